Context: an optimization exercise on an open-source flow, tuned for small area, a short achievable clock period and few clock cycles per item. The choices shown serve that exercise and are no tape-out recipe.
RTL that was checked went through simulation tests only; none was proved equivalent to the original.
The runs stand in the order in which they began. Some may have run side by side, so a run need not build on the results above it, and the first need not be the original design.
Some runs may be left out. An edit can pass the tests and still lose a function that they never use.
Function not checked in runs 2 to 4, 8 to 13 and 19: the RTL went through the layout flow alone.

### design/flow/config.mk
export PLATFORM = sky130hd
export DESIGN_NAME = tomasulo_core
export DESIGN_NICKNAME = tomasulo_core
export VERILOG_FILES = /design/flow/design.v
export SDC_FILE = /design/flow/constraint.sdc
export NUM_CORES = 4
export LEC_CHECK = 0
export CAP_MARGIN = 20
export CORE_MARGIN = 2
export CORE_UTILIZATION = 40
export SLEW_MARGIN = 20
### design/flow/constraint.sdc
create_clock -name core_clock -period 9.0 [get_ports {clk}]
set_input_delay 1.8000 -clock core_clock [delete_from_list [all_inputs] [get_ports {clk}]]
set_output_delay 1.8000 -clock core_clock [all_outputs]
set_load 0.01 [all_outputs]
### design/flow/design.v
package tomasulo_pkg;
  localparam int data_w   = 32;
  localparam int reg_w    = 3;
  localparam int num_regs = 8;
  localparam int op_w     = 3;
  localparam int instr_w  = 12;
  typedef logic [data_w-1:0] data_t;
  typedef logic [reg_w-1:0]  reg_idx_t;
  typedef logic [op_w-1:0]   opcode_t;
  localparam opcode_t op_nop = 3'd0;
  localparam opcode_t op_ld  = 3'd1;
  localparam opcode_t op_st  = 3'd2;
  localparam opcode_t op_add = 3'd3;
  localparam opcode_t op_mul = 3'd4;
  localparam int rs_depth = 4;
  localparam int add_latency = 2;
  localparam int mul_latency = 4;
  typedef enum logic {
    fu_add,
    fu_mul
  } fu_kind_t;
  typedef struct packed {
    logic     valid;
    reg_idx_t dest;
    data_t    data;
  } cdb_t;
endpackage
`timescale 1ns/10ps
module issue_unit (
  input  logic                             clk,
  input  logic                             rst,
  input  logic                             instr_req,
  input  logic [tomasulo_pkg::instr_w-1:0] instr,
  input  tomasulo_pkg::data_t              rd_a_val,
  input  tomasulo_pkg::data_t              rd_b_val,
  input  logic                             rd_a_busy,
  input  logic                             rd_b_busy,
  input  logic                             dest_busy,
  output logic                             instr_ack,
  output tomasulo_pkg::reg_idx_t           rd_a_addr,
  output tomasulo_pkg::reg_idx_t           rd_b_addr,
  output tomasulo_pkg::reg_idx_t           dest_addr,
  output logic                             mark_busy,
  output logic                             add_issue_valid,
  output logic                             mul_issue_valid,
  input  logic                             add_issue_full,
  input  logic                             mul_issue_full
);
  tomasulo_pkg::opcode_t  op;
  tomasulo_pkg::reg_idx_t dest;
  tomasulo_pkg::reg_idx_t src_a;
  tomasulo_pkg::reg_idx_t src_b;
  logic     is_add;
  logic     is_mul;
  logic     dest_free;
  logic     can_issue;
  logic     accept;
  assign {op, dest, src_a, src_b} = instr;
  assign rd_a_addr = src_a;
  assign rd_b_addr = src_b;
  assign dest_addr = dest;
  always_comb begin
    is_add = (op == tomasulo_pkg::op_add);
    is_mul = (op == tomasulo_pkg::op_mul);
    dest_free = (dest == '0) || !dest_busy;
    if (is_add) begin
      can_issue = dest_free && !add_issue_full;
    end else if (is_mul) begin
      can_issue = dest_free && !mul_issue_full;
    end else begin
      can_issue = 1'b1;
    end
  end
  assign accept = instr_req && !instr_ack && can_issue;
  assign mark_busy = accept && (is_add || is_mul) && (dest != '0);
  assign add_issue_valid = accept && is_add;
  assign mul_issue_valid = accept && is_mul;
  always_ff @(posedge clk) begin
    if (rst) begin
      instr_ack <= 1'b0;
    end else if (accept) begin
      instr_ack <= 1'b1;
    end else if (instr_ack && !instr_req) begin
      instr_ack <= 1'b0;
    end
  end
endmodule
`timescale 1ns/10ps
module register_status_file (
  input  logic                   clk,
  input  logic                   rst,
  input  tomasulo_pkg::reg_idx_t rd_a_addr,
  input  tomasulo_pkg::reg_idx_t rd_b_addr,
  input  tomasulo_pkg::reg_idx_t dest_addr,
  input  tomasulo_pkg::reg_idx_t dbg_addr,
  input  logic                   mark_busy,
  input  tomasulo_pkg::cdb_t     cdb,
  output tomasulo_pkg::data_t    rd_a_val,
  output tomasulo_pkg::data_t    rd_b_val,
  output tomasulo_pkg::data_t    dbg_data,
  output logic                   rd_a_busy,
  output logic                   rd_b_busy,
  output logic                   dest_busy,
  output logic                   dbg_busy
);
  tomasulo_pkg::data_t               regs [tomasulo_pkg::num_regs];
  logic [tomasulo_pkg::num_regs-1:0] busy;
  logic                cdb_wr;
  assign cdb_wr = cdb.valid && (cdb.dest != '0);
  function automatic logic [tomasulo_pkg::data_w-1:0] read_val(input logic [tomasulo_pkg::reg_w-1:0] addr);
    logic [tomasulo_pkg::data_w-1:0] val;
    if (addr == '0) begin
      val = '0;
    end else if (cdb_wr && (cdb.dest == addr)) begin
      val = cdb.data;
    end else begin
      val = regs[addr];
    end
    read_val = val;
  endfunction
  function automatic logic read_busy(input logic [tomasulo_pkg::reg_w-1:0] addr);
    read_busy = busy[addr] && !(cdb_wr && (cdb.dest == addr));
  endfunction
  always_comb begin
    rd_a_val  = read_val(rd_a_addr);
    rd_b_val  = read_val(rd_b_addr);
    rd_a_busy = read_busy(rd_a_addr);
    rd_b_busy = read_busy(rd_b_addr);
    dest_busy = read_busy(dest_addr);
  end
  assign dbg_data = regs[dbg_addr];
  assign dbg_busy = busy[dbg_addr];
  always_ff @(posedge clk) begin
    if (rst) begin
      for (int r = 0; r < tomasulo_pkg::num_regs; r++) begin
        regs[r] <= tomasulo_pkg::data_t'(r);
      end
      busy <= '0;
    end else begin
      if (cdb_wr) begin
        regs[cdb.dest] <= cdb.data;
        busy[cdb.dest] <= 1'b0;
      end
      if (mark_busy && (dest_addr != '0)) begin
        busy[dest_addr] <= 1'b1;
      end
    end
  end
endmodule
`timescale 1ns/10ps
module reservation_station (
  input  logic                   clk,
  input  logic                   rst,
  input  tomasulo_pkg::cdb_t     cdb,
  input  logic                   iss_valid,
  input  tomasulo_pkg::reg_idx_t iss_dest,
  input  logic                   iss_a_ready,
  input  tomasulo_pkg::reg_idx_t iss_a_tag,
  input  tomasulo_pkg::data_t    iss_a_val,
  input  logic                   iss_b_ready,
  input  tomasulo_pkg::reg_idx_t iss_b_tag,
  input  tomasulo_pkg::data_t    iss_b_val,
  output logic                   iss_full,
  output logic                   disp_valid,
  output tomasulo_pkg::reg_idx_t disp_dest,
  output tomasulo_pkg::data_t    disp_a,
  output tomasulo_pkg::data_t    disp_b,
  input  logic                   disp_ready
);
  typedef logic [$clog2(tomasulo_pkg::rs_depth)-1:0] slot_t;
  logic [tomasulo_pkg::rs_depth-1:0] in_use;
  logic [tomasulo_pkg::rs_depth-1:0] a_rdy;
  logic [tomasulo_pkg::rs_depth-1:0] b_rdy;
  tomasulo_pkg::reg_idx_t            dest_q [tomasulo_pkg::rs_depth];
  tomasulo_pkg::reg_idx_t            a_tag  [tomasulo_pkg::rs_depth];
  tomasulo_pkg::reg_idx_t            b_tag  [tomasulo_pkg::rs_depth];
  tomasulo_pkg::data_t               a_val  [tomasulo_pkg::rs_depth];
  tomasulo_pkg::data_t               b_val  [tomasulo_pkg::rs_depth];
  logic [tomasulo_pkg::rs_depth-1:0] a_hit;
  logic [tomasulo_pkg::rs_depth-1:0] b_hit;
  logic [tomasulo_pkg::rs_depth-1:0] ready;
  slot_t               alloc_idx;
  slot_t               disp_idx;
  logic                disp_any;
  logic                do_alloc;
  logic                do_disp;
  always_comb begin
    for (int i = 0; i < tomasulo_pkg::rs_depth; i++) begin
      a_hit[i] = in_use[i] && !a_rdy[i] && cdb.valid && (cdb.dest == a_tag[i]);
      b_hit[i] = in_use[i] && !b_rdy[i] && cdb.valid && (cdb.dest == b_tag[i]);
    end
  end
  assign ready = in_use & a_rdy & b_rdy;
  always_comb begin
    alloc_idx = '0;
    disp_idx  = '0;
    disp_any  = 1'b0;
    for (int i = tomasulo_pkg::rs_depth - 1; i >= 0; i--) begin
      if (!in_use[i]) begin
        alloc_idx = slot_t'(i);
      end
      if (ready[i]) begin
        disp_idx = slot_t'(i);
        disp_any = 1'b1;
      end
    end
  end
  assign iss_full = &in_use;
  assign do_alloc = iss_valid && !iss_full;
  assign disp_valid = disp_any;
  assign disp_dest  = dest_q[disp_idx];
  assign disp_a     = a_val[disp_idx];
  assign disp_b     = b_val[disp_idx];
  assign do_disp    = disp_valid && disp_ready;
  always_ff @(posedge clk) begin
    if (rst) begin
      in_use <= '0;
      a_rdy  <= '0;
      b_rdy  <= '0;
    end else begin
      a_rdy <= a_rdy | a_hit;
      b_rdy <= b_rdy | b_hit;
      if (do_disp) begin
        in_use[disp_idx] <= 1'b0;
      end
      if (do_alloc) begin
        in_use[alloc_idx] <= 1'b1;
        a_rdy[alloc_idx]  <= iss_a_ready;
        b_rdy[alloc_idx]  <= iss_b_ready;
      end
    end
  end
  always_ff @(posedge clk) begin
    for (int i = 0; i < tomasulo_pkg::rs_depth; i++) begin
      if (a_hit[i]) begin
        a_val[i] <= cdb.data;
      end
      if (b_hit[i]) begin
        b_val[i] <= cdb.data;
      end
    end
    if (do_alloc) begin
      dest_q[alloc_idx] <= iss_dest;
      a_tag[alloc_idx]  <= iss_a_tag;
      b_tag[alloc_idx]  <= iss_b_tag;
      a_val[alloc_idx]  <= iss_a_val;
      b_val[alloc_idx]  <= iss_b_val;
    end
  end
endmodule
`timescale 1ns/10ps
module functional_unit #(
  parameter logic                   kind    = tomasulo_pkg::fu_add,
  parameter int                     latency = tomasulo_pkg::add_latency
) (
  input  logic                   clk,
  input  logic                   rst,
  input  logic                   disp_valid,
  input  tomasulo_pkg::reg_idx_t disp_dest,
  input  tomasulo_pkg::data_t    disp_a,
  input  tomasulo_pkg::data_t    disp_b,
  output logic                   disp_ready,
  output logic                   res_valid_o,
  output tomasulo_pkg::reg_idx_t res_dest,
  output tomasulo_pkg::data_t    res_data_o,
  input  logic                   res_grant
);
  typedef logic [$clog2(latency + 1)-1:0] count_t;
  logic     running;
  logic     res_valid;
  count_t   count;
  logic     start;
  logic     finish;
  tomasulo_pkg::reg_idx_t dest_q;
  tomasulo_pkg::data_t    op_a;
  tomasulo_pkg::data_t    op_b;
  tomasulo_pkg::data_t    result;
  tomasulo_pkg::data_t    res_data;
  assign disp_ready = !running && !res_valid;
  assign start      = disp_valid && disp_ready;
  assign finish     = running && (count == '0);
  assign result = (kind == tomasulo_pkg::fu_add) ? op_a + op_b : op_a * op_b;
  assign res_valid_o = res_valid;
  assign res_dest    = dest_q;
  assign res_data_o  = res_data;
  always_ff @(posedge clk) begin
    if (rst) begin
      running   <= 1'b0;
      res_valid <= 1'b0;
      count     <= '0;
    end else begin
      if (start) begin
        running <= 1'b1;
        count   <= count_t'(latency - 1);
      end else if (finish) begin
        running   <= 1'b0;
        res_valid <= 1'b1;
      end else if (running) begin
        count <= count - 1'b1;
      end
      if (res_valid && res_grant) begin
        res_valid <= 1'b0;
      end
    end
  end
  always_ff @(posedge clk) begin
    if (start) begin
      dest_q <= disp_dest;
      op_a   <= disp_a;
      op_b   <= disp_b;
    end
    if (finish) begin
      res_data <= result;
    end
  end
endmodule
`timescale 1ns/10ps
module cdb_arbiter (
  input  logic                   add_valid,
  input  tomasulo_pkg::reg_idx_t add_dest,
  input  tomasulo_pkg::data_t    add_data,
  output logic                   add_grant,
  input  logic                   mul_valid,
  input  tomasulo_pkg::reg_idx_t mul_dest,
  input  tomasulo_pkg::data_t    mul_data,
  output logic                   mul_grant,
  output tomasulo_pkg::cdb_t     cdb
);
  assign add_grant = add_valid;
  assign mul_grant = mul_valid && !add_valid;
  always_comb begin
    cdb = '0;
    if (add_grant) begin
      cdb.valid = 1'b1;
      cdb.dest  = add_dest;
      cdb.data  = add_data;
    end else if (mul_grant) begin
      cdb.valid = 1'b1;
      cdb.dest  = mul_dest;
      cdb.data  = mul_data;
    end
  end
endmodule
`timescale 1ns/10ps
module tomasulo_core (
  input  logic                             clk,
  input  logic                             rst,
  input  logic                             instr_req,
  input  logic [tomasulo_pkg::instr_w-1:0] instr,
  input  logic [tomasulo_pkg::reg_w-1:0]   dbg_addr,
  output logic                             instr_ack,
  output logic [tomasulo_pkg::data_w-1:0]  dbg_data,
  output logic                             dbg_busy,
  output logic                             wb_valid,
  output logic [tomasulo_pkg::reg_w-1:0]   wb_dest,
  output logic [tomasulo_pkg::data_w-1:0]  wb_data
);
  tomasulo_pkg::data_t    rd_a_val;
  tomasulo_pkg::data_t    rd_b_val;
  logic     rd_a_busy;
  logic     rd_b_busy;
  logic     dest_busy;
  tomasulo_pkg::reg_idx_t rd_a_addr;
  tomasulo_pkg::reg_idx_t rd_b_addr;
  tomasulo_pkg::reg_idx_t dest_addr;
  logic     mark_busy;
  tomasulo_pkg::cdb_t     cdb;
  logic     add_iss_valid;
  logic     mul_iss_valid;
  logic     add_iss_full;
  logic     mul_iss_full;
  logic     add_disp_valid;
  tomasulo_pkg::reg_idx_t add_disp_dest;
  tomasulo_pkg::data_t    add_disp_a;
  tomasulo_pkg::data_t    add_disp_b;
  logic     add_disp_ready;
  logic     mul_disp_valid;
  tomasulo_pkg::reg_idx_t mul_disp_dest;
  tomasulo_pkg::data_t    mul_disp_a;
  tomasulo_pkg::data_t    mul_disp_b;
  logic     mul_disp_ready;
  logic     add_res_valid;
  tomasulo_pkg::reg_idx_t add_res_dest;
  tomasulo_pkg::data_t    add_res_data;
  logic     add_res_grant;
  logic     mul_res_valid;
  tomasulo_pkg::reg_idx_t mul_res_dest;
  tomasulo_pkg::data_t    mul_res_data;
  logic     mul_res_grant;
  issue_unit issue_unit_inst (
    .clk(clk), .rst(rst),
    .instr_req(instr_req), .instr(instr), .instr_ack(instr_ack),
    .rd_a_val(rd_a_val), .rd_b_val(rd_b_val),
    .rd_a_busy(rd_a_busy), .rd_b_busy(rd_b_busy), .dest_busy(dest_busy),
    .rd_a_addr(rd_a_addr), .rd_b_addr(rd_b_addr), .dest_addr(dest_addr),
    .mark_busy(mark_busy),
    .add_issue_valid(add_iss_valid), .mul_issue_valid(mul_iss_valid),
    .add_issue_full(add_iss_full), .mul_issue_full(mul_iss_full)
  );
  register_status_file regfile_inst (
    .clk(clk), .rst(rst),
    .rd_a_addr(rd_a_addr), .rd_b_addr(rd_b_addr), .dest_addr(dest_addr),
    .dbg_addr(dbg_addr), .mark_busy(mark_busy), .cdb(cdb),
    .rd_a_val(rd_a_val), .rd_b_val(rd_b_val), .dbg_data(dbg_data),
    .rd_a_busy(rd_a_busy), .rd_b_busy(rd_b_busy), .dest_busy(dest_busy),
    .dbg_busy(dbg_busy)
  );
  reservation_station add_rs_inst (
    .clk(clk), .rst(rst), .cdb(cdb),
    .iss_valid(add_iss_valid), .iss_dest(dest_addr),
    .iss_a_ready(!rd_a_busy), .iss_a_tag(rd_a_addr), .iss_a_val(rd_a_val),
    .iss_b_ready(!rd_b_busy), .iss_b_tag(rd_b_addr), .iss_b_val(rd_b_val),
    .iss_full(add_iss_full),
    .disp_valid(add_disp_valid), .disp_dest(add_disp_dest),
    .disp_a(add_disp_a), .disp_b(add_disp_b), .disp_ready(add_disp_ready)
  );
  reservation_station mul_rs_inst (
    .clk(clk), .rst(rst), .cdb(cdb),
    .iss_valid(mul_iss_valid), .iss_dest(dest_addr),
    .iss_a_ready(!rd_a_busy), .iss_a_tag(rd_a_addr), .iss_a_val(rd_a_val),
    .iss_b_ready(!rd_b_busy), .iss_b_tag(rd_b_addr), .iss_b_val(rd_b_val),
    .iss_full(mul_iss_full),
    .disp_valid(mul_disp_valid), .disp_dest(mul_disp_dest),
    .disp_a(mul_disp_a), .disp_b(mul_disp_b), .disp_ready(mul_disp_ready)
  );
  functional_unit #(.kind(tomasulo_pkg::fu_add), .latency(tomasulo_pkg::add_latency)) add_unit_inst (
    .clk(clk), .rst(rst),
    .disp_valid(add_disp_valid), .disp_dest(add_disp_dest),
    .disp_a(add_disp_a), .disp_b(add_disp_b), .disp_ready(add_disp_ready),
    .res_valid_o(add_res_valid), .res_dest(add_res_dest), .res_data_o(add_res_data),
    .res_grant(add_res_grant)
  );
  functional_unit #(.kind(tomasulo_pkg::fu_mul), .latency(tomasulo_pkg::mul_latency)) mul_unit_inst (
    .clk(clk), .rst(rst),
    .disp_valid(mul_disp_valid), .disp_dest(mul_disp_dest),
    .disp_a(mul_disp_a), .disp_b(mul_disp_b), .disp_ready(mul_disp_ready),
    .res_valid_o(mul_res_valid), .res_dest(mul_res_dest), .res_data_o(mul_res_data),
    .res_grant(mul_res_grant)
  );
  cdb_arbiter cdb_arbiter_inst (
    .add_valid(add_res_valid), .add_dest(add_res_dest), .add_data(add_res_data),
    .add_grant(add_res_grant),
    .mul_valid(mul_res_valid), .mul_dest(mul_res_dest), .mul_data(mul_res_data),
    .mul_grant(mul_res_grant),
    .cdb(cdb)
  );
  assign wb_valid = cdb.valid;
  assign wb_dest  = cdb.dest;
  assign wb_data  = cdb.data;
endmodule
### design/flow/run.sh
#!/bin/bash
# synth_recipe.tcl (not shown) runs the flow's synth.tcl, then flattens the netlist and writes it again
# the make line also repeats each setting of config.mk as NAME=value (left out here)
make -C /OpenROAD-flow-scripts/flow DESIGN_CONFIG=/design/flow/config.mk WORK_HOME=/design/flow/orfs CLKGATE_MAP_FILE= SYNTH_SCRIPT=/design/flow/synth_recipe.tcl finish
==> results of run 1 <==
-- final timing paths --
kind	start	to	slack, ns	depth (start not counted)
hold reg to reg	issue_unit_inst.instr_ack$_SDFFE_PP0P_	issue_unit_inst.instr_ack$_SDFFE_PP0P_	0.48	2
setup / recovery	mul_unit_inst.op_b[8]$_DFFE_PP_	mul_unit_inst.res_data[30]$_DFFE_PP_	1.50	21
hold / removal	issue_unit_inst.instr_ack$_SDFFE_PP0P_	issue_unit_inst.instr_ack$_SDFFE_PP0P_	0.48	2
setup reg to reg	mul_unit_inst.op_b[8]$_DFFE_PP_	mul_unit_inst.res_data[30]$_DFFE_PP_	1.50	21
-- flip-flops by register name (all words and copies together), names as in the netlist, 128 cells and up --
name and cells:
regfile_inst.regs 256, add_rs_inst.b_val 128, mul_rs_inst.b_val 128, add_rs_inst.a_val 128
mul_rs_inst.a_val 128
-- routing by layer --
metal	GRT usage [%]	vias up	wire, um
met5	0	-	13
met4	9.470	2	8518
met3	3.795	420	18860
met2	41.41	2412	103200
met1	34.16	24040	85490
li1	-	20450	-
-- cells by family (layout without fill, tap and decap cells) --
kind of cell	after synthesis	after routing
AO/OA/AOI/OAI	1184	1184
adder cells (fa/ha/maj)	588	588
other	0	1
XOR/XNOR	167	167
multiplexers	304	304
flip-flops	1080	1080
buffers and inverters	868	897
AND/OR/NAND/NOR	1643	1643
-- critical path, delay by kind of cell (launching register included) --
family	cells	cell delay, ns
compound gates	5	1.05
xor+xnor	1	0.12
fa+ha+maj	9	4.14
buf+inv	3	0.17
flops	1	1.07
simple gates	3	0.69
-- cells in the final DEF, fill, tap and decap left out, types with 20 or more instances in the layout --
master / n
a211oi_1: 73
a21o_1: 26
a21oi_1: 124
a222oi_1: 67
a22oi_1: 108
and2_1: 291
buf_4: 131
clkbuf_1: 32
clkbuf_16: 119
clkdlybuf4s50_1: 77
clkinv_1: 22
clkinv_2: 20
dfxtp_1: 41
edfxtp_1: 1038
fa_1: 409
ha_1: 179
inv_1: 460
mux2_2: 34
mux2i_1: 134
mux4_2: 136
nand2_1: 768
nand3_1: 35
nor2_1: 370
nor3_1: 33
o211ai_1: 71
o21ai_0: 588
o21ai_1: 46
xnor2_1: 141
xor2_1: 26
-- per-stage QoR --
stage	instances	hold WS, ns	utilization, %	setup slack (ns)	instance area [um^2]
after floorplan	5834	0.4655	-	2.194	66610
after global placement	7826	0.4766	42.19	1.587	69690
after detailed placement	7830	0.4798	42.21	1.509	69720
after CTS	8046	0.4849	44.42	1.525	73370
after global routing	8052	0.5089	44.47	1.079	73460
final	8053	0.4833	44.47	1.504	73460
-- layout make-up --
cell class              count  area (um^2)
fillers                 15230        91720
flip-flops and latches   1080        32010
multi-input cells        3886        31460
clock buffers             155         3153
well taps                2189         2739
repair buffers            218         1857
inverters                 463         1739
clock inverters            61        498.0
diodes                      1        2.502
==> run notes, run 1 <==
max cap viols 0; Commonest cells post-synth edfxtp_1, nand2_1, o21ai_0; Die X 412.1 um; largest net degree at the start of global routing 100; hold crit path type register to register; post-synthesis mux area share 7.187%; initial antenna violation count 7; Setup Buffers After CTS 0; Worst-Skew Late Latency 0.75 ns; CP Capture Type register; Simple-Gate Fraction of Synth Area 11.06%; row cnt 149; CTS sink cnt 1080; clock slew at reported path FFs 0.07 ns; Cell variety after synth 72; CTS H-tree depth 3; Worst Path Required 9.48 ns; GPL Wtd Cong 0.8892; EDFF count, synth 1038; setup_tns 0 ns; Cell Area, Synth 0.06661 mm^2; Final Max Slew Viols 0; FFs w/ async S/R, synth 0%; crit-path cells nand2_1, fa_1, inv_1, fa_1, fa_1, inv_1, fa_1, inv_1, fa_1, ha_1, fa_1, fa_1, ha_1, and3_1, and3_1, o2111ai_1, a21bo_2, a21oi_1, a211o_1, a21oi_1, xnor2_1; Setup Skew 0.03200 ns; post-synthesis adder-cell area fraction 15.65%; Worst Path Max Fanout 24; CTS Hold Bufs 0; Area contributors post-synth edfxtp_1, fa_1, mux4_2; Layout area overhead 10.29%; Synth Net Count 6440; CTS resizes 0; Die H 412.1 um; Setup-failing EPs final 0; RSZ-0062 raised after global routing no; fin crit share 83.29%; sequential area share after synthesis 48.06%; post-synthesis compound-gate area fraction 10.86%; Yosys top cell by area edfxtp_1; Final Hold Viols 0; post-layout min period 7.496 ns; CTS tree built; via count 47320; share of cells above drive strength 1 9.176%; CP peak stage delay 1.07 ns; largest family of logic cells by synthesized area adder cells; global-route wire length before repair 316.1 mm; DR WL/cell 26.83 um; vias in the first global route 47210; die area 0.1698 mm^2; WP data arrival 7.97 ns; total CTS buffers 117; Max Clk Rate 0.1334 GHz; Initial Utilization 40.33%; Synth top area share 46.80%; Rel. slew slack 20.04%; Yosys reg bits 1080; IO buf count 87; gate count of the mapped netlist 5834; xor-xnor portion of the synthesized cell area 2.196%; detailed placement HPWL 142.9 mm; Most used DFF post-synth edfxtp_1; Synth Warn # 6; Top Ports 88; Antenna Violating Nets Remaining 0; core area 0.1652 mm^2; Initial DRT Pass Iterations 9; GRT Residual Overflow 0; fin nets 6372; Avg Cell Area, Syn 11.42 um^2; CP Class register to register; Routed WL 216.1 mm; initial DRC count 5835; drt drc 0; root buffer cell clkbuf_16; Tightest Pin Transition 1.194 ns; critical path's slowest cell edfxtp_1; Max Root-Sink Buffers 3; count leader, synth edfxtp_1; Via density 5.876; startpoint class of the critical path register; GRT Overall Usage 25.33%; most frequent CP cell fa_1; status timing/DRC/antenna clean
Testbench counts, summed over its fixed seeds: cycles 15,007, instrs 4,800.
Power of run 1 is not shown: the default activity estimate is doubtful for this run.
==> run 2: changes to the inputs <==
==> design/flow/design.v (replaced) <==
package tomasulo_pkg;
  localparam int data_w   = 32;
  localparam int reg_w    = 3;
  localparam int num_regs = 8;
  localparam int op_w     = 3;
  localparam int instr_w  = 12;
  localparam logic [op_w-1:0] op_nop = 3'd0;
  localparam logic [op_w-1:0] op_ld  = 3'd1;
  localparam logic [op_w-1:0] op_st  = 3'd2;
  localparam logic [op_w-1:0] op_add = 3'd3;
  localparam logic [op_w-1:0] op_mul = 3'd4;
endpackage
`timescale 1ns/10ps
module mul_csa_step (
  input  logic [31:0] a,
  input  logic [12:0] d,
  input  logic [31:0] ps,
  input  logic [31:0] pc,
  output logic [31:0] s,
  output logic [31:0] c,
  output logic [0:0] x
);
  logic [5:0] one;
  logic [5:0] two;
  logic [5:0] neg;
  logic [31:0] pp0;
  logic [29:0] pp1;
  logic [27:0] pp2;
  logic [25:0] pp3;
  logic [23:0] pp4;
  logic [21:0] pp5;
  logic t1, t2, t3, t4, t5, t6, t7, t8, t9, t10, t11, t12, t13, t14, t15, t16;
  logic t17, t18, t19, t20, t21, t22, t23, t24, t25, t26, t27, t28, t29, t30, t31, t32;
  logic t33, t34, t35, t36, t37, t38, t39, t40, t41, t42, t43, t44, t45, t46, t47, t48;
  logic t49, t50, t51, t52, t53, t54, t55, t56, t57, t58, t59, t60, t61, t62, t63, t64;
  logic t65, t66, t67, t68, t69, t70, t71, t72, t73, t74, t75, t76, t77, t78, t79, t80;
  logic t81, t82, t83, t84, t85, t86, t87, t88, t89, t90, t91, t92, t93, t94, t95, t96;
  logic t97, t98, t99, t100, t101, t102, t103, t104, t105, t106, t107, t108, t109, t110, t111, t112;
  logic t113, t114, t115, t116, t117, t118, t119, t120, t121, t122, t123, t124, t125, t126, t127, t128;
  logic t129, t130, t131, t132, t133, t134, t135, t136, t137, t138, t139, t140, t141, t142, t143, t144;
  logic t145, t146, t147, t148, t149, t150, t151, t152, t153, t154, t155, t156, t157, t158, t159, t160;
  logic t161, t162, t163, t164, t165, t166, t167, t168, t169, t170, t171, t172, t173, t174, t175, t176;
  logic t177, t178, t179, t180, t181, t182, t183, t184, t185, t186, t187, t188, t189, t190, t191, t192;
  logic t193, t194, t195, t196, t197, t198, t199, t200, t201, t202, t203, t204, t205, t206, t207, t208;
  logic t209, t210, t211, t212, t213, t214, t215, t216, t217, t218, t219, t220, t221, t222, t223, t224;
  logic t225, t226, t227, t228, t229, t230, t231, t232, t233, t234, t235, t236, t237, t238, t239, t240;
  logic t241, t242, t243, t244, t245, t246, t247, t248, t249, t250, t251, t252, t253, t254, t255, t256;
  logic t257, t258, t259, t260, t261, t262, t263, t264, t265, t266, t267, t268, t269, t270, t271, t272;
  logic t273, t274, t275, t276, t277, t278, t279, t280, t281, t282, t283, t284, t285, t286, t287, t288;
  logic t289, t290, t291, t292, t293, t294;
  assign one[0] = d[1] ^ d[0];
  assign two[0] = (d[2] & ~d[1] & ~d[0]) | (~d[2] & d[1] & d[0]);
  assign neg[0] = d[2];
  assign pp0[0] = (one[0] & a[0]) ^ neg[0];
  assign pp0[1] = ((one[0] & a[1]) | (two[0] & a[0])) ^ neg[0];
  assign pp0[2] = ((one[0] & a[2]) | (two[0] & a[1])) ^ neg[0];
  assign pp0[3] = ((one[0] & a[3]) | (two[0] & a[2])) ^ neg[0];
  assign pp0[4] = ((one[0] & a[4]) | (two[0] & a[3])) ^ neg[0];
  assign pp0[5] = ((one[0] & a[5]) | (two[0] & a[4])) ^ neg[0];
  assign pp0[6] = ((one[0] & a[6]) | (two[0] & a[5])) ^ neg[0];
  assign pp0[7] = ((one[0] & a[7]) | (two[0] & a[6])) ^ neg[0];
  assign pp0[8] = ((one[0] & a[8]) | (two[0] & a[7])) ^ neg[0];
  assign pp0[9] = ((one[0] & a[9]) | (two[0] & a[8])) ^ neg[0];
  assign pp0[10] = ((one[0] & a[10]) | (two[0] & a[9])) ^ neg[0];
  assign pp0[11] = ((one[0] & a[11]) | (two[0] & a[10])) ^ neg[0];
  assign pp0[12] = ((one[0] & a[12]) | (two[0] & a[11])) ^ neg[0];
  assign pp0[13] = ((one[0] & a[13]) | (two[0] & a[12])) ^ neg[0];
  assign pp0[14] = ((one[0] & a[14]) | (two[0] & a[13])) ^ neg[0];
  assign pp0[15] = ((one[0] & a[15]) | (two[0] & a[14])) ^ neg[0];
  assign pp0[16] = ((one[0] & a[16]) | (two[0] & a[15])) ^ neg[0];
  assign pp0[17] = ((one[0] & a[17]) | (two[0] & a[16])) ^ neg[0];
  assign pp0[18] = ((one[0] & a[18]) | (two[0] & a[17])) ^ neg[0];
  assign pp0[19] = ((one[0] & a[19]) | (two[0] & a[18])) ^ neg[0];
  assign pp0[20] = ((one[0] & a[20]) | (two[0] & a[19])) ^ neg[0];
  assign pp0[21] = ((one[0] & a[21]) | (two[0] & a[20])) ^ neg[0];
  assign pp0[22] = ((one[0] & a[22]) | (two[0] & a[21])) ^ neg[0];
  assign pp0[23] = ((one[0] & a[23]) | (two[0] & a[22])) ^ neg[0];
  assign pp0[24] = ((one[0] & a[24]) | (two[0] & a[23])) ^ neg[0];
  assign pp0[25] = ((one[0] & a[25]) | (two[0] & a[24])) ^ neg[0];
  assign pp0[26] = ((one[0] & a[26]) | (two[0] & a[25])) ^ neg[0];
  assign pp0[27] = ((one[0] & a[27]) | (two[0] & a[26])) ^ neg[0];
  assign pp0[28] = ((one[0] & a[28]) | (two[0] & a[27])) ^ neg[0];
  assign pp0[29] = ((one[0] & a[29]) | (two[0] & a[28])) ^ neg[0];
  assign pp0[30] = ((one[0] & a[30]) | (two[0] & a[29])) ^ neg[0];
  assign pp0[31] = ((one[0] & a[31]) | (two[0] & a[30])) ^ neg[0];
  assign one[1] = d[3] ^ d[2];
  assign two[1] = (d[4] & ~d[3] & ~d[2]) | (~d[4] & d[3] & d[2]);
  assign neg[1] = d[4];
  assign pp1[0] = (one[1] & a[0]) ^ neg[1];
  assign pp1[1] = ((one[1] & a[1]) | (two[1] & a[0])) ^ neg[1];
  assign pp1[2] = ((one[1] & a[2]) | (two[1] & a[1])) ^ neg[1];
  assign pp1[3] = ((one[1] & a[3]) | (two[1] & a[2])) ^ neg[1];
  assign pp1[4] = ((one[1] & a[4]) | (two[1] & a[3])) ^ neg[1];
  assign pp1[5] = ((one[1] & a[5]) | (two[1] & a[4])) ^ neg[1];
  assign pp1[6] = ((one[1] & a[6]) | (two[1] & a[5])) ^ neg[1];
  assign pp1[7] = ((one[1] & a[7]) | (two[1] & a[6])) ^ neg[1];
  assign pp1[8] = ((one[1] & a[8]) | (two[1] & a[7])) ^ neg[1];
  assign pp1[9] = ((one[1] & a[9]) | (two[1] & a[8])) ^ neg[1];
  assign pp1[10] = ((one[1] & a[10]) | (two[1] & a[9])) ^ neg[1];
  assign pp1[11] = ((one[1] & a[11]) | (two[1] & a[10])) ^ neg[1];
  assign pp1[12] = ((one[1] & a[12]) | (two[1] & a[11])) ^ neg[1];
  assign pp1[13] = ((one[1] & a[13]) | (two[1] & a[12])) ^ neg[1];
  assign pp1[14] = ((one[1] & a[14]) | (two[1] & a[13])) ^ neg[1];
  assign pp1[15] = ((one[1] & a[15]) | (two[1] & a[14])) ^ neg[1];
  assign pp1[16] = ((one[1] & a[16]) | (two[1] & a[15])) ^ neg[1];
  assign pp1[17] = ((one[1] & a[17]) | (two[1] & a[16])) ^ neg[1];
  assign pp1[18] = ((one[1] & a[18]) | (two[1] & a[17])) ^ neg[1];
  assign pp1[19] = ((one[1] & a[19]) | (two[1] & a[18])) ^ neg[1];
  assign pp1[20] = ((one[1] & a[20]) | (two[1] & a[19])) ^ neg[1];
  assign pp1[21] = ((one[1] & a[21]) | (two[1] & a[20])) ^ neg[1];
  assign pp1[22] = ((one[1] & a[22]) | (two[1] & a[21])) ^ neg[1];
  assign pp1[23] = ((one[1] & a[23]) | (two[1] & a[22])) ^ neg[1];
  assign pp1[24] = ((one[1] & a[24]) | (two[1] & a[23])) ^ neg[1];
  assign pp1[25] = ((one[1] & a[25]) | (two[1] & a[24])) ^ neg[1];
  assign pp1[26] = ((one[1] & a[26]) | (two[1] & a[25])) ^ neg[1];
  assign pp1[27] = ((one[1] & a[27]) | (two[1] & a[26])) ^ neg[1];
  assign pp1[28] = ((one[1] & a[28]) | (two[1] & a[27])) ^ neg[1];
  assign pp1[29] = ((one[1] & a[29]) | (two[1] & a[28])) ^ neg[1];
  assign one[2] = d[5] ^ d[4];
  assign two[2] = (d[6] & ~d[5] & ~d[4]) | (~d[6] & d[5] & d[4]);
  assign neg[2] = d[6];
  assign pp2[0] = (one[2] & a[0]) ^ neg[2];
  assign pp2[1] = ((one[2] & a[1]) | (two[2] & a[0])) ^ neg[2];
  assign pp2[2] = ((one[2] & a[2]) | (two[2] & a[1])) ^ neg[2];
  assign pp2[3] = ((one[2] & a[3]) | (two[2] & a[2])) ^ neg[2];
  assign pp2[4] = ((one[2] & a[4]) | (two[2] & a[3])) ^ neg[2];
  assign pp2[5] = ((one[2] & a[5]) | (two[2] & a[4])) ^ neg[2];
  assign pp2[6] = ((one[2] & a[6]) | (two[2] & a[5])) ^ neg[2];
  assign pp2[7] = ((one[2] & a[7]) | (two[2] & a[6])) ^ neg[2];
  assign pp2[8] = ((one[2] & a[8]) | (two[2] & a[7])) ^ neg[2];
  assign pp2[9] = ((one[2] & a[9]) | (two[2] & a[8])) ^ neg[2];
  assign pp2[10] = ((one[2] & a[10]) | (two[2] & a[9])) ^ neg[2];
  assign pp2[11] = ((one[2] & a[11]) | (two[2] & a[10])) ^ neg[2];
  assign pp2[12] = ((one[2] & a[12]) | (two[2] & a[11])) ^ neg[2];
  assign pp2[13] = ((one[2] & a[13]) | (two[2] & a[12])) ^ neg[2];
  assign pp2[14] = ((one[2] & a[14]) | (two[2] & a[13])) ^ neg[2];
  assign pp2[15] = ((one[2] & a[15]) | (two[2] & a[14])) ^ neg[2];
  assign pp2[16] = ((one[2] & a[16]) | (two[2] & a[15])) ^ neg[2];
  assign pp2[17] = ((one[2] & a[17]) | (two[2] & a[16])) ^ neg[2];
  assign pp2[18] = ((one[2] & a[18]) | (two[2] & a[17])) ^ neg[2];
  assign pp2[19] = ((one[2] & a[19]) | (two[2] & a[18])) ^ neg[2];
  assign pp2[20] = ((one[2] & a[20]) | (two[2] & a[19])) ^ neg[2];
  assign pp2[21] = ((one[2] & a[21]) | (two[2] & a[20])) ^ neg[2];
  assign pp2[22] = ((one[2] & a[22]) | (two[2] & a[21])) ^ neg[2];
  assign pp2[23] = ((one[2] & a[23]) | (two[2] & a[22])) ^ neg[2];
  assign pp2[24] = ((one[2] & a[24]) | (two[2] & a[23])) ^ neg[2];
  assign pp2[25] = ((one[2] & a[25]) | (two[2] & a[24])) ^ neg[2];
  assign pp2[26] = ((one[2] & a[26]) | (two[2] & a[25])) ^ neg[2];
  assign pp2[27] = ((one[2] & a[27]) | (two[2] & a[26])) ^ neg[2];
  assign one[3] = d[7] ^ d[6];
  assign two[3] = (d[8] & ~d[7] & ~d[6]) | (~d[8] & d[7] & d[6]);
  assign neg[3] = d[8];
  assign pp3[0] = (one[3] & a[0]) ^ neg[3];
  assign pp3[1] = ((one[3] & a[1]) | (two[3] & a[0])) ^ neg[3];
  assign pp3[2] = ((one[3] & a[2]) | (two[3] & a[1])) ^ neg[3];
  assign pp3[3] = ((one[3] & a[3]) | (two[3] & a[2])) ^ neg[3];
  assign pp3[4] = ((one[3] & a[4]) | (two[3] & a[3])) ^ neg[3];
  assign pp3[5] = ((one[3] & a[5]) | (two[3] & a[4])) ^ neg[3];
  assign pp3[6] = ((one[3] & a[6]) | (two[3] & a[5])) ^ neg[3];
  assign pp3[7] = ((one[3] & a[7]) | (two[3] & a[6])) ^ neg[3];
  assign pp3[8] = ((one[3] & a[8]) | (two[3] & a[7])) ^ neg[3];
  assign pp3[9] = ((one[3] & a[9]) | (two[3] & a[8])) ^ neg[3];
  assign pp3[10] = ((one[3] & a[10]) | (two[3] & a[9])) ^ neg[3];
  assign pp3[11] = ((one[3] & a[11]) | (two[3] & a[10])) ^ neg[3];
  assign pp3[12] = ((one[3] & a[12]) | (two[3] & a[11])) ^ neg[3];
  assign pp3[13] = ((one[3] & a[13]) | (two[3] & a[12])) ^ neg[3];
  assign pp3[14] = ((one[3] & a[14]) | (two[3] & a[13])) ^ neg[3];
  assign pp3[15] = ((one[3] & a[15]) | (two[3] & a[14])) ^ neg[3];
  assign pp3[16] = ((one[3] & a[16]) | (two[3] & a[15])) ^ neg[3];
  assign pp3[17] = ((one[3] & a[17]) | (two[3] & a[16])) ^ neg[3];
  assign pp3[18] = ((one[3] & a[18]) | (two[3] & a[17])) ^ neg[3];
  assign pp3[19] = ((one[3] & a[19]) | (two[3] & a[18])) ^ neg[3];
  assign pp3[20] = ((one[3] & a[20]) | (two[3] & a[19])) ^ neg[3];
  assign pp3[21] = ((one[3] & a[21]) | (two[3] & a[20])) ^ neg[3];
  assign pp3[22] = ((one[3] & a[22]) | (two[3] & a[21])) ^ neg[3];
  assign pp3[23] = ((one[3] & a[23]) | (two[3] & a[22])) ^ neg[3];
  assign pp3[24] = ((one[3] & a[24]) | (two[3] & a[23])) ^ neg[3];
  assign pp3[25] = ((one[3] & a[25]) | (two[3] & a[24])) ^ neg[3];
  assign one[4] = d[9] ^ d[8];
  assign two[4] = (d[10] & ~d[9] & ~d[8]) | (~d[10] & d[9] & d[8]);
  assign neg[4] = d[10];
  assign pp4[0] = (one[4] & a[0]) ^ neg[4];
  assign pp4[1] = ((one[4] & a[1]) | (two[4] & a[0])) ^ neg[4];
  assign pp4[2] = ((one[4] & a[2]) | (two[4] & a[1])) ^ neg[4];
  assign pp4[3] = ((one[4] & a[3]) | (two[4] & a[2])) ^ neg[4];
  assign pp4[4] = ((one[4] & a[4]) | (two[4] & a[3])) ^ neg[4];
  assign pp4[5] = ((one[4] & a[5]) | (two[4] & a[4])) ^ neg[4];
  assign pp4[6] = ((one[4] & a[6]) | (two[4] & a[5])) ^ neg[4];
  assign pp4[7] = ((one[4] & a[7]) | (two[4] & a[6])) ^ neg[4];
  assign pp4[8] = ((one[4] & a[8]) | (two[4] & a[7])) ^ neg[4];
  assign pp4[9] = ((one[4] & a[9]) | (two[4] & a[8])) ^ neg[4];
  assign pp4[10] = ((one[4] & a[10]) | (two[4] & a[9])) ^ neg[4];
  assign pp4[11] = ((one[4] & a[11]) | (two[4] & a[10])) ^ neg[4];
  assign pp4[12] = ((one[4] & a[12]) | (two[4] & a[11])) ^ neg[4];
  assign pp4[13] = ((one[4] & a[13]) | (two[4] & a[12])) ^ neg[4];
  assign pp4[14] = ((one[4] & a[14]) | (two[4] & a[13])) ^ neg[4];
  assign pp4[15] = ((one[4] & a[15]) | (two[4] & a[14])) ^ neg[4];
  assign pp4[16] = ((one[4] & a[16]) | (two[4] & a[15])) ^ neg[4];
  assign pp4[17] = ((one[4] & a[17]) | (two[4] & a[16])) ^ neg[4];
  assign pp4[18] = ((one[4] & a[18]) | (two[4] & a[17])) ^ neg[4];
  assign pp4[19] = ((one[4] & a[19]) | (two[4] & a[18])) ^ neg[4];
  assign pp4[20] = ((one[4] & a[20]) | (two[4] & a[19])) ^ neg[4];
  assign pp4[21] = ((one[4] & a[21]) | (two[4] & a[20])) ^ neg[4];
  assign pp4[22] = ((one[4] & a[22]) | (two[4] & a[21])) ^ neg[4];
  assign pp4[23] = ((one[4] & a[23]) | (two[4] & a[22])) ^ neg[4];
  assign one[5] = d[11] ^ d[10];
  assign two[5] = (d[12] & ~d[11] & ~d[10]) | (~d[12] & d[11] & d[10]);
  assign neg[5] = d[12];
  assign pp5[0] = (one[5] & a[0]) ^ neg[5];
  assign pp5[1] = ((one[5] & a[1]) | (two[5] & a[0])) ^ neg[5];
  assign pp5[2] = ((one[5] & a[2]) | (two[5] & a[1])) ^ neg[5];
  assign pp5[3] = ((one[5] & a[3]) | (two[5] & a[2])) ^ neg[5];
  assign pp5[4] = ((one[5] & a[4]) | (two[5] & a[3])) ^ neg[5];
  assign pp5[5] = ((one[5] & a[5]) | (two[5] & a[4])) ^ neg[5];
  assign pp5[6] = ((one[5] & a[6]) | (two[5] & a[5])) ^ neg[5];
  assign pp5[7] = ((one[5] & a[7]) | (two[5] & a[6])) ^ neg[5];
  assign pp5[8] = ((one[5] & a[8]) | (two[5] & a[7])) ^ neg[5];
  assign pp5[9] = ((one[5] & a[9]) | (two[5] & a[8])) ^ neg[5];
  assign pp5[10] = ((one[5] & a[10]) | (two[5] & a[9])) ^ neg[5];
  assign pp5[11] = ((one[5] & a[11]) | (two[5] & a[10])) ^ neg[5];
  assign pp5[12] = ((one[5] & a[12]) | (two[5] & a[11])) ^ neg[5];
  assign pp5[13] = ((one[5] & a[13]) | (two[5] & a[12])) ^ neg[5];
  assign pp5[14] = ((one[5] & a[14]) | (two[5] & a[13])) ^ neg[5];
  assign pp5[15] = ((one[5] & a[15]) | (two[5] & a[14])) ^ neg[5];
  assign pp5[16] = ((one[5] & a[16]) | (two[5] & a[15])) ^ neg[5];
  assign pp5[17] = ((one[5] & a[17]) | (two[5] & a[16])) ^ neg[5];
  assign pp5[18] = ((one[5] & a[18]) | (two[5] & a[17])) ^ neg[5];
  assign pp5[19] = ((one[5] & a[19]) | (two[5] & a[18])) ^ neg[5];
  assign pp5[20] = ((one[5] & a[20]) | (two[5] & a[19])) ^ neg[5];
  assign pp5[21] = ((one[5] & a[21]) | (two[5] & a[20])) ^ neg[5];
  assign t1 = pp0[10] ^ pp1[8];
  assign t2 = pp0[10] & pp1[8];
  assign t3 = pp0[11] ^ pp1[9];
  assign t4 = pp0[11] & pp1[9];
  assign t5 = pp0[12] ^ pp1[10] ^ pp2[8];
  assign t6 = (pp0[12] & pp1[10]) | (pp0[12] & pp2[8]) | (pp1[10] & pp2[8]);
  assign t7 = pp3[6] ^ pp4[4];
  assign t8 = pp3[6] & pp4[4];
  assign t9 = pp0[13] ^ pp1[11] ^ pp2[9];
  assign t10 = (pp0[13] & pp1[11]) | (pp0[13] & pp2[9]) | (pp1[11] & pp2[9]);
  assign t11 = pp3[7] ^ pp4[5] ^ pp5[3];
  assign t12 = (pp3[7] & pp4[5]) | (pp3[7] & pp5[3]) | (pp4[5] & pp5[3]);
  assign t13 = pp0[14] ^ pp1[12] ^ pp2[10];
  assign t14 = (pp0[14] & pp1[12]) | (pp0[14] & pp2[10]) | (pp1[12] & pp2[10]);
  assign t15 = pp3[8] ^ pp4[6] ^ pp5[4];
  assign t16 = (pp3[8] & pp4[6]) | (pp3[8] & pp5[4]) | (pp4[6] & pp5[4]);
  assign t17 = pp0[15] ^ pp1[13] ^ pp2[11];
  assign t18 = (pp0[15] & pp1[13]) | (pp0[15] & pp2[11]) | (pp1[13] & pp2[11]);
  assign t19 = pp3[9] ^ pp4[7] ^ pp5[5];
  assign t20 = (pp3[9] & pp4[7]) | (pp3[9] & pp5[5]) | (pp4[7] & pp5[5]);
  assign t21 = pp0[16] ^ pp1[14] ^ pp2[12];
  assign t22 = (pp0[16] & pp1[14]) | (pp0[16] & pp2[12]) | (pp1[14] & pp2[12]);
  assign t23 = pp3[10] ^ pp4[8] ^ pp5[6];
  assign t24 = (pp3[10] & pp4[8]) | (pp3[10] & pp5[6]) | (pp4[8] & pp5[6]);
  assign t25 = pp0[17] ^ pp1[15] ^ pp2[13];
  assign t26 = (pp0[17] & pp1[15]) | (pp0[17] & pp2[13]) | (pp1[15] & pp2[13]);
  assign t27 = pp3[11] ^ pp4[9] ^ pp5[7];
  assign t28 = (pp3[11] & pp4[9]) | (pp3[11] & pp5[7]) | (pp4[9] & pp5[7]);
  assign t29 = pp0[18] ^ pp1[16] ^ pp2[14];
  assign t30 = (pp0[18] & pp1[16]) | (pp0[18] & pp2[14]) | (pp1[16] & pp2[14]);
  assign t31 = pp3[12] ^ pp4[10] ^ pp5[8];
  assign t32 = (pp3[12] & pp4[10]) | (pp3[12] & pp5[8]) | (pp4[10] & pp5[8]);
  assign t33 = pp0[19] ^ pp1[17] ^ pp2[15];
  assign t34 = (pp0[19] & pp1[17]) | (pp0[19] & pp2[15]) | (pp1[17] & pp2[15]);
  assign t35 = pp3[13] ^ pp4[11] ^ pp5[9];
  assign t36 = (pp3[13] & pp4[11]) | (pp3[13] & pp5[9]) | (pp4[11] & pp5[9]);
  assign t37 = pp0[20] ^ pp1[18] ^ pp2[16];
  assign t38 = (pp0[20] & pp1[18]) | (pp0[20] & pp2[16]) | (pp1[18] & pp2[16]);
  assign t39 = pp3[14] ^ pp4[12] ^ pp5[10];
  assign t40 = (pp3[14] & pp4[12]) | (pp3[14] & pp5[10]) | (pp4[12] & pp5[10]);
  assign t41 = pp0[21] ^ pp1[19] ^ pp2[17];
  assign t42 = (pp0[21] & pp1[19]) | (pp0[21] & pp2[17]) | (pp1[19] & pp2[17]);
  assign t43 = pp3[15] ^ pp4[13] ^ pp5[11];
  assign t44 = (pp3[15] & pp4[13]) | (pp3[15] & pp5[11]) | (pp4[13] & pp5[11]);
  assign t45 = pp0[22] ^ pp1[20] ^ pp2[18];
  assign t46 = (pp0[22] & pp1[20]) | (pp0[22] & pp2[18]) | (pp1[20] & pp2[18]);
  assign t47 = pp3[16] ^ pp4[14] ^ pp5[12];
  assign t48 = (pp3[16] & pp4[14]) | (pp3[16] & pp5[12]) | (pp4[14] & pp5[12]);
  assign t49 = pp0[23] ^ pp1[21] ^ pp2[19];
  assign t50 = (pp0[23] & pp1[21]) | (pp0[23] & pp2[19]) | (pp1[21] & pp2[19]);
  assign t51 = pp3[17] ^ pp4[15] ^ pp5[13];
  assign t52 = (pp3[17] & pp4[15]) | (pp3[17] & pp5[13]) | (pp4[15] & pp5[13]);
  assign t53 = pp0[24] ^ pp1[22] ^ pp2[20];
  assign t54 = (pp0[24] & pp1[22]) | (pp0[24] & pp2[20]) | (pp1[22] & pp2[20]);
  assign t55 = pp3[18] ^ pp4[16] ^ pp5[14];
  assign t56 = (pp3[18] & pp4[16]) | (pp3[18] & pp5[14]) | (pp4[16] & pp5[14]);
  assign t57 = pp0[25] ^ pp1[23] ^ pp2[21];
  assign t58 = (pp0[25] & pp1[23]) | (pp0[25] & pp2[21]) | (pp1[23] & pp2[21]);
  assign t59 = pp3[19] ^ pp4[17] ^ pp5[15];
  assign t60 = (pp3[19] & pp4[17]) | (pp3[19] & pp5[15]) | (pp4[17] & pp5[15]);
  assign t61 = pp0[26] ^ pp1[24] ^ pp2[22];
  assign t62 = (pp0[26] & pp1[24]) | (pp0[26] & pp2[22]) | (pp1[24] & pp2[22]);
  assign t63 = pp3[20] ^ pp4[18] ^ pp5[16];
  assign t64 = (pp3[20] & pp4[18]) | (pp3[20] & pp5[16]) | (pp4[18] & pp5[16]);
  assign t65 = pp0[27] ^ pp1[25] ^ pp2[23];
  assign t66 = (pp0[27] & pp1[25]) | (pp0[27] & pp2[23]) | (pp1[25] & pp2[23]);
  assign t67 = pp3[21] ^ pp4[19] ^ pp5[17];
  assign t68 = (pp3[21] & pp4[19]) | (pp3[21] & pp5[17]) | (pp4[19] & pp5[17]);
  assign t69 = pp0[28] ^ pp1[26] ^ pp2[24];
  assign t70 = (pp0[28] & pp1[26]) | (pp0[28] & pp2[24]) | (pp1[26] & pp2[24]);
  assign t71 = pp3[22] ^ pp4[20] ^ pp5[18];
  assign t72 = (pp3[22] & pp4[20]) | (pp3[22] & pp5[18]) | (pp4[20] & pp5[18]);
  assign t73 = pp0[29] ^ pp1[27] ^ pp2[25];
  assign t74 = (pp0[29] & pp1[27]) | (pp0[29] & pp2[25]) | (pp1[27] & pp2[25]);
  assign t75 = pp3[23] ^ pp4[21] ^ pp5[19];
  assign t76 = (pp3[23] & pp4[21]) | (pp3[23] & pp5[19]) | (pp4[21] & pp5[19]);
  assign t77 = pp0[30] ^ pp1[28] ^ pp2[26];
  assign t78 = (pp0[30] & pp1[28]) | (pp0[30] & pp2[26]) | (pp1[28] & pp2[26]);
  assign t79 = pp3[24] ^ pp4[22] ^ pp5[20];
  assign t80 = (pp3[24] & pp4[22]) | (pp3[24] & pp5[20]) | (pp4[22] & pp5[20]);
  assign t81 = pp0[31] ^ pp1[29] ^ pp2[27];
  assign t82 = pp3[25] ^ pp4[23] ^ pp5[21];
  assign t83 = pp0[6] ^ pp1[4];
  assign t84 = pp0[6] & pp1[4];
  assign t85 = pp0[7] ^ pp1[5];
  assign t86 = pp0[7] & pp1[5];
  assign t87 = pp0[8] ^ pp1[6] ^ pp2[4];
  assign t88 = (pp0[8] & pp1[6]) | (pp0[8] & pp2[4]) | (pp1[6] & pp2[4]);
  assign t89 = pp3[2] ^ pp4[0];
  assign t90 = pp3[2] & pp4[0];
  assign t91 = pp0[9] ^ pp1[7] ^ pp2[5];
  assign t92 = (pp0[9] & pp1[7]) | (pp0[9] & pp2[5]) | (pp1[7] & pp2[5]);
  assign t93 = pp3[3] ^ pp4[1];
  assign t94 = pp3[3] & pp4[1];
  assign t95 = t1 ^ pp2[6] ^ pp3[4];
  assign t96 = (t1 & pp2[6]) | (t1 & pp3[4]) | (pp2[6] & pp3[4]);
  assign t97 = pp4[2] ^ pp5[0] ^ neg[5];
  assign t98 = (pp4[2] & pp5[0]) | (pp4[2] & neg[5]) | (pp5[0] & neg[5]);
  assign t99 = t3 ^ pp2[7] ^ pp3[5];
  assign t100 = (t3 & pp2[7]) | (t3 & pp3[5]) | (pp2[7] & pp3[5]);
  assign t101 = pp4[3] ^ pp5[1] ^ t2;
  assign t102 = (pp4[3] & pp5[1]) | (pp4[3] & t2) | (pp5[1] & t2);
  assign t103 = t5 ^ t7 ^ pp5[2];
  assign t104 = (t5 & t7) | (t5 & pp5[2]) | (t7 & pp5[2]);
  assign t105 = ps[0] ^ pc[0] ^ t4;
  assign t106 = (ps[0] & pc[0]) | (ps[0] & t4) | (pc[0] & t4);
  assign t107 = t9 ^ t11 ^ ps[1];
  assign t108 = (t9 & t11) | (t9 & ps[1]) | (t11 & ps[1]);
  assign t109 = pc[1] ^ t6 ^ t8;
  assign t110 = (pc[1] & t6) | (pc[1] & t8) | (t6 & t8);
  assign t111 = t13 ^ t15 ^ ps[2];
  assign t112 = (t13 & t15) | (t13 & ps[2]) | (t15 & ps[2]);
  assign t113 = pc[2] ^ t10 ^ t12;
  assign t114 = (pc[2] & t10) | (pc[2] & t12) | (t10 & t12);
  assign t115 = t17 ^ t19 ^ ps[3];
  assign t116 = (t17 & t19) | (t17 & ps[3]) | (t19 & ps[3]);
  assign t117 = pc[3] ^ t14 ^ t16;
  assign t118 = (pc[3] & t14) | (pc[3] & t16) | (t14 & t16);
  assign t119 = t21 ^ t23 ^ ps[4];
  assign t120 = (t21 & t23) | (t21 & ps[4]) | (t23 & ps[4]);
  assign t121 = pc[4] ^ t18 ^ t20;
  assign t122 = (pc[4] & t18) | (pc[4] & t20) | (t18 & t20);
  assign t123 = t25 ^ t27 ^ ps[5];
  assign t124 = (t25 & t27) | (t25 & ps[5]) | (t27 & ps[5]);
  assign t125 = pc[5] ^ t22 ^ t24;
  assign t126 = (pc[5] & t22) | (pc[5] & t24) | (t22 & t24);
  assign t127 = t29 ^ t31 ^ ps[6];
  assign t128 = (t29 & t31) | (t29 & ps[6]) | (t31 & ps[6]);
  assign t129 = pc[6] ^ t26 ^ t28;
  assign t130 = (pc[6] & t26) | (pc[6] & t28) | (t26 & t28);
  assign t131 = t33 ^ t35 ^ ps[7];
  assign t132 = (t33 & t35) | (t33 & ps[7]) | (t35 & ps[7]);
  assign t133 = pc[7] ^ t30 ^ t32;
  assign t134 = (pc[7] & t30) | (pc[7] & t32) | (t30 & t32);
  assign t135 = t37 ^ t39 ^ ps[8];
  assign t136 = (t37 & t39) | (t37 & ps[8]) | (t39 & ps[8]);
  assign t137 = pc[8] ^ t34 ^ t36;
  assign t138 = (pc[8] & t34) | (pc[8] & t36) | (t34 & t36);
  assign t139 = t41 ^ t43 ^ ps[9];
  assign t140 = (t41 & t43) | (t41 & ps[9]) | (t43 & ps[9]);
  assign t141 = pc[9] ^ t38 ^ t40;
  assign t142 = (pc[9] & t38) | (pc[9] & t40) | (t38 & t40);
  assign t143 = t45 ^ t47 ^ ps[10];
  assign t144 = (t45 & t47) | (t45 & ps[10]) | (t47 & ps[10]);
  assign t145 = pc[10] ^ t42 ^ t44;
  assign t146 = (pc[10] & t42) | (pc[10] & t44) | (t42 & t44);
  assign t147 = t49 ^ t51 ^ ps[11];
  assign t148 = (t49 & t51) | (t49 & ps[11]) | (t51 & ps[11]);
  assign t149 = pc[11] ^ t46 ^ t48;
  assign t150 = (pc[11] & t46) | (pc[11] & t48) | (t46 & t48);
  assign t151 = t53 ^ t55 ^ ps[12];
  assign t152 = (t53 & t55) | (t53 & ps[12]) | (t55 & ps[12]);
  assign t153 = pc[12] ^ t50 ^ t52;
  assign t154 = (pc[12] & t50) | (pc[12] & t52) | (t50 & t52);
  assign t155 = t57 ^ t59 ^ ps[13];
  assign t156 = (t57 & t59) | (t57 & ps[13]) | (t59 & ps[13]);
  assign t157 = pc[13] ^ t54 ^ t56;
  assign t158 = (pc[13] & t54) | (pc[13] & t56) | (t54 & t56);
  assign t159 = t61 ^ t63 ^ ps[14];
  assign t160 = (t61 & t63) | (t61 & ps[14]) | (t63 & ps[14]);
  assign t161 = pc[14] ^ t58 ^ t60;
  assign t162 = (pc[14] & t58) | (pc[14] & t60) | (t58 & t60);
  assign t163 = t65 ^ t67 ^ ps[15];
  assign t164 = (t65 & t67) | (t65 & ps[15]) | (t67 & ps[15]);
  assign t165 = pc[15] ^ t62 ^ t64;
  assign t166 = (pc[15] & t62) | (pc[15] & t64) | (t62 & t64);
  assign t167 = t69 ^ t71 ^ ps[16];
  assign t168 = (t69 & t71) | (t69 & ps[16]) | (t71 & ps[16]);
  assign t169 = pc[16] ^ t66 ^ t68;
  assign t170 = (pc[16] & t66) | (pc[16] & t68) | (t66 & t68);
  assign t171 = t73 ^ t75 ^ ps[17];
  assign t172 = (t73 & t75) | (t73 & ps[17]) | (t75 & ps[17]);
  assign t173 = pc[17] ^ t70 ^ t72;
  assign t174 = (pc[17] & t70) | (pc[17] & t72) | (t70 & t72);
  assign t175 = t77 ^ t79 ^ ps[18];
  assign t176 = (t77 & t79) | (t77 & ps[18]) | (t79 & ps[18]);
  assign t177 = pc[18] ^ t74 ^ t76;
  assign t178 = (pc[18] & t74) | (pc[18] & t76) | (t74 & t76);
  assign t179 = t81 ^ t82 ^ ps[19];
  assign t180 = pc[19] ^ t78 ^ t80;
  assign t181 = pp0[4] ^ pp1[2];
  assign t182 = pp0[4] & pp1[2];
  assign t183 = pp0[5] ^ pp1[3];
  assign t184 = pp0[5] & pp1[3];
  assign t185 = t83 ^ pp2[2] ^ pp3[0];
  assign t186 = (t83 & pp2[2]) | (t83 & pp3[0]) | (pp2[2] & pp3[0]);
  assign t187 = t85 ^ pp2[3] ^ pp3[1];
  assign t188 = (t85 & pp2[3]) | (t85 & pp3[1]) | (pp2[3] & pp3[1]);
  assign t189 = t87 ^ t89 ^ neg[4];
  assign t190 = (t87 & t89) | (t87 & neg[4]) | (t89 & neg[4]);
  assign t191 = t91 ^ t93 ^ t88;
  assign t192 = (t91 & t93) | (t91 & t88) | (t93 & t88);
  assign t193 = t95 ^ t97 ^ t92;
  assign t194 = (t95 & t97) | (t95 & t92) | (t97 & t92);
  assign t195 = t99 ^ t101 ^ t96;
  assign t196 = (t99 & t101) | (t99 & t96) | (t101 & t96);
  assign t197 = t103 ^ t105 ^ t100;
  assign t198 = (t103 & t105) | (t103 & t100) | (t105 & t100);
  assign t199 = t107 ^ t109 ^ t104;
  assign t200 = (t107 & t109) | (t107 & t104) | (t109 & t104);
  assign t201 = t111 ^ t113 ^ t108;
  assign t202 = (t111 & t113) | (t111 & t108) | (t113 & t108);
  assign t203 = t115 ^ t117 ^ t112;
  assign t204 = (t115 & t117) | (t115 & t112) | (t117 & t112);
  assign t205 = t119 ^ t121 ^ t116;
  assign t206 = (t119 & t121) | (t119 & t116) | (t121 & t116);
  assign t207 = t123 ^ t125 ^ t120;
  assign t208 = (t123 & t125) | (t123 & t120) | (t125 & t120);
  assign t209 = t127 ^ t129 ^ t124;
  assign t210 = (t127 & t129) | (t127 & t124) | (t129 & t124);
  assign t211 = t131 ^ t133 ^ t128;
  assign t212 = (t131 & t133) | (t131 & t128) | (t133 & t128);
  assign t213 = t135 ^ t137 ^ t132;
  assign t214 = (t135 & t137) | (t135 & t132) | (t137 & t132);
  assign t215 = t139 ^ t141 ^ t136;
  assign t216 = (t139 & t141) | (t139 & t136) | (t141 & t136);
  assign t217 = t143 ^ t145 ^ t140;
  assign t218 = (t143 & t145) | (t143 & t140) | (t145 & t140);
  assign t219 = t147 ^ t149 ^ t144;
  assign t220 = (t147 & t149) | (t147 & t144) | (t149 & t144);
  assign t221 = t151 ^ t153 ^ t148;
  assign t222 = (t151 & t153) | (t151 & t148) | (t153 & t148);
  assign t223 = t155 ^ t157 ^ t152;
  assign t224 = (t155 & t157) | (t155 & t152) | (t157 & t152);
  assign t225 = t159 ^ t161 ^ t156;
  assign t226 = (t159 & t161) | (t159 & t156) | (t161 & t156);
  assign t227 = t163 ^ t165 ^ t160;
  assign t228 = (t163 & t165) | (t163 & t160) | (t165 & t160);
  assign t229 = t167 ^ t169 ^ t164;
  assign t230 = (t167 & t169) | (t167 & t164) | (t169 & t164);
  assign t231 = t171 ^ t173 ^ t168;
  assign t232 = (t171 & t173) | (t171 & t168) | (t173 & t168);
  assign t233 = t175 ^ t177 ^ t172;
  assign t234 = (t175 & t177) | (t175 & t172) | (t177 & t172);
  assign t235 = t179 ^ t180 ^ t176;
  assign t236 = pp0[2] ^ pp1[0];
  assign t237 = pp0[2] & pp1[0];
  assign t238 = pp0[3] ^ pp1[1];
  assign t239 = pp0[3] & pp1[1];
  assign t240 = t181 ^ pp2[0] ^ neg[2];
  assign t241 = (t181 & pp2[0]) | (t181 & neg[2]) | (pp2[0] & neg[2]);
  assign t242 = t183 ^ pp2[1] ^ t182;
  assign t243 = (t183 & pp2[1]) | (t183 & t182) | (pp2[1] & t182);
  assign t244 = t185 ^ neg[3] ^ t184;
  assign t245 = (t185 & neg[3]) | (t185 & t184) | (neg[3] & t184);
  assign t246 = t187 ^ t84 ^ t186;
  assign t247 = (t187 & t84) | (t187 & t186) | (t84 & t186);
  assign t248 = t189 ^ t86 ^ t188;
  assign t249 = (t189 & t86) | (t189 & t188) | (t86 & t188);
  assign t250 = t191 ^ t90 ^ t190;
  assign t251 = (t191 & t90) | (t191 & t190) | (t90 & t190);
  assign t252 = t193 ^ t94 ^ t192;
  assign t253 = (t193 & t94) | (t193 & t192) | (t94 & t192);
  assign t254 = t195 ^ t98 ^ t194;
  assign t255 = (t195 & t98) | (t195 & t194) | (t98 & t194);
  assign t256 = t197 ^ t102 ^ t196;
  assign t257 = (t197 & t102) | (t197 & t196) | (t102 & t196);
  assign t258 = t199 ^ t106 ^ t198;
  assign t259 = (t199 & t106) | (t199 & t198) | (t106 & t198);
  assign t260 = t201 ^ t110 ^ t200;
  assign t261 = (t201 & t110) | (t201 & t200) | (t110 & t200);
  assign t262 = t203 ^ t114 ^ t202;
  assign t263 = (t203 & t114) | (t203 & t202) | (t114 & t202);
  assign t264 = t205 ^ t118 ^ t204;
  assign t265 = (t205 & t118) | (t205 & t204) | (t118 & t204);
  assign t266 = t207 ^ t122 ^ t206;
  assign t267 = (t207 & t122) | (t207 & t206) | (t122 & t206);
  assign t268 = t209 ^ t126 ^ t208;
  assign t269 = (t209 & t126) | (t209 & t208) | (t126 & t208);
  assign t270 = t211 ^ t130 ^ t210;
  assign t271 = (t211 & t130) | (t211 & t210) | (t130 & t210);
  assign t272 = t213 ^ t134 ^ t212;
  assign t273 = (t213 & t134) | (t213 & t212) | (t134 & t212);
  assign t274 = t215 ^ t138 ^ t214;
  assign t275 = (t215 & t138) | (t215 & t214) | (t138 & t214);
  assign t276 = t217 ^ t142 ^ t216;
  assign t277 = (t217 & t142) | (t217 & t216) | (t142 & t216);
  assign t278 = t219 ^ t146 ^ t218;
  assign t279 = (t219 & t146) | (t219 & t218) | (t146 & t218);
  assign t280 = t221 ^ t150 ^ t220;
  assign t281 = (t221 & t150) | (t221 & t220) | (t150 & t220);
  assign t282 = t223 ^ t154 ^ t222;
  assign t283 = (t223 & t154) | (t223 & t222) | (t154 & t222);
  assign t284 = t225 ^ t158 ^ t224;
  assign t285 = (t225 & t158) | (t225 & t224) | (t158 & t224);
  assign t286 = t227 ^ t162 ^ t226;
  assign t287 = (t227 & t162) | (t227 & t226) | (t162 & t226);
  assign t288 = t229 ^ t166 ^ t228;
  assign t289 = (t229 & t166) | (t229 & t228) | (t166 & t228);
  assign t290 = t231 ^ t170 ^ t230;
  assign t291 = (t231 & t170) | (t231 & t230) | (t170 & t230);
  assign t292 = t233 ^ t174 ^ t232;
  assign t293 = (t233 & t174) | (t233 & t232) | (t174 & t232);
  assign t294 = t235 ^ t178;
  assign s[0] = pp0[0];
  assign c[0] = neg[0];
  assign s[1] = pp0[1];
  assign c[1] = 1'b0;
  assign s[2] = t236;
  assign c[2] = neg[1];
  assign s[3] = t238;
  assign c[3] = t237;
  assign s[4] = t240;
  assign c[4] = t239;
  assign s[5] = t242;
  assign c[5] = t241;
  assign s[6] = t244;
  assign c[6] = t243;
  assign s[7] = t246;
  assign c[7] = t245;
  assign s[8] = t248;
  assign c[8] = t247;
  assign s[9] = t250;
  assign c[9] = t249;
  assign s[10] = t252;
  assign c[10] = t251;
  assign s[11] = t254;
  assign c[11] = t253;
  assign s[12] = t256;
  assign c[12] = t255;
  assign s[13] = t258;
  assign c[13] = t257;
  assign s[14] = t260;
  assign c[14] = t259;
  assign s[15] = t262;
  assign c[15] = t261;
  assign s[16] = t264;
  assign c[16] = t263;
  assign s[17] = t266;
  assign c[17] = t265;
  assign s[18] = t268;
  assign c[18] = t267;
  assign s[19] = t270;
  assign c[19] = t269;
  assign s[20] = t272;
  assign c[20] = t271;
  assign s[21] = t274;
  assign c[21] = t273;
  assign s[22] = t276;
  assign c[22] = t275;
  assign s[23] = t278;
  assign c[23] = t277;
  assign s[24] = t280;
  assign c[24] = t279;
  assign s[25] = t282;
  assign c[25] = t281;
  assign s[26] = t284;
  assign c[26] = t283;
  assign s[27] = t286;
  assign c[27] = t285;
  assign s[28] = t288;
  assign c[28] = t287;
  assign s[29] = t290;
  assign c[29] = t289;
  assign s[30] = t292;
  assign c[30] = t291;
  assign s[31] = t294;
  assign c[31] = t234;
  assign x[0] = t293;
endmodule
`timescale 1ns/10ps
module tomasulo_core (
  input  logic                             clk,
  input  logic                             rst,
  input  logic                             instr_req,
  input  logic [tomasulo_pkg::instr_w-1:0] instr,
  input  logic [tomasulo_pkg::reg_w-1:0]   dbg_addr,
  output logic                             instr_ack,
  output logic [tomasulo_pkg::data_w-1:0]  dbg_data,
  output logic                             dbg_busy,
  output logic                             wb_valid,
  output logic [tomasulo_pkg::reg_w-1:0]   wb_dest,
  output logic [tomasulo_pkg::data_w-1:0]  wb_data
);
  localparam int Q = 3;
  logic [Q-1:0] q_v;
  logic [Q-1:0] q_mul;
  logic [2:0]   q_dest [Q];
  logic [2:0]   q_sa   [Q];
  logic [2:0]   q_sb   [Q];
  logic [1:0] step;
  logic [31:0] ps;
  logic [31:0] pc;
  logic [0:0] px;
  logic [0:0] nx;
  logic [31:0] regs [1:7];
  logic [2:0]  op;
  logic [2:0]  i_dest;
  logic [2:0]  i_sa;
  logic [2:0]  i_sb;
  logic        i_add;
  logic        i_mul;
  logic        i_alu;
  logic        accept;
  logic        push;
  logic        pop;
  logic        mstep;
  logic        mlast;
  logic [31:0] rd_a;
  logic [31:0] rd_b;
  logic [31:0] sum;
  logic [12:0] digit;
  logic [31:0] ns;
  logic [31:0] nc;
  logic        opnd_zero;
  logic [31:0] wd_hi;
  assign {op, i_dest, i_sa, i_sb} = instr;
  assign i_add = (op == tomasulo_pkg::op_add);
  assign i_mul = (op == tomasulo_pkg::op_mul);
  assign i_alu = i_add || i_mul;
  assign mstep = q_v[0] && q_mul[0] && (step != 2'd3);
  assign pop   = q_v[0] && !mstep;
  assign mlast = q_v[0] && q_mul[0] && (step == 2'd2);
  assign accept = instr_req && !instr_ack && (!i_alu || !q_v[Q-1] || pop);
  assign push   = accept && i_alu;
  always_ff @(posedge clk) begin
    if (rst) begin
      instr_ack <= 1'b0;
    end else if (accept) begin
      instr_ack <= 1'b1;
    end else if (!instr_req) begin
      instr_ack <= 1'b0;
    end
  end
  logic [Q-1:0] q_here;
  logic [Q:0]   q_vx;
  assign q_vx = {1'b0, q_v};
  always_comb begin
    for (int i = 0; i < Q; i++) begin
      if (pop) begin
        q_here[i] = push && q_vx[i] && !q_vx[i + 1];
      end else begin
        q_here[i] = push && !q_vx[i] && ((i == 0) || q_vx[(i + Q) % (Q + 1)]);
      end
    end
  end
  always_ff @(posedge clk) begin
    if (rst) begin
      q_v  <= '0;
      step <= '0;
    end else begin
      for (int i = 0; i < Q; i++) begin
        q_v[i] <= (pop ? q_vx[i + 1] : q_v[i]) || q_here[i];
      end
      if (pop) begin
        step <= '0;
      end else if (mstep) begin
        step <= step + 1'b1;
      end
    end
  end
  always_ff @(posedge clk) begin
    for (int i = 0; i < Q; i++) begin
      if (q_here[i]) begin
        q_mul[i]  <= i_mul;
        q_dest[i] <= i_dest;
        q_sa[i]   <= i_sa;
        q_sb[i]   <= i_sb;
      end else if (pop && (i + 1 < Q)) begin
        q_mul[i]  <= q_mul[(i + 1) % Q];
        q_dest[i] <= q_dest[(i + 1) % Q];
        q_sa[i]   <= q_sa[(i + 1) % Q];
        q_sb[i]   <= q_sb[(i + 1) % Q];
      end else if ((i == 0) && mlast) begin
        q_sa[i] <= 3'd0;
        q_sb[i] <= 3'd0;
      end
    end
  end
  always_comb begin
    rd_a = {ps[31] ^ (^px), ps[30:0]};
    rd_b = pc;
    for (int k = 1; k < 8; k++) begin
      if (q_sa[0] == 3'(k)) rd_a = regs[k];
      if (q_sb[0] == 3'(k)) rd_b = regs[k];
    end
  end
  assign sum = rd_a + rd_b;
  assign opnd_zero = (q_sa[0] == 3'd0) || (q_sb[0] == 3'd0);
  always_comb begin
    case (step)
      2'd0: digit = {4'b0, rd_b[31:24], rd_b[23]};
      2'd1: digit = {rd_b[23:12], rd_b[11]};
      2'd2: digit = {rd_b[11:0], 1'b0};
      default: digit = '0;
    endcase
    if (opnd_zero) digit = '0;
  end
  mul_csa_step csa_inst (.a(rd_a), .d(digit), .ps(ps), .pc(pc), .s(ns), .c(nc), .x(nx));
  always_ff @(posedge clk) begin
    if (rst || !mstep) begin
      ps <= '0;
      pc <= '0;
      px <= '0;
    end else begin
      ps <= ns;
      pc <= nc;
      px <= nx;
    end
  end
  assign wd_hi = rst ? 32'd0 : sum;
  always_ff @(posedge clk) begin
    for (int k = 1; k < 8; k++) begin
      if (rst || (pop && (q_dest[0] == 3'(k)))) begin
        regs[k] <= {wd_hi[31:3], rst ? 3'(k) : sum[2:0]};
      end
    end
  end
  always_ff @(posedge clk) begin
    if (rst) begin
      wb_valid <= 1'b0;
    end else begin
      wb_valid <= pop;
    end
    wb_dest <= q_dest[0];
    wb_data <= sum;
  end
  always_comb begin
    dbg_data = '0;
    for (int k = 1; k < 8; k++) begin
      if (dbg_addr == 3'(k)) dbg_data = regs[k];
    end
  end
  always_comb begin
    dbg_busy = wb_valid && (wb_dest == dbg_addr);
    for (int i = 0; i < Q; i++) begin
      if (q_v[i] && (q_dest[i] == dbg_addr)) dbg_busy = 1'b1;
    end
    if (dbg_addr == 3'd0) dbg_busy = 1'b0;
  end
endmodule
--- a/design/flow/config.mk
+++ b/design/flow/config.mk
@@ -5,7 +5,9 @@
 export SDC_FILE = /design/flow/constraint.sdc
 export NUM_CORES = 4
 export LEC_CHECK = 0
+export ABC_CLOCK_PERIOD_IN_PS = 4000
 export CAP_MARGIN = 20
 export CORE_MARGIN = 2
-export CORE_UTILIZATION = 40
+export CORE_UTILIZATION = 55
+export SETUP_SLACK_MARGIN = 4.0
 export SLEW_MARGIN = 20
==> run notes, run 2 <==
status timing/DRC/antenna clean; EDFF count, synth 254 (-76%); max reg flops 224 (-13%); Rel. slew slack 25.84% (+5.8 points); CTS tree built; Routed WL 101.8 mm (-53%); Synth top area share 29.97% (-17 points); max cap viols 0 (unchanged); post-synthesis adder-cell area fraction 12.62% (-3.0 points); most common cell after layout, fill and taps aside edfxtp_1; Commonest cells post-synth edfxtp_1, inv_1, a22oi_1; Top Ports 88 (unchanged); largest net degree at the start of global routing 50 (-50%); total CTS buffers 41 (-65%); final std cells w/o fill 3088 (-62%); Cell variety after synth 81 (+13%); post-layout min period 5.751 ns (-1.746 ns); CP Capture Type register; Simple-Gate Fraction of Synth Area 8.462% (-2.6 points); RSZ-0062 raised after global routing yes; Most used DFF post-synth edfxtp_1; post-synthesis mux area share 13.65% (+6.5 points); Worst Path Required 9.51 ns (+0.03 ns); GPL Wtd Cong 0.9509 (+6.9%); CTS H-tree depth 2 (-1); Worst Path Max Fanout 7 (-71%); DR WL/cell 32.96 um (+23%); register name with the most flops regs; setup_tns 0 ns (unchanged); core area 0.04548 mm^2 (-72%); CP Class register to register; capture point of the worst reg-to-reg path ps[14]$_SDFF_PP0_; Synth Warn # 5 (-1); root buffer cell clkbuf_16; fin nets 2648 (-58%); Yosys reg bits 360 (-67%); GRT Overall Usage 42.05% (+17 points); Layout area overhead 24.70%; Die X 219.1 um (-47%); placed cell count 2823 (-64%); most frequent cells in the layout edfxtp_1, inv_1, xnor2_1, buf_4, nand2_1; post-synthesis compound-gate area fraction 13.45% (+2.6 points); Via density 6.940 (+18%); clock slew at reported path FFs 0.06 ns (about the same); reg-to-reg slack, setup 3.25 ns (+1.75 ns); critical path endpoint ps[14]$_SDFF_PP0_; Final Max Slew Viols 0 (unchanged); FFs w/ async S/R, synth 0% (unchanged); die area 0.04801 mm^2 (-72%); detailed placement HPWL 65.49 mm (-54%); CTS sink cnt 360 (-67%); Max Clk Rate 0.1739 GHz (+30%); hold crit path type register to register; sequential area share after synthesis 38.31% (-9.7 points); WP data arrival 6.26 ns (-1.71 ns); share of cells above drive strength 1 30.39% (+21 points); Cell Area, Synth 0.02545 mm^2 (-62%); Worst-Skew Late Latency 0.59 ns (-0.16 ns); initial antenna violation count 11 (+4); Setup Skew 0.03867 ns (+0.006672 ns); vias in the first global route 20620 (-56%); Critical R2R Launch q_sb[0][0]$_DFFE_PP_; Largest regs regs: 224 flops, ps: 32 flops, wb_data: 32 flops; cells on worst reg2reg path 20 (-4.8%); CTS Hold Bufs 0 (unchanged); drt drc 0 (unchanged); Final Hold Viols 0 (unchanged); Placement Setup Slack 1.742 ns (+0.2327 ns); startpoint class of the critical path register; Setup crit start q_sb[0][0]$_DFFE_PP_; IO buf count 87 (unchanged); Synth Net Count 2438 (-62%); fin crit share 63.90% (-19 points); gate count of the mapped netlist 2242 (-62%); Yosys top cell by area edfxtp_1; Area contributors post-synth edfxtp_1, fa_1, dfxtp_1; GRT Residual Overflow 0 (unchanged); Setup-failing EPs final 0 (unchanged); Max Root-Sink Buffers 3 (unchanged); Initial Utilization 55.96% (+16 points); row cnt 78 (-48%); worst path setup slack after routing 3.249 ns (+1.746 ns); Tightest Pin Transition 1.112 ns (-0.08180 ns); Die H 219.1 um (-47%); via count 21430 (-55%); xor-xnor portion of the synthesized cell area 7.616% (+5.4 points); global-route wire length before repair 143.0 mm (-55%); Antenna Violating Nets Remaining 0 (unchanged); count leader, synth edfxtp_1; initial DRC count 3543 (-39%); Avg Cell Area, Syn 11.35 um^2 (-0.58%); largest family of logic cells by synthesized area multiplexers; Initial DRT Pass Iterations 7 (-2)
## run 2: changes by cell type after synthesis, sizes merged, moves of 64 or more
cell and delta:
mux2i -70, ha -132, inv -277, o211ai -65, nand2 -648, a21oi -70, nor2 -309, dfxtp +64
and2 -229, o21ai -564, clkbuf -240, fa -278, edfxtp -784, a211oi -68
## run 2: worst min path at each step
stage / from / endpoint / slack (ns) / cells past startpoint
2_1_floorplan: q_dest[0][1]$_DFFE_PP_ / wb_dest[1]$_DFF_P_ / 0.47 / 0
3_3_place_gp: q_mul[2]$_DFFE_PP_ / q_mul[1]$_DFFE_PP_ / 0.50 / 2
3_5_place_dp: q_dest[0][1]$_DFFE_PP_ / wb_dest[1]$_DFF_P_ / 0.51 / 0
4_1_cts: q_dest[0][1]$_DFFE_PP_ / wb_dest[1]$_DFF_P_ / 0.54 / 0
5_1_grt: q_sa[2][1]$_DFFE_PP_ / q_sa[1][1]$_DFFE_PP_ / 0.56 / 1
6_report: q_dest[0][0]$_DFFE_PP_ / wb_dest[0]$_DFF_P_ / 0.55 / 0
## run 2: routing by layer
metal  global-route usage, %  wire (um)  vias to the layer above
li1                        -          -                     8599
met1                   54.60      36510                    10580
met2                   62.12      43630                     1784
met3                   13.49      13880                      462
met4                   24.14       7728                        6
met5                       0         39                        -
## run 2: area by class of cell
| class | count | area, um^2 |
|---|---|---|
| clock buffer | 62 | 1237 |
| antenna | 4 | 10.01 |
| multi-input combinational | 1541 | 15550 |
| clock inverter | 13 | 130.1 |
| timing repair buffer | 323 | 3593 |
| sequential | 360 | 9749 |
| inverter | 185 | 710.7 |
| fill | 3354 | 13740 |
| tap | 600 | 750.7 |
## run 2: critical path, stage by stage, from the launching register on
cell	delay, ns
edfxtp_1	0.42
buf_6	0.18
buf_12	0.14
mux4_2	0.56
a221o_1	0.44
a21oi_2	0.14
o221ai_2	0.12
buf_6	0.16
or3_4	0.35
a21oi_4	0.24
buf_6	0.16
buf_12	0.13
a22oi_2	0.10
xnor2_2	0.18
fa_2	0.58
inv_1	0.06
fa_2	0.56
inv_1	0.06
fa_2	0.53
fa_2	0.44
nor2_2	0.11
## run 2: logic make-up after synthesis
| family | after synthesis |
|---|---|
| compound gates | 488 |
| xor+xnor | 218 |
| fa+ha+maj | 178 |
| buf+inv | 346 |
| flops | 360 |
| mux | 222 |
| simple gates | 430 |
## run 2: what timing repair did
item                       CTS  global route
resized for setup          316           179
cloned                      18             5
pin swaps                  129           101
setup buffers              109            54
setup endpoints to repair  246           185
## run 2: through the flow
| stage | hold WS [ns] | area (um^2) | util [%] |
|---|---|---|---|
| 5_1_grt | 0.5630 | 31720 | 69.76 |
| 2_1_floorplan | 0.4711 | 25710 | - |
| 6_report | 0.5465 | 31730 | 69.78 |
| 3_3_place_gp | 0.5025 | 26890 | 59.12 |
| 4_1_cts | 0.5420 | 30600 | 67.27 |
| 3_5_place_dp | 0.5147 | 26910 | 59.17 |
Power of run 2 is not shown: the default activity estimate is doubtful for this run.
==> run 3: changes to the inputs <==
==> design/flow/config.mk (replaced) <==
export PLATFORM = sky130hd
export DESIGN_NAME = tomasulo_core
export DESIGN_NICKNAME = tomasulo_core
export VERILOG_FILES = /design/flow/design.v
export SDC_FILE = /design/flow/constraint.sdc
export NUM_CORES = 4
export LEC_CHECK = 0
export CAP_MARGIN = 20
export CORE_MARGIN = 2
export CORE_UTILIZATION = 55
export SETUP_SLACK_MARGIN = 3.3
export SLEW_MARGIN = 20
==> run notes, run 3 <==
Die X 219.1 um (unchanged); Tightest Pin Transition 1.009 ns (-0.1030 ns); hold worst-path end q_mul[1]$_DFFE_PP_; most frequent cells in the layout edfxtp_1, inv_1, a22oi_1; Yosys top cell by area edfxtp_1; GRT Residual Overflow 0 (unchanged); Setup-failing EPs final 0 (unchanged); Reg area 0.009749 mm^2 (unchanged); Worst Path Max Fanout 35 (+28); fin nets 2587 (-2.3%); Critical R2R Launch q_sa[0][2]$_DFFE_PP_; Routed WL 96.52 mm (-5.2%); core area 0.04548 mm^2 (unchanged); setup_tns 0 ns (unchanged); CTS sink cnt 360 (unchanged); multi-input logic area 0.01504 mm^2 (-3.3%); RSZ-0062 raised after global routing yes; CP peak stage delay 0.70 ns (+0.12 ns); DP Area 0.02673 mm^2 (-0.67%); reg-to-reg slack, setup 3.30 ns (+0.05 ns); Area contributors post-synth edfxtp_1, fa_1, dfxtp_1; # fillers 3446 (+2.7%); fin crit share 63.29% (-0.61 points); post-layout min period 5.696 ns (-0.05498 ns); Antenna Violating Nets Remaining 0 (unchanged); detailed placement HPWL 65.10 mm (-0.60%); total CTS buffers 41 (unchanged); worst path setup slack after routing 3.304 ns (+0.05498 ns); Synth Warn # 5 (unchanged); startpoint class of the critical path register; Yosys reg bits 360 (unchanged); row cnt 78 (unchanged); Synth top area share 29.97% (unchanged); hold crit path type register to register; EDFF count, synth 254 (unchanged); largest net degree at the start of global routing 50 (unchanged); Initial DRT Pass Iterations 6 (-1); initial antenna violation count 9 (-2); GPL Wtd Cong 0.9797 (+3.0%); Max Root-Sink Buffers 3 (unchanged); critical path's slowest cell nor2b_1; max cap viols 0 (unchanged); CP Class register to register; cells on worst reg2reg path 15 (-25%); hold_sp q_mul[2]$_DFFE_PP_; max reg flops 224 (unchanged); final hold slack 0.5195 ns (-0.02703 ns); Initial Utilization 55.96% (unchanged); register name with the most flops regs; root buffer cell clkbuf_16; die area 0.04801 mm^2 (unchanged); CTS H-tree depth 2 (unchanged); CTS tree built; Via density 6.843 (-1.4%); share of cells above drive strength 1 22.77% (-7.6 points); vias in the first global route 19730 (-4.3%); fin area 0.03052 mm^2 (-3.8%); DR WL/cell 31.89 um (-3.3%); Final Max Slew Viols 0 (unchanged); Largest regs regs: 224 flops, ps: 32 flops, wb_data: 32 flops; Placement Setup Slack 1.725 ns (-0.01689 ns); crit-path cells buf_4, mux2_2, ha_1, a21o_1, a21oi_1, o21bai_1, a21o_1, a211oi_1, o21ai_0, buf_4, a221o_1, a21oi_1, o21ai_0, xnor2_1, nor2b_1; FFs w/ async S/R, synth 0% (unchanged); Avg Cell Area, Syn 11.35 um^2 (unchanged); initial DRC count 2907 (-18%); Commonest cells post-synth edfxtp_1, inv_1, a22oi_1; Top Ports 88 (unchanged); via count 20710 (-3.3%); Synth Net Count 2438 (unchanged); WHS Path Cells 2 (+2); global-route wire length before repair 135.9 mm (-5.0%); Worst Path Required 9.29 ns (-0.22 ns); status timing/DRC/antenna clean; Layout area overhead 19.92%; GRT Overall Usage 39.72% (-2.3 points); sequential area share after synthesis 38.31% (unchanged); Rel. slew slack 32.00% (+6.2 points); WP data arrival 5.98 ns (-0.28 ns); CP Capture Type register; Most used DFF post-synth edfxtp_1; Cell Area, Synth 0.02545 mm^2 (unchanged); Setup Skew 0.02561 ns (-0.01306 ns); Cell variety after synth 81 (unchanged); gate count of the mapped netlist 2242 (unchanged); Final Hold Viols 0 (unchanged); Max Clk Rate 0.1756 GHz (+0.97%); Die H 219.1 um (unchanged); count leader, synth edfxtp_1; drt drc 0 (unchanged); clock slew at reported path FFs 0.06 ns (about the same); most common cell after layout, fill and taps aside edfxtp_1; capture point of the worst reg-to-reg path regs[6][25]$_DFFE_PP_; Worst-Skew Late Latency 0.60 ns (about the same); IO buf count 87 (unchanged); CTS Hold Bufs 0 (unchanged)
==> run 3: cell counts after synthesis <==
Identical to the previous run, type by type.
==> run 3: per-stage QoR <==
stage | utilization (%) | std cells
2_1_floorplan | - | 2242
3_3_place_gp | 58.72 | 2822
3_5_place_dp | 58.78 | 2823
4_1_cts | 64.20 | 2958
5_1_grt | 67.08 | 3024
6_report | 67.10 | 3027
==> run 3: worst max-delay path by stage <==
stage                              start                    end  slack (ns)  cells past startpoint
CTS                 q_sb[0][0]$_DFFE_PP_      ps[22]$_SDFF_PP0_        3.26                     19
finish              q_sa[0][2]$_DFFE_PP_  regs[6][25]$_DFFE_PP_        3.30                     15
detailed placement  q_sb[0][2]$_DFFE_PP_      ps[22]$_SDFF_PP0_        1.72                     16
global route        q_sb[0][2]$_DFFE_PP_      ps[18]$_SDFF_PP0_        3.21                     20
global placement    q_sb[0][2]$_DFFE_PP_      ps[21]$_SDFF_PP0_        1.76                     16
floorplan           q_sa[0][0]$_DFFE_PP_  regs[1][28]$_DFFE_PP_        3.38                     21
==> run 3: per-layer routing <==
metal	global-route usage, %	part of all wire [%]	vias to the layer above
li1	-	-	8477
met1	54.76	38	10320
met2	57.97	43	1554
met3	10.03	13	359
met4	20.92	6.0	6
met5	0	0.042	-
==> run 3: area by class of cell <==
type                       instances  share of cell area, %
antenna                            3                0.02460
clock buffer                      54                  3.690
clock inverter                    22                 0.8036
inverter                         185                  2.341
multi-input combinational       1538                  49.27
sequential                       360                  31.95
tap                              600                  2.460
timing repair buffer             265                  9.459
==> run 3: kinds of logic after synthesis <==
group,after synthesis,synth area share (%)
compound gates,488,13.45
simple gates,430,8.462
flops,360,38.31
buf+inv,346,5.890
mux,222,13.65
xor+xnor,218,7.616
fa+ha+maj,178,12.62
==> run 3: critical path, delay by kind of cell, from the launching register on <==
family / cells / cell delay (ns)
xor gates and xnor gates: 1 / 0.41
and+or+nand+nor: 1 / 0.70
buffers and inverters: 2 / 0.86
muxes: 1 / 0.58
AOI/OAI and AO/OA: 9 / 1.92
adders and majority gates: 1 / 0.36
DFF: 1 / 0.52
==> run 3: repair_timing <==
action	4_1_cts	5_1_grt
gates resized for setup	118	134
pin swaps	17	83
setup buffers	51	60
setup endpoints to repair	141	99
gates cloned	8	6
Power of run 3 is not shown: the default activity estimate is doubtful for this run.
==> run 4: changes to the inputs <==
--- a/design/flow/config.mk
+++ b/design/flow/config.mk
@@ -8,5 +8,5 @@
 export CAP_MARGIN = 20
 export CORE_MARGIN = 2
 export CORE_UTILIZATION = 55
-export SETUP_SLACK_MARGIN = 3.3
+export SETUP_SLACK_MARGIN = 2.5
 export SLEW_MARGIN = 20
==> run notes, run 4 <==
Yosys top cell by area edfxtp_1; CTS Hold Bufs 0 (unchanged); max cap viols 0 (unchanged); fin crit share 71.49% (+8.2 points); sequential area share after synthesis 38.31% (unchanged); EDFF count, synth 254 (unchanged); Largest regs regs: 224 flops, ps: 32 flops, wb_data: 32 flops; WHS Path Cells 1 (-1); Rel. slew slack 26.88% (-5.1 points); Area contributors post-synth edfxtp_1, fa_1, dfxtp_1; Setup crit start q_sb[0][2]$_DFFE_PP_; Worst-Skew Late Latency 0.60 ns (about the same); Commonest cells post-synth edfxtp_1, inv_1, a22oi_1; initial antenna violation count 12 (+3); hold crit path type register to register; startpoint class of the critical path register; Synth Net Count 2438 (unchanged); via count 19880 (-4.1%); row cnt 78 (unchanged); max reg flops 224 (unchanged); global-route wire length before repair 131.0 mm (-3.6%); final hold slack 0.5472 ns (+0.02776 ns); post-layout min period 6.434 ns (+0.7377 ns); Layout area overhead 11.55%; GRT Overall Usage 38.32% (-1.4 points); Synth top area share 29.97% (unchanged); Die X 219.1 um (unchanged); Via density 6.830 (-0.19%); CTS sink cnt 360 (unchanged); status timing/DRC/antenna clean; Cell variety after synth 81 (unchanged); Yosys reg bits 360 (unchanged); die area 0.04801 mm^2 (unchanged); Initial DRT Pass Iterations 7 (+1); most common cell after layout, fill and taps aside edfxtp_1; WP data arrival 6.92 ns (+0.94 ns); Synth Warn # 5 (unchanged); GR Util met1 53.02% (-1.7 points); Worst Path Max Fanout 40 (+14%); met3 usage 9.757% (-0.28 points); total CTS buffers 41 (unchanged); Avg Cell Area, Syn 11.35 um^2 (unchanged); Initial Utilization 55.96% (unchanged); GRT Residual Overflow 0 (unchanged); Most used DFF post-synth edfxtp_1; register name with the most flops regs; Top Ports 88 (unchanged); cells on worst reg2reg path 16 (+1); Setup Skew 0.02648 ns (+0.0008713 ns); count leader, synth edfxtp_1; Worst Path Required 9.49 ns (+0.20 ns); share of cells above drive strength 1 14.42% (-8.4 points); Antenna Violating Nets Remaining 0 (unchanged); CP Class register to register; global route hottest layer met2; Tightest Pin Transition 1.093 ns (+0.08354 ns); initial DRC count 2911 (+0.14%); hold_sp q_sb[2][2]$_DFFE_PP_; core area 0.04548 mm^2 (unchanged); drt drc 0 (unchanged); FFs w/ async S/R, synth 0% (unchanged); Final Max Slew Viols 0 (unchanged); Max Root-Sink Buffers 3 (unchanged); GPL Wtd Cong 0.9414 (-3.9%); most frequent cells in the layout edfxtp_1, inv_1, a22oi_1; setup_tns 0 ns (unchanged); RSZ-0062 raised after global routing yes; CP Capture Type register; Routed WL 91.11 mm (-5.6%); largest net degree at the start of global routing 65 (+30%); DR WL/cell 31.31 um (-1.8%); gate count of the mapped netlist 2242 (unchanged); M2 GR Usage 56.94% (-1.0 points); fin nets 2472 (-4.4%); Cell Area, Synth 0.02545 mm^2 (unchanged); root buffer cell clkbuf_16; CTS tree built; clock slew at reported path FFs 0.06 ns (about the same); Max Clk Rate 0.1554 GHz (-11%); Die H 219.1 um (unchanged); detailed placement HPWL 63.95 mm (-1.8%); Setup-failing EPs final 0 (unchanged); Final Hold Viols 0 (unchanged); CTS H-tree depth 2 (unchanged); Critical R2R Launch q_sb[0][2]$_DFFE_PP_; IO buf count 87 (unchanged); vias in the first global route 19140 (-3.0%)
run 4: cell counts after synthesis:
Identical to the previous run, type by type.
run 4: routing by layer:
layer  part of all wire, %  routed length [um]  vias up
met3                    13               11420      273
met5                 0.063                  57        -
li1                      -                   -     8243
met2                    44               39920     1378
met1                    39               35330     9973
met4                   4.8                4371        8
run 4: cell type report:
class / instances / area [um^2]
clock inverter: 18 / 246.5
fill: 3787 / 17090
antenna: 1 / 2.502
tap: 600 / 750.7
sequential: 360 / 9749
clock buffer: 58 / 1192
inverter: 185 / 694.4
multi-input combinational: 1536 / 14340
timing repair buffer: 152 / 1411
run 4: critical path, stage by stage (launching register included):
cell and delay (ns):
edfxtp_1 0.38, buf_4 0.51, inv_1 0.24, buf_4 0.31, and2_1 0.18, a221o_1 0.33
a2bb2oi_2 0.41, nand2b_1 0.60, inv_1 0.52, buf_8 0.30, xnor2_1 0.24, fa_1 0.48
fa_1 0.55, inv_1 0.07, fa_1 0.54, fa_1 0.50, and2_1 0.15
run 4: per-stage QoR:
step / utilization (%) / instances / area, um^2 / setup slack, ns
floorplan: - / 2242 / 25450 / 3.182
global placement: 58.67 / 2816 / 26680 / 1.550
detailed placement: 58.74 / 2817 / 26710 / 1.461
CTS: 62.21 / 2900 / 28290 / 2.442
global route: 62.42 / 2909 / 28390 / 2.304
finish: 62.42 / 2910 / 28390 / 2.566
run 4: final timing paths:
path | slack [ns] | end
setup / recovery | 2.57 | ps[18]$_SDFF_PP0_
hold / removal | 0.55 | q_sb[1][2]$_DFFE_PP_
setup reg to reg | 2.57 | ps[18]$_SDFF_PP0_
hold reg to reg | 0.55 | q_sb[1][2]$_DFFE_PP_
run 4: cells by family (layout without fill, tap and decap cells):
family | Yosys count | after routing | synth area share [%]
AO/OA/AOI/OAI | 488 | 488 | 13.45
XOR/XNOR | 218 | 218 | 7.616
adder cells (fa/ha/maj) | 178 | 178 | 12.62
buffers and inverters | 346 | 413 | 5.890
flip-flops | 360 | 360 | 38.31
multiplexers | 222 | 222 | 13.65
other | 0 | 1 | 0
AND/OR/NAND/NOR | 430 | 430 | 8.462
run 4: timing repair:
action,CTS,global route
pin swaps,2,2
setup endpoints to repair,66,93
setup buffers,7,8
resized for setup,19,2
Power of run 4 is not shown: the default activity estimate is doubtful for this run.
==> run 5: changes to the inputs <==
--- a/design/flow/design.v
+++ b/design/flow/design.v
@@ -13,16 +13,15 @@
 `timescale 1ns/10ps
 module mul_csa_step (
   input  logic [31:0] a,
-  input  logic [12:0] d,
+  input  logic [5:0] one,
+  input  logic [5:0] two,
+  input  logic [5:0] neg,
   input  logic [31:0] ps,
   input  logic [31:0] pc,
   output logic [31:0] s,
   output logic [31:0] c,
   output logic [0:0] x
 );
-  logic [5:0] one;
-  logic [5:0] two;
-  logic [5:0] neg;
   logic [31:0] pp0;
   logic [29:0] pp1;
   logic [27:0] pp2;
@@ -48,9 +47,6 @@
   logic t257, t258, t259, t260, t261, t262, t263, t264, t265, t266, t267, t268, t269, t270, t271, t272;
   logic t273, t274, t275, t276, t277, t278, t279, t280, t281, t282, t283, t284, t285, t286, t287, t288;
   logic t289, t290, t291, t292, t293, t294;
-  assign one[0] = d[1] ^ d[0];
-  assign two[0] = (d[2] & ~d[1] & ~d[0]) | (~d[2] & d[1] & d[0]);
-  assign neg[0] = d[2];
   assign pp0[0] = (one[0] & a[0]) ^ neg[0];
   assign pp0[1] = ((one[0] & a[1]) | (two[0] & a[0])) ^ neg[0];
   assign pp0[2] = ((one[0] & a[2]) | (two[0] & a[1])) ^ neg[0];
@@ -83,9 +79,6 @@
   assign pp0[29] = ((one[0] & a[29]) | (two[0] & a[28])) ^ neg[0];
   assign pp0[30] = ((one[0] & a[30]) | (two[0] & a[29])) ^ neg[0];
   assign pp0[31] = ((one[0] & a[31]) | (two[0] & a[30])) ^ neg[0];
-  assign one[1] = d[3] ^ d[2];
-  assign two[1] = (d[4] & ~d[3] & ~d[2]) | (~d[4] & d[3] & d[2]);
-  assign neg[1] = d[4];
   assign pp1[0] = (one[1] & a[0]) ^ neg[1];
   assign pp1[1] = ((one[1] & a[1]) | (two[1] & a[0])) ^ neg[1];
   assign pp1[2] = ((one[1] & a[2]) | (two[1] & a[1])) ^ neg[1];
@@ -116,9 +109,6 @@
   assign pp1[27] = ((one[1] & a[27]) | (two[1] & a[26])) ^ neg[1];
   assign pp1[28] = ((one[1] & a[28]) | (two[1] & a[27])) ^ neg[1];
   assign pp1[29] = ((one[1] & a[29]) | (two[1] & a[28])) ^ neg[1];
-  assign one[2] = d[5] ^ d[4];
-  assign two[2] = (d[6] & ~d[5] & ~d[4]) | (~d[6] & d[5] & d[4]);
-  assign neg[2] = d[6];
   assign pp2[0] = (one[2] & a[0]) ^ neg[2];
   assign pp2[1] = ((one[2] & a[1]) | (two[2] & a[0])) ^ neg[2];
   assign pp2[2] = ((one[2] & a[2]) | (two[2] & a[1])) ^ neg[2];
@@ -147,9 +137,6 @@
   assign pp2[25] = ((one[2] & a[25]) | (two[2] & a[24])) ^ neg[2];
   assign pp2[26] = ((one[2] & a[26]) | (two[2] & a[25])) ^ neg[2];
   assign pp2[27] = ((one[2] & a[27]) | (two[2] & a[26])) ^ neg[2];
-  assign one[3] = d[7] ^ d[6];
-  assign two[3] = (d[8] & ~d[7] & ~d[6]) | (~d[8] & d[7] & d[6]);
-  assign neg[3] = d[8];
   assign pp3[0] = (one[3] & a[0]) ^ neg[3];
   assign pp3[1] = ((one[3] & a[1]) | (two[3] & a[0])) ^ neg[3];
   assign pp3[2] = ((one[3] & a[2]) | (two[3] & a[1])) ^ neg[3];
@@ -176,9 +163,6 @@
   assign pp3[23] = ((one[3] & a[23]) | (two[3] & a[22])) ^ neg[3];
   assign pp3[24] = ((one[3] & a[24]) | (two[3] & a[23])) ^ neg[3];
   assign pp3[25] = ((one[3] & a[25]) | (two[3] & a[24])) ^ neg[3];
-  assign one[4] = d[9] ^ d[8];
-  assign two[4] = (d[10] & ~d[9] & ~d[8]) | (~d[10] & d[9] & d[8]);
-  assign neg[4] = d[10];
   assign pp4[0] = (one[4] & a[0]) ^ neg[4];
   assign pp4[1] = ((one[4] & a[1]) | (two[4] & a[0])) ^ neg[4];
   assign pp4[2] = ((one[4] & a[2]) | (two[4] & a[1])) ^ neg[4];
@@ -203,9 +187,6 @@
   assign pp4[21] = ((one[4] & a[21]) | (two[4] & a[20])) ^ neg[4];
   assign pp4[22] = ((one[4] & a[22]) | (two[4] & a[21])) ^ neg[4];
   assign pp4[23] = ((one[4] & a[23]) | (two[4] & a[22])) ^ neg[4];
-  assign one[5] = d[11] ^ d[10];
-  assign two[5] = (d[12] & ~d[11] & ~d[10]) | (~d[12] & d[11] & d[10]);
-  assign neg[5] = d[12];
   assign pp5[0] = (one[5] & a[0]) ^ neg[5];
   assign pp5[1] = ((one[5] & a[1]) | (two[5] & a[0])) ^ neg[5];
   assign pp5[2] = ((one[5] & a[2]) | (two[5] & a[1])) ^ neg[5];
@@ -614,6 +595,9 @@
   logic [0:0] px;
   logic [0:0] nx;
   logic [31:0] regs [1:7];
+  logic [5:0] b_one;
+  logic [5:0] b_two;
+  logic [5:0] b_neg;
   logic [2:0]  op;
   logic [2:0]  i_dest;
   logic [2:0]  i_sa;
@@ -629,11 +613,15 @@
   logic [31:0] rd_a;
   logic [31:0] rd_b;
   logic [31:0] sum;
-  logic [12:0] digit;
   logic [31:0] ns;
   logic [31:0] nc;
-  logic        opnd_zero;
   logic [31:0] wd_hi;
+  logic [12:0] nd;
+  logic [12:0] dsel;
+  logic [2:0]  nh_sa;
+  logic [2:0]  nh_sb;
+  logic [8:0] pf;
+  logic [12:0] pfd;
   assign {op, i_dest, i_sa, i_sb} = instr;
   assign i_add = (op == tomasulo_pkg::op_add);
   assign i_mul = (op == tomasulo_pkg::op_mul);
@@ -706,17 +694,41 @@
     end
   end
   assign sum = rd_a + rd_b;
-  assign opnd_zero = (q_sa[0] == 3'd0) || (q_sb[0] == 3'd0);
   always_comb begin
     case (step)
-      2'd0: digit = {4'b0, rd_b[31:24], rd_b[23]};
-      2'd1: digit = {rd_b[23:12], rd_b[11]};
-      2'd2: digit = {rd_b[11:0], 1'b0};
-      default: digit = '0;
+      2'd0: nd = {rd_b[23:12], rd_b[11]};
+      2'd1: nd = {rd_b[11:0], 1'b0};
+      default: nd = '0;
     endcase
-    if (opnd_zero) digit = '0;
   end
-  mul_csa_step csa_inst (.a(rd_a), .d(digit), .ps(ps), .pc(pc), .s(ns), .c(nc), .x(nx));
+  assign nh_sa = (pop && q_v[1 % Q] && (Q > 1)) ? q_sa[1 % Q] : i_sa;
+  assign nh_sb = (pop && q_v[1 % Q] && (Q > 1)) ? q_sb[1 % Q] : i_sb;
+  always_comb begin
+    pf = '0;
+    for (int k = 1; k < 8; k++) begin
+      if (nh_sb == 3'(k)) pf = regs[k][31:23];
+    end
+    if (pop && (q_dest[0] == nh_sb) && (nh_sb != 3'd0)) pf = sum[31:23];
+  end
+  assign pfd = {4'b0, pf[8:1], pf[0]};
+  always_comb begin
+    if (mstep) begin
+      dsel = ((q_sa[0] == 3'd0) || (q_sb[0] == 3'd0)) ? '0 : nd;
+    end else begin
+      dsel = ((nh_sa == 3'd0) || (nh_sb == 3'd0)) ? '0 : pfd;
+      dsel[12:9] = '0;
+    end
+  end
+  always_ff @(posedge clk) begin
+    for (int i = 0; i < 6; i++) begin
+      b_one[i] <= dsel[2 * i + 1] ^ dsel[2 * i];
+      b_two[i] <= (dsel[2 * i + 2] & ~dsel[2 * i + 1] & ~dsel[2 * i]) |
+                  (~dsel[2 * i + 2] & dsel[2 * i + 1] & dsel[2 * i]);
+      b_neg[i] <= dsel[2 * i + 2];
+    end
+  end
+  mul_csa_step csa_inst (.a(rd_a), .one(b_one), .two(b_two), .neg(b_neg),
+                         .ps(ps), .pc(pc), .s(ns), .c(nc), .x(nx));
   always_ff @(posedge clk) begin
     if (rst || !mstep) begin
       ps <= '0;
--- a/design/flow/config.mk
+++ b/design/flow/config.mk
@@ -8,5 +8,5 @@
 export CAP_MARGIN = 20
 export CORE_MARGIN = 2
 export CORE_UTILIZATION = 55
-export SETUP_SLACK_MARGIN = 2.5
+export SETUP_SLACK_MARGIN = 3.0
 export SLEW_MARGIN = 20
==> run notes, run 5 <==
gate count of the mapped netlist 2318 (+3.4%); critical path's slowest cell clkdlybuf4s50_1; CTS sink cnt 378 (+5.0%); IO buf count 87 (unchanged); Worst Path Max Fanout 22 (-45%); status timing/DRC/antenna clean; Commonest cells post-synth edfxtp_1, a22oi_1, inv_1; Most used DFF post-synth edfxtp_1; most common cell after layout, fill and taps aside edfxtp_1; Initial DRT Pass Iterations 6 (-1); post-layout min period 5.860 ns (-0.5742 ns); CTS tree built; Die X 223.5 um (+2.0%); Setup-failing EPs final 0 (unchanged); # fillers 3929 (+3.7%); GPL Wtd Cong 0.9782 (+3.9%); Yosys reg bits 378 (+5.0%); final std cells w/o fill 2975 (+2.2%); Tightest Pin Transition 1.177 ns (+0.08394 ns); setup_tns 0 ns (unchanged); initial antenna violation count 8 (-4); Rel. slew slack 20.87% (-6.0 points); CTS H-tree depth 2 (unchanged); initial DRC count 2975 (+2.2%); EDFF count, synth 254 (unchanged); WP data arrival 4.06 ns (-2.86 ns); Top Ports 88 (unchanged); Final Max Slew Viols 0 (unchanged); Routed WL 93.46 mm (+2.6%); GRT Residual Overflow 0 (unchanged); Yosys top cell by area edfxtp_1; GRT Overall Usage 37.52% (-0.80 points); CP Capture Type primary output; Via density 6.864 (+0.49%); share of cells above drive strength 1 15.20% (+0.77 points); Max Clk Rate 0.1707 GHz (+9.8%); fin crit share 65.11% (-6.4 points); count leader, synth edfxtp_1; most frequent cells in the layout edfxtp_1, a22oi_1, inv_1; row cnt 80 (+2.6%); Antenna Violating Nets Remaining 0 (unchanged); register name with the most flops regs; Cell variety after synth 82 (+1.2%); Final Hold Viols 0 (unchanged); CTS Hold Bufs 0 (unchanged); max reg flops 224 (unchanged); hold crit path type register to register; root buffer cell clkbuf_16; placed cell count 2881 (+2.3%); max cap viols 0 (unchanged); Cell Area, Synth 0.02649 mm^2 (+4.1%); Setup Skew 0.01421 ns (-0.01227 ns); largest net degree at the start of global routing 60 (-7.7%); RSZ-0062 raised after global routing no; drt drc 0 (unchanged); Initial Utilization 55.60% (-0.36 points); Synth Net Count 2514 (+3.1%); CP Class primary input to primary output; die area 0.04994 mm^2 (+4.0%); Layout area overhead 10.60%; CP peak stage delay 0.58 ns (-0.02 ns); FFs w/ async S/R, synth 0% (unchanged); sequential area share after synthesis 38.16% (-0.15 points); core area 0.04765 mm^2 (+4.8%); Synth Warn # 5 (unchanged); fin nets 2516 (+1.8%); total CTS buffers 44 (+7.3%); Worst-Skew Late Latency 0.59 ns (about the same); Synth top area share 28.79% (-1.2 points); via count 20420 (+2.7%); final hold slack 0.5413 ns (-0.005956 ns); DR WL/cell 31.42 um (+0.34%); Max Root-Sink Buffers 3 (unchanged); Die H 223.5 um (+2.0%); most frequent CP cell buf_6; Worst Path Required 7.20 ns (-2.29 ns); Final Util 61.49% (-0.93 points); detailed placement HPWL 64.48 mm (+0.83%); crit-path cells buf_6, buf_4, nand2_1, nor2_4, buf_6, a22oi_1, nand3_1, clkdlybuf4s50_1; global-route wire length before repair 135.7 mm (+3.6%); critical path's top delay family buffers and inverters; Largest regs regs: 224 flops, ps: 32 flops, wb_data: 32 flops; vias in the first global route 19960 (+4.3%); Avg Cell Area, Syn 11.43 um^2 (+0.68%); clock slew at reported path FFs 0.06 ns (about the same); Area contributors post-synth edfxtp_1, fa_1, mux4_2; Worst Path Buf+Inv 4 (-2); startpoint class of the critical path primary input
## run 5: cell count changes after synthesis, sizes merged, moves of 13 or more
cell / delta
a22oi: +44
clkbuf: +16
dfxtp: +18
inv: -13
mux2: +18
mux4: +19
o22ai: -42
xnor2: -57
xor2: +64
## run 5: routing by layer
metal | vias up | part of all wire (%) | wire length [um] | GRT usage (%)
li1 | 8480 | - | - | -
met1 | 10350 | 39 | 36680 | 51.95
met2 | 1326 | 45 | 41630 | 56.74
met3 | 262 | 11 | 10360 | 8.719
met4 | 4 | 5.1 | 4767 | 16.54
met5 | - | 0.028 | 26 | 0
## run 5: repair_timing
item,in CTS,in global routing
setup endpoints to repair,26,67
gates resized for setup,11,6
setup buffers,0,7
hold endpoints to repair,0,0
## run 5: cell type report
cell class / instances / area, um^2 / share of cell area (%)
Antenna cell: 4 / 10.01 / 0.03416
Multi-Input combinational cell: 1584 / 15020 / 51.27
Clock inverter: 27 / 291.5 / 0.9950
Timing Repair Buffer: 140 / 1291 / 4.407
Inverter: 172 / 648.1 / 2.212
Sequential cell: 378 / 10110 / 34.52
Tap cell: 615 / 769.5 / 2.626
Clock buffer: 55 / 1152 / 3.933
## run 5: cell families after synthesis
| kind of cell | share of synthesized area, % |
|---|---|
| and+or+nand+nor | 8.100 |
| DFF | 38.16 |
| adders and majority gates | 12.12 |
| muxes | 15.17 |
| xor gates and xnor gates | 7.373 |
| buffers and inverters | 5.422 |
| AOI/OAI and AO/OA | 13.65 |
## run 5: final timing paths
kind | to | slack [ns] | cells after the start | start
min | q_mul[1]$_DFFE_PP_ | 0.54 | 2 | q_mul[2]$_DFFE_PP_
max reg2reg | b_two[2]$_DFF_P_ | 3.20 | 13 | q_sa[0][1]$_DFFE_PP_
max | dbg_data[21] | 3.14 | 8 | dbg_addr[0]
min reg2reg | q_mul[1]$_DFFE_PP_ | 0.54 | 2 | q_mul[2]$_DFFE_PP_
## run 5: tightest hold or removal path: cells and delay by family, from the launching register on
family	cells	cell delay [ns]
AOI/OAI and AO/OA	1	0.06
DFF	1	0.32
and+or+nand+nor	1	0.04
## run 5: per-stage QoR
stage | setup slack, ns | cell area, um^2
2_1_floorplan | 3.828 | 26490
3_3_place_gp | 2.445 | 27690
3_5_place_dp | 2.377 | 27710
4_1_cts | 3.018 | 29200
5_1_grt | 3.039 | 29290
6_report | 3.140 | 29300
Testbench counts for the RTL of run 5, summed over its fixed seeds: cycles 9,877, instrs 4,800.
Power of run 5 is not shown: the default activity estimate is doubtful for this run.
==> run 6: changes to the inputs <==
--- a/design/flow/config.mk
+++ b/design/flow/config.mk
@@ -8,5 +8,5 @@
 export CAP_MARGIN = 20
 export CORE_MARGIN = 2
 export CORE_UTILIZATION = 55
-export SETUP_SLACK_MARGIN = 3.0
+export SETUP_SLACK_MARGIN = 4.0
 export SLEW_MARGIN = 20
==> run notes, run 6 <==
max cap viols 0 (unchanged); global-route wire length before repair 142.3 mm (+4.9%); Cell variety after synth 82 (unchanged); max reg flops 224 (unchanged); count leader, synth edfxtp_1; Yosys reg bits 378 (unchanged); Top Ports 88 (unchanged); Largest regs regs: 224 flops, ps: 32 flops, wb_data: 32 flops; FFs w/ async S/R, synth 0% (unchanged); Cell Area, Synth 0.02649 mm^2 (unchanged); core area 0.04765 mm^2 (unchanged); Setup Skew 0.02031 ns (+0.006099 ns); row cnt 80 (unchanged); fin nets 2555 (+1.6%); CP Class primary input to primary output; Avg Cell Area, Syn 11.43 um^2 (unchanged); WP data arrival 3.37 ns (-0.69 ns); # fillers 3866 (-1.6%); die area 0.04994 mm^2 (unchanged); Via density 6.992 (+1.9%); GRT Residual Overflow 0 (unchanged); Max Clk Rate 0.1936 GHz (+13%); CTS Hold Bufs 0 (unchanged); total CTS buffers 44 (unchanged); EDFF count, synth 254 (unchanged); Worst Path Required 7.20 ns (about the same); clock slew at reported path FFs 0.05 ns (about the same); post-layout min period 5.167 ns (-0.6929 ns); IO buf count 87 (unchanged); Worst Path Max Fanout 19 (-14%); Synth Warn # 5 (unchanged); Tightest Pin Transition 1.208 ns (+0.03074 ns); RSZ-0062 raised after global routing yes; register name with the most flops regs; Routed WL 99.51 mm (+6.5%); CP Capture Type primary output; Setup-failing EPs final 0 (unchanged); root buffer cell clkbuf_16; Yosys top cell by area edfxtp_1; Die H 223.5 um (unchanged); startpoint class of the critical path primary input; Area contributors post-synth edfxtp_1, fa_1, mux4_2; CTS tree built; Synth Net Count 2514 (unchanged); Worst-Skew Late Latency 0.61 ns (+0.02 ns); status timing/DRC/antenna clean; Most used DFF post-synth edfxtp_1; CTS H-tree depth 2 (unchanged); Synth top area share 28.79% (unchanged); Max Root-Sink Buffers 3 (unchanged); most frequent cells in the layout edfxtp_1, a22oi_1, inv_1; Rel. slew slack 19.50% (-1.4 points); Commonest cells post-synth edfxtp_1, a22oi_1, inv_1; share of cells above drive strength 1 19.12% (+3.9 points); vias in the first global route 20530 (+2.9%); hold crit path type register to register; Antenna Violating Nets Remaining 0 (unchanged); GPL Wtd Cong 0.9599 (-1.9%); largest net degree at the start of global routing 59 (-1.7%); sequential area share after synthesis 38.16% (unchanged); drt drc 0 (unchanged); DR WL/cell 33.03 um (+5.1%); fin crit share 57.41% (-7.7 points); initial DRC count 3262 (+9.6%); Initial Utilization 55.60% (unchanged); gate count of the mapped netlist 2318 (unchanged); most common cell after layout, fill and taps aside edfxtp_1; via count 21070 (+3.2%); setup_tns 0 ns (unchanged); CTS sink cnt 378 (unchanged); GRT Overall Usage 39.61% (+2.1 points); Final Hold Viols 0 (unchanged); Final Max Slew Viols 0 (unchanged); Die X 223.5 um (unchanged); Layout area overhead 14.79%; initial antenna violation count 8 (unchanged); Initial DRT Pass Iterations 8 (+2); detailed placement HPWL 64.51 mm (about the same)
run 6: cell types whose count changed in the layout (fill, tap and decap cells not counted), sizes merged, moves of 6 or more:
cell,previous run,this run
dlymetal6s2s,0,6
buf,56,100
bufbuf,0,6
dlygate4sd2,0,11
clkbuf,56,66
clkinv,16,10
clkdlybuf4s50,83,52
run 6: per-layer routing:
layer  global-route usage (%)  wire [um]  share of wire, %  vias up
met1                    53.32      37590                38    10660
met4                    21.27       5666               5.7        0
met2                    60.57      44510                45     1561
li1                         -          -                 -     8549
met3                    8.244      11740                12      301
met5                        0          0                 0        -
run 6: stage by stage:
step / instance area, um^2 / instances / util [%] / setup WS, ns / hold WS, ns
final: 30410 / 3013 / 63.82 / 3.833 / 0.5332
after global placement: 27740 / 2883 / 58.21 / 2.695 / 0.5068
after detailed placement: 27740 / 2883 / 58.21 / 2.686 / 0.5211
after floorplan: 26500 / 2318 / - / 4.046 / 0.3462
after CTS: 30010 / 3001 / 62.99 / 3.764 / 0.5365
after global routing: 30400 / 3010 / 63.81 / 3.813 / 0.5704
run 6: worst paths after layout:
check	start	endpoint	slack (ns)	cells past startpoint
max	dbg_addr[2]	dbg_data[6]	3.83	8
min	q_sb[2][1]$_DFFE_PP_	q_sb[1][1]$_DFFE_PP_	0.53	2
max reg2reg	q_sa[0][0]$_DFFE_PP_	ps[14]$_SDFF_PP0_	4.11	14
min reg2reg	q_sb[2][1]$_DFFE_PP_	q_sb[1][1]$_DFFE_PP_	0.53	2
run 6: what timing repair did:
| item | CTS | global route |
|---|---|---|
| pin swaps | 11 | 16 |
| setup buffers | 27 | 5 |
| gates cloned | 9 | 3 |
| gates resized for setup | 126 | 85 |
| endpoints found under the setup margin | 200 | 195 |
run 6: layout make-up:
type                    count  area [um^2]  area share, %
repair buffers            179         2034          6.691
clock buffers              62         1209          3.975
inverters                 172        651.9          2.144
flip-flops and latches    378        10110          33.26
clock inverters            20        317.8          1.045
multi-input cells        1584        15300          50.33
diodes                      3        7.507        0.02469
well taps                 615        769.5          2.531
run 6: cell families (layout without fill, tap and decap cells):
group,count (synthesis),count (layout),synth area share (%)
AO/OA/AOI/OAI,504,504,13.65
AND/OR/NAND/NOR,428,428,8.100
flip-flops,378,378,38.16
buffers and inverters,356,433,5.422
multiplexers,251,251,15.17
XOR/XNOR,223,223,7.373
adder cells (fa/ha/maj),178,178,12.12
other,0,3,0
run 6: worst max-delay path: stages:
cell and delay, ns:
buf_16 0.18, buf_6 0.26, nor3b_4 0.08, buf_4 0.15, bufbuf_16 0.29, a22oi_1 0.16
nand3_1 0.12, dlygate4sd2_1 0.30
Power of run 6 is not shown: the default activity estimate is doubtful for this run.
==> run 7: changes to the inputs <==
--- a/design/flow/config.mk
+++ b/design/flow/config.mk
@@ -8,5 +8,7 @@
 export CAP_MARGIN = 20
 export CORE_MARGIN = 2
 export CORE_UTILIZATION = 55
+export CTS_BUF_LIST = sky130_fd_sc_hd__clkbuf_8
+export CTS_CLUSTER_SIZE = 24
 export SETUP_SLACK_MARGIN = 4.0
 export SLEW_MARGIN = 20
==> run notes, run 7 <==
setup_tns 0 ns (unchanged); placed cell count 2883 (unchanged); largest net degree at the start of global routing 59 (unchanged); root buffer cell clkbuf_8; CP Capture Type primary output; Die X 223.5 um (unchanged); DR WL/cell 32.30 um (-2.2%); GRT Overall Usage 39.83% (+0.22 points); startpoint class of the critical path primary input; max cap viols 0 (unchanged); Tightest Pin Transition 1.167 ns (-0.04013 ns); drt drc 0 (unchanged); GPL Wtd Cong 0.9599 (unchanged); Via density 6.905 (-1.3%); worst path setup slack after routing 3.933 ns (+0.09969 ns); most frequent CP cell buf_16; WP data arrival 3.27 ns (-0.10 ns); Initial DRT Pass Iterations 8 (unchanged); detailed placement HPWL 64.51 mm (unchanged); Cell variety after synth 82 (unchanged); Avg Cell Area, Syn 11.43 um^2 (unchanged); Antenna Violating Nets Remaining 0 (unchanged); Area contributors post-synth edfxtp_1, fa_1, mux4_2; initial antenna violation count 11 (+3); global-route wire length before repair 142.8 mm (+0.35%); Synth top area share 28.79% (unchanged); EDFF count, synth 254 (unchanged); via count 21340 (+1.3%); Yosys reg bits 378 (unchanged); fin nets 2610 (+2.2%); Placement Setup Slack 2.686 ns (unchanged); CTS tree built; multi-input logic area 0.01528 mm^2 (-0.16%); Commonest cells post-synth edfxtp_1, a22oi_1, inv_1; Max Root-Sink Buffers 3 (unchanged); Cell Area, Synth 0.02649 mm^2 (unchanged); hold crit path type register to register; Worst Path Required 7.20 ns (about the same); IO buf count 87 (unchanged); post-layout min period 5.067 ns (-0.09969 ns); Initial Utilization 55.60% (unchanged); CP peak stage delay 0.49 ns (+0.19 ns); CTS sink cnt 378 (unchanged); Rel. slew slack 22.17% (+2.7 points); # fillers 3882 (+0.41%); DP Area 0.02774 mm^2 (unchanged); FFs w/ async S/R, synth 0% (unchanged); Reg area 0.01011 mm^2 (unchanged); Synth Net Count 2514 (unchanged); Largest regs regs: 224 flops, ps: 32 flops, wb_data: 32 flops; Final Max Slew Viols 0 (unchanged); critical path's slowest cell clkdlybuf4s50_1; most common cell after layout, fill and taps aside edfxtp_1; fin area 0.03058 mm^2 (+0.56%); Synth Warn # 5 (unchanged); Layout area overhead 15.43%; row cnt 80 (unchanged); most frequent cells in the layout edfxtp_1, a22oi_1, inv_1; Top Ports 88 (unchanged); max reg flops 224 (unchanged); GRT Residual Overflow 0 (unchanged); fin crit share 56.30% (-1.1 points); share of cells above drive strength 1 21.37% (+2.2 points); core area 0.04765 mm^2 (unchanged); Most used DFF post-synth edfxtp_1; CP Class primary input to primary output; Die H 223.5 um (unchanged); Setup-failing EPs final 0 (unchanged); Routed WL 99.81 mm (+0.31%); initial DRC count 3152 (-3.4%); final std cells w/o fill 3090 (+2.6%); sequential area share after synthesis 38.16% (unchanged); total CTS buffers 70 (+59%); Max Clk Rate 0.1974 GHz (+2.0%); Worst Path Max Fanout 11 (-8); gate count of the mapped netlist 2318 (unchanged); count leader, synth edfxtp_1; clock slew at reported path FFs 0.05 ns (about the same); register name with the most flops regs; status timing/DRC/antenna clean; CTS H-tree depth 3 (+1); vias in the first global route 20530 (-0.015%); Yosys top cell by area edfxtp_1; RSZ-0062 raised after global routing yes; Worst-Skew Late Latency 0.68 ns (+0.07 ns); Final Hold Viols 0 (unchanged); Setup Skew 0.05722 ns (+0.03691 ns); crit-path cells buf_16, buf_16, mux2_2, a221oi_1, a21oi_1, clkdlybuf4s50_1; die area 0.04994 mm^2 (unchanged)
==> run 7: kinds of logic (layout without fill, tap and decap cells) <==
family | count (synthesis) | in the layout | share of synthesized area, %
flip-flops | 378 | 378 | 38.16
other | 0 | 4 | 0
multiplexers | 251 | 251 | 15.17
AND/OR/NAND/NOR | 428 | 428 | 8.100
XOR/XNOR | 223 | 223 | 7.373
AO/OA/AOI/OAI | 504 | 504 | 13.65
adder cells (fa/ha/maj) | 178 | 178 | 12.12
buffers and inverters | 356 | 509 | 5.422
==> run 7: path summary, 6_finish.rpt <==
kind	from	to	slack, ns	cells past startpoint
max	dbg_addr[2]	dbg_data[1]	3.93	6
min	q_sb[2][1]$_DFFE_PP_	q_sb[1][1]$_DFFE_PP_	0.53	2
max reg2reg	q_sa[0][0]$_DFFE_PP_	ps[19]$_SDFF_PP0_	4.06	12
min reg2reg	q_sb[2][1]$_DFFE_PP_	q_sb[1][1]$_DFFE_PP_	0.53	2
==> run 7: per-stage QoR <==
stage                     hold WS (ns)  utilization (%)
after floorplan                 0.3462                -
after global placement          0.5068            58.21
after detailed placement        0.5211            58.21
after CTS                       0.5369            63.16
after global routing            0.5693            64.16
final                           0.5343            64.18
==> run 7: repair_timing <==
action,4_1_cts,5_1_grt
gates resized for setup,137,93
gates cloned,10,3
hold endpoints to repair,0,0
pin swaps,11,13
setup buffers,33,28
setup endpoints to repair,208,179
hold buffers,0,0
==> run 7: area by class of cell <==
cell class                 instances  share of cell area [%]
multi-input combinational       1584                   49.97
sequential                       378                   33.07
antenna                            4                 0.03273
clock buffer                      81                   3.646
tap                              615                   2.516
clock inverter                    48                   1.142
timing repair buffer             208                   7.484
inverter                         172                   2.132
==> run 7: worst max-delay path, delay by kind of cell <==
family | cells | cell delay [ns]
AO/OA/AOI/OAI | 2 | 0.36
buffers and inverters | 3 | 0.76
multiplexers | 1 | 0.35
==> run 7: layer usage <==
metal	vias up	global-route usage, %	share of wire (%)
li1	8688	-	-
met4	0	19.40	5.5
met2	1546	61.02	45
met1	10790	54.11	38
met3	313	8.613	11
met5	-	0	0
Power of run 7 is not shown: the default activity estimate is doubtful for this run.
==> run 8: changes to the inputs <==
==> design/flow/design.v (replaced) <==
package tomasulo_pkg;
  localparam int data_w   = 32;
  localparam int reg_w    = 3;
  localparam int num_regs = 8;
  localparam int op_w     = 3;
  localparam int instr_w  = 12;
  localparam logic [op_w-1:0] op_nop = 3'd0;
  localparam logic [op_w-1:0] op_ld  = 3'd1;
  localparam logic [op_w-1:0] op_st  = 3'd2;
  localparam logic [op_w-1:0] op_add = 3'd3;
  localparam logic [op_w-1:0] op_mul = 3'd4;
endpackage
`timescale 1ns/10ps
module mul_csa_step (
  input  logic [31:0] a,
  input  logic [3:0] one,
  input  logic [3:0] two,
  input  logic [3:0] neg,
  input  logic [31:0] ps,
  input  logic [31:0] pc,
  output logic [31:0] s,
  output logic [31:0] c,
  output logic [0:0] x
);
  logic [31:0] pp0;
  logic [29:0] pp1;
  logic [27:0] pp2;
  logic [25:0] pp3;
  logic t1, t2, t3, t4, t5, t6, t7, t8, t9, t10, t11, t12, t13, t14, t15, t16;
  logic t17, t18, t19, t20, t21, t22, t23, t24, t25, t26, t27, t28, t29, t30, t31, t32;
  logic t33, t34, t35, t36, t37, t38, t39, t40, t41, t42, t43, t44, t45, t46, t47, t48;
  logic t49, t50, t51, t52, t53, t54, t55, t56, t57, t58, t59, t60, t61, t62, t63, t64;
  logic t65, t66, t67, t68, t69, t70, t71, t72, t73, t74, t75, t76, t77, t78, t79, t80;
  logic t81, t82, t83, t84, t85, t86, t87, t88, t89, t90, t91, t92, t93, t94, t95, t96;
  logic t97, t98, t99, t100, t101, t102, t103, t104, t105, t106, t107, t108, t109, t110, t111, t112;
  logic t113, t114, t115, t116, t117, t118, t119, t120, t121, t122, t123, t124, t125, t126, t127, t128;
  logic t129, t130, t131, t132, t133, t134, t135, t136, t137, t138, t139, t140, t141, t142, t143, t144;
  logic t145, t146, t147, t148, t149, t150, t151, t152, t153, t154, t155, t156, t157, t158, t159, t160;
  logic t161, t162, t163, t164, t165, t166, t167, t168, t169, t170, t171, t172, t173, t174, t175, t176;
  logic t177, t178, t179, t180, t181, t182, t183, t184, t185, t186, t187, t188, t189, t190, t191, t192;
  logic t193, t194, t195, t196, t197, t198, t199, t200, t201, t202, t203, t204, t205, t206, t207, t208;
  logic t209, t210, t211, t212;
  assign pp0[0] = (one[0] & a[0]) ^ neg[0];
  assign pp0[1] = ((one[0] & a[1]) | (two[0] & a[0])) ^ neg[0];
  assign pp0[2] = ((one[0] & a[2]) | (two[0] & a[1])) ^ neg[0];
  assign pp0[3] = ((one[0] & a[3]) | (two[0] & a[2])) ^ neg[0];
  assign pp0[4] = ((one[0] & a[4]) | (two[0] & a[3])) ^ neg[0];
  assign pp0[5] = ((one[0] & a[5]) | (two[0] & a[4])) ^ neg[0];
  assign pp0[6] = ((one[0] & a[6]) | (two[0] & a[5])) ^ neg[0];
  assign pp0[7] = ((one[0] & a[7]) | (two[0] & a[6])) ^ neg[0];
  assign pp0[8] = ((one[0] & a[8]) | (two[0] & a[7])) ^ neg[0];
  assign pp0[9] = ((one[0] & a[9]) | (two[0] & a[8])) ^ neg[0];
  assign pp0[10] = ((one[0] & a[10]) | (two[0] & a[9])) ^ neg[0];
  assign pp0[11] = ((one[0] & a[11]) | (two[0] & a[10])) ^ neg[0];
  assign pp0[12] = ((one[0] & a[12]) | (two[0] & a[11])) ^ neg[0];
  assign pp0[13] = ((one[0] & a[13]) | (two[0] & a[12])) ^ neg[0];
  assign pp0[14] = ((one[0] & a[14]) | (two[0] & a[13])) ^ neg[0];
  assign pp0[15] = ((one[0] & a[15]) | (two[0] & a[14])) ^ neg[0];
  assign pp0[16] = ((one[0] & a[16]) | (two[0] & a[15])) ^ neg[0];
  assign pp0[17] = ((one[0] & a[17]) | (two[0] & a[16])) ^ neg[0];
  assign pp0[18] = ((one[0] & a[18]) | (two[0] & a[17])) ^ neg[0];
  assign pp0[19] = ((one[0] & a[19]) | (two[0] & a[18])) ^ neg[0];
  assign pp0[20] = ((one[0] & a[20]) | (two[0] & a[19])) ^ neg[0];
  assign pp0[21] = ((one[0] & a[21]) | (two[0] & a[20])) ^ neg[0];
  assign pp0[22] = ((one[0] & a[22]) | (two[0] & a[21])) ^ neg[0];
  assign pp0[23] = ((one[0] & a[23]) | (two[0] & a[22])) ^ neg[0];
  assign pp0[24] = ((one[0] & a[24]) | (two[0] & a[23])) ^ neg[0];
  assign pp0[25] = ((one[0] & a[25]) | (two[0] & a[24])) ^ neg[0];
  assign pp0[26] = ((one[0] & a[26]) | (two[0] & a[25])) ^ neg[0];
  assign pp0[27] = ((one[0] & a[27]) | (two[0] & a[26])) ^ neg[0];
  assign pp0[28] = ((one[0] & a[28]) | (two[0] & a[27])) ^ neg[0];
  assign pp0[29] = ((one[0] & a[29]) | (two[0] & a[28])) ^ neg[0];
  assign pp0[30] = ((one[0] & a[30]) | (two[0] & a[29])) ^ neg[0];
  assign pp0[31] = ((one[0] & a[31]) | (two[0] & a[30])) ^ neg[0];
  assign pp1[0] = (one[1] & a[0]) ^ neg[1];
  assign pp1[1] = ((one[1] & a[1]) | (two[1] & a[0])) ^ neg[1];
  assign pp1[2] = ((one[1] & a[2]) | (two[1] & a[1])) ^ neg[1];
  assign pp1[3] = ((one[1] & a[3]) | (two[1] & a[2])) ^ neg[1];
  assign pp1[4] = ((one[1] & a[4]) | (two[1] & a[3])) ^ neg[1];
  assign pp1[5] = ((one[1] & a[5]) | (two[1] & a[4])) ^ neg[1];
  assign pp1[6] = ((one[1] & a[6]) | (two[1] & a[5])) ^ neg[1];
  assign pp1[7] = ((one[1] & a[7]) | (two[1] & a[6])) ^ neg[1];
  assign pp1[8] = ((one[1] & a[8]) | (two[1] & a[7])) ^ neg[1];
  assign pp1[9] = ((one[1] & a[9]) | (two[1] & a[8])) ^ neg[1];
  assign pp1[10] = ((one[1] & a[10]) | (two[1] & a[9])) ^ neg[1];
  assign pp1[11] = ((one[1] & a[11]) | (two[1] & a[10])) ^ neg[1];
  assign pp1[12] = ((one[1] & a[12]) | (two[1] & a[11])) ^ neg[1];
  assign pp1[13] = ((one[1] & a[13]) | (two[1] & a[12])) ^ neg[1];
  assign pp1[14] = ((one[1] & a[14]) | (two[1] & a[13])) ^ neg[1];
  assign pp1[15] = ((one[1] & a[15]) | (two[1] & a[14])) ^ neg[1];
  assign pp1[16] = ((one[1] & a[16]) | (two[1] & a[15])) ^ neg[1];
  assign pp1[17] = ((one[1] & a[17]) | (two[1] & a[16])) ^ neg[1];
  assign pp1[18] = ((one[1] & a[18]) | (two[1] & a[17])) ^ neg[1];
  assign pp1[19] = ((one[1] & a[19]) | (two[1] & a[18])) ^ neg[1];
  assign pp1[20] = ((one[1] & a[20]) | (two[1] & a[19])) ^ neg[1];
  assign pp1[21] = ((one[1] & a[21]) | (two[1] & a[20])) ^ neg[1];
  assign pp1[22] = ((one[1] & a[22]) | (two[1] & a[21])) ^ neg[1];
  assign pp1[23] = ((one[1] & a[23]) | (two[1] & a[22])) ^ neg[1];
  assign pp1[24] = ((one[1] & a[24]) | (two[1] & a[23])) ^ neg[1];
  assign pp1[25] = ((one[1] & a[25]) | (two[1] & a[24])) ^ neg[1];
  assign pp1[26] = ((one[1] & a[26]) | (two[1] & a[25])) ^ neg[1];
  assign pp1[27] = ((one[1] & a[27]) | (two[1] & a[26])) ^ neg[1];
  assign pp1[28] = ((one[1] & a[28]) | (two[1] & a[27])) ^ neg[1];
  assign pp1[29] = ((one[1] & a[29]) | (two[1] & a[28])) ^ neg[1];
  assign pp2[0] = (one[2] & a[0]) ^ neg[2];
  assign pp2[1] = ((one[2] & a[1]) | (two[2] & a[0])) ^ neg[2];
  assign pp2[2] = ((one[2] & a[2]) | (two[2] & a[1])) ^ neg[2];
  assign pp2[3] = ((one[2] & a[3]) | (two[2] & a[2])) ^ neg[2];
  assign pp2[4] = ((one[2] & a[4]) | (two[2] & a[3])) ^ neg[2];
  assign pp2[5] = ((one[2] & a[5]) | (two[2] & a[4])) ^ neg[2];
  assign pp2[6] = ((one[2] & a[6]) | (two[2] & a[5])) ^ neg[2];
  assign pp2[7] = ((one[2] & a[7]) | (two[2] & a[6])) ^ neg[2];
  assign pp2[8] = ((one[2] & a[8]) | (two[2] & a[7])) ^ neg[2];
  assign pp2[9] = ((one[2] & a[9]) | (two[2] & a[8])) ^ neg[2];
  assign pp2[10] = ((one[2] & a[10]) | (two[2] & a[9])) ^ neg[2];
  assign pp2[11] = ((one[2] & a[11]) | (two[2] & a[10])) ^ neg[2];
  assign pp2[12] = ((one[2] & a[12]) | (two[2] & a[11])) ^ neg[2];
  assign pp2[13] = ((one[2] & a[13]) | (two[2] & a[12])) ^ neg[2];
  assign pp2[14] = ((one[2] & a[14]) | (two[2] & a[13])) ^ neg[2];
  assign pp2[15] = ((one[2] & a[15]) | (two[2] & a[14])) ^ neg[2];
  assign pp2[16] = ((one[2] & a[16]) | (two[2] & a[15])) ^ neg[2];
  assign pp2[17] = ((one[2] & a[17]) | (two[2] & a[16])) ^ neg[2];
  assign pp2[18] = ((one[2] & a[18]) | (two[2] & a[17])) ^ neg[2];
  assign pp2[19] = ((one[2] & a[19]) | (two[2] & a[18])) ^ neg[2];
  assign pp2[20] = ((one[2] & a[20]) | (two[2] & a[19])) ^ neg[2];
  assign pp2[21] = ((one[2] & a[21]) | (two[2] & a[20])) ^ neg[2];
  assign pp2[22] = ((one[2] & a[22]) | (two[2] & a[21])) ^ neg[2];
  assign pp2[23] = ((one[2] & a[23]) | (two[2] & a[22])) ^ neg[2];
  assign pp2[24] = ((one[2] & a[24]) | (two[2] & a[23])) ^ neg[2];
  assign pp2[25] = ((one[2] & a[25]) | (two[2] & a[24])) ^ neg[2];
  assign pp2[26] = ((one[2] & a[26]) | (two[2] & a[25])) ^ neg[2];
  assign pp2[27] = ((one[2] & a[27]) | (two[2] & a[26])) ^ neg[2];
  assign pp3[0] = (one[3] & a[0]) ^ neg[3];
  assign pp3[1] = ((one[3] & a[1]) | (two[3] & a[0])) ^ neg[3];
  assign pp3[2] = ((one[3] & a[2]) | (two[3] & a[1])) ^ neg[3];
  assign pp3[3] = ((one[3] & a[3]) | (two[3] & a[2])) ^ neg[3];
  assign pp3[4] = ((one[3] & a[4]) | (two[3] & a[3])) ^ neg[3];
  assign pp3[5] = ((one[3] & a[5]) | (two[3] & a[4])) ^ neg[3];
  assign pp3[6] = ((one[3] & a[6]) | (two[3] & a[5])) ^ neg[3];
  assign pp3[7] = ((one[3] & a[7]) | (two[3] & a[6])) ^ neg[3];
  assign pp3[8] = ((one[3] & a[8]) | (two[3] & a[7])) ^ neg[3];
  assign pp3[9] = ((one[3] & a[9]) | (two[3] & a[8])) ^ neg[3];
  assign pp3[10] = ((one[3] & a[10]) | (two[3] & a[9])) ^ neg[3];
  assign pp3[11] = ((one[3] & a[11]) | (two[3] & a[10])) ^ neg[3];
  assign pp3[12] = ((one[3] & a[12]) | (two[3] & a[11])) ^ neg[3];
  assign pp3[13] = ((one[3] & a[13]) | (two[3] & a[12])) ^ neg[3];
  assign pp3[14] = ((one[3] & a[14]) | (two[3] & a[13])) ^ neg[3];
  assign pp3[15] = ((one[3] & a[15]) | (two[3] & a[14])) ^ neg[3];
  assign pp3[16] = ((one[3] & a[16]) | (two[3] & a[15])) ^ neg[3];
  assign pp3[17] = ((one[3] & a[17]) | (two[3] & a[16])) ^ neg[3];
  assign pp3[18] = ((one[3] & a[18]) | (two[3] & a[17])) ^ neg[3];
  assign pp3[19] = ((one[3] & a[19]) | (two[3] & a[18])) ^ neg[3];
  assign pp3[20] = ((one[3] & a[20]) | (two[3] & a[19])) ^ neg[3];
  assign pp3[21] = ((one[3] & a[21]) | (two[3] & a[20])) ^ neg[3];
  assign pp3[22] = ((one[3] & a[22]) | (two[3] & a[21])) ^ neg[3];
  assign pp3[23] = ((one[3] & a[23]) | (two[3] & a[22])) ^ neg[3];
  assign pp3[24] = ((one[3] & a[24]) | (two[3] & a[23])) ^ neg[3];
  assign pp3[25] = ((one[3] & a[25]) | (two[3] & a[24])) ^ neg[3];
  assign t1 = pp0[6] ^ pp1[4];
  assign t2 = pp0[6] & pp1[4];
  assign t3 = pp0[7] ^ pp1[5];
  assign t4 = pp0[7] & pp1[5];
  assign t5 = pp0[8] ^ pp1[6] ^ pp2[4];
  assign t6 = (pp0[8] & pp1[6]) | (pp0[8] & pp2[4]) | (pp1[6] & pp2[4]);
  assign t7 = pp3[2] ^ ps[0];
  assign t8 = pp3[2] & ps[0];
  assign t9 = pp0[9] ^ pp1[7] ^ pp2[5];
  assign t10 = (pp0[9] & pp1[7]) | (pp0[9] & pp2[5]) | (pp1[7] & pp2[5]);
  assign t11 = pp3[3] ^ ps[1] ^ pc[1];
  assign t12 = (pp3[3] & ps[1]) | (pp3[3] & pc[1]) | (ps[1] & pc[1]);
  assign t13 = pp0[10] ^ pp1[8] ^ pp2[6];
  assign t14 = (pp0[10] & pp1[8]) | (pp0[10] & pp2[6]) | (pp1[8] & pp2[6]);
  assign t15 = pp3[4] ^ ps[2] ^ pc[2];
  assign t16 = (pp3[4] & ps[2]) | (pp3[4] & pc[2]) | (ps[2] & pc[2]);
  assign t17 = pp0[11] ^ pp1[9] ^ pp2[7];
  assign t18 = (pp0[11] & pp1[9]) | (pp0[11] & pp2[7]) | (pp1[9] & pp2[7]);
  assign t19 = pp3[5] ^ ps[3] ^ pc[3];
  assign t20 = (pp3[5] & ps[3]) | (pp3[5] & pc[3]) | (ps[3] & pc[3]);
  assign t21 = pp0[12] ^ pp1[10] ^ pp2[8];
  assign t22 = (pp0[12] & pp1[10]) | (pp0[12] & pp2[8]) | (pp1[10] & pp2[8]);
  assign t23 = pp3[6] ^ ps[4] ^ pc[4];
  assign t24 = (pp3[6] & ps[4]) | (pp3[6] & pc[4]) | (ps[4] & pc[4]);
  assign t25 = pp0[13] ^ pp1[11] ^ pp2[9];
  assign t26 = (pp0[13] & pp1[11]) | (pp0[13] & pp2[9]) | (pp1[11] & pp2[9]);
  assign t27 = pp3[7] ^ ps[5] ^ pc[5];
  assign t28 = (pp3[7] & ps[5]) | (pp3[7] & pc[5]) | (ps[5] & pc[5]);
  assign t29 = pp0[14] ^ pp1[12] ^ pp2[10];
  assign t30 = (pp0[14] & pp1[12]) | (pp0[14] & pp2[10]) | (pp1[12] & pp2[10]);
  assign t31 = pp3[8] ^ ps[6] ^ pc[6];
  assign t32 = (pp3[8] & ps[6]) | (pp3[8] & pc[6]) | (ps[6] & pc[6]);
  assign t33 = pp0[15] ^ pp1[13] ^ pp2[11];
  assign t34 = (pp0[15] & pp1[13]) | (pp0[15] & pp2[11]) | (pp1[13] & pp2[11]);
  assign t35 = pp3[9] ^ ps[7] ^ pc[7];
  assign t36 = (pp3[9] & ps[7]) | (pp3[9] & pc[7]) | (ps[7] & pc[7]);
  assign t37 = pp0[16] ^ pp1[14] ^ pp2[12];
  assign t38 = (pp0[16] & pp1[14]) | (pp0[16] & pp2[12]) | (pp1[14] & pp2[12]);
  assign t39 = pp3[10] ^ ps[8] ^ pc[8];
  assign t40 = (pp3[10] & ps[8]) | (pp3[10] & pc[8]) | (ps[8] & pc[8]);
  assign t41 = pp0[17] ^ pp1[15] ^ pp2[13];
  assign t42 = (pp0[17] & pp1[15]) | (pp0[17] & pp2[13]) | (pp1[15] & pp2[13]);
  assign t43 = pp3[11] ^ ps[9] ^ pc[9];
  assign t44 = (pp3[11] & ps[9]) | (pp3[11] & pc[9]) | (ps[9] & pc[9]);
  assign t45 = pp0[18] ^ pp1[16] ^ pp2[14];
  assign t46 = (pp0[18] & pp1[16]) | (pp0[18] & pp2[14]) | (pp1[16] & pp2[14]);
  assign t47 = pp3[12] ^ ps[10] ^ pc[10];
  assign t48 = (pp3[12] & ps[10]) | (pp3[12] & pc[10]) | (ps[10] & pc[10]);
  assign t49 = pp0[19] ^ pp1[17] ^ pp2[15];
  assign t50 = (pp0[19] & pp1[17]) | (pp0[19] & pp2[15]) | (pp1[17] & pp2[15]);
  assign t51 = pp3[13] ^ ps[11] ^ pc[11];
  assign t52 = (pp3[13] & ps[11]) | (pp3[13] & pc[11]) | (ps[11] & pc[11]);
  assign t53 = pp0[20] ^ pp1[18] ^ pp2[16];
  assign t54 = (pp0[20] & pp1[18]) | (pp0[20] & pp2[16]) | (pp1[18] & pp2[16]);
  assign t55 = pp3[14] ^ ps[12] ^ pc[12];
  assign t56 = (pp3[14] & ps[12]) | (pp3[14] & pc[12]) | (ps[12] & pc[12]);
  assign t57 = pp0[21] ^ pp1[19] ^ pp2[17];
  assign t58 = (pp0[21] & pp1[19]) | (pp0[21] & pp2[17]) | (pp1[19] & pp2[17]);
  assign t59 = pp3[15] ^ ps[13] ^ pc[13];
  assign t60 = (pp3[15] & ps[13]) | (pp3[15] & pc[13]) | (ps[13] & pc[13]);
  assign t61 = pp0[22] ^ pp1[20] ^ pp2[18];
  assign t62 = (pp0[22] & pp1[20]) | (pp0[22] & pp2[18]) | (pp1[20] & pp2[18]);
  assign t63 = pp3[16] ^ ps[14] ^ pc[14];
  assign t64 = (pp3[16] & ps[14]) | (pp3[16] & pc[14]) | (ps[14] & pc[14]);
  assign t65 = pp0[23] ^ pp1[21] ^ pp2[19];
  assign t66 = (pp0[23] & pp1[21]) | (pp0[23] & pp2[19]) | (pp1[21] & pp2[19]);
  assign t67 = pp3[17] ^ ps[15] ^ pc[15];
  assign t68 = (pp3[17] & ps[15]) | (pp3[17] & pc[15]) | (ps[15] & pc[15]);
  assign t69 = pp0[24] ^ pp1[22] ^ pp2[20];
  assign t70 = (pp0[24] & pp1[22]) | (pp0[24] & pp2[20]) | (pp1[22] & pp2[20]);
  assign t71 = pp3[18] ^ ps[16] ^ pc[16];
  assign t72 = (pp3[18] & ps[16]) | (pp3[18] & pc[16]) | (ps[16] & pc[16]);
  assign t73 = pp0[25] ^ pp1[23] ^ pp2[21];
  assign t74 = (pp0[25] & pp1[23]) | (pp0[25] & pp2[21]) | (pp1[23] & pp2[21]);
  assign t75 = pp3[19] ^ ps[17] ^ pc[17];
  assign t76 = (pp3[19] & ps[17]) | (pp3[19] & pc[17]) | (ps[17] & pc[17]);
  assign t77 = pp0[26] ^ pp1[24] ^ pp2[22];
  assign t78 = (pp0[26] & pp1[24]) | (pp0[26] & pp2[22]) | (pp1[24] & pp2[22]);
  assign t79 = pp3[20] ^ ps[18] ^ pc[18];
  assign t80 = (pp3[20] & ps[18]) | (pp3[20] & pc[18]) | (ps[18] & pc[18]);
  assign t81 = pp0[27] ^ pp1[25] ^ pp2[23];
  assign t82 = (pp0[27] & pp1[25]) | (pp0[27] & pp2[23]) | (pp1[25] & pp2[23]);
  assign t83 = pp3[21] ^ ps[19] ^ pc[19];
  assign t84 = (pp3[21] & ps[19]) | (pp3[21] & pc[19]) | (ps[19] & pc[19]);
  assign t85 = pp0[28] ^ pp1[26] ^ pp2[24];
  assign t86 = (pp0[28] & pp1[26]) | (pp0[28] & pp2[24]) | (pp1[26] & pp2[24]);
  assign t87 = pp3[22] ^ ps[20] ^ pc[20];
  assign t88 = (pp3[22] & ps[20]) | (pp3[22] & pc[20]) | (ps[20] & pc[20]);
  assign t89 = pp0[29] ^ pp1[27] ^ pp2[25];
  assign t90 = (pp0[29] & pp1[27]) | (pp0[29] & pp2[25]) | (pp1[27] & pp2[25]);
  assign t91 = pp3[23] ^ ps[21] ^ pc[21];
  assign t92 = (pp3[23] & ps[21]) | (pp3[23] & pc[21]) | (ps[21] & pc[21]);
  assign t93 = pp0[30] ^ pp1[28] ^ pp2[26];
  assign t94 = (pp0[30] & pp1[28]) | (pp0[30] & pp2[26]) | (pp1[28] & pp2[26]);
  assign t95 = pp3[24] ^ ps[22] ^ pc[22];
  assign t96 = (pp3[24] & ps[22]) | (pp3[24] & pc[22]) | (ps[22] & pc[22]);
  assign t97 = pp0[31] ^ pp1[29] ^ pp2[27];
  assign t98 = pp3[25] ^ ps[23] ^ pc[23];
  assign t99 = pp0[4] ^ pp1[2];
  assign t100 = pp0[4] & pp1[2];
  assign t101 = pp0[5] ^ pp1[3];
  assign t102 = pp0[5] & pp1[3];
  assign t103 = t1 ^ pp2[2] ^ pp3[0];
  assign t104 = (t1 & pp2[2]) | (t1 & pp3[0]) | (pp2[2] & pp3[0]);
  assign t105 = t3 ^ pp2[3] ^ pp3[1];
  assign t106 = (t3 & pp2[3]) | (t3 & pp3[1]) | (pp2[3] & pp3[1]);
  assign t107 = t5 ^ t7 ^ pc[0];
  assign t108 = (t5 & t7) | (t5 & pc[0]) | (t7 & pc[0]);
  assign t109 = t9 ^ t11 ^ t6;
  assign t110 = (t9 & t11) | (t9 & t6) | (t11 & t6);
  assign t111 = t13 ^ t15 ^ t10;
  assign t112 = (t13 & t15) | (t13 & t10) | (t15 & t10);
  assign t113 = t17 ^ t19 ^ t14;
  assign t114 = (t17 & t19) | (t17 & t14) | (t19 & t14);
  assign t115 = t21 ^ t23 ^ t18;
  assign t116 = (t21 & t23) | (t21 & t18) | (t23 & t18);
  assign t117 = t25 ^ t27 ^ t22;
  assign t118 = (t25 & t27) | (t25 & t22) | (t27 & t22);
  assign t119 = t29 ^ t31 ^ t26;
  assign t120 = (t29 & t31) | (t29 & t26) | (t31 & t26);
  assign t121 = t33 ^ t35 ^ t30;
  assign t122 = (t33 & t35) | (t33 & t30) | (t35 & t30);
  assign t123 = t37 ^ t39 ^ t34;
  assign t124 = (t37 & t39) | (t37 & t34) | (t39 & t34);
  assign t125 = t41 ^ t43 ^ t38;
  assign t126 = (t41 & t43) | (t41 & t38) | (t43 & t38);
  assign t127 = t45 ^ t47 ^ t42;
  assign t128 = (t45 & t47) | (t45 & t42) | (t47 & t42);
  assign t129 = t49 ^ t51 ^ t46;
  assign t130 = (t49 & t51) | (t49 & t46) | (t51 & t46);
  assign t131 = t53 ^ t55 ^ t50;
  assign t132 = (t53 & t55) | (t53 & t50) | (t55 & t50);
  assign t133 = t57 ^ t59 ^ t54;
  assign t134 = (t57 & t59) | (t57 & t54) | (t59 & t54);
  assign t135 = t61 ^ t63 ^ t58;
  assign t136 = (t61 & t63) | (t61 & t58) | (t63 & t58);
  assign t137 = t65 ^ t67 ^ t62;
  assign t138 = (t65 & t67) | (t65 & t62) | (t67 & t62);
  assign t139 = t69 ^ t71 ^ t66;
  assign t140 = (t69 & t71) | (t69 & t66) | (t71 & t66);
  assign t141 = t73 ^ t75 ^ t70;
  assign t142 = (t73 & t75) | (t73 & t70) | (t75 & t70);
  assign t143 = t77 ^ t79 ^ t74;
  assign t144 = (t77 & t79) | (t77 & t74) | (t79 & t74);
  assign t145 = t81 ^ t83 ^ t78;
  assign t146 = (t81 & t83) | (t81 & t78) | (t83 & t78);
  assign t147 = t85 ^ t87 ^ t82;
  assign t148 = (t85 & t87) | (t85 & t82) | (t87 & t82);
  assign t149 = t89 ^ t91 ^ t86;
  assign t150 = (t89 & t91) | (t89 & t86) | (t91 & t86);
  assign t151 = t93 ^ t95 ^ t90;
  assign t152 = (t93 & t95) | (t93 & t90) | (t95 & t90);
  assign t153 = t97 ^ t98 ^ t94;
  assign t154 = pp0[2] ^ pp1[0];
  assign t155 = pp0[2] & pp1[0];
  assign t156 = pp0[3] ^ pp1[1];
  assign t157 = pp0[3] & pp1[1];
  assign t158 = t99 ^ pp2[0] ^ neg[2];
  assign t159 = (t99 & pp2[0]) | (t99 & neg[2]) | (pp2[0] & neg[2]);
  assign t160 = t101 ^ pp2[1] ^ t100;
  assign t161 = (t101 & pp2[1]) | (t101 & t100) | (pp2[1] & t100);
  assign t162 = t103 ^ neg[3] ^ t102;
  assign t163 = (t103 & neg[3]) | (t103 & t102) | (neg[3] & t102);
  assign t164 = t105 ^ t2 ^ t104;
  assign t165 = (t105 & t2) | (t105 & t104) | (t2 & t104);
  assign t166 = t107 ^ t4 ^ t106;
  assign t167 = (t107 & t4) | (t107 & t106) | (t4 & t106);
  assign t168 = t109 ^ t8 ^ t108;
  assign t169 = (t109 & t8) | (t109 & t108) | (t8 & t108);
  assign t170 = t111 ^ t12 ^ t110;
  assign t171 = (t111 & t12) | (t111 & t110) | (t12 & t110);
  assign t172 = t113 ^ t16 ^ t112;
  assign t173 = (t113 & t16) | (t113 & t112) | (t16 & t112);
  assign t174 = t115 ^ t20 ^ t114;
  assign t175 = (t115 & t20) | (t115 & t114) | (t20 & t114);
  assign t176 = t117 ^ t24 ^ t116;
  assign t177 = (t117 & t24) | (t117 & t116) | (t24 & t116);
  assign t178 = t119 ^ t28 ^ t118;
  assign t179 = (t119 & t28) | (t119 & t118) | (t28 & t118);
  assign t180 = t121 ^ t32 ^ t120;
  assign t181 = (t121 & t32) | (t121 & t120) | (t32 & t120);
  assign t182 = t123 ^ t36 ^ t122;
  assign t183 = (t123 & t36) | (t123 & t122) | (t36 & t122);
  assign t184 = t125 ^ t40 ^ t124;
  assign t185 = (t125 & t40) | (t125 & t124) | (t40 & t124);
  assign t186 = t127 ^ t44 ^ t126;
  assign t187 = (t127 & t44) | (t127 & t126) | (t44 & t126);
  assign t188 = t129 ^ t48 ^ t128;
  assign t189 = (t129 & t48) | (t129 & t128) | (t48 & t128);
  assign t190 = t131 ^ t52 ^ t130;
  assign t191 = (t131 & t52) | (t131 & t130) | (t52 & t130);
  assign t192 = t133 ^ t56 ^ t132;
  assign t193 = (t133 & t56) | (t133 & t132) | (t56 & t132);
  assign t194 = t135 ^ t60 ^ t134;
  assign t195 = (t135 & t60) | (t135 & t134) | (t60 & t134);
  assign t196 = t137 ^ t64 ^ t136;
  assign t197 = (t137 & t64) | (t137 & t136) | (t64 & t136);
  assign t198 = t139 ^ t68 ^ t138;
  assign t199 = (t139 & t68) | (t139 & t138) | (t68 & t138);
  assign t200 = t141 ^ t72 ^ t140;
  assign t201 = (t141 & t72) | (t141 & t140) | (t72 & t140);
  assign t202 = t143 ^ t76 ^ t142;
  assign t203 = (t143 & t76) | (t143 & t142) | (t76 & t142);
  assign t204 = t145 ^ t80 ^ t144;
  assign t205 = (t145 & t80) | (t145 & t144) | (t80 & t144);
  assign t206 = t147 ^ t84 ^ t146;
  assign t207 = (t147 & t84) | (t147 & t146) | (t84 & t146);
  assign t208 = t149 ^ t88 ^ t148;
  assign t209 = (t149 & t88) | (t149 & t148) | (t88 & t148);
  assign t210 = t151 ^ t92 ^ t150;
  assign t211 = (t151 & t92) | (t151 & t150) | (t92 & t150);
  assign t212 = t153 ^ t96;
  assign s[0] = pp0[0];
  assign c[0] = neg[0];
  assign s[1] = pp0[1];
  assign c[1] = 1'b0;
  assign s[2] = t154;
  assign c[2] = neg[1];
  assign s[3] = t156;
  assign c[3] = t155;
  assign s[4] = t158;
  assign c[4] = t157;
  assign s[5] = t160;
  assign c[5] = t159;
  assign s[6] = t162;
  assign c[6] = t161;
  assign s[7] = t164;
  assign c[7] = t163;
  assign s[8] = t166;
  assign c[8] = t165;
  assign s[9] = t168;
  assign c[9] = t167;
  assign s[10] = t170;
  assign c[10] = t169;
  assign s[11] = t172;
  assign c[11] = t171;
  assign s[12] = t174;
  assign c[12] = t173;
  assign s[13] = t176;
  assign c[13] = t175;
  assign s[14] = t178;
  assign c[14] = t177;
  assign s[15] = t180;
  assign c[15] = t179;
  assign s[16] = t182;
  assign c[16] = t181;
  assign s[17] = t184;
  assign c[17] = t183;
  assign s[18] = t186;
  assign c[18] = t185;
  assign s[19] = t188;
  assign c[19] = t187;
  assign s[20] = t190;
  assign c[20] = t189;
  assign s[21] = t192;
  assign c[21] = t191;
  assign s[22] = t194;
  assign c[22] = t193;
  assign s[23] = t196;
  assign c[23] = t195;
  assign s[24] = t198;
  assign c[24] = t197;
  assign s[25] = t200;
  assign c[25] = t199;
  assign s[26] = t202;
  assign c[26] = t201;
  assign s[27] = t204;
  assign c[27] = t203;
  assign s[28] = t206;
  assign c[28] = t205;
  assign s[29] = t208;
  assign c[29] = t207;
  assign s[30] = t210;
  assign c[30] = t209;
  assign s[31] = t212;
  assign c[31] = t152;
  assign x[0] = t211;
endmodule
`timescale 1ns/10ps
module tomasulo_core (
  input  logic                             clk,
  input  logic                             rst,
  input  logic                             instr_req,
  input  logic [tomasulo_pkg::instr_w-1:0] instr,
  input  logic [tomasulo_pkg::reg_w-1:0]   dbg_addr,
  output logic                             instr_ack,
  output logic [tomasulo_pkg::data_w-1:0]  dbg_data,
  output logic                             dbg_busy,
  output logic                             wb_valid,
  output logic [tomasulo_pkg::reg_w-1:0]   wb_dest,
  output logic [tomasulo_pkg::data_w-1:0]  wb_data
);
  localparam int Q = 5;
  logic [Q-1:0] q_v;
  logic [Q-1:0] q_mul;
  logic [2:0]   q_dest [Q];
  logic [2:0]   q_sa   [Q];
  logic [2:0]   q_sb   [Q];
  logic [2:0] step;
  logic [31:0] ps;
  logic [31:0] pc;
  logic [0:0] px;
  logic [0:0] nx;
  logic [31:0] regs [1:7];
  logic [3:0] b_one;
  logic [3:0] b_two;
  logic [3:0] b_neg;
  logic [2:0]  op;
  logic [2:0]  i_dest;
  logic [2:0]  i_sa;
  logic [2:0]  i_sb;
  logic        i_add;
  logic        i_mul;
  logic        i_alu;
  logic        accept;
  logic        push;
  logic        pop;
  logic        mstep;
  logic        mlast;
  logic [31:0] rd_a;
  logic [31:0] rd_b;
  logic [31:0] sum;
  logic [31:0] ns;
  logic [31:0] nc;
  logic [31:0] wd_hi;
  logic [8:0] nd;
  logic [8:0] dsel;
  logic [2:0]  nh_sa;
  logic [2:0]  nh_sb;
  logic [8:0] pf;
  logic [8:0] pfd;
  assign {op, i_dest, i_sa, i_sb} = instr;
  assign i_add = (op == tomasulo_pkg::op_add);
  assign i_mul = (op == tomasulo_pkg::op_mul);
  assign i_alu = i_add || i_mul;
  assign mstep = q_v[0] && q_mul[0] && (step != 3'd4);
  assign pop   = q_v[0] && !mstep;
  assign mlast = q_v[0] && q_mul[0] && (step == 3'd3);
  assign accept = instr_req && !instr_ack && (!i_alu || !q_v[Q-1] || pop);
  assign push   = accept && i_alu;
  always_ff @(posedge clk) begin
    if (rst) begin
      instr_ack <= 1'b0;
    end else if (accept) begin
      instr_ack <= 1'b1;
    end else if (!instr_req) begin
      instr_ack <= 1'b0;
    end
  end
  logic [Q-1:0] q_here;
  logic [Q:0]   q_vx;
  assign q_vx = {1'b0, q_v};
  always_comb begin
    for (int i = 0; i < Q; i++) begin
      if (pop) begin
        q_here[i] = push && q_vx[i] && !q_vx[i + 1];
      end else begin
        q_here[i] = push && !q_vx[i] && ((i == 0) || q_vx[(i + Q) % (Q + 1)]);
      end
    end
  end
  always_ff @(posedge clk) begin
    if (rst) begin
      q_v  <= '0;
      step <= '0;
    end else begin
      for (int i = 0; i < Q; i++) begin
        q_v[i] <= (pop ? q_vx[i + 1] : q_v[i]) || q_here[i];
      end
      if (pop) begin
        step <= '0;
      end else if (mstep) begin
        step <= step + 1'b1;
      end
    end
  end
  always_ff @(posedge clk) begin
    for (int i = 0; i < Q; i++) begin
      if (q_here[i]) begin
        q_mul[i]  <= i_mul;
        q_dest[i] <= i_dest;
        q_sa[i]   <= i_sa;
        q_sb[i]   <= i_sb;
      end else if (pop && (i + 1 < Q)) begin
        q_mul[i]  <= q_mul[(i + 1) % Q];
        q_dest[i] <= q_dest[(i + 1) % Q];
        q_sa[i]   <= q_sa[(i + 1) % Q];
        q_sb[i]   <= q_sb[(i + 1) % Q];
      end else if ((i == 0) && mlast) begin
        q_sa[i] <= 3'd0;
        q_sb[i] <= 3'd0;
      end
    end
  end
  always_comb begin
    rd_a = {ps[31] ^ (^px), ps[30:0]};
    rd_b = pc;
    for (int k = 1; k < 8; k++) begin
      if (q_sa[0] == 3'(k)) rd_a = regs[k];
      if (q_sb[0] == 3'(k)) rd_b = regs[k];
    end
  end
  assign sum = rd_a + rd_b;
  always_comb begin
    case (step)
      3'd0: nd = {rd_b[23:16], rd_b[15]};
      3'd1: nd = {rd_b[15:8], rd_b[7]};
      3'd2: nd = {rd_b[7:0], 1'b0};
      default: nd = '0;
    endcase
  end
  assign nh_sa = (pop && q_v[1 % Q] && (Q > 1)) ? q_sa[1 % Q] : i_sa;
  assign nh_sb = (pop && q_v[1 % Q] && (Q > 1)) ? q_sb[1 % Q] : i_sb;
  always_comb begin
    pf = '0;
    for (int k = 1; k < 8; k++) begin
      if (nh_sb == 3'(k)) pf = regs[k][31:23];
    end
    if (pop && (q_dest[0] == nh_sb) && (nh_sb != 3'd0)) pf = sum[31:23];
  end
  assign pfd = {pf[8:1], pf[0]};
  always_comb begin
    if (mstep) begin
      dsel = ((q_sa[0] == 3'd0) || (q_sb[0] == 3'd0)) ? '0 : nd;
    end else begin
      dsel = ((nh_sa == 3'd0) || (nh_sb == 3'd0)) ? '0 : pfd;
      dsel[8:9] = '0;
    end
  end
  always_ff @(posedge clk) begin
    for (int i = 0; i < 4; i++) begin
      b_one[i] <= dsel[2 * i + 1] ^ dsel[2 * i];
      b_two[i] <= (dsel[2 * i + 2] & ~dsel[2 * i + 1] & ~dsel[2 * i]) |
                  (~dsel[2 * i + 2] & dsel[2 * i + 1] & dsel[2 * i]);
      b_neg[i] <= dsel[2 * i + 2];
    end
  end
  mul_csa_step csa_inst (.a(rd_a), .one(b_one), .two(b_two), .neg(b_neg),
                         .ps(ps), .pc(pc), .s(ns), .c(nc), .x(nx));
  always_ff @(posedge clk) begin
    if (rst || !mstep) begin
      ps <= '0;
      pc <= '0;
      px <= '0;
    end else begin
      ps <= ns;
      pc <= nc;
      px <= nx;
    end
  end
  assign wd_hi = rst ? 32'd0 : sum;
  always_ff @(posedge clk) begin
    for (int k = 1; k < 8; k++) begin
      if (rst || (pop && (q_dest[0] == 3'(k)))) begin
        regs[k] <= {wd_hi[31:3], rst ? 3'(k) : sum[2:0]};
      end
    end
  end
  always_ff @(posedge clk) begin
    if (rst) begin
      wb_valid <= 1'b0;
    end else begin
      wb_valid <= pop;
    end
    wb_dest <= q_dest[0];
    wb_data <= sum;
  end
  always_comb begin
    dbg_data = '0;
    for (int k = 1; k < 8; k++) begin
      if (dbg_addr == 3'(k)) dbg_data = regs[k];
    end
  end
  always_comb begin
    dbg_busy = wb_valid && (wb_dest == dbg_addr);
    for (int i = 0; i < Q; i++) begin
      if (q_v[i] && (q_dest[i] == dbg_addr)) dbg_busy = 1'b1;
    end
    if (dbg_addr == 3'd0) dbg_busy = 1'b0;
  end
endmodule
--- a/design/flow/config.mk
+++ b/design/flow/config.mk
@@ -8,7 +8,5 @@
 export CAP_MARGIN = 20
 export CORE_MARGIN = 2
 export CORE_UTILIZATION = 55
-export CTS_BUF_LIST = sky130_fd_sc_hd__clkbuf_8
-export CTS_CLUSTER_SIZE = 24
 export SETUP_SLACK_MARGIN = 4.0
 export SLEW_MARGIN = 20
==> run notes, run 8 <==
final std cells w/o fill 2696 (-13%); GRT Overall Usage 33.36% (-6.5 points); CTS Hold Bufs 0 (unchanged); CP Class primary input to primary output; CTS tree built; Routed WL 78.36 mm (-21%); initial antenna violation count 1 (-10); Synth Warn # 8 (+3); Cell variety after synth 78 (-4.9%); post-layout min period 4.971 ns (-0.09572 ns); status timing/DRC/antenna clean; met3 usage 6.333% (-2.3 points); Via density 6.605 (-4.3%); Worst Path Max Fanout 8 (-3); CTS sink cnt 395 (+4.5%); Synth top area share 32.56% (+3.8 points); most frequent cells in the layout edfxtp_1, mux4_2, inv_1; total CTS buffers 44 (-37%); clock slew at reported path FFs 0.06 ns (about the same); Worst Path Required 7.20 ns (about the same); via count 17810 (-17%); Final Hold Viols 0 (unchanged); Final Max Slew Viols 0 (unchanged); post-synthesis mux area share 20.50% (+5.3 points); Top Ports 88 (unchanged); GRT Residual Overflow 0 (unchanged); Tightest Pin Transition 1.114 ns (-0.05316 ns); GR Util met1 48.11% (-6.0 points); Avg Cell Area, Syn 12.60 um^2 (+10%); IO buf count 87 (unchanged); fin crit share 55.24% (-1.1 points); Final Util 63.34% (-0.83 points); largest family of logic cells by synthesized area multiplexers; Rel. slew slack 25.72% (+3.5 points); WP data arrival 3.17 ns (-0.10 ns); die area 0.04768 mm^2 (-4.5%); Synth Net Count 2164 (-14%); Worst-Skew Late Latency 0.61 ns (-0.07 ns); Antenna Violating Nets Remaining 0 (unchanged); drt drc 0 (unchanged); initial DRC count 1887 (-40%); GPL Wtd Cong 0.9348 (-2.6%); Setup Skew 0.01765 ns (-0.03957 ns); Die H 218.4 um (-2.3%); placed cell count 2587 (-10%); Most used DFF post-synth edfxtp_1; CP Capture Type primary output; Initial Utilization 55.69% (+0.086 points); detailed placement HPWL 51.89 mm (-20%); Simple-Gate Fraction of Synth Area 6.630% (-1.5 points); register name with the most flops regs; root buffer cell clkbuf_16; post-synthesis compound-gate area fraction 10.53% (-3.1 points); most common cell after layout, fill and taps aside edfxtp_1; post-synthesis adder-cell area fraction 9.784% (-2.3 points); M2 GR Usage 51.52% (-9.5 points); core area 0.04538 mm^2 (-4.8%); fin nets 2218 (-15%); xor-xnor portion of the synthesized cell area 6.031% (-1.3 points); Max Root-Sink Buffers 3 (unchanged); RSZ-0062 raised after global routing yes; share of cells above drive strength 1 23.44% (+2.1 points); Max Clk Rate 0.2012 GHz (+1.9%); vias in the first global route 17720 (-14%); sequential area share after synthesis 42.14% (+4.0 points); global route hottest layer met2; Area contributors post-synth edfxtp_1, mux4_2, dfxtp_1; DR WL/cell 29.06 um (-10%); Cell Area, Synth 0.02527 mm^2 (-4.6%); row cnt 78 (-2.5%); EDFF count, synth 274 (+7.9%); count leader, synth edfxtp_1; gate count of the mapped netlist 2006 (-13%); hold crit path type register to register; max cap viols 0 (unchanged); startpoint class of the critical path primary input; Layout area overhead 13.75%; Yosys top cell by area edfxtp_1; Commonest cells post-synth edfxtp_1, mux4_2, inv_1; setup_tns 0 ns (unchanged); global-route wire length before repair 116.3 mm (-19%); Yosys reg bits 395 (+4.5%); Die X 218.4 um (-2.3%); Setup-failing EPs final 0 (unchanged); FFs w/ async S/R, synth 0% (unchanged); largest net degree at the start of global routing 73 (+24%); CTS H-tree depth 2 (-1); max reg flops 224 (unchanged); Initial DRT Pass Iterations 6 (-2); Largest regs regs: 224 flops, ps: 32 flops, wb_data: 32 flops
run 8: area by class of cell:
type                            instances  area [um^2]
Antenna cell                            1        2.502
Clock buffer                           58         1185
Clock inverter                         23        250.2
Fill cell                            3520        16630
Inverter                              143        536.8
Multi-Input combinational cell       1324        13690
Sequential cell                       395        10650
Tap cell                              600        750.7
Timing Repair Buffer                  152         1675
run 8: repair_timing:
| action | 4_1_cts | 5_1_grt |
|---|---|---|
| resized for setup | 92 | 41 |
| pin swaps | 2 | 4 |
| endpoints found under the setup margin | 150 | 112 |
| cloned | 8 | 1 |
| setup buffers | 15 | 3 |
run 8: metal layers:
metal	share of wire [%]	up-vias	wire, um
met4	3.4	0	2644
met1	43	9189	33420
li1	-	7599	-
met5	0	-	0
met2	46	859	35900
met3	8.2	159	6402
run 8: stage by stage:
| stage | hold WS (ns) | instance area (um^2) | setup WS (ns) |
|---|---|---|---|
| 2_1_floorplan | 0.3462 | 25270 | 3.988 |
| 3_3_place_gp | 0.4804 | 26620 | 2.877 |
| 3_5_place_dp | 0.4995 | 26620 | 2.828 |
| 4_1_cts | 0.5128 | 28620 | 3.913 |
| 5_1_grt | 0.5315 | 28740 | 3.922 |
| 6_report | 0.5142 | 28750 | 4.029 |
run 8: final timing paths:
check	from	end	slack [ns]	cells after the start
worst max-delay path	dbg_addr[2]	dbg_data[27]	4.03	6
worst min-delay path	step[1]$_SDFFE_PP0P_	step[1]$_SDFFE_PP0P_	0.51	2
worst max register to register	q_sa[0][0]$_DFFE_PP_	regs[4][31]$_DFFE_PP_	4.15	15
worst min register to register	step[1]$_SDFFE_PP0P_	step[1]$_SDFFE_PP0P_	0.51	2
run 8: kinds of logic (layout without fill, tap and decap cells):
| kind of cell | after synthesis | in the layout |
|---|---|---|
| AO/OA/AOI/OAI | 379 | 379 |
| XOR/XNOR | 174 | 174 |
| other | 0 | 1 |
| multiplexers | 300 | 300 |
| flip-flops | 395 | 395 |
| adder cells (fa/ha/maj) | 140 | 140 |
| buffers and inverters | 287 | 376 |
| AND/OR/NAND/NOR | 331 | 331 |
run 8: critical path, stage by stage:
cell and delay, ns:
buf_16 0.13, nor2b_4 0.19, buf_6 0.18, a22oi_1 0.11
o21ai_2 0.18, clkdlybuf4s50_1 0.57
Power of run 8 is not shown: the default activity estimate is doubtful for this run.
==> run 9: changes to the inputs <==
==> design/flow/flow/run.sh (new file) <==
#!/bin/bash
# Own layout flow: the standard flow, run whole through standard.sh
# (so synthesis is the standard one), with one change to placement: the
# buffers that global placement puts on every input and output port are
# sky130_fd_sc_hd__buf_2 cells rather than the resizer's default pick.
set -euo pipefail
cp standard.sh standard_sh.log
echo "export BUFFER_PORTS_ARGS = -buffer_cell sky130_fd_sc_hd__buf_2" >> config.mk
cp config.mk config_mk.log
bash standard.sh > standard.log 2>&1
==> design/flow/standard.sh (new file) <==
#!/bin/bash
# synth_recipe.tcl (not shown) runs the flow's synth.tcl, then flattens the netlist and writes it again
# the make line also repeats each setting of config.mk as NAME=value (left out here)
make -C /OpenROAD-flow-scripts/flow DESIGN_CONFIG=/design/flow/config.mk WORK_HOME=/design/flow/orfs CLKGATE_MAP_FILE= SYNTH_SCRIPT=/design/flow/synth_recipe.tcl "${@:-finish}"
--- a/design/flow/config.mk
+++ b/design/flow/config.mk
@@ -10,3 +10,4 @@
 export CORE_UTILIZATION = 55
 export SETUP_SLACK_MARGIN = 4.0
 export SLEW_MARGIN = 20
+export BUFFER_PORTS_ARGS = -buffer_cell sky130_fd_sc_hd__buf_2
removed: design/flow/run.sh
==> run notes, run 9 <==
Synth top area share 32.56% (unchanged); Max Root-Sink Buffers 3 (unchanged); most common cell after layout, fill and taps aside edfxtp_1; Tightest Pin Transition 1.057 ns (-0.05701 ns); Initial DRT Pass Iterations 7 (+1); core area 0.04538 mm^2 (unchanged); startpoint class of the critical path primary input; Worst Path Required 7.20 ns (about the same); clock slew at reported path FFs 0.06 ns (about the same); Worst Path Max Fanout 17 (+9); global-route wire length before repair 115.6 mm (-0.61%); drt drc 0 (unchanged); Setup Skew 0.02383 ns (+0.006182 ns); Synth Net Count 2164 (unchanged); status timing/DRC/antenna clean; Top Ports 88 (unchanged); share of cells above drive strength 1 26.28% (+2.8 points); fin nets 2215 (-0.14%); critical path endpoint dbg_data[4]; fin crit share 55.71% (+0.47 points); Avg Cell Area, Syn 12.60 um^2 (unchanged); GPL Wtd Cong 0.9400 (+0.56%); Final Hold Viols 0 (unchanged); Max Clk Rate 0.1994 GHz (-0.85%); Via density 6.637 (+0.49%); cells on worst reg2reg path 15 (unchanged); Setup-failing EPs final 0 (unchanged); critical path's top delay family buffers and inverters; CTS sink cnt 395 (unchanged); initial DRC count 1864 (-1.2%); CTS tree built; most frequent cells in the layout edfxtp_1, mux4_2, inv_1; Worst Path Buf+Inv 5 (+2); Critical R2R Launch q_sb[0][0]$_DFFE_PP_; Cell variety after synth 78 (unchanged); Rel. slew slack 28.91% (+3.2 points); capture point of the worst reg-to-reg path regs[1][31]$_DFFE_PP_; Worst-Skew Late Latency 0.60 ns (about the same); Commonest cells post-synth edfxtp_1, mux4_2, inv_1; Most used DFF post-synth edfxtp_1; crit-path cells buf_16, nor2b_4, buf_12, buf_4, buf_16, a221oi_1, a21oi_1, buf_2; final std cells w/o fill 2693 (-0.11%); Die H 218.4 um (unchanged); Die X 218.4 um (unchanged); CP Class primary input to primary output; Layout area overhead 12.10%; max reg flops 224 (unchanged); vias in the first global route 17680 (-0.23%); Antenna Violating Nets Remaining 0 (unchanged); CTS H-tree depth 2 (unchanged); count leader, synth edfxtp_1; # diodes 0 (-1); detailed placement HPWL 51.82 mm (-0.13%); largest net degree at the start of global routing 60 (-18%); via count 17870 (+0.38%); gate count of the mapped netlist 2006 (unchanged); placed cell count 2590 (+0.12%); IO buf count 87 (unchanged); EDFF count, synth 274 (unchanged); FFs w/ async S/R, synth 0% (unchanged); Routed WL 78.88 mm (+0.66%); WP data arrival 3.21 ns (+0.04 ns); post-layout min period 5.014 ns (+0.04274 ns); Area contributors post-synth edfxtp_1, mux4_2, dfxtp_1; initial antenna violation count 2 (+1); GRT Overall Usage 33.12% (-0.23 points); Cell Area, Synth 0.02527 mm^2 (unchanged); critical path's slowest cell a221oi_1; hold crit path type register to register; GRT Residual Overflow 0 (unchanged); Synth Warn # 8 (unchanged); Placement Setup Slack 3.014 ns (+0.1859 ns); most frequent CP cell buf_16; worst path setup slack after routing 3.986 ns (-0.04274 ns); root buffer cell clkbuf_16; setup_tns 0 ns (unchanged); max cap viols 0 (unchanged); total CTS buffers 44 (unchanged); Yosys top cell by area edfxtp_1; Yosys reg bits 395 (unchanged); row cnt 78 (unchanged); register name with the most flops regs; cell depth of the worst setup path 8 (+2); die area 0.04768 mm^2 (unchanged); DR WL/cell 29.29 um (+0.78%); Initial Utilization 55.69% (unchanged); Largest regs regs: 224 flops, ps: 32 flops, wb_data: 32 flops; # fillers 3534 (+0.40%); CP Capture Type primary output; RSZ-0062 raised after global routing yes; CP peak stage delay 0.40 ns (-0.17 ns); Final Max Slew Viols 0 (unchanged); sequential area share after synthesis 42.14% (unchanged); Setup crit start dbg_addr[2]; reg-to-reg slack, setup 4.16 ns (about the same)
==> run 9: cell counts after synthesis <==
Identical to the previous run, type by type.
==> run 9: repair_timing <==
item                       4_1_cts  5_1_grt
pin swaps                        0        3
hold buffers                     0        0
cloned                           6        3
hold endpoints to repair         0        0
setup buffers                    8        3
setup endpoints to repair      174       89
gates resized for setup         35       24
==> run 9: area by class of cell <==
cell class	count	area, um^2	area share, %
Multi-Input combinational cell	1324	13630	48.12
Inverter	143	536.8	1.895
Clock buffer	61	1227	4.333
Timing Repair Buffer	149	1324	4.673
Sequential cell	395	10660	37.61
Clock inverter	21	202.7	0.7155
Tap cell	600	750.7	2.650
==> run 9: through the flow <==
stage               util (%)  hold slack, ns  cell area [um^2]
floorplan                  -          0.3462             25270
detailed placement     57.84          0.5039             26250
CTS                    61.96          0.5119             28120
finish                 62.42          0.5149             28330
global placement       57.78          0.4855             26220
global route           62.42          0.5285             28330
==> run 9: per-layer routing <==
layer | part of all wire (%) | vias up | track usage, %
met5 | 0.016 | - | 0
met3 | 7.9 | 149 | 5.289
met2 | 46 | 867 | 51.38
li1 | - | 7589 | -
met4 | 3.7 | 2 | 10.84
met1 | 43 | 9266 | 47.89
==> run 9: worst min-delay path by stage <==
stage / from / end / cells after the start
3_5_place_dp: step[1]$_SDFFE_PP0P_ / step[1]$_SDFFE_PP0P_ / 2
3_3_place_gp: step[1]$_SDFFE_PP0P_ / step[1]$_SDFFE_PP0P_ / 2
4_1_cts: step[1]$_SDFFE_PP0P_ / step[1]$_SDFFE_PP0P_ / 2
2_1_floorplan: q_dest[0][0]$_DFFE_PP_ / wb_dest[0]$_DFF_P_ / 0
6_report: step[1]$_SDFFE_PP0P_ / step[1]$_SDFFE_PP0P_ / 2
5_1_grt: step[1]$_SDFFE_PP0P_ / step[1]$_SDFFE_PP0P_ / 2
==> run 9: kinds of logic (layout without fill, tap and decap cells) <==
kind of cell             Yosys count  after routing  share of synthesized area (%)
AO/OA/AOI/OAI                    379            379                          10.53
AND/OR/NAND/NOR                  331            331                          6.630
flip-flops                       395            395                          42.14
adder cells (fa/ha/maj)          140            140                          9.784
XOR/XNOR                         174            174                          6.031
buffers and inverters            287            374                          4.382
multiplexers                     300            300                          20.50
==> run 9: tightest hold or removal path: cells and delay by family, from the launching register on <==
kind             cells  cell delay (ns)
flip-flops           1             0.34
AND/OR/NAND/NOR      1             0.07
AO/OA/AOI/OAI        1             0.06
Power of run 9 is not shown: the default activity estimate is doubtful for this run.
==> run 10: changes to the inputs <==
==> design/flow/run.sh (new file) <==
#!/bin/bash
# synth_recipe.tcl (not shown) runs the flow's synth.tcl, then flattens the netlist and writes it again
# the make line also repeats each setting of config.mk as NAME=value (left out here)
make -C /OpenROAD-flow-scripts/flow DESIGN_CONFIG=/design/flow/config.mk WORK_HOME=/design/flow/orfs CLKGATE_MAP_FILE= SYNTH_SCRIPT=/design/flow/synth_recipe.tcl finish
--- a/design/flow/config.mk
+++ b/design/flow/config.mk
@@ -8,6 +8,8 @@
 export CAP_MARGIN = 20
 export CORE_MARGIN = 2
 export CORE_UTILIZATION = 55
+export CTS_BUF_LIST = sky130_fd_sc_hd__clkbuf_16
+export CTS_CLUSTER_DIAMETER = 120
+export CTS_CLUSTER_SIZE = 24
 export SETUP_SLACK_MARGIN = 4.0
 export SLEW_MARGIN = 20
-export BUFFER_PORTS_ARGS = -buffer_cell sky130_fd_sc_hd__buf_2
removed: design/flow/flow/run.sh
removed: design/flow/standard.sh
==> run notes, run 10 <==
fin nets 2200 (-0.68%); Via density 6.691 (+0.82%); IO buf count 87 (unchanged); Tightest Pin Transition 1.116 ns (+0.05908 ns); setup_tns 0 ns (unchanged); DR WL/cell 29.67 um (+1.3%); Yosys top cell by area edfxtp_1; global route hottest layer met2; reg-to-reg slack, setup 4.16 ns (about the same); root buffer cell clkbuf_16; most common cell after layout, fill and taps aside edfxtp_1; max cap viols 0 (unchanged); Routed WL 78.84 mm (about the same); Synth top area share 32.56% (unchanged); Worst-Skew Late Latency 0.58 ns (-0.02 ns); detailed placement HPWL 51.89 mm (+0.13%); Area contributors post-synth edfxtp_1, mux4_2, dfxtp_1; GRT Overall Usage 33.33% (+0.21 points); Die H 218.4 um (unchanged); Most used DFF post-synth edfxtp_1; sequential area share after synthesis 42.14% (unchanged); Critical R2R Launch q_sa[0][0]$_DFFE_PP_; GRT Residual Overflow 0 (unchanged); Top Ports 88 (unchanged); register name with the most flops regs; M2 GR Usage 52.10% (+0.72 points); clock slew at reported path FFs 0.10 ns (+0.04 ns); hold_sp step[1]$_SDFFE_PP0P_; Die X 218.4 um (unchanged); total CTS buffers 20 (-55%); Final Hold Viols 0 (unchanged); worst path setup slack after routing 3.993 ns (+0.006820 ns); Worst Path Required 7.20 ns (about the same); capture point of the worst reg-to-reg path b_two[0]$_DFF_P_; global-route wire length before repair 116.3 mm (+0.63%); largest net degree at the start of global routing 55 (-8.3%); GPL Wtd Cong 0.9348 (-0.55%); initial DRC count 1822 (-2.3%); die area 0.04768 mm^2 (unchanged); Antenna Violating Nets Remaining 0 (unchanged); GR Util met1 49.19% (+1.3 points); Worst Path Max Fanout 8 (-9); met3 usage 4.287% (-1.0 points); row cnt 78 (unchanged); most frequent cells in the layout edfxtp_1, mux4_2, inv_1; count leader, synth edfxtp_1; Cell Area, Synth 0.02527 mm^2 (unchanged); cells on worst reg2reg path 15 (unchanged); # fillers 3585 (+1.4%); WHS Path Cells 2 (unchanged); gate count of the mapped netlist 2006 (unchanged); CTS H-tree depth 1 (-1); Setup-failing EPs final 0 (unchanged); Yosys reg bits 395 (unchanged); share of cells above drive strength 1 22.13% (-4.1 points); hold crit path type register to register; startpoint class of the critical path primary input; Initial Utilization 55.69% (unchanged); post-layout min period 5.007 ns (-0.006820 ns); RSZ-0062 raised after global routing yes; Avg Cell Area, Syn 12.60 um^2 (unchanged); CP Class primary input to primary output; core area 0.04538 mm^2 (unchanged); final hold slack 0.5186 ns (+0.003759 ns); vias in the first global route 17590 (-0.46%); CTS Hold Bufs 0 (unchanged); Max Clk Rate 0.1997 GHz (+0.14%); CP Capture Type primary output; drt drc 0 (unchanged); Setup Skew 0.03501 ns (+0.01117 ns); CTS tree built; Max Root-Sink Buffers 3 (unchanged); CTS sink cnt 395 (unchanged); Synth Net Count 2164 (unchanged); FFs w/ async S/R, synth 0% (unchanged); Cell variety after synth 78 (unchanged); fin crit share 55.63% (-0.076 points); max reg flops 224 (unchanged); EDFF count, synth 274 (unchanged); Initial DRT Pass Iterations 5 (-2); Layout area overhead 10.79%; Placement Setup Slack 2.828 ns (-0.1859 ns); Synth Warn # 8 (unchanged); WP data arrival 3.21 ns (about the same); status timing/DRC/antenna clean; hold worst-path end step[1]$_SDFFE_PP0P_; via count 17780 (-0.53%); Largest regs regs: 224 flops, ps: 32 flops, wb_data: 32 flops; initial antenna violation count 1 (-1); Final Max Slew Viols 0 (unchanged); Commonest cells post-synth edfxtp_1, mux4_2, inv_1; Rel. slew slack 25.58% (-3.3 points)
[run 10: cell count changes in the layout (fill, tap and decap cells not counted), sizes merged, moves of 12 or more]
cell / change
buf: -68
clkdlybuf4s50: +51
clkbuf: -40
dlygate4sd2: +21
clkinv: -12
inv: +12
[run 10: area by class of cell]
| type | count | area, um^2 | area share [%] |
|---|---|---|---|
| repair buffers | 158 | 1772 | 6.328 |
| inverters | 143 | 536.8 | 1.917 |
| multi-input cells | 1324 | 13700 | 48.94 |
| well taps | 600 | 750.7 | 2.681 |
| clock buffers | 20 | 500.5 | 1.788 |
| clock inverters | 16 | 81.33 | 0.2905 |
| flip-flops and latches | 395 | 10650 | 38.05 |
| diodes | 1 | 2.502 | 0.008938 |
[run 10: timing repair]
action,CTS,global route
pin swaps,2,5
resized for setup,99,38
cloned,9,1
setup buffers,19,4
setup endpoints to repair,157,109
[run 10: worst max-delay path by stage]
stage                             to                 start
2_1_floorplan            dbg_data[0]           dbg_addr[0]
5_1_grt        regs[7][30]$_DFFE_PP_  q_sa[0][0]$_DFFE_PP_
4_1_cts        regs[5][20]$_DFFE_PP_  q_sa[0][0]$_DFFE_PP_
3_5_place_dp            dbg_data[19]           dbg_addr[0]
3_3_place_gp            dbg_data[19]           dbg_addr[0]
6_report                dbg_data[11]           dbg_addr[2]
[run 10: logic make-up (layout without fill, tap and decap cells)]
logic type | count (synthesis) | in the layout | synth area share, %
flops | 395 | 395 | 42.14
simple gates | 331 | 331 | 6.630
other cells | 0 | 1 | 0
compound gates | 379 | 379 | 10.53
buf+inv | 287 | 337 | 4.382
xor+xnor | 174 | 174 | 6.031
mux | 300 | 300 | 20.50
fa+ha+maj | 140 | 140 | 9.784
[run 10: critical path: stages]
cell,delay [ns]
buf_16,0.13
bufbuf_16,0.29
buf_4,0.13
mux2_2,0.35
a221oi_2,0.26
a21oi_1,0.08
buf_2,0.16
[run 10: through the flow]
| step | utilization, % | instances | cell area, um^2 |
|---|---|---|---|
| 2_1_floorplan | - | 2006 | 25270 |
| 3_3_place_gp | 58.66 | 2587 | 26620 |
| 3_5_place_dp | 58.66 | 2587 | 26620 |
| 4_1_cts | 61.35 | 2651 | 27840 |
| 5_1_grt | 61.69 | 2656 | 28000 |
| 6_report | 61.70 | 2657 | 28000 |
[run 10: per-layer routing]
layer  part of all wire [%]  wire, um  up-vias
met5                  0.016        13        -
met1                     43     33650     9231
met2                     46     36360      886
met3                    7.9      6246      123
met4                    3.2      2562        2
li1                       -         -     7537
Power of run 10 is not shown: the default activity estimate is doubtful for this run.
==> run 11: changes to the inputs <==
==> design/flow/flow/run.sh (new file) <==
#!/bin/bash
# Own layout flow: the standard flow, run whole through standard.sh
# (so synthesis is the standard one), with one change to placement: the
# buffers that global placement puts on every input and output port are
# sky130_fd_sc_hd__buf_2 cells rather than the resizer's default pick.
set -euo pipefail
cp standard.sh standard_sh.log
echo "export BUFFER_PORTS_ARGS = -buffer_cell sky130_fd_sc_hd__buf_2" >> config.mk
cp config.mk config_mk.log
bash standard.sh > standard.log 2>&1
==> design/flow/standard.sh (new file) <==
#!/bin/bash
# synth_recipe.tcl (not shown) runs the flow's synth.tcl, then flattens the netlist and writes it again
# the make line also repeats each setting of config.mk as NAME=value (left out here)
make -C /OpenROAD-flow-scripts/flow DESIGN_CONFIG=/design/flow/config.mk WORK_HOME=/design/flow/orfs CLKGATE_MAP_FILE= SYNTH_SCRIPT=/design/flow/synth_recipe.tcl "${@:-finish}"
--- a/design/flow/config.mk
+++ b/design/flow/config.mk
@@ -11,5 +11,6 @@
 export CTS_BUF_LIST = sky130_fd_sc_hd__clkbuf_16
 export CTS_CLUSTER_DIAMETER = 120
 export CTS_CLUSTER_SIZE = 24
-export SETUP_SLACK_MARGIN = 4.0
+export SETUP_SLACK_MARGIN = 4.5
 export SLEW_MARGIN = 20
+export BUFFER_PORTS_ARGS = -buffer_cell sky130_fd_sc_hd__buf_2
removed: design/flow/run.sh
==> run notes, run 11 <==
status timing/DRC/antenna clean; vias in the first global route 17810 (+1.2%); fin nets 2264 (+2.9%); most common cell after layout, fill and taps aside edfxtp_1; crit-path cells buf_16, nor2b_4, buf_6, buf_12, a22oi_2, o21ai_2, buf_2; cells on worst reg2reg path 17 (+2); register name with the most flops regs; hold crit path type register to register; GRT Residual Overflow 0 (unchanged); total CTS buffers 20 (unchanged); via count 18410 (+3.5%); # fillers 3429 (-4.4%); Cell Area, Synth 0.02527 mm^2 (unchanged); DR WL/cell 30.89 um (+4.1%); post-layout min period 4.813 ns (-0.1937 ns); Max Clk Rate 0.2078 GHz (+4.0%); count leader, synth edfxtp_1; Worst Path Buf+Inv 4 (unchanged); Antenna Violating Nets Remaining 0 (unchanged); Via density 6.767 (+1.1%); metal1 wirelength 34.38 mm (+2.2%); global-route wire length before repair 119.1 mm (+2.3%); core area 0.04538 mm^2 (unchanged); Met3 Routed Length 8.614 mm (+38%); setup_tns 0 ns (unchanged); Avg Cell Area, Syn 12.60 um^2 (unchanged); Rel. slew slack 21.72% (-3.9 points); drt drc 0 (unchanged); Area contributors post-synth edfxtp_1, mux4_2, dfxtp_1; WP data arrival 3.01 ns (-0.20 ns); fin crit share 53.48% (-2.2 points); row cnt 78 (unchanged); Layout area overhead 15.84%; initial DRC count 2361 (+30%); CP Class primary input to primary output; Synth Net Count 2164 (unchanged); Routed WL 84.01 mm (+6.6%); initial antenna violation count 3 (+2); Max Root-Sink Buffers 3 (unchanged); Synth top area share 32.56% (unchanged); Worst Path Max Fanout 8 (unchanged); critical path's slowest cell o21ai_2; gate count of the mapped netlist 2006 (unchanged); Top Ports 88 (unchanged); Tightest Pin Transition 1.164 ns (+0.04787 ns); max cap viols 0 (unchanged); Largest regs regs: 224 flops, ps: 32 flops, wb_data: 32 flops; startpoint class of the critical path primary input; GPL Wtd Cong 0.9291 (-0.61%); Die X 218.4 um (unchanged); root buffer cell clkbuf_16; Yosys top cell by area edfxtp_1; largest net degree at the start of global routing 60 (+9.1%); CP peak stage delay 0.26 ns (-0.09 ns); Initial DRT Pass Iterations 6 (+1); Synth Warn # 8 (unchanged); Setup-failing EPs final 0 (unchanged); Top Layer Used met4; cell depth of the worst setup path 7 (unchanged); critical path's top delay family buffers and inverters; EDFF count, synth 274 (unchanged); FFs w/ async S/R, synth 0% (unchanged); RSZ-0062 raised after global routing yes; max reg flops 224 (unchanged); CTS H-tree depth 1 (unchanged); Final Hold Viols 0 (unchanged); Die H 218.4 um (unchanged); Yosys reg bits 395 (unchanged); WHS Path Cells 2 (unchanged); clock slew at reported path FFs 0.10 ns (about the same); Worst-Skew Late Latency 0.59 ns (about the same); metal2 WL 38.11 mm (+4.8%); CTS tree built; # diodes 0 (-1); Cell variety after synth 78 (unchanged); detailed placement HPWL 52.43 mm (+1.0%); GRT Overall Usage 34.36% (+1.0 points); die area 0.04768 mm^2 (unchanged); final hold slack 0.5142 ns (-0.004402 ns); Most used DFF post-synth edfxtp_1; sequential area share after synthesis 42.14% (unchanged); CTS sink cnt 395 (unchanged); most frequent cells in the layout edfxtp_1, mux4_2, inv_1; Commonest cells post-synth edfxtp_1, mux4_2, inv_1; Final Max Slew Viols 0 (unchanged); Worst Path Required 7.20 ns (about the same); Initial Utilization 55.69% (unchanged); share of cells above drive strength 1 32.55% (+10 points); Setup Skew 0.03681 ns (+0.001807 ns); IO buf count 87 (unchanged); CP Capture Type primary output
run 11: kinds of logic (layout without fill, tap and decap cells):
family | after synthesis | count (layout) | share of synthesized area (%)
simple gates | 331 | 331 | 6.630
buf+inv | 287 | 401 | 4.382
compound gates | 379 | 379 | 10.53
xor+xnor | 174 | 174 | 6.031
flops | 395 | 395 | 42.14
mux | 300 | 300 | 20.50
fa+ha+maj | 140 | 140 | 9.784
run 11: timing repair:
| item | CTS | global route |
|---|---|---|
| resized for setup | 101 | 108 |
| endpoints found under the setup margin | 218 | 162 |
| gates cloned | 17 | 8 |
| pin swaps | 12 | 31 |
| hold buffers | 0 | 0 |
| setup buffers | 40 | 29 |
run 11: cell type report:
| type | count | area, um^2 | share of cell area (%) |
|---|---|---|---|
| multi-input combinational | 1324 | 14410 | 49.21 |
| sequential | 395 | 10650 | 36.39 |
| timing repair buffer | 222 | 2335 | 7.976 |
| tap | 600 | 750.7 | 2.565 |
| inverter | 143 | 536.8 | 1.834 |
| clock buffer | 21 | 525.5 | 1.795 |
| clock inverter | 15 | 66.31 | 0.2265 |
run 11: worst paths after layout:
check | start | slack (ns) | endpoint
worst min register to register | step[1]$_SDFFE_PP0P_ | 0.51 | step[1]$_SDFFE_PP0P_
worst max-delay path | dbg_addr[2] | 4.19 | dbg_data[19]
worst max register to register | q_sa[0][0]$_DFFE_PP_ | 4.49 | b_one[2]$_DFF_P_
worst min-delay path | step[1]$_SDFFE_PP0P_ | 0.51 | step[1]$_SDFFE_PP0P_
run 11: stage by stage:
stage	util, %	area (um^2)	instances	worst slack (ns)
after global routing	64.51	29270	2720	4.207
final	64.51	29270	2720	4.187
after detailed placement	58.18	26400	2589	3.205
after global placement	58.18	26400	2589	3.214
after floorplan	-	25670	2006	4.460
after CTS	62.36	28300	2682	4.244
run 11: worst min-delay path, stage by stage (launching register included):
cell and delay [ns]:
dfxtp_1 0.36, nand2_1 0.07, a21oi_1 0.05
run 11: layer usage:
metal | up-vias | track usage [%]
li1 | 7673 | -
met1 | 9500 | 50.00
met2 | 1076 | 53.73
met3 | 158 | 5.748
met4 | 0 | 9.138
met5 | - | 0
Power of run 11 is not shown: the default activity estimate is doubtful for this run.
==> run 12: changes to the inputs <==
--- a/design/flow/design.v
+++ b/design/flow/design.v
@@ -434,6 +434,31 @@
   assign c[31] = t152;
   assign x[0] = t211;
 endmodule
+module prefix_adder (
+  input  logic [31:0] a,
+  input  logic [31:0] b,
+  output logic [31:0] s
+);
+  logic [31:0] g [6];
+  logic [31:0] p [6];
+  always_comb begin
+    g[0] = a & b;
+    p[0] = a ^ b;
+    for (int l = 0; l < 5; l++) begin
+      for (int i = 0; i < 32; i++) begin
+        if ((i >> l) & 1) begin
+          g[l+1][i] = g[l][i] | (p[l][i] & g[l][((i >> l) << l) - 1]);
+          p[l+1][i] = p[l][i] & p[l][((i >> l) << l) - 1];
+        end else begin
+          g[l+1][i] = g[l][i];
+          p[l+1][i] = p[l][i];
+        end
+      end
+    end
+    s[0] = p[0][0];
+    for (int i = 1; i < 32; i++) s[i] = p[0][i] ^ g[5][i-1];
+  end
+endmodule
 `timescale 1ns/10ps
 module tomasulo_core (
   input  logic                             clk,
@@ -558,7 +583,7 @@
       if (q_sb[0] == 3'(k)) rd_b = regs[k];
     end
   end
-  assign sum = rd_a + rd_b;
+  prefix_adder adder_inst (.a(rd_a), .b(rd_b), .s(sum));
   always_comb begin
     case (step)
       3'd0: nd = {rd_b[23:16], rd_b[15]};
--- a/design/flow/config.mk
+++ b/design/flow/config.mk
@@ -11,6 +11,6 @@
 export CTS_BUF_LIST = sky130_fd_sc_hd__clkbuf_16
 export CTS_CLUSTER_DIAMETER = 120
 export CTS_CLUSTER_SIZE = 24
-export SETUP_SLACK_MARGIN = 4.5
+export SETUP_SLACK_MARGIN = 4.0
 export SLEW_MARGIN = 20
 export BUFFER_PORTS_ARGS = -buffer_cell sky130_fd_sc_hd__buf_2
==> run notes, run 12 <==
Antenna Violating Nets Remaining 0 (unchanged); register name with the most flops regs; row cnt 78 (unchanged); initial DRC count 2380 (+0.80%); post-synthesis adder-cell area fraction 10.07% (+0.29 points); max cap viols 0 (unchanged); Routed WL 80.54 mm (-4.1%); metal2 WL 35.01 mm (-8.1%); Largest regs regs: 224 flops, ps: 32 flops, wb_data: 32 flops; post-synthesis mux area share 17.90% (-2.6 points); xor-xnor portion of the synthesized cell area 5.870% (-0.16 points); FFs w/ async S/R, synth 0% (unchanged); Met3 Routed Length 9.093 mm (+5.6%); CTS sink cnt 395 (unchanged); CTS H-tree depth 1 (unchanged); Cell variety after synth 81 (+3.8%); sequential area share after synthesis 42.23% (+0.090 points); post-synthesis compound-gate area fraction 11.80% (+1.3 points); cells on worst reg2reg path 15 (-2); Worst Path Required 7.20 ns (about the same); via count 18090 (-1.7%); IO buf count 87 (unchanged); setup_tns 0 ns (unchanged); Max Root-Sink Buffers 3 (unchanged); share of cells above drive strength 1 23.73% (-8.8 points); GPL Wtd Cong 0.9540 (+2.7%); largest family of logic cells by synthesized area multiplexers; detailed placement HPWL 53.72 mm (+2.5%); most frequent cells in the layout edfxtp_1, a22oi_1, inv_1; root buffer cell clkbuf_16; Yosys reg bits 395 (unchanged); global-route wire length before repair 117.6 mm (-1.2%); startpoint class of the critical path primary input; # fillers 3659 (+6.7%); post-layout min period 5.035 ns (+0.2221 ns); hold crit path type register to register; Worst-Skew Late Latency 0.57 ns (-0.02 ns); CP Class primary input to primary output; fin crit share 55.95% (+2.5 points); most common cell after layout, fill and taps aside edfxtp_1; gate count of the mapped netlist 2052 (+2.3%); hold_sp step[1]$_SDFFE_PP0P_; clock slew at reported path FFs 0.09 ns (about the same); Simple-Gate Fraction of Synth Area 7.269% (+0.64 points); Top Ports 88 (unchanged); Setup-failing EPs final 0 (unchanged); WP data arrival 3.24 ns (+0.23 ns); Max Clk Rate 0.1986 GHz (-4.4%); Final Max Slew Viols 0 (unchanged); Avg Cell Area, Syn 12.29 um^2 (-2.4%); Cell Area, Synth 0.02522 mm^2 (-0.21%); status timing/DRC/antenna clean; Layout area overhead 8.510%; vias in the first global route 17770 (-0.24%); DR WL/cell 29.89 um (-3.2%); capture point of the worst reg-to-reg path regs[2][31]$_DFFE_PP_; Tightest Pin Transition 1.156 ns (-0.008214 ns); Yosys top cell by area edfxtp_1; count leader, synth edfxtp_1; Die X 218.1 um (-0.11%); drt drc 0 (unchanged); Rel. slew slack 22.93% (+1.2 points); largest net degree at the start of global routing 60 (unchanged); max reg flops 224 (unchanged); CTS Hold Bufs 0 (unchanged); Initial Utilization 55.69% (about the same); Area contributors post-synth edfxtp_1, mux4_2, dfxtp_1; core area 0.04528 mm^2 (-0.22%); CP Capture Type primary output; Commonest cells post-synth edfxtp_1, a22oi_1, inv_1; Synth Warn # 11 (+3); reg-to-reg slack, setup 4.21 ns (-0.28 ns); RSZ-0062 raised after global routing yes; Top Layer Used met4; Die H 218.1 um (-0.11%); WHS Path Cells 2 (unchanged); # diodes 0 (unchanged); hold worst-path end step[1]$_SDFFE_PP0P_; Placement Setup Slack 2.921 ns (-0.2832 ns); metal1 wirelength 33.41 mm (-2.8%); initial antenna violation count 0 (-3); CTS tree built; total CTS buffers 20 (unchanged); Critical R2R Launch q_sa[0][0]$_DFFE_PP_; Synth Net Count 2213 (+2.3%); Most used DFF post-synth edfxtp_1; Via density 6.713 (-0.80%); die area 0.04758 mm^2 (-0.21%); Final Hold Viols 0 (unchanged); worst path setup slack after routing 3.965 ns (-0.2221 ns); Setup Skew 0.02647 ns (-0.01035 ns); EDFF count, synth 274 (unchanged); GRT Residual Overflow 0 (unchanged); Worst Path Max Fanout 13 (+5); fin nets 2242 (-0.97%); Initial DRT Pass Iterations 6 (unchanged); Synth top area share 32.63% (+0.069 points); GRT Overall Usage 33.98% (-0.38 points)
run 12: cell families after synthesis:
kind of cell / after synthesis
compound gates: 402
xor+xnor: 169
fa+ha+maj: 143
buf+inv: 307
flops: 395
mux: 275
simple gates: 361
run 12: repair_timing:
| action | in CTS | in global routing |
|---|---|---|
| pin swaps | 0 | 1 |
| endpoints found under the setup margin | 199 | 117 |
| gates cloned | 3 | 3 |
| gates resized for setup | 47 | 29 |
| setup buffers | 13 | 6 |
| endpoints found under the hold margin | 0 | 0 |
run 12: routing by layer:
| metal | vias to the layer above | GRT usage, % |
|---|---|---|
| met4 | 0 | 13.04 |
| met5 | - | 0 |
| li1 | 7635 | - |
| met1 | 9143 | 49.61 |
| met2 | 1137 | 48.83 |
| met3 | 170 | 8.713 |
run 12: metrics by stage:
step	instance area (um^2)	util [%]	instances	hold slack, ns
after CTS	27080	59.79	2685	0.5128
final	27360	60.43	2694	0.5174
after detailed placement	26120	57.67	2634	0.4981
after global routing	27360	60.43	2694	0.5403
after global placement	26110	57.67	2634	0.4959
after floorplan	25220	-	2052	0.3462
run 12: critical path: stages:
cell	delay, ns
buf_8	0.19
nor2b_4	0.27
a22oi_1	0.11
o21ai_0	0.59
buf_2	0.26
run 12: worst max path at each step:
stage | from | endpoint | cells after the start
finish | dbg_addr[0] | dbg_data[17] | 5
global route | dbg_addr[2] | dbg_data[2] | 8
CTS | q_sa[0][0]$_DFFE_PP_ | regs[1][31]$_DFFE_PP_ | 15
detailed placement | dbg_addr[1] | dbg_data[19] | 7
global placement | dbg_addr[1] | dbg_data[19] | 7
floorplan | dbg_addr[0] | dbg_data[10] | 7
run 12: layout make-up:
class | count | area, um^2 | share of cell area, %
clock buffer | 21 | 525.5 | 1.921
multi-input combinational | 1351 | 13500 | 49.32
timing repair buffer | 149 | 1242 | 4.541
tap | 600 | 750.7 | 2.744
clock inverter | 14 | 76.32 | 0.2789
inverter | 164 | 615.6 | 2.250
sequential | 395 | 10660 | 38.95
Power of run 12 is not shown: the default activity estimate is doubtful for this run.
==> run 13: changes to the inputs <==
--- a/design/flow/config.mk
+++ b/design/flow/config.mk
@@ -11,6 +11,6 @@
 export CTS_BUF_LIST = sky130_fd_sc_hd__clkbuf_16
 export CTS_CLUSTER_DIAMETER = 120
 export CTS_CLUSTER_SIZE = 24
-export SETUP_SLACK_MARGIN = 4.0
+export SETUP_SLACK_MARGIN = 4.5
 export SLEW_MARGIN = 20
 export BUFFER_PORTS_ARGS = -buffer_cell sky130_fd_sc_hd__buf_2
==> run notes, run 13 <==
CTS Hold Bufs 0 (unchanged); max reg flops 224 (unchanged); EDFF count, synth 274 (unchanged); CTS H-tree depth 1 (unchanged); Die H 218.1 um (unchanged); CTS tree built; Avg Cell Area, Syn 12.29 um^2 (unchanged); Final Util 63.81% (+3.4 points); RSZ-0062 raised after global routing yes; IO buf count 87 (unchanged); die area 0.04758 mm^2 (unchanged); Rel. slew slack 22.98% (+0.044 points); crit-path cells buf_16, buf_12, buf_6, nor2b_4, buf_6, buf_12, a22oi_2, nand3_2, buf_6; Most used DFF post-synth edfxtp_1; total CTS buffers 20 (unchanged); most common cell after layout, fill and taps aside edfxtp_1; Final Max Slew Viols 0 (unchanged); fin nets 2299 (+2.5%); Yosys top cell by area edfxtp_1; Top Ports 88 (unchanged); Worst Path Max Fanout 8 (-5); Worst Path Buf+Inv 6 (+4); root buffer cell clkbuf_16; max cap viols 0 (unchanged); Max Root-Sink Buffers 3 (unchanged); Yosys reg bits 395 (unchanged); Worst Path Required 7.20 ns (about the same); Layout area overhead 14.59%; detailed placement HPWL 54.26 mm (+1.0%); Commonest cells post-synth edfxtp_1, a22oi_1, inv_1; Area contributors post-synth edfxtp_1, mux4_2, dfxtp_1; Final Hold Viols 0 (unchanged); DR WL/cell 31.08 um (+4.0%); Cell Area, Synth 0.02522 mm^2 (unchanged); Synth Net Count 2213 (unchanged); largest net degree at the start of global routing 60 (unchanged); clock slew at reported path FFs 0.10 ns (about the same); CP Class primary input to primary output; Setup-failing EPs final 0 (unchanged); worst path setup slack after routing 4.124 ns (+0.1593 ns); post-layout min period 4.876 ns (-0.1593 ns); Cell variety after synth 81 (unchanged); Routed WL 85.55 mm (+6.2%); count leader, synth edfxtp_1; GRT Residual Overflow 0 (unchanged); register name with the most flops regs; Via density 6.814 (+1.5%); CP peak stage delay 0.17 ns (-0.42 ns); global-route wire length before repair 124.1 mm (+5.6%); CTS sink cnt 395 (unchanged); FFs w/ async S/R, synth 0% (unchanged); sequential area share after synthesis 42.23% (unchanged); most frequent cells in the layout edfxtp_1, inv_1, a22oi_1; row cnt 78 (unchanged); Max Clk Rate 0.2051 GHz (+3.3%); gate count of the mapped netlist 2052 (unchanged); critical path's top delay family buffers and inverters; GRT Overall Usage 35.81% (+1.8 points); Antenna Violating Nets Remaining 0 (unchanged); fin crit share 54.18% (-1.8 points); Initial DRT Pass Iterations 6 (unchanged); Initial Utilization 55.69% (unchanged); critical path's slowest cell nand3_2; hold crit path type register to register; via count 18760 (+3.7%); share of cells above drive strength 1 28.95% (+5.2 points); drt drc 0 (unchanged); final std cells w/o fill 2753 (+2.2%); GPL Wtd Cong 0.9074 (-4.9%); Die X 218.1 um (unchanged); initial DRC count 2440 (+2.5%); vias in the first global route 18430 (+3.7%); Synth top area share 32.63% (unchanged); Synth Warn # 11 (unchanged); Worst-Skew Late Latency 0.59 ns (+0.02 ns); setup_tns 0 ns (unchanged); startpoint class of the critical path primary input; initial antenna violation count 0 (unchanged); CP Capture Type primary output; placed cell count 2639 (+0.19%); Tightest Pin Transition 1.155 ns (-0.0006660 ns); core area 0.04528 mm^2 (unchanged); WP data arrival 3.08 ns (-0.16 ns); Largest regs regs: 224 flops, ps: 32 flops, wb_data: 32 flops; most frequent CP cell buf_6; Setup Skew 0.03690 ns (+0.01043 ns); status timing/DRC/antenna clean; Placement Setup Slack 2.330 ns (-0.5912 ns)
run 13: cell types whose count changed in the layout (fill, tap and decap cells not counted), moves of 16 or more:
cell | previous run | this run
buf_4 | 39 | 64
a22oi_1 | 180 | 158
buf_6 | 5 | 21
mux2_4 | 0 | 25
mux2_2 | 118 | 93
a22oi_2 | 0 | 22
run 13: cell families after synthesis:
| kind of cell | after synthesis | synth area share, % |
|---|---|---|
| muxes | 275 | 17.90 |
| buffers and inverters | 307 | 4.853 |
| DFF | 395 | 42.23 |
| xor gates and xnor gates | 169 | 5.870 |
| adders and majority gates | 143 | 10.07 |
| AOI/OAI and AO/OA | 402 | 11.80 |
| and+or+nand+nor | 361 | 7.269 |
run 13: stage by stage:
| step | hold slack [ns] | cell area (um^2) |
|---|---|---|
| 2_1_floorplan | 0.3462 | 25420 |
| 4_1_cts | 0.5158 | 28240 |
| 3_3_place_gp | 0.4936 | 26200 |
| 6_report | 0.5138 | 28900 |
| 3_5_place_dp | 0.5008 | 26200 |
| 5_1_grt | 0.5620 | 28890 |
run 13: final timing paths:
path                                            from                   end  slack (ns)  cells past startpoint
worst max-delay path                     dbg_addr[2]          dbg_data[31]        4.12                      9
worst min-delay path            step[1]$_SDFFE_PP0P_  step[1]$_SDFFE_PP0P_        0.51                      2
worst max register to register  q_sa[0][1]$_DFFE_PP_      b_one[3]$_DFF_P_        4.49                     16
worst min register to register  step[1]$_SDFFE_PP0P_  step[1]$_SDFFE_PP0P_        0.51                      2
run 13: timing repair:
item                                   4_1_cts  5_1_grt
pin swaps                                   18       31
gates cloned                                13        3
setup endpoints to repair                  270      168
resized for setup                          155       85
setup buffers                               39       22
endpoints found under the hold margin        0        0
run 13: final cells by class:
type | count | area, um^2
diodes | 1 | 2.502
clock inverters | 15 | 68.82
repair buffers | 206 | 2203
flip-flops and latches | 395 | 10660
well taps | 600 | 750.7
multi-input cells | 1351 | 14070
fillers | 3468 | 16390
inverters | 164 | 615.6
clock buffers | 21 | 525.5
run 13: worst reg2reg max path: stages, from the launching register on:
cell and delay (ns):
edfxtp_1 0.45, buf_4 0.19, buf_4 0.16, bufbuf_16 0.32, mux4_2 0.33, mux2_2 0.42, ha_1 0.27, a21o_1 0.20
a31o_2 0.31, a311oi_4 0.40, nand2_2 0.16, a211oi_4 0.26, buf_4 0.18, xnor2_4 0.11, a211oi_4 0.39, buf_4 0.20
xnor2_1 0.06
run 13: layer usage:
layer  GRT usage [%]  vias up  share of wire, %
met3           6.541      188                11
met4           12.15        0               3.8
met2           54.36     1223                45
met5               0        -                 0
li1                -     7758                 -
met1           52.08     9590                41
Power of run 13 is not shown: the default activity estimate is doubtful for this run.
==> run 14: changes to the inputs <==
--- a/design/flow/design.v
+++ b/design/flow/design.v
@@ -434,31 +434,6 @@
   assign c[31] = t152;
   assign x[0] = t211;
 endmodule
-module prefix_adder (
-  input  logic [31:0] a,
-  input  logic [31:0] b,
-  output logic [31:0] s
-);
-  logic [31:0] g [6];
-  logic [31:0] p [6];
-  always_comb begin
-    g[0] = a & b;
-    p[0] = a ^ b;
-    for (int l = 0; l < 5; l++) begin
-      for (int i = 0; i < 32; i++) begin
-        if ((i >> l) & 1) begin
-          g[l+1][i] = g[l][i] | (p[l][i] & g[l][((i >> l) << l) - 1]);
-          p[l+1][i] = p[l][i] & p[l][((i >> l) << l) - 1];
-        end else begin
-          g[l+1][i] = g[l][i];
-          p[l+1][i] = p[l][i];
-        end
-      end
-    end
-    s[0] = p[0][0];
-    for (int i = 1; i < 32; i++) s[i] = p[0][i] ^ g[5][i-1];
-  end
-endmodule
 `timescale 1ns/10ps
 module tomasulo_core (
   input  logic                             clk,
@@ -583,7 +558,7 @@
       if (q_sb[0] == 3'(k)) rd_b = regs[k];
     end
   end
-  prefix_adder adder_inst (.a(rd_a), .b(rd_b), .s(sum));
+  assign sum = rd_a + rd_b;
   always_comb begin
     case (step)
       3'd0: nd = {rd_b[23:16], rd_b[15]};
@@ -607,7 +582,6 @@
       dsel = ((q_sa[0] == 3'd0) || (q_sb[0] == 3'd0)) ? '0 : nd;
     end else begin
       dsel = ((nh_sa == 3'd0) || (nh_sb == 3'd0)) ? '0 : pfd;
-      dsel[8:9] = '0;
     end
   end
   always_ff @(posedge clk) begin
==> run notes, run 14 <==
sequential area share after synthesis 41.93% (-0.31 points); CTS H-tree depth 1 (unchanged); Initial Utilization 55.85% (+0.17 points); Synth top area share 32.39% (-0.24 points); Worst Path Required 7.20 ns (about the same); Top Ports 88 (unchanged); max cap viols 0 (unchanged); Rel. slew slack 25.79% (+2.8 points); CTS tree built; GPL Wtd Cong 0.9604 (+5.8%); CP Capture Type primary output; Max Clk Rate 0.2048 GHz (-0.15%); crit-path cells buf_16, buf_12, nor3b_4, buf_4, a22oi_1, nand3_2, buf_2; Worst-Skew Late Latency 0.59 ns (about the same); DR WL/cell 31.00 um (-0.26%); register name with the most flops regs; GRT Overall Usage 37.57% (+1.8 points); hold crit path type register to register; CP peak stage delay 0.34 ns (+0.17 ns); Antenna Violating Nets Remaining 0 (unchanged); Max Root-Sink Buffers 3 (unchanged); initial antenna violation count 8 (+8); setup_tns 0 ns (unchanged); fin crit share 54.26% (+0.081 points); Die X 218.9 um (+0.36%); startpoint class of the critical path primary input; global-route wire length before repair 129.8 mm (+4.5%); most frequent cells in the layout edfxtp_1, nand2_1, a22oi_1; Setup-failing EPs final 0 (unchanged); cells on worst reg2reg path 15 (-1); initial DRC count 2945 (+21%); CTS sink cnt 395 (unchanged); root buffer cell clkbuf_16; Avg Cell Area, Syn 11.71 um^2 (-4.7%); clock slew at reported path FFs 0.10 ns (about the same); Cell Area, Synth 0.02540 mm^2 (+0.73%); Layout area overhead 16.74%; hold worst-path end step[1]$_SDFFE_PP0P_; Commonest cells post-synth edfxtp_1, nand2_1, a22oi_1; Yosys reg bits 395 (unchanged); Yosys top cell by area edfxtp_1; WP data arrival 3.08 ns (about the same); GRT Residual Overflow 0 (unchanged); most common cell after layout, fill and taps aside edfxtp_1; EDFF count, synth 274 (unchanged); IO buf count 87 (unchanged); Worst Path Max Fanout 13 (+5); detailed placement HPWL 58.57 mm (+7.9%); vias in the first global route 18960 (+2.9%); Setup Skew 0.03034 ns (-0.006557 ns); RSZ-0062 raised after global routing yes; Die H 218.9 um (+0.36%); core area 0.04548 mm^2 (+0.43%); drt drc 0 (unchanged); row cnt 78 (unchanged); # fillers 3494 (+0.75%); Final Max Slew Viols 0 (unchanged); Synth Net Count 2327 (+5.2%); Critical R2R Launch q_sa[0][0]$_DFFE_PP_; post-layout min period 4.884 ns (+0.007310 ns); hold_sp step[1]$_SDFFE_PP0P_; Largest regs regs: 224 flops, ps: 32 flops, wb_data: 32 flops; largest net degree at the start of global routing 38 (-37%); status timing/DRC/antenna clean; reg-to-reg slack, setup 4.56 ns (+0.07 ns); Routed WL 89.80 mm (+5.0%); Most used DFF post-synth edfxtp_1; Area contributors post-synth edfxtp_1, mux4_2, dfxtp_1; capture point of the worst reg-to-reg path b_two[0]$_DFF_P_; critical path's slowest cell buf_4; FFs w/ async S/R, synth 0% (unchanged); fin nets 2441 (+6.2%); gate count of the mapped netlist 2169 (+5.7%); Via density 6.851 (+0.54%); Tightest Pin Transition 1.113 ns (-0.04220 ns); Final Hold Viols 0 (unchanged); share of cells above drive strength 1 28.27% (-0.68 points); via count 19850 (+5.8%); Initial DRT Pass Iterations 6 (unchanged); die area 0.04792 mm^2 (+0.72%); Synth Warn # 5 (-6); max reg flops 224 (unchanged); WHS Path Cells 2 (unchanged); Cell variety after synth 80 (-1.2%); count leader, synth edfxtp_1; CP Class primary input to primary output; total CTS buffers 20 (unchanged)
run 14: cell type report:
class	count	area (um^2)	area share, %
Antenna cell	1	2.502	0.008439
Timing Repair Buffer	241	2577	8.692
Tap cell	600	750.7	2.532
Inverter	132	515.5	1.738
Clock buffer	20	500.5	1.688
Sequential cell	395	10660	35.93
Clock inverter	15	76.32	0.2574
Multi-Input combinational cell	1493	14580	49.15
run 14: cell families (layout without fill, tap and decap cells):
group / Yosys count / after routing / share of synthesized area [%]
other cells: 0 / 1 / 0
xor+xnor: 172 / 172 / 5.930
flops: 395 / 395 / 41.93
mux: 251 / 251 / 16.44
fa+ha+maj: 140 / 140 / 9.733
compound gates: 421 / 421 / 12.05
buf+inv: 281 / 408 / 4.330
simple gates: 509 / 509 / 9.590
run 14: how the worst max path moves through the flow:
stage                           start      endpoint  depth (start not counted)
after global routing      dbg_addr[0]  dbg_data[16]                          9
final                     dbg_addr[0]  dbg_data[16]                          7
after detailed placement  dbg_addr[2]  dbg_data[16]                          7
after CTS                 dbg_addr[0]      dbg_busy                          8
after global placement    dbg_addr[2]  dbg_data[16]                          7
after floorplan           dbg_addr[0]  dbg_data[12]                          6
run 14: layer usage:
metal  vias to the layer above  track usage [%]  wire (um)
li1                       8218                -          -
met1                     10110            53.17      35310
met2                      1304            56.41      39410
met3                       212            10.42      11440
met4                         2            11.76       3612
met5                         -                0         13
run 14: per-stage QoR:
| stage | setup slack, ns | utilization, % | std cells | hold WS [ns] | cell area [um^2] |
|---|---|---|---|---|---|
| 6_report | 4.116 | 65.20 | 2897 | 0.5277 | 29650 |
| 5_1_grt | 4.080 | 65.20 | 2896 | 0.5483 | 29650 |
| 4_1_cts | 4.086 | 63.69 | 2867 | 0.5271 | 28970 |
| 3_5_place_dp | 2.913 | 58.39 | 2749 | 0.5130 | 26550 |
| 3_3_place_gp | 2.821 | 58.27 | 2748 | 0.4951 | 26500 |
| 2_1_floorplan | 4.469 | - | 2169 | 0.3427 | 25840 |
run 14: repair_timing:
action	4_1_cts	5_1_grt
hold buffers	0	0
setup buffers	67	27
gates resized for setup	160	98
cloned	16	1
setup endpoints to repair	265	150
pin swaps	27	43
hold endpoints to repair	0	0
run 14: worst max-delay path, delay by kind of cell:
kind                   cells  cell delay (ns)
and+or+nand+nor            2             0.42
buffers and inverters      4             0.71
AOI/OAI and AO/OA          1             0.13
Testbench counts for the RTL of run 14, summed over its fixed seeds: cycles 10,091, instrs 4,800.
Power of run 14 is not shown: the default activity estimate is doubtful for this run.
==> run 15: changes to the inputs <==
==> design/flow/design.v: back to that of run 5 <==
==> run notes, run 15 <==
die area 0.04994 mm^2 (+4.2%); CP Capture Type primary output; Most used DFF post-synth edfxtp_1; WHS Path Cells 2 (unchanged); Avg Cell Area, Syn 11.43 um^2 (-2.4%); Rel. slew slack 16.41% (-9.4 points); Reg area 0.01012 mm^2 (-5.0%); fin nets 2720 (+11%); detailed placement HPWL 65.49 mm (+12%); M2 GR Usage 61.21% (+4.8 points); Yosys top cell by area edfxtp_1; DP Area 0.02739 mm^2 (+3.2%); gate count of the mapped netlist 2318 (+6.9%); Layout area overhead 23.34%; Antenna Violating Nets Remaining 0 (unchanged); global route hottest layer met2; CTS tree built; xor-xnor portion of the synthesized cell area 7.373% (+1.4 points); GPL Wtd Cong 0.9577 (-0.28%); initial antenna violation count 8 (unchanged); root buffer cell clkbuf_16; Simple-Gate Fraction of Synth Area 8.100% (-1.5 points); CTS Hold Bufs 0 (unchanged); cells on worst reg2reg path 16 (+1); EDFF count, synth 254 (-7.3%); max reg flops 224 (unchanged); Via density 7.046 (+2.8%); Area contributors post-synth edfxtp_1, fa_1, mux4_2; Worst Path Required 7.20 ns (about the same); fin crit share 54.54% (+0.28 points); CP Class primary input to primary output; Max Root-Sink Buffers 3 (unchanged); DR WL/cell 33.69 um (+8.7%); register name with the most flops regs; Synth Warn # 5 (unchanged); Cell variety after synth 82 (+2.5%); via count 22220 (+12%); Synth Net Count 2514 (+8.0%); most frequent CP cell buf_12; initial DRC count 3708 (+26%); IO buf count 87 (unchanged); Final Hold Viols 0 (unchanged); count leader, synth edfxtp_1; Worst Path Max Fanout 6 (-7); clock slew at reported path FFs 0.10 ns (about the same); setup_tns 0 ns (unchanged); most frequent cells in the layout edfxtp_1, buf_4, inv_1; critical path's slowest cell mux2_2; fin area 0.03267 mm^2 (+10%); Yosys reg bits 378 (-4.3%); WP data arrival 3.11 ns (+0.03 ns); Worst-Skew Late Latency 0.62 ns (+0.03 ns); GRT Overall Usage 42.10% (+4.5 points); startpoint class of the critical path primary input; Die H 223.5 um (+2.1%); met3 usage 15.08% (+4.7 points); Tightest Pin Transition 1.252 ns (+0.1390 ns); post-synthesis compound-gate area fraction 13.65% (+1.6 points); Max Clk Rate 0.2037 GHz (-0.50%); most common cell after layout, fill and taps aside edfxtp_1; share of cells above drive strength 1 37.56% (+9.3 points); RSZ-0062 raised after global routing yes; global-route wire length before repair 151.2 mm (+17%); hold crit path type register to register; largest net degree at the start of global routing 45 (+18%); Final Max Slew Viols 0 (unchanged); CP peak stage delay 0.26 ns (-0.08 ns); # fillers 3462 (-0.92%); Top Ports 88 (unchanged); post-synthesis adder-cell area fraction 12.12% (+2.4 points); Setup Skew 0.04424 ns (+0.01390 ns); Synth top area share 28.79% (-3.6 points); Die X 223.5 um (+2.1%); vias in the first global route 21280 (+12%); Cell Area, Synth 0.02649 mm^2 (+4.3%); post-synthesis mux area share 15.17% (-1.3 points); Routed WL 106.3 mm (+18%); Initial Utilization 55.60% (-0.26 points); CTS H-tree depth 1 (unchanged); Worst Path Buf+Inv 5 (+1); row cnt 80 (+2.6%); sequential area share after synthesis 38.16% (-3.8 points); multi-input logic area 0.01693 mm^2 (+16%); largest family of logic cells by synthesized area multiplexers; GRT Residual Overflow 0 (unchanged); Final Util 68.58% (+3.4 points); core area 0.04765 mm^2 (+4.8%); Initial DRT Pass Iterations 6 (unchanged); drt drc 0 (unchanged); critical path's top delay family buffers and inverters; post-layout min period 4.908 ns (+0.02479 ns); max cap viols 0 (unchanged); Setup-failing EPs final 0 (unchanged); Commonest cells post-synth edfxtp_1, a22oi_1, inv_1; crit-path cells buf_12, buf_12, buf_4, buf_12, mux2_2, a22o_1, nand2_1, nand3_2, buf_6; total CTS buffers 20 (unchanged); cell depth of the worst setup path 9 (+2); status timing/DRC/antenna clean; FFs w/ async S/R, synth 0% (unchanged); CTS sink cnt 378 (-4.3%); GR Util met1 57.54% (+4.4 points); Largest regs regs: 224 flops, ps: 32 flops, wb_data: 32 flops
==> run 15: metal layers <==
layer	vias up	part of all wire (%)	wire length (um)
met1	11180	37	39250
met2	1801	43	45330
li1	8883	-	-
met5	-	0.012	13
met3	359	15	15980
met4	2	5.3	5680
==> run 15: layout make-up <==
type                       instances  area share [%]
tap                              615           2.355
timing repair buffer             355           10.97
inverter                         172           1.995
sequential                       378           30.97
clock buffer                      20           1.532
antenna                            2         0.01532
clock inverter                    15          0.3561
multi-input combinational       1597           51.81
==> run 15: timing repair <==
| action | 4_1_cts | 5_1_grt |
|---|---|---|
| setup buffers | 138 | 67 |
| cloned | 27 | 3 |
| endpoints found under the setup margin | 272 | 237 |
| gates resized for setup | 299 | 247 |
| pin swaps | 149 | 169 |
==> run 15: stage by stage <==
| step | cells | setup slack [ns] | hold slack [ns] |
|---|---|---|---|
| after floorplan | 2318 | 4.306 | 0.3462 |
| after global placement | 2880 | 2.870 | 0.5079 |
| after detailed placement | 2882 | 2.839 | 0.5195 |
| after CTS | 3082 | 4.107 | 0.5435 |
| after global routing | 3152 | 4.044 | 0.5733 |
| final | 3154 | 4.092 | 0.5402 |
==> run 15: cells by family (layout without fill, tap and decap cells) <==
| family | after synthesis | after routing |
|---|---|---|
| adders and majority gates | 178 | 178 |
| other | 0 | 2 |
| and+or+nand+nor | 428 | 429 |
| buffers and inverters | 356 | 562 |
| muxes | 251 | 263 |
| xor gates and xnor gates | 223 | 223 |
| DFF | 378 | 378 |
| AOI/OAI and AO/OA | 504 | 504 |
==> run 15: worst paths after layout <==
| check | endpoint | slack (ns) | start |
|---|---|---|---|
| setup / recovery | dbg_data[14] | 4.09 | dbg_addr[0] |
| hold / removal | q_mul[1]$_DFFE_PP_ | 0.54 | q_mul[2]$_DFFE_PP_ |
| setup reg to reg | ps[23]$_SDFF_PP0_ | 4.28 | q_sa[0][0]$_DFFE_PP_ |
| hold reg to reg | q_mul[1]$_DFFE_PP_ | 0.54 | q_mul[2]$_DFFE_PP_ |
==> run 15: worst min-delay path: cells and delay by family, from the launching register on <==
kind	cells	cell delay, ns
compound gates	1	0.06
flops	1	0.33
simple gates	1	0.04
Testbench counts for the RTL of run 15, summed over its fixed seeds: cycles 9,877, instrs 4,800.
Power of run 15 is not shown: the default activity estimate is doubtful for this run.
==> run 16: changes to the inputs <==
==> design/flow/design.v: back to that of run 14 <==
--- a/design/flow/config.mk
+++ b/design/flow/config.mk
@@ -7,7 +7,7 @@
 export LEC_CHECK = 0
 export CAP_MARGIN = 20
 export CORE_MARGIN = 2
-export CORE_UTILIZATION = 55
+export CORE_UTILIZATION = 70
 export CTS_BUF_LIST = sky130_fd_sc_hd__clkbuf_16
 export CTS_CLUSTER_DIAMETER = 120
 export CTS_CLUSTER_SIZE = 24
==> run notes, run 16 <==
status timing/DRC/antenna clean; multi-input logic area 0.01469 mm^2 (-13%); max reg flops 224 (unchanged); CTS Hold Bufs 0 (unchanged); Area contributors post-synth edfxtp_1, mux4_2, dfxtp_1; cells on worst reg2reg path 17 (+1); DR WL/cell 32.68 um (-3.0%); drt drc 0 (unchanged); fin area 0.02930 mm^2 (-10%); xor-xnor portion of the synthesized cell area 5.930% (-1.4 points); CP peak stage delay 0.22 ns (-0.04 ns); Synth top area share 32.39% (+3.6 points); initial DRC count 3560 (-4.0%); hold crit path type register to register; critical path's slowest cell buf_12; Worst Path Required 7.20 ns (about the same); core area 0.03566 mm^2 (-25%); row cnt 69 (-14%); IO buf count 87 (unchanged); via count 20850 (-6.2%); largest family of logic cells by synthesized area multiplexers; detailed placement HPWL 55.21 mm (-16%); vias in the first global route 20390 (-4.2%); Final Util 82.17% (+14 points); clock slew at reported path FFs 0.10 ns (about the same); Setup crit start dbg_addr[0]; Synth Warn # 5 (unchanged); hold_sp q_v[3]$_SDFF_PP0_; total CTS buffers 20 (unchanged); Routed WL 89.51 mm (-16%); post-synthesis adder-cell area fraction 9.733% (-2.4 points); Cell variety after synth 80 (-2.4%); CP Capture Type primary output; Most used DFF post-synth edfxtp_1; Layout area overhead 15.34%; reg-to-reg slack, setup 4.41 ns (+0.13 ns); global-route wire length before repair 129.3 mm (-14%); Yosys reg bits 395 (+4.5%); # fillers 1982 (-43%); Via density 7.613 (+8.0%); GPL Wtd Cong 0.9911 (+3.5%); post-layout min period 4.920 ns (+0.01204 ns); CTS sink cnt 395 (+4.5%); Yosys top cell by area edfxtp_1; root buffer cell clkbuf_16; Worst-Skew Late Latency 0.58 ns (-0.04 ns); Antenna Violating Nets Remaining 0 (unchanged); setup_tns 0 ns (unchanged); Max Root-Sink Buffers 3 (unchanged); Max Clk Rate 0.2032 GHz (-0.24%); CP Class primary input to primary output; Critical R2R Launch q_sa[0][2]$_DFFE_PP_; Die X 194.5 um (-13%); WHS Path Cells 2 (unchanged); Synth Net Count 2327 (-7.4%); most common cell after layout, fill and taps aside edfxtp_1; Simple-Gate Fraction of Synth Area 9.590% (+1.5 points); critical path's top delay family buffers and inverters; max cap viols 0 (unchanged); Worst Path Buf+Inv 5 (unchanged); RSZ-0062 raised after global routing yes; final std cells w/o fill 2739 (-13%); CTS H-tree depth 1 (unchanged); Final Hold Viols 0 (unchanged); Rel. slew slack 19.55% (+3.1 points); initial antenna violation count 3 (-5); share of cells above drive strength 1 28.69% (-8.9 points); Setup Skew 0.02977 ns (-0.01448 ns); fin nets 2421 (-11%); sequential area share after synthesis 41.93% (+3.8 points); fin crit share 54.67% (+0.13 points); Reg area 0.01065 mm^2 (+5.3%); FFs w/ async S/R, synth 0% (unchanged); GRT Overall Usage 46.56% (+4.5 points); WP data arrival 3.12 ns (about the same); gate count of the mapped netlist 2169 (-6.4%); Top Ports 88 (unchanged); Tightest Pin Transition 1.207 ns (-0.04535 ns); Largest regs regs: 224 flops, ps: 32 flops, wb_data: 32 flops; EDFF count, synth 274 (+7.9%); hold worst-path end q_v[2]$_SDFF_PP0_; Setup-failing EPs final 0 (unchanged); register name with the most flops regs; DP Area 0.02630 mm^2 (-4.0%); post-synthesis mux area share 16.44% (+1.3 points); placed cell count 2605 (-9.6%); Die H 194.5 um (-13%); Commonest cells post-synth edfxtp_1, nand2_1, a22oi_1; startpoint class of the critical path primary input; Final Max Slew Viols 0 (unchanged); Cell Area, Synth 0.02540 mm^2 (-4.1%); capture point of the worst reg-to-reg path b_one[3]$_DFF_P_; Avg Cell Area, Syn 11.71 um^2 (+2.5%); Initial Utilization 71.24% (+16 points); largest net degree at the start of global routing 60 (+33%); GRT Residual Overflow 0 (unchanged); count leader, synth edfxtp_1; Worst Path Max Fanout 16 (+10); CTS tree built; die area 0.03783 mm^2 (-24%); most frequent cells in the layout edfxtp_1, nand2_1, a22oi_1; crit-path cells buf_16, buf_16, buf_12, nor2_4, buf_12, a22o_1, nand2_1, nand3_2, buf_2; post-synthesis compound-gate area fraction 12.05% (-1.6 points); Initial DRT Pass Iterations 9 (+3)
run 16: changes by cell type in the layout (fill, tap and decap cells not counted), moves of 20 or more:
cell / before / now
buf_6: 59 / 22
xnor2_1: 86 / 125
and2_4: 27 / 2
edfxtp_1: 254 / 274
xor2_2: 22 / 2
a22oi_2: 118 / 25
nand2_1: 130 / 210
mux2i_1: 55 / 31
xor2_1: 103 / 42
fa_2: 29 / 0
and2_1: 38 / 65
a22oi_1: 97 / 148
inv_1: 160 / 139
buf_4: 165 / 81
run 16: routing by layer:
layer	global-route usage, %	wire [um]	vias up	share of wire (%)
met5	0	42	-	0.047
met4	23.59	6549	6	7.3
met1	61.04	29140	10010	33
met3	18.29	15780	566	18
met2	67.81	38010	2102	42
li1	-	-	8167	-
run 16: timing repair:
| item | CTS | global route |
|---|---|---|
| setup endpoints to repair | 265 | 170 |
| setup buffers | 52 | 27 |
| cloned | 14 | 1 |
| resized for setup | 175 | 107 |
| pin swaps | 22 | 27 |
run 16: cell type report:
class	instances	area share (%)
clock buffer	20	1.708
multi-input combinational	1493	50.15
inverter	132	1.747
antenna	2	0.01708
tap	461	1.969
timing repair buffer	221	7.785
sequential	395	36.36
clock inverter	15	0.2690
run 16: worst register-to-register path, delay by kind of cell, from the launching register on:
kind / cells / cell delay [ns]
XOR/XNOR: 1 / 0.21
AO/OA/AOI/OAI: 6 / 1.41
adder cells (fa/ha/maj): 1 / 0.27
AND/OR/NAND/NOR: 7 / 1.61
flip-flops: 1 / 0.39
buffers and inverters: 2 / 0.60
run 16: through the flow:
step,hold slack (ns),setup WS (ns)
after floorplan,0.3427,4.469
after global placement,0.4958,2.747
after detailed placement,0.5090,2.648
after CTS,0.5242,4.143
after global routing,0.5648,4.050
final,0.5402,4.080
run 16: logic make-up after synthesis:
logic type	after synthesis
AND/OR/NAND/NOR	509
flip-flops	395
XOR/XNOR	172
adder cells (fa/ha/maj)	140
buffers and inverters	281
multiplexers	251
AO/OA/AOI/OAI	421
run 16: how the worst max path moves through the flow:
stage | end | depth (start not counted) | slack, ns
4_1_cts | dbg_data[1] | 8 | 4.14
3_5_place_dp | dbg_data[7] | 7 | 2.65
3_3_place_gp | dbg_data[3] | 7 | 2.75
5_1_grt | dbg_data[22] | 7 | 4.05
2_1_floorplan | dbg_data[12] | 6 | 4.47
6_report | dbg_data[9] | 9 | 4.08
Testbench counts for the RTL of run 16, summed over its fixed seeds: cycles 10,091, instrs 4,800.
Power of run 16 is not shown: the default activity estimate is doubtful for this run.
==> run 17: changes to the inputs <==
--- a/design/flow/config.mk
+++ b/design/flow/config.mk
@@ -7,10 +7,10 @@
 export LEC_CHECK = 0
 export CAP_MARGIN = 20
 export CORE_MARGIN = 2
-export CORE_UTILIZATION = 70
+export CORE_UTILIZATION = 55
 export CTS_BUF_LIST = sky130_fd_sc_hd__clkbuf_16
 export CTS_CLUSTER_DIAMETER = 120
 export CTS_CLUSTER_SIZE = 24
-export SETUP_SLACK_MARGIN = 4.5
+export SETUP_SLACK_MARGIN = 5.0
 export SLEW_MARGIN = 20
 export BUFFER_PORTS_ARGS = -buffer_cell sky130_fd_sc_hd__buf_2
==> run notes, run 17 <==
Routed WL 97.42 mm (+8.8%); Max Root-Sink Buffers 3 (unchanged); Cell variety after synth 80 (unchanged); fin nets 2568 (+6.1%); status timing/DRC/antenna clean; count leader, synth edfxtp_1; initial antenna violation count 1 (-2); drt drc 0 (unchanged); startpoint class of the critical path primary input; Initial Utilization 55.85% (-15 points); most frequent cells in the layout edfxtp_1, nand2_1, buf_4; Rel. slew slack 26.81% (+7.3 points); Die H 218.9 um (+13%); Synth Net Count 2327 (unchanged); Avg Cell Area, Syn 11.71 um^2 (unchanged); # fillers 3176 (+60%); vias in the first global route 20140 (-1.3%); WP data arrival 3.07 ns (-0.05 ns); largest net degree at the start of global routing 60 (unchanged); Synth top area share 32.39% (unchanged); CTS Hold Bufs 0 (unchanged); FFs w/ async S/R, synth 0% (unchanged); EDFF count, synth 274 (unchanged); Max Clk Rate 0.2053 GHz (+1.0%); max reg flops 224 (unchanged); setup_tns 0 ns (unchanged); Yosys top cell by area edfxtp_1; GPL Wtd Cong 0.9364 (-5.5%); DR WL/cell 32.20 um (-1.5%); CTS sink cnt 395 (unchanged); clock slew at reported path FFs 0.10 ns (about the same); sequential area share after synthesis 41.93% (unchanged); gate count of the mapped netlist 2169 (unchanged); Largest regs regs: 224 flops, ps: 32 flops, wb_data: 32 flops; die area 0.04792 mm^2 (+27%); Most used DFF post-synth edfxtp_1; fin crit share 54.11% (-0.56 points); Worst Path Max Fanout 17 (+1); Tightest Pin Transition 1.096 ns (-0.1104 ns); global-route wire length before repair 137.5 mm (+6.3%); Die X 218.9 um (+13%); RSZ-0062 raised after global routing yes; CP Class primary input to primary output; CTS H-tree depth 1 (unchanged); detailed placement HPWL 57.76 mm (+4.6%); root buffer cell clkbuf_16; GRT Residual Overflow 0 (unchanged); WHS Path Cells 2 (unchanged); CP Capture Type primary output; Via density 6.980 (-8.3%); Worst Path Required 7.20 ns (about the same); Cell Area, Synth 0.02540 mm^2 (unchanged); IO buf count 87 (unchanged); via count 21110 (+1.3%); CTS tree built; hold crit path type register to register; Worst-Skew Late Latency 0.58 ns (about the same); Antenna Violating Nets Remaining 0 (unchanged); Top Ports 88 (unchanged); post-layout min period 4.870 ns (-0.05037 ns); cells on worst reg2reg path 17 (unchanged); initial DRC count 3304 (-7.2%); register name with the most flops regs; Area contributors post-synth edfxtp_1, mux4_2, dfxtp_1; Final Max Slew Viols 0 (unchanged); Commonest cells post-synth edfxtp_1, nand2_1, a22oi_1; max cap viols 0 (unchanged); Setup Skew 0.02591 ns (-0.003858 ns); Final Hold Viols 0 (unchanged); GRT Overall Usage 40.01% (-6.5 points); Initial DRT Pass Iterations 6 (-3); Synth Warn # 5 (unchanged); Yosys reg bits 395 (unchanged); share of cells above drive strength 1 39.73% (+11 points); Setup-failing EPs final 0 (unchanged); row cnt 78 (+13%); core area 0.04548 mm^2 (+28%); most common cell after layout, fill and taps aside edfxtp_1; total CTS buffers 20 (unchanged); Layout area overhead 28.18%
==> run 17: cells by family after synthesis <==
kind of cell	after synthesis	share of synthesized area, %
buffers and inverters	281	4.330
AND/OR/NAND/NOR	509	9.590
adder cells (fa/ha/maj)	140	9.733
XOR/XNOR	172	5.930
multiplexers	251	16.44
flip-flops	395	41.93
AO/OA/AOI/OAI	421	12.05
==> run 17: final cells by class <==
| cell class | instances | area (um^2) | share of cell area (%) |
|---|---|---|---|
| Multi-Input combinational cell | 1493 | 15820 | 48.60 |
| Timing Repair Buffer | 368 | 4205 | 12.92 |
| Inverter | 132 | 515.5 | 1.583 |
| Clock inverter | 14 | 57.56 | 0.1768 |
| Tap cell | 600 | 750.7 | 2.306 |
| Clock buffer | 22 | 550.5 | 1.691 |
| Sequential cell | 395 | 10660 | 32.72 |
| Antenna cell | 1 | 2.502 | 0.007686 |
==> run 17: worst max-delay path: stages <==
cell and delay, ns:
buf_16 0.14, buf_16 0.15, buf_12 0.13, and3_4 0.16
buf_12 0.18, a22oi_2 0.19, nand3_2 0.14, buf_2 0.16
==> run 17: worst paths after layout <==
| path | from | to | slack (ns) |
|---|---|---|---|
| setup reg to reg | q_sa[0][0]$_DFFE_PP_ | b_one[3]$_DFF_P_ | 4.42 |
| hold reg to reg | step[1]$_SDFFE_PP0P_ | step[1]$_SDFFE_PP0P_ | 0.52 |
| hold / removal | step[1]$_SDFFE_PP0P_ | step[1]$_SDFFE_PP0P_ | 0.52 |
| setup / recovery | dbg_addr[0] | dbg_data[16] | 4.13 |
==> run 17: metal layers <==
metal  wire [um]  up-vias  track usage [%]  share of wire, %
met5           0        -            1.250                 0
met4        5962        0            20.16               6.1
met3       13290      341            9.882                14
met2       41570     1664            57.84                43
met1       36600    10620            56.18                38
li1            -     8487                -                 -
==> run 17: repair_timing <==
item                                    in CTS  in global routing
cloned                                      31                  2
setup buffers                              142                 61
endpoints found under the setup margin     332                269
gates resized for setup                    346                190
pin swaps                                   93                135
==> run 17: per-stage QoR <==
stage / cell area [um^2] / setup slack, ns / hold slack, ns / std cells / util (%)
after floorplan: 26220 / 4.469 / 0.3427 / 2169 / -
after global placement: 26800 / 2.952 / 0.4950 / 2751 / 58.92
after detailed placement: 26800 / 2.838 / 0.5134 / 2751 / 58.92
final: 32560 / 4.130 / 0.5247 / 3025 / 71.59
after global routing: 32560 / 4.047 / 0.5579 / 3024 / 71.59
after CTS: 31160 / 4.156 / 0.5282 / 2960 / 68.52
Power of run 17 is not shown: the default activity estimate is doubtful for this run.
==> run 18: changes to the inputs <==
==> design/flow/flow/run.sh (replaced) <==
#!/bin/bash
# Own layout flow: the standard flow, run whole through standard.sh
# (so synthesis is the standard one), with two changes: the buffers that
# global placement puts on every input and output port are
# sky130_fd_sc_hd__buf_2 cells rather than the resizer's default pick, and
# global routing ends with ORFS's power recovery (downsizing of gates off
# the critical paths).
set -euo pipefail
cp standard.sh standard_sh.log
echo "export BUFFER_PORTS_ARGS = -buffer_cell sky130_fd_sc_hd__buf_2" >> config.mk
echo "export RECOVER_POWER = 100" >> config.mk
cp config.mk config_mk.log
bash standard.sh > standard.log 2>&1
--- a/design/flow/config.mk
+++ b/design/flow/config.mk
@@ -11,6 +11,7 @@
 export CTS_BUF_LIST = sky130_fd_sc_hd__clkbuf_16
 export CTS_CLUSTER_DIAMETER = 120
 export CTS_CLUSTER_SIZE = 24
-export SETUP_SLACK_MARGIN = 5.0
+export SETUP_SLACK_MARGIN = 4.5
 export SLEW_MARGIN = 20
 export BUFFER_PORTS_ARGS = -buffer_cell sky130_fd_sc_hd__buf_2
+export RECOVER_POWER = 100
==> run notes, run 18 <==
drt drc 0 (unchanged); Most used DFF post-synth edfxtp_1; critical path's top delay family buffers and inverters; global-route wire length before repair 129.8 mm (-5.6%); share of cells above drive strength 1 21.95% (-18 points); Via density 6.826 (-2.2%); GRT Residual Overflow 0 (unchanged); final std cells w/o fill 2897 (-4.2%); Max Clk Rate 0.1563 GHz (-24%); Yosys top cell by area edfxtp_1; startpoint class of the critical path primary input; core area 0.04548 mm^2 (unchanged); Final Max Slew Viols 279 (+279); max reg flops 224 (unchanged); CP peak stage delay 1.53 ns (+1.34 ns); DP Area 0.02655 mm^2 (-0.90%); GPL Wtd Cong 0.9604 (+2.6%); RSZ-0062 raised after global routing yes; Avg Cell Area, Syn 11.71 um^2 (unchanged); vias in the first global route 18960 (-5.8%); Tightest Pin Transition 3.455 ns (+2.359 ns); Antenna Violating Nets Remaining 0 (unchanged); hold crit path type register to register; total CTS buffers 20 (unchanged); row cnt 78 (unchanged); Initial DRT Pass Iterations 8 (+2); Max Root-Sink Buffers 3 (unchanged); CTS tree built; Yosys reg bits 395 (unchanged); hold worst-path end step[1]$_SDFFE_PP0P_; hold_sp step[1]$_SDFFE_PP0P_; Setup Skew 0.02900 ns (+0.003092 ns); Area contributors post-synth edfxtp_1, mux4_2, dfxtp_1; EDFF count, synth 274 (unchanged); Worst Path Required 9.45 ns (+2.25 ns); detailed placement HPWL 58.57 mm (+1.4%); sequential area share after synthesis 41.93% (unchanged); fin nets 2441 (-4.9%); Worst-Skew Late Latency 0.60 ns (+0.02 ns); WHS Path Cells 2 (unchanged); most common cell after layout, fill and taps aside edfxtp_1; cells on worst reg2reg path 15 (-2); gate count of the mapped netlist 2169 (unchanged); Layout Check Fails max-capacitance violations, max-slew violations; clock slew at reported path FFs 0.11 ns (about the same); via count 19780 (-6.3%); die area 0.04792 mm^2 (unchanged); WP data arrival 6.84 ns (+3.77 ns); CP Capture Type register; Worst Path Max Fanout 32 (+15); register name with the most flops regs; largest net degree at the start of global routing 38 (-37%); most frequent cells in the layout edfxtp_1, nand2_1, a22oi_1; Critical R2R Launch q_sa[0][0]$_DFFE_PP_; Commonest cells post-synth edfxtp_1, nand2_1, a22oi_1; Synth Warn # 5 (unchanged); reg-to-reg slack, setup 3.16 ns (-1.26 ns); max cap viols 10 (+10); initial DRC count 2958 (-10%); Rel. slew slack -130.4% (-160 points); Initial Utilization 55.85% (unchanged); Final Util 63.55% (-8.0 points); status failed layout checks; most frequent CP cell clkbuf_1; Cell Area, Synth 0.02540 mm^2 (unchanged); Worst Path Buf+Inv 3 (-2); Final Hold Viols 0 (unchanged); Synth Net Count 2327 (unchanged); initial antenna violation count 8 (+7); DR WL/cell 31.00 um (-3.7%); Cell variety after synth 80 (unchanged); Die X 218.9 um (unchanged); Die H 218.9 um (unchanged); setup_tns 0 ns (unchanged); GRT Overall Usage 37.57% (-2.4 points); IO buf count 87 (unchanged); CTS H-tree depth 1 (unchanged); CTS sink cnt 395 (unchanged); FFs w/ async S/R, synth 0% (unchanged); root buffer cell clkbuf_16; Largest regs regs: 224 flops, ps: 32 flops, wb_data: 32 flops; capture point of the worst reg-to-reg path regs[2][29]$_DFFE_PP_; critical path's slowest cell clkbuf_1; Setup-failing EPs final 0 (unchanged); crit-path cells clkbuf_1, clkbuf_1, nor2_1, clkbuf_1, and2_0; placed cell count 2749 (-0.073%); Routed WL 89.81 mm (-7.8%); Top Ports 88 (unchanged); post-layout min period 6.396 ns (+1.526 ns); CP Class primary input to register; Layout area overhead 13.78%; count leader, synth edfxtp_1; CTS Hold Bufs 0 (unchanged); fin area 0.02890 mm^2 (-11%); Synth top area share 32.39% (unchanged); fin crit share 71.07% (+17 points)
[run 18: cell counts after synthesis]
Identical to the previous run, type by type.
[run 18: worst max-delay path by stage]
stage / start / endpoint / slack (ns) / cells past startpoint
6_report: rst / ps[28]$_SDFF_PP0_ / 2.60 / 5
2_1_floorplan: dbg_addr[0] / dbg_data[12] / 4.47 / 6
4_1_cts: dbg_addr[0] / dbg_busy / 4.09 / 8
5_1_grt: rst / ps[28]$_SDFF_PP0_ / 2.42 / 5
3_5_place_dp: dbg_addr[2] / dbg_data[16] / 2.91 / 7
3_3_place_gp: dbg_addr[2] / dbg_data[16] / 2.82 / 7
[run 18: layer usage]
metal | global-route usage [%] | vias to the layer above | part of all wire [%]
met1 | 53.17 | 10030 | 39
met2 | 56.41 | 1328 | 44
met5 | 0 | - | 0.014
li1 | - | 8216 | -
met3 | 10.42 | 204 | 13
met4 | 11.76 | 2 | 4.3
[run 18: through the flow]
stage / setup slack, ns / hold slack, ns
2_1_floorplan: 4.469 / 0.3427
3_3_place_gp: 2.821 / 0.4951
3_5_place_dp: 2.913 / 0.5130
4_1_cts: 4.086 / 0.5271
5_1_grt: 2.421 / 0.5483
6_report: 2.604 / 0.5239
[run 18: cells by family after synthesis]
logic type / synth area share [%]
AO/OA/AOI/OAI: 12.05
XOR/XNOR: 5.930
adder cells (fa/ha/maj): 9.733
buffers and inverters: 4.330
flip-flops: 41.93
multiplexers: 16.44
AND/OR/NAND/NOR: 9.590
[run 18: worst register-to-register path, stage by stage, from the launching register on]
cell and delay [ns]:
edfxtp_1 0.38, clkbuf_4 0.13, clkbuf_1 0.63, clkbuf_1 0.29
mux4_2 0.55, mux2_1 0.38, ha_1 0.33, a211o_1 0.18
a211oi_1 0.11, or2_0 0.35, a211oi_1 0.26, clkbuf_1 0.35
o2111ai_1 0.21, a311oi_1 0.68, nor3_1 0.23, nor2_1 0.49
[run 18: cell type report]
type / instances / area [um^2]
fillers: 3624 / 16580
multi-input cells: 1493 / 14260
flip-flops and latches: 395 / 10660
repair buffers: 241 / 2141
well taps: 600 / 750.7
inverters: 132 / 515.5
clock buffers: 20 / 500.5
clock inverters: 15 / 76.32
diodes: 1 / 2.502
[run 18: timing repair]
action / 4_1_cts / 5_1_grt
gates resized for setup: 160 / 98
endpoints found under the setup margin: 265 / 150
cloned: 16 / 1
pin swaps: 27 / 43
setup buffers: 67 / 27
Power of run 18 is not shown: the default activity estimate is doubtful for this run.
==> run 19: changes to the inputs <==
--- a/design/flow/design.v
+++ b/design/flow/design.v
@@ -448,7 +448,7 @@
   output logic [tomasulo_pkg::reg_w-1:0]   wb_dest,
   output logic [tomasulo_pkg::data_w-1:0]  wb_data
 );
-  localparam int Q = 5;
+  localparam int Q = 4;
   logic [Q-1:0] q_v;
   logic [Q-1:0] q_mul;
   logic [2:0]   q_dest [Q];
==> design/flow/flow/run.sh (replaced) <==
#!/bin/bash
# Own layout flow: the standard flow, run whole through standard.sh
# (so synthesis is the standard one), with one change to placement: the
# buffers that global placement puts on every input and output port are
# sky130_fd_sc_hd__buf_2 cells rather than the resizer's default pick.
set -euo pipefail
cp standard.sh standard_sh.log
echo "export BUFFER_PORTS_ARGS = -buffer_cell sky130_fd_sc_hd__buf_2" >> config.mk
cp config.mk config_mk.log
bash standard.sh > standard.log 2>&1
--- a/design/flow/config.mk
+++ b/design/flow/config.mk
@@ -14,4 +14,3 @@
 export SETUP_SLACK_MARGIN = 4.5
 export SLEW_MARGIN = 20
 export BUFFER_PORTS_ARGS = -buffer_cell sky130_fd_sc_hd__buf_2
-export RECOVER_POWER = 100
==> run notes, run 19 <==
cells on worst reg2reg path 14 (-1); Avg Cell Area, Syn 12.01 um^2 (+2.5%); crit-path cells buf_12, buf_12, buf_16, and3b_4, buf_12, buf_16, a22oi_2, nand3_1, buf_2; Commonest cells post-synth edfxtp_1, a22oi_1, nand2_1; CTS tree built; count leader, synth edfxtp_1; Synth top area share 31.82% (-0.57 points); DR WL/cell 32.48 um (+4.8%); critical path's top delay family buffers and inverters; worst path setup slack after routing 4.075 ns (+1.471 ns); Most used DFF post-synth edfxtp_1; Die H 216.8 um (-0.94%); drt drc 0 (unchanged); GRT Residual Overflow 0 (unchanged); fin crit share 54.72% (-16 points); largest net degree at the start of global routing 54 (+42%); initial DRC count 2624 (-11%); detailed placement HPWL 55.95 mm (-4.5%); Max Clk Rate 0.2030 GHz (+30%); Max Root-Sink Buffers 3 (unchanged); EDFF count, synth 264 (-3.6%); Synth Net Count 2233 (-4.0%); Worst Path Buf+Inv 6 (+3); critical path endpoint dbg_data[22]; Placement Setup Slack 3.029 ns (+0.1158 ns); CP Class primary input to primary output; Final Hold Viols 0 (unchanged); Top Ports 88 (unchanged); Worst Path Max Fanout 7 (-78%); row cnt 77 (-1.3%); reg-to-reg slack, setup 4.58 ns (+1.42 ns); Via density 6.916 (+1.3%); core area 0.04451 mm^2 (-2.1%); global-route wire length before repair 129.1 mm (-0.47%); Rel. slew slack 19.02% (+150 points); CP Capture Type primary output; max cap viols 0 (-10); CP peak stage delay 0.22 ns (-1.31 ns); Final Max Slew Viols 0 (-100%); CTS H-tree depth 1 (unchanged); most frequent CP cell buf_12; share of cells above drive strength 1 29.56% (+7.6 points); Largest regs regs: 224 flops, ps: 32 flops, wb_data: 32 flops; Initial Utilization 55.98% (+0.12 points); vias in the first global route 18700 (-1.4%); register name with the most flops regs; CTS Hold Bufs 0 (unchanged); setup_tns 0 ns (unchanged); GPL Wtd Cong 0.9708 (+1.1%); Setup-failing EPs final 0 (unchanged); FFs w/ async S/R, synth 0% (unchanged); Area contributors post-synth edfxtp_1, mux4_2, dfxtp_1; total CTS buffers 19 (-5.0%); Synth Warn # 5 (unchanged); Routed WL 90.35 mm (+0.61%); Die X 216.8 um (-0.94%); RSZ-0062 raised after global routing yes; Critical R2R Launch q_sa[0][0]$_DFFE_PP_; root buffer cell clkbuf_16; final hold slack 0.5296 ns (+0.005714 ns); sequential area share after synthesis 41.46% (-0.47 points); critical path's slowest cell and3b_4; Antenna Violating Nets Remaining 0 (unchanged); capture point of the worst reg-to-reg path regs[3][14]$_DFFE_PP_; status timing/DRC/antenna clean; CTS sink cnt 384 (-2.8%); most frequent cells in the layout edfxtp_1, a22oi_1, inv_1; Setup Skew 0.03569 ns (+0.006686 ns); Tightest Pin Transition 1.205 ns (-2.250 ns); GRT Overall Usage 37.99% (+0.42 points); IO buf count 87 (unchanged); startpoint class of the critical path primary input; Setup crit start dbg_addr[2]; max reg flops 224 (unchanged); fin area 0.02909 mm^2 (+0.64%); DP Area 0.02591 mm^2 (-2.4%); Initial DRT Pass Iterations 5 (-3); Cell Area, Synth 0.02492 mm^2 (-1.9%); Yosys top cell by area edfxtp_1; WP data arrival 3.13 ns (-3.71 ns); Layout area overhead 16.74%; Yosys reg bits 384 (-2.8%); clock slew at reported path FFs 0.11 ns (about the same); Worst Path Required 7.20 ns (-2.25 ns); fin nets 2335 (-4.3%); Cell variety after synth 78 (-2.5%); gate count of the mapped netlist 2075 (-4.3%); die area 0.04702 mm^2 (-1.9%); hold crit path type register to register; initial antenna violation count 2 (-6); Worst-Skew Late Latency 0.58 ns (-0.02 ns); most common cell after layout, fill and taps aside edfxtp_1; cell depth of the worst setup path 9 (+4); post-layout min period 4.925 ns (-1.471 ns); via count 19240 (-2.7%)
run 19: per-stage QoR:
step | utilization, % | std cells
2_1_floorplan | - | 2075
3_3_place_gp | 58.16 | 2648
3_5_place_dp | 58.21 | 2649
4_1_cts | 63.60 | 2756
5_1_grt | 65.35 | 2781
6_report | 65.35 | 2782
run 19: final cells by class:
class / instances / area (um^2)
inverters: 130 / 488.0
diodes: 1 / 2.502
repair buffers: 227 / 2530
well taps: 592 / 740.7
clock buffers: 19 / 475.5
multi-input cells: 1415 / 14460
flip-flops and latches: 384 / 10330
fillers: 3444 / 15420
clock inverters: 14 / 52.55
run 19: layer usage:
metal / track usage (%) / routed length (um) / vias to the layer above
met3: 8.428 / 11070 / 194
met2: 56.12 / 38990 / 1286
met5: 0 / 67 / -
met1: 55.34 / 36310 / 9814
met4: 13.88 / 3918 / 2
li1: - / - / 7943
run 19: kinds of logic after synthesis:
family                     count (synthesis)  share of synthesized area (%)
and+or+nand+nor                          411                          8.391
buffers and inverters                    277                          4.419
DFF                                      384                          41.46
muxes                                    258                          17.42
AOI/OAI and AO/OA                        436                          12.45
adders and majority gates                140                          9.923
xor gates and xnor gates                 169                          5.941
run 19: what timing repair did:
action | CTS | global route
setup endpoints to repair | 260 | 190
cloned | 21 | 3
setup buffers | 53 | 21
gates resized for setup | 182 | 108
pin swaps | 41 | 25
run 19: how the worst min path moves through the flow:
stage | start | endpoint | depth (start not counted)
after CTS | step[1]$_SDFFE_PP0P_ | step[1]$_SDFFE_PP0P_ | 2
after global placement | step[1]$_SDFFE_PP0P_ | step[1]$_SDFFE_PP0P_ | 2
final | step[1]$_SDFFE_PP0P_ | step[1]$_SDFFE_PP0P_ | 2
after detailed placement | step[1]$_SDFFE_PP0P_ | step[1]$_SDFFE_PP0P_ | 2
after floorplan | q_dest[0][0]$_DFFE_PP_ | wb_dest[0]$_DFF_P_ | 0
after global routing | step[1]$_SDFFE_PP0P_ | step[1]$_SDFFE_PP0P_ | 2
run 19: worst min-delay path, stage by stage (launching register included):
cell and delay (ns):
dfxtp_1 0.36, nand2b_1 0.08, a21oi_1 0.06
Power of run 19 is not shown: the default activity estimate is doubtful for this run.
==> run 20: changes to the inputs <==
--- a/design/flow/design.v
+++ b/design/flow/design.v
@@ -448,7 +448,7 @@
   output logic [tomasulo_pkg::reg_w-1:0]   wb_dest,
   output logic [tomasulo_pkg::data_w-1:0]  wb_data
 );
-  localparam int Q = 4;
+  localparam int Q = 5;
   logic [Q-1:0] q_v;
   logic [Q-1:0] q_mul;
   logic [2:0]   q_dest [Q];
--- a/design/flow/config.mk
+++ b/design/flow/config.mk
@@ -11,6 +11,6 @@
 export CTS_BUF_LIST = sky130_fd_sc_hd__clkbuf_16
 export CTS_CLUSTER_DIAMETER = 120
 export CTS_CLUSTER_SIZE = 24
-export SETUP_SLACK_MARGIN = 4.5
+export SETUP_SLACK_MARGIN = 4.3
 export SLEW_MARGIN = 20
 export BUFFER_PORTS_ARGS = -buffer_cell sky130_fd_sc_hd__buf_2
==> run notes, run 20 <==
capture point of the worst reg-to-reg path regs[1][15]$_DFFE_PP_; RSZ-0062 raised after global routing yes; largest net degree at the start of global routing 55 (+1.9%); DR WL/cell 31.97 um (-1.6%); Worst-Skew Late Latency 0.59 ns (about the same); detailed placement HPWL 58.68 mm (+4.9%); Rel. slew slack 21.31% (+2.3 points); GPL Wtd Cong 0.9264 (-4.6%); Worst Path Required 7.20 ns (about the same); Routed WL 91.72 mm (+1.5%); Initial DRT Pass Iterations 7 (+2); hold worst-path end step[1]$_SDFFE_PP0P_; Avg Cell Area, Syn 11.71 um^2 (-2.5%); total CTS buffers 20 (+1); GRT Overall Usage 37.59% (-0.41 points); EDFF count, synth 274 (+3.8%); GRT Residual Overflow 0 (unchanged); share of cells above drive strength 1 27.38% (-2.2 points); # fillers 3588 (+4.2%); row cnt 78 (+1.3%); cells on worst reg2reg path 12 (-2); Top Ports 88 (unchanged); initial DRC count 3055 (+16%); Die X 218.9 um (+0.95%); vias in the first global route 19110 (+2.2%); setup_tns 0 ns (unchanged); Synth top area share 32.39% (+0.57 points); WHS Path Cells 2 (unchanged); via count 19930 (+3.6%); final hold slack 0.5153 ns (-0.01430 ns); clock slew at reported path FFs 0.09 ns (-0.02 ns); sequential area share after synthesis 41.93% (+0.47 points); fin nets 2412 (+3.3%); Cell Area, Synth 0.02540 mm^2 (+1.9%); Setup Skew 0.03595 ns (+0.0002628 ns); CP Class primary input to primary output; most frequent cells in the layout edfxtp_1, nand2_1, a22oi_1; Yosys top cell by area edfxtp_1; Commonest cells post-synth edfxtp_1, nand2_1, a22oi_1; Setup-failing EPs final 0 (unchanged); max cap viols 0 (unchanged); register name with the most flops regs; fin crit share 54.27% (-0.45 points); Final Max Slew Viols 0 (unchanged); hold_sp step[1]$_SDFFE_PP0P_; Antenna Violating Nets Remaining 0 (unchanged); Most used DFF post-synth edfxtp_1; reg-to-reg slack, setup 4.36 ns (-0.22 ns); CP Capture Type primary output; initial antenna violation count 5 (+3); most common cell after layout, fill and taps aside edfxtp_1; global-route wire length before repair 129.7 mm (+0.42%); Yosys reg bits 395 (+2.9%); gate count of the mapped netlist 2169 (+4.5%); Final Hold Viols 0 (unchanged); FFs w/ async S/R, synth 0% (unchanged); root buffer cell clkbuf_16; Critical R2R Launch q_sa[0][0]$_DFFE_PP_; Synth Warn # 5 (unchanged); Max Clk Rate 0.2047 GHz (+0.83%); WP data arrival 3.08 ns (-0.05 ns); Worst Path Max Fanout 7 (unchanged); Cell variety after synth 80 (+2.6%); hold crit path type register to register; IO buf count 87 (unchanged); startpoint class of the critical path primary input; CTS tree built; Area contributors post-synth edfxtp_1, mux4_2, dfxtp_1; die area 0.04792 mm^2 (+1.9%); count leader, synth edfxtp_1; Synth Net Count 2327 (+4.2%); Via density 6.948 (+0.47%); CTS H-tree depth 1 (unchanged); status timing/DRC/antenna clean; Initial Utilization 55.85% (-0.12 points); Die H 218.9 um (+0.95%); Tightest Pin Transition 1.180 ns (-0.02510 ns); Layout area overhead 15.34%; Max Root-Sink Buffers 3 (unchanged); max reg flops 224 (unchanged); Largest regs regs: 224 flops, ps: 32 flops, wb_data: 32 flops; core area 0.04548 mm^2 (+2.2%); CTS sink cnt 395 (+2.9%); post-layout min period 4.885 ns (-0.04050 ns); drt drc 0 (unchanged)
[run 20: kinds of logic (layout without fill, tap and decap cells)]
group                    after synthesis  count (layout)  share of synthesized area [%]
AO/OA/AOI/OAI                        421             421                          12.05
XOR/XNOR                             172             172                          5.930
adder cells (fa/ha/maj)              140             140                          9.733
buffers and inverters                281             379                          4.330
flip-flops                           395             395                          41.93
multiplexers                         251             251                          16.44
other                                  0               1                              0
AND/OR/NAND/NOR                      509             510                          9.590
[run 20: stage by stage]
step / area [um^2] / setup WS (ns) / util [%] / instances
after global routing: 29300 / 4.071 / 64.42 / 2868
after CTS: 28330 / 4.179 / 62.30 / 2833
after floorplan: 25460 / 4.261 / - / 2169
after detailed placement: 26330 / 2.855 / 57.90 / 2746
final: 29300 / 4.115 / 64.42 / 2869
after global placement: 26330 / 2.762 / 57.90 / 2746
[run 20: layout make-up]
cell class / count / area, um^2 / area share, %
clock inverters: 14 / 60.06 / 0.2050
multi-input cells: 1494 / 14490 / 49.44
inverters: 132 / 515.5 / 1.759
repair buffers: 211 / 2276 / 7.768
diodes: 1 / 2.502 / 0.008541
flip-flops and latches: 395 / 10660 / 36.38
clock buffers: 22 / 550.5 / 1.879
well taps: 600 / 750.7 / 2.562
[run 20: worst max-delay path by stage]
stage	depth (start not counted)	slack [ns]	from	endpoint
floorplan	6	4.26	dbg_addr[2]	dbg_data[10]
global placement	16	2.76	q_sa[0][1]$_DFFE_PP_	regs[3][29]$_DFFE_PP_
detailed placement	16	2.86	q_sa[0][1]$_DFFE_PP_	regs[5][29]$_DFFE_PP_
CTS	8	4.18	dbg_addr[0]	dbg_busy
global route	8	4.07	dbg_addr[0]	dbg_busy
finish	8	4.12	dbg_addr[0]	dbg_busy
[run 20: repair_timing]
action / CTS / global route
endpoints found under the hold margin: 0 / 0
gates resized for setup: 138 / 134
pin swaps: 34 / 66
setup buffers: 36 / 27
endpoints found under the setup margin: 234 / 157
hold buffers: 0 / 0
cloned: 15 / 8
[run 20: routing by layer]
layer  global-route usage [%]  vias to the layer above  routed length [um]
li1                         -                     8166                   -
met1                    53.62                    10090               35580
met2                    56.67                     1459               40760
met3                    9.633                      216               12090
met4                    11.35                        4                3244
met5                   0.5208                        -                  49
[run 20: critical path, stage by stage]
cell and delay [ns]:
buf_16 0.13, buf_16 0.15, xor2_1 0.14, nor4_1 0.29
a41oi_1 0.09, and3_1 0.16, a31oi_1 0.15, buf_2 0.16
Testbench counts for the RTL of run 20, summed over its fixed seeds: cycles 10,091, instrs 4,800.
Power of run 20 is not shown: the default activity estimate is doubtful for this run.
==> run 21: changes to the inputs <==
--- a/design/flow/config.mk
+++ b/design/flow/config.mk
@@ -11,6 +11,6 @@
 export CTS_BUF_LIST = sky130_fd_sc_hd__clkbuf_16
 export CTS_CLUSTER_DIAMETER = 120
 export CTS_CLUSTER_SIZE = 24
-export SETUP_SLACK_MARGIN = 4.3
+export SETUP_SLACK_MARGIN = 4.7
 export SLEW_MARGIN = 20
 export BUFFER_PORTS_ARGS = -buffer_cell sky130_fd_sc_hd__buf_2
==> run notes, run 21 <==
status timing/DRC/antenna clean; WP data arrival 3.13 ns (+0.05 ns); Setup Skew 0.02524 ns (-0.01071 ns); die area 0.04792 mm^2 (unchanged); Routed WL 92.01 mm (+0.32%); post-synthesis mux area share 16.44% (unchanged); CTS tree built; metal1 wirelength 34.88 mm (-2.0%); global-route wire length before repair 132.0 mm (+1.8%); most common cell after layout, fill and taps aside edfxtp_1; register name with the most flops regs; Cell variety after synth 80 (unchanged); CTS sink cnt 395 (unchanged); Top Ports 88 (unchanged); via count 20250 (+1.6%); # fillers 3356 (-6.5%); Synth top area share 32.39% (unchanged); Via density 6.916 (-0.45%); CTS Hold Bufs 0 (unchanged); EDFF count, synth 274 (unchanged); Synth Warn # 5 (unchanged); core area 0.04548 mm^2 (unchanged); IO buf count 87 (unchanged); GPL Wtd Cong 0.9760 (+5.4%); Max Clk Rate 0.2029 GHz (-0.91%); CTS H-tree depth 1 (unchanged); post-synthesis compound-gate area fraction 12.05% (unchanged); Area contributors post-synth edfxtp_1, mux4_2, dfxtp_1; root buffer cell clkbuf_16; setup_tns 0 ns (unchanged); Tightest Pin Transition 1.089 ns (-0.09098 ns); hold crit path type register to register; Worst Path Max Fanout 6 (-1); Avg Cell Area, Syn 11.71 um^2 (unchanged); post-layout min period 4.930 ns (+0.04485 ns); Antenna Violating Nets Remaining 0 (unchanged); Cell Area, Synth 0.02540 mm^2 (unchanged); Worst Path Required 7.20 ns (about the same); Rel. slew slack 27.28% (+6.0 points); Max Root-Sink Buffers 3 (unchanged); Top Layer Used met5; fin crit share 54.77% (+0.50 points); post-synthesis adder-cell area fraction 9.733% (unchanged); detailed placement HPWL 58.52 mm (-0.28%); GRT Residual Overflow 0 (unchanged); vias in the first global route 19790 (+3.6%); CP Class primary input to primary output; Yosys reg bits 395 (unchanged); GRT Overall Usage 38.03% (+0.44 points); Yosys top cell by area edfxtp_1; FFs w/ async S/R, synth 0% (unchanged); row cnt 78 (unchanged); Met3 Routed Length 12.29 mm (+1.6%); max cap viols 0 (unchanged); Final Hold Viols 0 (unchanged); Layout area overhead 20.42%; largest family of logic cells by synthesized area multiplexers; Initial Utilization 55.85% (unchanged); Die X 218.9 um (unchanged); Worst-Skew Late Latency 0.57 ns (-0.02 ns); fin nets 2473 (+2.5%); share of cells above drive strength 1 31.83% (+4.4 points); max reg flops 224 (unchanged); CP Capture Type primary output; Initial DRT Pass Iterations 7 (unchanged); RSZ-0062 raised after global routing yes; metal2 WL 41.13 mm (+0.91%); Die H 218.9 um (unchanged); xor-xnor portion of the synthesized cell area 5.930% (unchanged); drt drc 0 (unchanged); Setup-failing EPs final 0 (unchanged); Largest regs regs: 224 flops, ps: 32 flops, wb_data: 32 flops; # diodes 0 (-1); initial antenna violation count 4 (-1); clock slew at reported path FFs 0.11 ns (+0.02 ns); startpoint class of the critical path primary input; gate count of the mapped netlist 2169 (unchanged); DR WL/cell 31.43 um (-1.7%); Commonest cells post-synth edfxtp_1, nand2_1, a22oi_1; total CTS buffers 20 (unchanged); count leader, synth edfxtp_1; Final Max Slew Viols 0 (unchanged); Synth Net Count 2327 (unchanged); largest net degree at the start of global routing 60 (+9.1%); Most used DFF post-synth edfxtp_1; Simple-Gate Fraction of Synth Area 9.590% (unchanged); most frequent cells in the layout edfxtp_1, nand2_1, inv_1; initial DRC count 3037 (-0.59%); sequential area share after synthesis 41.93% (unchanged)
## run 21: cell counts after synthesis
No cell type changed its count.
## run 21: timing repair
| item | CTS | global route |
|---|---|---|
| setup endpoints to repair | 300 | 178 |
| cloned | 20 | 3 |
| setup buffers | 81 | 38 |
| resized for setup | 232 | 135 |
| pin swaps | 78 | 63 |
## run 21: metal layers
| metal | vias to the layer above | track usage (%) |
|---|---|---|
| met5 | - | 0 |
| met4 | 2 | 13.90 |
| met3 | 231 | 10.21 |
| met2 | 1469 | 57.37 |
| met1 | 10270 | 52.98 |
| li1 | 8275 | - |
## run 21: path summary, 6_finish.rpt
path                         from              endpoint  slack [ns]  cells past startpoint
min reg2reg  step[1]$_SDFFE_PP0P_  step[1]$_SDFFE_PP0P_        0.52                      2
max                   dbg_addr[1]              dbg_busy        4.07                      8
max reg2reg  q_sa[0][0]$_DFFE_PP_      b_two[2]$_DFF_P_        4.62                     16
min          step[1]$_SDFFE_PP0P_  step[1]$_SDFFE_PP0P_        0.52                      2
## run 21: area by class of cell
type	instances	area (um^2)	share of cell area (%)
Multi-Input combinational cell	1493	15070	49.27
Sequential cell	395	10650	34.83
Timing Repair Buffer	273	3010	9.841
Tap cell	600	750.7	2.454
Clock buffer	21	525.5	1.718
Inverter	132	515.5	1.685
Clock inverter	14	62.56	0.2045
## run 21: kinds of logic after synthesis
kind of cell / Yosys count
mux: 251
buf+inv: 281
simple gates: 509
xor+xnor: 172
flops: 395
compound gates: 421
fa+ha+maj: 140
## run 21: through the flow
stage / setup slack [ns] / instance area [um^2] / hold WS (ns) / utilization (%) / cells
global placement: 2.956 / 26570 / 0.4993 / 58.43 / 2749
finish: 4.070 / 30590 / 0.5231 / 67.26 / 2928
global route: 4.050 / 30590 / 0.5658 / 67.26 / 2928
CTS: 4.108 / 29520 / 0.5263 / 64.91 / 2886
floorplan: 4.469 / 25930 / 0.3427 / - / 2169
detailed placement: 2.920 / 26600 / 0.5140 / 58.48 / 2750
## run 21: worst max-delay path, stage by stage
cell and delay, ns:
buf_12 0.10, buf_12 0.15, xor2_1 0.14, nor4_1 0.34, a41oi_1 0.11, and3_1 0.19, a31oi_2 0.14, buf_2 0.16
Power of run 21 is not shown: the default activity estimate is doubtful for this run.
==> run 22: changes to the inputs <==
==> design/flow/run.sh (new file) <==
#!/bin/bash
# synth_recipe.tcl (not shown) runs the flow's synth.tcl, then flattens the netlist and writes it again
# the make line also repeats each setting of config.mk as NAME=value (left out here)
make -C /OpenROAD-flow-scripts/flow DESIGN_CONFIG=/design/flow/config.mk WORK_HOME=/design/flow/orfs CLKGATE_MAP_FILE= SYNTH_SCRIPT=/design/flow/synth_recipe.tcl finish
--- a/design/flow/config.mk
+++ b/design/flow/config.mk
@@ -11,6 +11,5 @@
 export CTS_BUF_LIST = sky130_fd_sc_hd__clkbuf_16
 export CTS_CLUSTER_DIAMETER = 120
 export CTS_CLUSTER_SIZE = 24
-export SETUP_SLACK_MARGIN = 4.7
+export SETUP_SLACK_MARGIN = 4.0
 export SLEW_MARGIN = 20
-export BUFFER_PORTS_ARGS = -buffer_cell sky130_fd_sc_hd__buf_2
removed: design/flow/flow/run.sh
removed: design/flow/standard.sh
==> run notes, run 22 <==
Commonest cells post-synth edfxtp_1, nand2_1, a22oi_1; Layout area overhead 13.17%; IO buf count 87 (unchanged); Area contributors post-synth edfxtp_1, mux4_2, dfxtp_1; CP Capture Type primary output; Most used DFF post-synth edfxtp_1; EDFF count, synth 274 (unchanged); Cell variety after synth 80 (unchanged); vias in the first global route 19030 (-3.9%); most frequent cells in the layout edfxtp_1, nand2_1, a22oi_1; critical path's slowest cell nor2_4; Yosys top cell by area edfxtp_1; largest net degree at the start of global routing 44 (-27%); total CTS buffers 20 (unchanged); Via density 6.861 (-0.80%); row cnt 78 (unchanged); die area 0.04792 mm^2 (unchanged); crit-path cells buf_12, buf_12, buf_16, buf_6, buf_12, nor2_4, buf_12, buf_16, buf_6, a22o_1, nand2_1, nand3_1, buf_2; Die X 218.9 um (unchanged); Die H 218.9 um (unchanged); critical path's top delay family buffers and inverters; Tightest Pin Transition 1.168 ns (+0.07835 ns); Top Ports 88 (unchanged); detailed placement HPWL 58.44 mm (-0.14%); WP data arrival 3.32 ns (+0.19 ns); Synth Warn # 5 (unchanged); post-layout min period 5.122 ns (+0.1921 ns); GRT Residual Overflow 0 (unchanged); initial DRC count 2923 (-3.8%); GPL Wtd Cong 0.9486 (-2.8%); Antenna Violating Nets Remaining 0 (unchanged); FFs w/ async S/R, synth 0% (unchanged); Worst Path Max Fanout 6 (unchanged); Rel. slew slack 22.16% (-5.1 points); Max Root-Sink Buffers 3 (unchanged); DR WL/cell 31.30 um (-0.38%); Cell Area, Synth 0.02540 mm^2 (unchanged); capture point of the worst reg-to-reg path b_two[3]$_DFF_P_; global-route wire length before repair 128.9 mm (-2.3%); status timing/DRC/antenna clean; cell depth of the worst setup path 13 (+5); CTS sink cnt 395 (unchanged); startpoint class of the critical path primary input; Initial DRT Pass Iterations 6 (-1); Avg Cell Area, Syn 11.71 um^2 (unchanged); reg-to-reg slack, setup 3.99 ns (-0.63 ns); Worst Path Buf+Inv 9 (+6); clock slew at reported path FFs 0.10 ns (about the same); Final Max Slew Viols 0 (unchanged); max reg flops 224 (unchanged); RSZ-0062 raised after global routing yes; cells on worst reg2reg path 15 (-1); Max Clk Rate 0.1952 GHz (-3.8%); sequential area share after synthesis 41.93% (unchanged); Routed WL 89.06 mm (-3.2%); gate count of the mapped netlist 2169 (unchanged); hold crit path type register to register; Worst-Skew Late Latency 0.58 ns (about the same); Critical R2R Launch q_sa[0][0]$_DFFE_PP_; Synth Net Count 2327 (unchanged); register name with the most flops regs; CP peak stage delay 0.16 ns (-0.18 ns); Initial Utilization 55.85% (unchanged); setup_tns 0 ns (unchanged); GRT Overall Usage 37.19% (-0.83 points); fin nets 2387 (-3.5%); Yosys reg bits 395 (unchanged); fin crit share 56.91% (+2.1 points); count leader, synth edfxtp_1; CP Class primary input to primary output; initial antenna violation count 7 (+3); critical path endpoint dbg_data[5]; core area 0.04548 mm^2 (unchanged); via count 19520 (-3.6%); WHS Path Cells 2 (unchanged); Setup crit start dbg_addr[2]; CTS H-tree depth 1 (unchanged); Final Hold Viols 0 (unchanged); drt drc 0 (unchanged); max cap viols 0 (unchanged); Synth top area share 32.39% (unchanged); root buffer cell clkbuf_16; Setup-failing EPs final 0 (unchanged); Setup Skew 0.03096 ns (+0.005719 ns); CTS tree built; Worst Path Required 7.20 ns (about the same); most frequent CP cell buf_12; share of cells above drive strength 1 21.49% (-10 points); most common cell after layout, fill and taps aside edfxtp_1; Largest regs regs: 224 flops, ps: 32 flops, wb_data: 32 flops
run 22: logic make-up (layout without fill, tap and decap cells):
group / Yosys count / count (layout) / share of synthesized area [%]
AO/OA/AOI/OAI: 421 / 421 / 12.05
XOR/XNOR: 172 / 172 / 5.930
adder cells (fa/ha/maj): 140 / 140 / 9.733
buffers and inverters: 281 / 355 / 4.330
flip-flops: 395 / 395 / 41.93
multiplexers: 251 / 251 / 16.44
other: 0 / 2 / 0
AND/OR/NAND/NOR: 509 / 509 / 9.590
run 22: layout make-up:
| cell class | instances | area (um^2) |
|---|---|---|
| fill | 3647 | 16730 |
| antenna | 2 | 5.005 |
| multi-input combinational | 1493 | 14030 |
| timing repair buffer | 187 | 2205 |
| clock inverter | 15 | 68.82 |
| clock buffer | 21 | 525.5 |
| inverter | 132 | 508.0 |
| tap | 600 | 750.7 |
| sequential | 395 | 10660 |
run 22: worst min-delay path by stage:
| stage | start | endpoint | slack, ns |
|---|---|---|---|
| 4_1_cts | step[1]$_SDFFE_PP0P_ | step[1]$_SDFFE_PP0P_ | 0.52 |
| 5_1_grt | step[1]$_SDFFE_PP0P_ | step[1]$_SDFFE_PP0P_ | 0.55 |
| 6_report | step[1]$_SDFFE_PP0P_ | step[1]$_SDFFE_PP0P_ | 0.53 |
| 3_3_place_gp | step[1]$_SDFFE_PP0P_ | step[1]$_SDFFE_PP0P_ | 0.50 |
| 2_1_floorplan | q_dest[0][0]$_DFFE_PP_ | wb_dest[0]$_DFF_P_ | 0.34 |
| 3_5_place_dp | step[1]$_SDFFE_PP0P_ | step[1]$_SDFFE_PP0P_ | 0.51 |
run 22: what timing repair did:
| item | 4_1_cts | 5_1_grt |
|---|---|---|
| gates resized for setup | 204 | 80 |
| setup endpoints to repair | 177 | 91 |
| pin swaps | 18 | 14 |
| setup buffers | 39 | 10 |
| cloned | 11 | 1 |
| hold buffers | 0 | 0 |
run 22: layer usage:
| layer | vias up | global-route usage [%] | wire (um) |
|---|---|---|---|
| met5 | - | 0 | 21 |
| met4 | 4 | 11.55 | 3210 |
| met3 | 199 | 8.011 | 10720 |
| met2 | 1289 | 57.92 | 40390 |
| met1 | 9909 | 52.38 | 34730 |
| li1 | 8119 | - | - |
run 22: worst register-to-register path: cells and delay by family (launching register included):
kind | cells | cell delay [ns]
buf+inv | 3 | 0.75
flops | 1 | 0.48
xor+xnor | 1 | 0.24
fa+ha+maj | 1 | 0.41
simple gates | 2 | 0.34
mux | 3 | 1.12
compound gates | 5 | 1.54
run 22: through the flow:
step | util, % | std cells | area, um^2 | hold WS [ns] | setup slack [ns]
floorplan | - | 2169 | 25410 | 0.3427 | 4.010
global placement | 58.76 | 2743 | 26720 | 0.4970 | 2.519
detailed placement | 58.85 | 2745 | 26770 | 0.5074 | 2.567
CTS | 62.39 | 2831 | 28370 | 0.5226 | 3.831
global route | 63.20 | 2843 | 28740 | 0.5489 | 3.824
finish | 63.21 | 2845 | 28750 | 0.5314 | 3.878
Power of run 22 is not shown: the default activity estimate is doubtful for this run.
==> run 23: changes to the inputs <==
--- a/design/flow/config.mk
+++ b/design/flow/config.mk
@@ -11,5 +11,5 @@
 export CTS_BUF_LIST = sky130_fd_sc_hd__clkbuf_16
 export CTS_CLUSTER_DIAMETER = 120
 export CTS_CLUSTER_SIZE = 24
-export SETUP_SLACK_MARGIN = 4.0
+export SETUP_SLACK_MARGIN = 3.7
 export SLEW_MARGIN = 20
==> run notes, run 23 <==
FFs w/ async S/R, synth 0% (unchanged); vias in the first global route 18680 (-1.9%); Commonest cells post-synth edfxtp_1, nand2_1, a22oi_1; capture point of the worst reg-to-reg path b_two[2]$_DFF_P_; root buffer cell clkbuf_16; gate count of the mapped netlist 2169 (unchanged); Setup Skew 0.02943 ns (-0.001530 ns); reg-to-reg slack, setup 3.91 ns (-0.08 ns); CP Class primary input to primary output; CP peak stage delay 0.58 ns (+0.42 ns); max reg flops 224 (unchanged); most frequent CP cell buf_12; total CTS buffers 20 (unchanged); Synth Warn # 5 (unchanged); Most used DFF post-synth edfxtp_1; Cell variety after synth 80 (unchanged); max cap viols 0 (unchanged); Yosys top cell by area edfxtp_1; via count 19400 (-0.62%); Tightest Pin Transition 1.034 ns (-0.1335 ns); CTS H-tree depth 1 (unchanged); initial DRC count 2894 (-0.99%); Cell Area, Synth 0.02540 mm^2 (unchanged); Final Max Slew Viols 0 (unchanged); most frequent cells in the layout edfxtp_1, nand2_1, a22oi_1; Avg Cell Area, Syn 11.71 um^2 (unchanged); Via density 6.877 (+0.23%); Top Ports 88 (unchanged); critical path's slowest cell clkdlybuf4s50_1; register name with the most flops regs; Layout area overhead 10.83%; WHS Path Cells 2 (unchanged); Max Clk Rate 0.1850 GHz (-5.2%); GPL Wtd Cong 0.9347 (-1.5%); sequential area share after synthesis 41.93% (unchanged); Synth Net Count 2327 (unchanged); status timing/DRC/antenna clean; WP data arrival 3.61 ns (+0.29 ns); setup_tns 0 ns (unchanged); Max Root-Sink Buffers 3 (unchanged); startpoint class of the critical path primary input; GRT Residual Overflow 0 (unchanged); detailed placement HPWL 58.16 mm (-0.46%); Initial Utilization 55.85% (unchanged); RSZ-0062 raised after global routing yes; Worst Path Required 7.20 ns (about the same); Antenna Violating Nets Remaining 0 (unchanged); CTS Hold Bufs 0 (unchanged); clock slew at reported path FFs 0.10 ns (about the same); Rel. slew slack 30.91% (+8.8 points); Worst-Skew Late Latency 0.58 ns (about the same); Die H 218.9 um (unchanged); IO buf count 87 (unchanged); CP Capture Type primary output; hold worst-path end q_v[2]$_SDFF_PP0_; EDFF count, synth 274 (unchanged); cells on worst reg2reg path 14 (-1); GRT Overall Usage 36.00% (-1.2 points); most common cell after layout, fill and taps aside edfxtp_1; global-route wire length before repair 125.5 mm (-2.6%); share of cells above drive strength 1 17.13% (-4.4 points); initial antenna violation count 5 (-2); DR WL/cell 30.73 um (-1.8%); Setup-failing EPs final 0 (unchanged); Final Hold Viols 0 (unchanged); Worst Path Max Fanout 12 (+6); row cnt 78 (unchanged); Initial DRT Pass Iterations 6 (unchanged); crit-path cells clkbuf_4, buf_12, nor3b_4, buf_12, a22oi_1, nand3_1, clkdlybuf4s50_1; Routed WL 86.69 mm (-2.7%); Synth top area share 32.39% (unchanged); hold_sp q_v[3]$_SDFF_PP0_; largest net degree at the start of global routing 60 (+36%); fin crit share 60.06% (+3.2 points); core area 0.04548 mm^2 (unchanged); drt drc 0 (unchanged); Die X 218.9 um (unchanged); hold crit path type register to register; fin nets 2362 (-1.0%); count leader, synth edfxtp_1; post-layout min period 5.405 ns (+0.2837 ns); die area 0.04792 mm^2 (unchanged); CTS tree built; Largest regs regs: 224 flops, ps: 32 flops, wb_data: 32 flops; Critical R2R Launch q_sa[0][1]$_DFFE_PP_; Area contributors post-synth edfxtp_1, mux4_2, dfxtp_1; CTS sink cnt 395 (unchanged); Yosys reg bits 395 (unchanged)
[run 23: cell type report]
type	count	area [um^2]
Inverter	132	500.5
Timing Repair Buffer	162	1829
Clock buffer	22	550.5
Multi-Input combinational cell	1493	13800
Sequential cell	395	10660
Tap cell	600	750.7
Clock inverter	14	60.06
Antenna cell	3	7.507
Fill cell	3671	17330
[run 23: how the worst max path moves through the flow]
stage,from,to,slack [ns],cells past startpoint
after global placement,dbg_addr[1],dbg_data[3],2.58,7
after floorplan,dbg_addr[1],dbg_data[10],3.74,6
after global routing,dbg_addr[1],dbg_data[12],3.62,8
after detailed placement,dbg_addr[1],dbg_data[3],2.54,7
final,dbg_addr[1],dbg_data[3],3.59,7
after CTS,dbg_addr[2],dbg_data[3],3.60,7
[run 23: what timing repair did]
item | in CTS | in global routing
pin swaps | 4 | 1
gates resized for setup | 51 | 44
setup buffers | 12 | 9
endpoints found under the setup margin | 128 | 126
cloned | 4 | 5
[run 23: cells by family after synthesis]
kind of cell / count (synthesis) / share of synthesized area, %
AO/OA/AOI/OAI: 421 / 12.05
XOR/XNOR: 172 / 5.930
multiplexers: 251 / 16.44
flip-flops: 395 / 41.93
buffers and inverters: 281 / 4.330
adder cells (fa/ha/maj): 140 / 9.733
AND/OR/NAND/NOR: 509 / 9.590
[run 23: per-layer routing]
metal  track usage [%]  vias to the layer above  routed length [um]  part of all wire, %
li1                  -                     8061                   -                    -
met1             51.96                     9847               35110                   41
met2             53.87                     1300               38170                   44
met3             8.718                      189               10520                   12
met4             11.22                        2                2880                  3.3
met5                 0                        -                   8               0.0092
[run 23: stage by stage]
step	hold slack (ns)	instances	util [%]	cell area [um^2]	setup WS [ns]
2_1_floorplan	0.3427	2169	-	25400	3.742
3_3_place_gp	0.4991	2751	58.85	26760	2.578
3_5_place_dp	0.5175	2752	58.89	26780	2.539
4_1_cts	0.5338	2804	61.13	27800	3.596
5_1_grt	0.5678	2818	61.89	28140	3.617
6_report	0.5294	2821	61.90	28150	3.595
[run 23: worst max-delay path: cells and delay by family]
kind,cells,cell delay (ns)
buf+inv,4,1.21
simple gates,2,0.48
compound gates,1,0.11
Power of run 23 is not shown: the default activity estimate is doubtful for this run.

[what the ideal ports hide]
In the flow no input, the clock included, has a driving cell. The finished layouts below were timed again as built, in two steps. Step 1 (the two cells are an assumption about what drives the block):
set clk [get_ports {clk}]
set_driving_cell -lib_cell sky130_fd_sc_hd__clkbuf_16 $clk
set_driving_cell -lib_cell sky130_fd_sc_hd__buf_2 [delete_from_list [all_inputs] $clk]
Step 2 adds t to the input delays and takes it off the output delays; t is the mean of the earliest and latest rising clock arrival at the registers after step 1. Input paths then give back, and output paths get back, about the clock's delay inside the block. Slacks: ideal ports / drivers / drivers and shift; pairs: ideal ports / drivers.
run | t (ns) | setup slack, ns | hold WS [ns] | worst slew at a driven data input, ns | cell pins on the clock port's net
run 1 | 0.807 | 1.504 / 1.504 / 1.504 | 0.483 / 0.483 / 0.483 | 0.05 | 1
run 2 | 0.634 | 3.249 / 3.249 / 3.249 | 0.546 / 0.546 / 0.546 | 0.21 | 1
run 3 | 0.654 | 3.304 / 3.299 / 3.299 | 0.519 / 0.519 / 0.519 | 0.04 | 1
run 4 | 0.647 | 2.566 / 2.566 / 2.566 | 0.547 / 0.547 / 0.547 | 0.03 | 1
run 5 | 0.651 | 3.140 / 3.101 / 3.101 | 0.541 / 0.541 / 0.541 | 0.04 | 1
run 6 | 0.665 | 3.833 / 3.725 / 3.725 | 0.533 / 0.533 / 0.533 | 0.11 | 1
run 7 | 0.708 | 3.933 / 3.850 / 3.846 | 0.534 / 0.534 / 0.534 | 0.10 | 1
run 8 | 0.655 | 4.029 / 3.788 / 3.710 | 0.514 / 0.514 / 0.514 | 0.27 | 1
run 9 | 0.642 | 3.986 / 3.829 / 3.829 | 0.515 / 0.515 / 0.515 | 0.22 | 1
run 10 | 0.625 | 3.993 / 3.795 / 3.728 | 0.519 / 0.519 / 0.519 | 0.25 | 1
run 11 | 0.631 | 4.187 / 3.965 / 3.965 | 0.514 / 0.514 / 0.514 | 0.35 | 1
run 12 | 0.615 | 3.965 / 3.914 / 3.914 | 0.517 / 0.517 / 0.517 | 0.08 | 1
run 13 | 0.629 | 4.124 / 3.877 / 3.877 | 0.514 / 0.514 / 0.514 | 0.29 | 1
run 14 | 0.641 | 4.116 / 3.949 / 3.949 | 0.528 / 0.528 / 0.528 | 0.21 | 1
run 15 | 0.655 | 4.092 / 4.028 / 4.028 | 0.540 / 0.540 / 0.540 | 0.15 | 1
run 16 | 0.621 | 4.080 / 3.901 / 3.901 | 0.540 / 0.540 / 0.540 | 0.23 | 1
run 17 | 0.630 | 4.130 / 3.829 / 3.829 | 0.525 / 0.525 / 0.525 | 0.37 | 1
run 18 | 0.645 | 2.604 / 2.573 / 1.984 | 0.524 / 0.524 / 0.524 | 0.21 | 1
run 19 | 0.621 | 4.075 / 4.024 / 4.024 | 0.530 / 0.530 / 0.530 | 0.08 | 1
run 20 | 0.633 | 4.115 / 3.904 / 3.904 | 0.515 / 0.515 / 0.515 | 0.26 | 1
run 21 | 0.622 | 4.070 / 3.903 / 3.903 | 0.523 / 0.523 / 0.523 | 0.25 | 1
run 22 | 0.623 | 3.878 / 3.833 / 3.610 | 0.531 / 0.531 / 0.531 | 0.09 | 1
run 23 | 0.623 | 3.595 / 3.575 / 3.575 | 0.529 / 0.529 / 0.529 | 0.06 | 1
The setup slack of run 18, which loses most, moves by -0.031 ns with the drivers and by -0.620 ns with both steps.
